Source: an optimization exercise on an open RTL-to-GDS flow (aim: small area). Production flows keep margins and buffers that such runs may drop. At most, simulation tests tie the RTL to the original design; equivalence was not proved. Order is by start time. A run may have started before the one above it ended, and the first run may already hold edits. Not every run is shown, and edits may drop behaviour that the tests do not exercise. Only the layout flow was run in runs 6, 9, 10 and 13; the RTL was not checked for function there. Power and IR drop assume default switching activity.

--- flow/design.v ---
package agu_pkg;
  localparam int CH_SRC1   = 0;
  localparam int CH_SRC2   = 1;
  localparam int CH_DEST   = 2;
  localparam int CANON_MSB = 47;
  typedef enum logic [1:0] {
    SCALE_1 = 2'd0,
    SCALE_2 = 2'd1,
    SCALE_4 = 2'd2,
    SCALE_8 = 2'd3
  } scale_e;
endpackage
import agu_pkg::*;
module agu_addr_calc
#(
  parameter int ADDR_W = 64,
  parameter int DISP_W = 32
) (
  input  logic              mem_access_i,
  input  logic [ADDR_W-1:0] base_i,
  input  logic [ADDR_W-1:0] index_i,
  input  logic              index_valid_i,
  input  logic [1:0]        scale_i,
  input  logic [DISP_W-1:0] disp_i,
  output logic [ADDR_W-1:0] addr_o,
  output logic              fault_o
);
  logic [1:0]        scale;
  logic [ADDR_W-1:0] scaled_index;
  logic [ADDR_W-1:0] disp_ext;
  logic [ADDR_W-1:0] sum;
  assign scale        = scale_i;
  assign scaled_index = index_valid_i ? (index_i << scale) : '0;
  assign disp_ext     = ADDR_W'($signed(disp_i));
  assign sum = base_i + scaled_index + disp_ext;
  assign addr_o = mem_access_i ? sum : '0;
  generate
    if (ADDR_W == 64) begin : g_canon
      logic [ADDR_W-1:CANON_MSB] upper;
      assign upper   = sum[ADDR_W-1:CANON_MSB];
      assign fault_o = mem_access_i & ~((&upper) | ~(|upper));
    end else begin : g_no_canon
      assign fault_o = 1'b0;
    end
  endgenerate
endmodule
import agu_pkg::*;
module agu_pipe_stage
#(
  parameter int ADDR_W    = 64,
  parameter int NUM_CH    = 3,
  parameter int DISP_W    = 32,
  parameter int PAYLOAD_W = 256,
  parameter int DEPTH     = 2
) (
  input  logic                     clk,
  input  logic                     resetN,
  input  logic                     flushIn,
  input  logic                     inValid,
  output logic                     inReady,
  input  logic [PAYLOAD_W-1:0]     inPayload,
  input  logic [NUM_CH-1:0]        inMemAccess,
  input  logic [NUM_CH*ADDR_W-1:0] inBase,
  input  logic [NUM_CH*ADDR_W-1:0] inIndex,
  input  logic [NUM_CH-1:0]        inIndexValid,
  input  logic [NUM_CH*2-1:0]      inScale,
  input  logic [NUM_CH*DISP_W-1:0] inDisp,
  output logic                     outValid,
  input  logic                     outReady,
  output logic [PAYLOAD_W-1:0]     outPayload,
  output logic [NUM_CH-1:0]        outMemAccess,
  output logic [NUM_CH*ADDR_W-1:0] outAddr,
  output logic [NUM_CH-1:0]        outFault,
  output logic [31:0]              acceptedCount
);
  localparam int PTR_W = $clog2(DEPTH);
  localparam int CNT_W = PTR_W + 1;
  localparam int ENTRY_W = PAYLOAD_W + NUM_CH + NUM_CH*ADDR_W + NUM_CH;
  typedef struct packed {
    logic [PAYLOAD_W-1:0]     payload;
    logic [NUM_CH-1:0]        mem_access;
    logic [NUM_CH*ADDR_W-1:0] addr;
    logic [NUM_CH-1:0]        fault;
  } entry_t;
  logic [ENTRY_W-1:0]       mem_q [DEPTH];
  entry_t                   push_entry;
  entry_t                   head;
  logic [NUM_CH*ADDR_W-1:0] calc_addr;
  logic [NUM_CH-1:0]        calc_fault;
  logic [PTR_W-1:0] wr_ptr_q, wr_ptr_d;
  logic [PTR_W-1:0] rd_ptr_q, rd_ptr_d;
  logic [CNT_W-1:0] count_q, count_d;
  logic [31:0]      acc_cnt_q, acc_cnt_d;
  logic             rdy_en_q;
  logic             push, pop;
  for (genvar c = 0; c < NUM_CH; c++) begin : g_ch
    agu_addr_calc #(
      .ADDR_W (ADDR_W),
      .DISP_W (DISP_W)
    ) u_calc (
      .mem_access_i   (inMemAccess[c]),
      .base_i         (inBase[c*ADDR_W +: ADDR_W]),
      .index_i        (inIndex[c*ADDR_W +: ADDR_W]),
      .index_valid_i  (inIndexValid[c]),
      .scale_i        (inScale[c*2 +: 2]),
      .disp_i         (inDisp[c*DISP_W +: DISP_W]),
      .addr_o         (calc_addr[c*ADDR_W +: ADDR_W]),
      .fault_o        (calc_fault[c])
    );
  end
  assign push_entry.payload    = inPayload;
  assign push_entry.mem_access = inMemAccess;
  assign push_entry.addr       = calc_addr;
  assign push_entry.fault      = calc_fault;
  assign inReady  = rdy_en_q & (count_q < CNT_W'(DEPTH));
  assign outValid = (count_q != '0);
  assign push     = inValid & inReady & ~flushIn;
  assign pop      = outValid & outReady & ~flushIn;
  always_comb begin
    wr_ptr_d  = wr_ptr_q;
    rd_ptr_d  = rd_ptr_q;
    count_d   = count_q;
    acc_cnt_d = acc_cnt_q;
    if (flushIn) begin
      wr_ptr_d = '0;
      rd_ptr_d = '0;
      count_d  = '0;
    end else begin
      if (push) begin
        wr_ptr_d  = wr_ptr_q + PTR_W'(1);
        acc_cnt_d = (&acc_cnt_q) ? acc_cnt_q : acc_cnt_q + 32'd1;   
      end
      if (pop) rd_ptr_d = rd_ptr_q + PTR_W'(1);
      case ({push, pop})
        2'b10:   count_d = count_q + CNT_W'(1);
        2'b01:   count_d = count_q - CNT_W'(1);
        default: count_d = count_q;
      endcase
    end
  end
  always_ff @(posedge clk or negedge resetN) begin
    if (!resetN) begin
      wr_ptr_q  <= '0;
      rd_ptr_q  <= '0;
      count_q   <= '0;
      acc_cnt_q <= '0;
      rdy_en_q  <= 1'b0;
    end else begin
      wr_ptr_q  <= wr_ptr_d;
      rd_ptr_q  <= rd_ptr_d;
      count_q   <= count_d;
      acc_cnt_q <= acc_cnt_d;
      rdy_en_q  <= 1'b1;
    end
  end
  always_ff @(posedge clk) begin
    if (push) mem_q[wr_ptr_q] <= push_entry;
  end
  assign head          = mem_q[rd_ptr_q];
  assign outPayload    = outValid ? head.payload    : '0;
  assign outMemAccess  = outValid ? head.mem_access : '0;
  assign outAddr       = outValid ? head.addr       : '0;
  assign outFault      = outValid ? head.fault      : '0;
  assign acceptedCount = acc_cnt_q;
endmodule
--- flow/run.sh ---
#!/bin/bash
# synth_recipe.tcl (not shown) runs the flow's synth.tcl, then flattens the netlist and writes it again
# the make line also repeats each setting of config.mk as NAME=value (left out here)
make -C /OpenROAD-flow-scripts/flow DESIGN_CONFIG=/design/flow/config.mk WORK_HOME=/design/flow/orfs CLKGATE_MAP_FILE= SYNTH_SCRIPT=/design/flow/synth_recipe.tcl finish
--- flow/config.mk ---
export PLATFORM = sky130hd
export DESIGN_NAME = agu_pipe_stage
export DESIGN_NICKNAME = agu_pipe_stage
export VERILOG_FILES = /design/flow/design.v
export SDC_FILE = /design/flow/constraint.sdc
export NUM_CORES = 4
export LEC_CHECK = 0
export CAP_MARGIN = 20
export CORE_MARGIN = 2
export CORE_UTILIZATION = 40
export SLEW_MARGIN = 20
--- flow/constraint.sdc ---
create_clock -name core_clock -period 5.5 [get_ports {clk}]
set_input_delay 1.1000 -clock core_clock [delete_from_list [all_inputs] [get_ports {clk}]]
set_output_delay 1.1000 -clock core_clock [all_outputs]
set_load 0.01 [all_outputs]
==> implementation parameters, run 1 <==
Parameter                              Value

Synth
  Yosys reg bits    945
  Number of library cell types mapped by synthesis    86
  Synth warn    1
  Register area share after synthesis    49.7%
  Count of flip-flops with a built-in enable after synthesis    908
  Ys flop type    edfxtp_1
  Mean instance size in the synthesized netlist    11.4 µm²
  Async S/R FF share, synth    3.92%
  Cell area after synthesis    56700 µm²
  Gate Count Post-Synth    4960

Die
  Die Y    381 µm
  Initial Util    40.2%
  IO Pins    1241
  Die Width    381 µm
  Core Rows    138
  Core region area    141000 µm²
  Die Area    145000 µm²

Route
  Number of DRC markers in iteration 0    3247
  DR DRC count    0
  Avg WL per Cell    24.7 µm
  Sum of routed wire length over all layers    219000 µm
  Routed Antenna Nets    0
  Length of the first detailed-routing pass in iterations    5
  Number of vias after detailed routing    46700
  Vias per Instance    5.25

GRT
  Overflow after GRT    0
  Wire length of the first global-routing pass    317000 µm
  Total global routing track utilization    29.5%
  Largest net degree at the start of global routing    146
  Number of antenna violations at the first check in global routing    45
  Via count of the first global-routing pass    47400

Timing
  Worst Setup Slack, final    139 ps
  Final number of max-transition violations    0
  Min cycle time layout    5360 ps
  Max transition margin    29.5%
  Final setup vio count    0
  Smallest hold slack    478 ps
  Peak Freq    0.187 GHz
  Final setup skew    103 ps
  Number of endpoints with negative hold slack in the final report    0
  Post-route fraction of the period consumed by the critical path    97.5%
  Transition time of the tightest slew-check pin    1060 ps

Layout
  Most common library cell in the layout ignoring fill and taps    clkdlybuf4s50_1
  # fillers    12200
  Net count reported at finish    8017
  Most frequent cells in the layout    clkdlybuf4s50_1, edfxtp_1, buf_4
  Total area of multi-input combinational cells    27700 µm²
  Utilization after layout    57.4%
  FF+latch area    28200 µm²
  Area growth from synthesis to final layout    42.9%
  Share of layout cells above drive strength 1    16.3%

Clock tree
  Clock slew at reported path FFs    60 ps
  Clock latency at the later pin of the worst-skew pair    770 ps
  Max Root-Sink Buffers    3
  Clock tree from TritonCTS    done
  Number of hold buffers added after cts    0
  CTS HTree Levels    3
  Clock root buffer    clkbuf_16
  Number of buffers inserted during clock tree synthesis    104
  Clock sink count    945

Critical path
  Data arrival time at the worst-slack endpoint    5850 ps
  CP Class    input pin to flip-flop
  Type of element capturing the critical path    flip-flop
  Top fanout value on the critical path    3
  FF-to-FF path depth    11
  Required time of the critical path    5990 ps
  Critical Path Start Type    input pin

Place
  Post-detail-place hpwl    176000 µm
  Last weighted congestion value of the routability-driven placer    0.950
  Worst setup slack before clock tree synthesis    -1010 ps
  Port bufs    1240

Power and ir drop
  Highest ir drop seen on vdd    0.295 mV
  Cell area power density    301 nW/µm²
  Leakage    31.1 nW

Run status
  Outcome    finished clean

Worst hold path
  Type of the worst min-delay path    input pin to async pin

Job
  Max-Cap Viols    0
==> stage by stage <==
step / setup TNS (ps) / std cells / total power [mW] / area [µm²]
floorplan: -6529180 / 4960 / 12.9 / 57100
global placement: -21140 / 8662 / 17.4 / 77300
detailed placement: -21620 / 8662 / 17.4 / 77300
CTS: 0 / 8852 / 24.4 / 80800
global route: -222 / 8879 / 25.6 / 81100
finish: 0 / 8883 / 24.4 / 81100
==> path summary, 6_finish.rpt <==
path	from	endpoint	slack [ps]
worst min-delay path	resetN	acc_cnt_q[29]	480
min in group core_clock	acc_cnt_q[30]	acc_cnt_q[30]	490
worst max register to register	acc_cnt_q[12]	acc_cnt_q[31]	2190
worst max-delay path	inIndex[133]	mem_q[0][2]	140
max in group asynchronous	resetN	rd_ptr_q	4340
worst min register to register	acc_cnt_q[30]	acc_cnt_q[30]	490
==> registers in the layout, indices dropped and copies added, names as in the netlist <==
register and count:
mem_q 908, wr_ptr_q 1, acc_cnt_q 32, count_q 2, rdy_en_q 1, rd_ptr_q 1
==> Yosys cell counts, types with 20 or more instances <==
master,number,area (µm²)
o21ai_0,126,631
fa_1,192,3840
dfrtp_1,37,926
buf_1,65,244
and3_1,153,957
ha_1,187,2340
nor2_1,753,2830
o21a_1,21,158
and2_1,96,601
a21o_1,80,601
edfxtp_1,908,27300
xor2_1,85,744
inv_1,56,210
o211a_1,24,240
nand2_1,479,1800
mux2i_1,598,5990
mux4_2,35,788
nor3_1,49,245
o21bai_1,43,323
a21oi_1,249,1250
nand4_1,65,407
nand2b_1,20,125
nor2b_1,26,163
nand3_1,46,230
clkbuf_1,199,747
xnor2_1,128,1120
==> report_power, final <==
part           switching [mW]  leakage, nW  internal [mW]
clock                    3.02         1.64           3.95
combinational            4.62         20.6           4.40
sequential             0.0728         8.80           8.35
==> worst max-delay path, stage by stage <==
cell and delay, ps:
clkdlybuf4s50_1 450, mux2i_1 220, nand2_1 70, and3_1 200, fa_1 430, ha_1 360, a21oi_1 260, o221ai_2 180
buf_4 160, a2111o_1 370, o32a_2 220, o211ai_2 220, buf_4 150, a21oi_1 80, mux2i_1 150, nor3_1 330
nand4_1 140, nor4_1 290, nand4_1 130, o311a_1 320
==> cell families (layout without fill, tap and decap cells) <==
| kind of cell | Yosys count | after routing | share of synthesized area (%) |
|---|---|---|---|
| AOI/OAI and AO/OA | 697 | 697 | 7.91 |
| xor gates and xnor gates | 213 | 213 | 3.29 |
| adders and majority gates | 379 | 379 | 10.9 |
| muxes | 649 | 649 | 12.3 |
| DFF | 945 | 945 | 49.7 |
| and+or+nand+nor | 1748 | 1748 | 13.8 |
| other | 1 | 25 | 0.00661 |
| buffers and inverters | 328 | 2337 | 2.18 |
==> layer usage <==
layer	vias up	wire length (µm)	GRT usage, %
li1	21900	-	-
met1	23000	88400	36.0
met2	1487	108000	50.5
met3	323	14100	6.35
met4	22	8650	11.9
met5	-	154	0
==> cell type report <==
cell class | count | area share, %
clock buffer | 131 | 3.35
timing repair buffer | 2086 | 23.6
clock inverter | 59 | 0.864
sequential | 945 | 34.8
multi-input combinational | 3687 | 34.2
tap | 1890 | 2.92
antenna | 24 | 0.0741
inverter | 61 | 0.282
==> what timing repair did <==
item,in CTS,in global routing
gates resized for setup,4,47
setup buffers,0,7
pin swaps,0,24
endpoints found under the hold margin,0,0
setup endpoints to repair,6,12
==> inputs of run 2 (changes only) <==
==> flow/design.v (replaced) <==
package agu_pkg;
  localparam int CH_SRC1   = 0;
  localparam int CH_SRC2   = 1;
  localparam int CH_DEST   = 2;
  localparam int CANON_MSB = 47;
  typedef enum logic [1:0] {
    SCALE_1 = 2'd0,
    SCALE_2 = 2'd1,
    SCALE_4 = 2'd2,
    SCALE_8 = 2'd3
  } scale_e;
endpackage
import agu_pkg::*;
module agu_addr_calc
#(
  parameter int ADDR_W = 64,
  parameter int DISP_W = 32
) (
  input  logic [ADDR_W-1:0] base_i,
  input  logic [ADDR_W-1:0] index_i,
  input  logic              index_valid_i,
  input  logic [1:0]        scale_i,
  input  logic [DISP_W-1:0] disp_i,
  output logic [ADDR_W-1:0] sum_o
);
  logic [ADDR_W-1:0] scaled_index;
  logic [ADDR_W-1:0] disp_ext;
  assign scaled_index = index_valid_i ? (index_i << scale_i) : '0;
  assign disp_ext     = ADDR_W'($signed(disp_i));
  assign sum_o        = base_i + scaled_index + disp_ext;
endmodule
import agu_pkg::*;
module agu_pipe_stage
#(
  parameter int ADDR_W    = 64,
  parameter int NUM_CH    = 3,
  parameter int DISP_W    = 32,
  parameter int PAYLOAD_W = 256,
  parameter int DEPTH     = 2
) (
  input  logic                     clk,
  input  logic                     resetN,
  input  logic                     flushIn,
  input  logic                     inValid,
  output logic                     inReady,
  input  logic [PAYLOAD_W-1:0]     inPayload,
  input  logic [NUM_CH-1:0]        inMemAccess,
  input  logic [NUM_CH*ADDR_W-1:0] inBase,
  input  logic [NUM_CH*ADDR_W-1:0] inIndex,
  input  logic [NUM_CH-1:0]        inIndexValid,
  input  logic [NUM_CH*2-1:0]      inScale,
  input  logic [NUM_CH*DISP_W-1:0] inDisp,
  output logic                     outValid,
  input  logic                     outReady,
  output logic [PAYLOAD_W-1:0]     outPayload,
  output logic [NUM_CH-1:0]        outMemAccess,
  output logic [NUM_CH*ADDR_W-1:0] outAddr,
  output logic [NUM_CH-1:0]        outFault,
  output logic [31:0]              acceptedCount
);
  localparam int ENTRY_W = PAYLOAD_W + NUM_CH + NUM_CH*ADDR_W;
  logic [NUM_CH*ADDR_W-1:0] calc_sum;
  logic [ENTRY_W-1:0]       push_entry;
  logic [ENTRY_W-1:0]       ent0_q, ent1_q;
  logic        wr_ptr_q, rd_ptr_q;
  logic [1:0]  count_q;
  logic [31:0] acc_cnt_q;
  logic        rdy_en_q;
  logic        push, pop;
  for (genvar c = 0; c < NUM_CH; c++) begin : g_ch
    agu_addr_calc #(
      .ADDR_W (ADDR_W),
      .DISP_W (DISP_W)
    ) u_calc (
      .base_i        (inBase[c*ADDR_W +: ADDR_W]),
      .index_i       (inIndex[c*ADDR_W +: ADDR_W]),
      .index_valid_i (inIndexValid[c]),
      .scale_i       (inScale[c*2 +: 2]),
      .disp_i        (inDisp[c*DISP_W +: DISP_W]),
      .sum_o         (calc_sum[c*ADDR_W +: ADDR_W])
    );
  end
  assign push_entry = {inPayload, inMemAccess, calc_sum};
  assign inReady  = rdy_en_q & ~count_q[1];
  assign outValid = (count_q != 2'd0);
  assign push     = inValid & inReady & ~flushIn;
  assign pop      = outValid & outReady & ~flushIn;
  always_ff @(posedge clk or negedge resetN) begin
    if (!resetN) begin
      wr_ptr_q  <= 1'b0;
      rd_ptr_q  <= 1'b0;
      count_q   <= 2'd0;
      acc_cnt_q <= '0;
      rdy_en_q  <= 1'b0;
    end else begin
      rdy_en_q <= 1'b1;
      if (flushIn) begin
        wr_ptr_q <= 1'b0;
        rd_ptr_q <= 1'b0;
        count_q  <= 2'd0;
      end else begin
        if (push) begin
          wr_ptr_q <= ~wr_ptr_q;
          if (~&acc_cnt_q) acc_cnt_q <= acc_cnt_q + 32'd1;
        end
        if (pop) rd_ptr_q <= ~rd_ptr_q;
        if (push & ~pop) count_q <= count_q + 2'd1;
        if (pop & ~push) count_q <= count_q - 2'd1;
      end
    end
  end
  always_ff @(posedge clk) begin
    if (~count_q[1] & ~wr_ptr_q) ent0_q <= push_entry;
    if (~count_q[1] &  wr_ptr_q) ent1_q <= push_entry;
  end
  logic [ENTRY_W-1:0]       head;
  logic [NUM_CH-1:0]        head_mem;
  logic [NUM_CH*ADDR_W-1:0] head_sum;
  assign head     = rd_ptr_q ? ent1_q : ent0_q;
  assign head_sum = head[NUM_CH*ADDR_W-1:0];
  assign head_mem = head[NUM_CH*ADDR_W +: NUM_CH];
  assign outPayload   = head[ENTRY_W-1 -: PAYLOAD_W];
  assign outMemAccess = head_mem;
  for (genvar c = 0; c < NUM_CH; c++) begin : g_out
    logic [ADDR_W-1:0]         a;
    logic [ADDR_W-1:CANON_MSB] upper;
    assign a     = head_mem[c] ? head_sum[c*ADDR_W +: ADDR_W] : '0;
    assign upper = a[ADDR_W-1:CANON_MSB];
    assign outAddr[c*ADDR_W +: ADDR_W] = a;
    assign outFault[c] = ~(&upper) & (|upper);
  end
  assign acceptedCount = acc_cnt_q;
endmodule
==> flow/flow/run.sh (new file) <==
#!/bin/bash
# Standard ORFS layout; the only change is the cell used to buffer the ports
# (buf_1 instead of the flow's default pick).
set -euo pipefail
bash standard.sh "BUFFER_PORTS_ARGS=-buffer_cell sky130_fd_sc_hd__buf_1" finish > standard_flow.log 2>&1
==> flow/standard.sh (new file) <==
#!/bin/bash
# synth_recipe.tcl (not shown) runs the flow's synth.tcl, then flattens the netlist and writes it again
# the make line also repeats each setting of config.mk as NAME=value (left out here)
make -C /OpenROAD-flow-scripts/flow DESIGN_CONFIG=/design/flow/config.mk WORK_HOME=/design/flow/orfs CLKGATE_MAP_FILE= SYNTH_SCRIPT=/design/flow/synth_recipe.tcl "${@:-finish}"
--- a/flow/config.mk
+++ b/flow/config.mk
@@ -7,5 +7,6 @@
 export LEC_CHECK = 0
 export CAP_MARGIN = 20
 export CORE_MARGIN = 2
-export CORE_UTILIZATION = 40
+export CORE_UTILIZATION = 60
+export GPL_TIMING_DRIVEN = 0
 export SLEW_MARGIN = 20
removed: flow/run.sh
==> implementation parameters, run 2 <==
Parameter                              Value

Run status
  Outcome    did not finish
  Last step reached    3_2_place_iop
  First error message    [ERROR PPL-0024] Number of IO pins (1241) exceeds maximum number of available positions (1108). Increase the die perimeter from 1227.72um to 1687.76um.

Synth
  Yosys reg bits    939
  Synth warn    1
  Cell area after synthesis    55100 µm²
  Mean instance size in the synthesized netlist    12.6 µm²
  Ys flop type    edfxtp_1
  Most frequent cells after synthesis    edfxtp_1, nand2_1, nor2_1, mux2_2, mux2i_1
  Gate Count Post-Synth    4365
  Most numerous cell in the Yosys netlist    edfxtp_1
  Main area contributors after synthesis    edfxtp_1, fa_1, mux2_2, mux2i_1, ha_1
  Cell type with the largest total area after synthesis    edfxtp_1
  Count of flip-flops with a built-in enable after synthesis    902
  Number of library cell types mapped by synthesis    82
  Async S/R FF share, synth    3.94%
  Register area share after synthesis    50.9%
  Proportion of netlist area held by the largest area contributor    49.2%

Die
  Core Rows    111
  Die Y    307 µm
  Die Width    307 µm
  Initial Util    60.3%
run 2: cell families after synthesis:
logic type / share of synthesized area [%]
compound gates: 9.52
xor+xnor: 3.45
fa+ha+maj: 11.2
buf+inv: 2.56
flops: 50.9
mux: 13.2
other cells: 0.00681
simple gates: 9.14
==> inputs of run 3 (changes only) <==
--- a/flow/config.mk
+++ b/flow/config.mk
@@ -7,6 +7,5 @@
 export LEC_CHECK = 0
 export CAP_MARGIN = 20
 export CORE_MARGIN = 2
-export CORE_UTILIZATION = 60
-export GPL_TIMING_DRIVEN = 0
+export CORE_UTILIZATION = 40
 export SLEW_MARGIN = 20
==> implementation parameters, run 3 <==
Parameter                              Value

Die
  Die Area    141000 µm²
  Core Rows    136
  Die Width    375 µm
  Core region area    137000 µm²
  Die Y    375 µm
  Initial Util    40.2%
  IO Pins    1241

Synth
  Register area share after synthesis    50.9%
  Number of library cell types mapped by synthesis    82
  Proportion of netlist area held by the largest area contributor    49.2%
  Synth warn    1
  Count of flip-flops with a built-in enable after synthesis    902
  Most frequent cells after synthesis    edfxtp_1, nand2_1, nor2_1, mux2_2, mux2i_1
  Gate Count Post-Synth    4365
  Mean instance size in the synthesized netlist    12.6 µm²
  Ys flop type    edfxtp_1
  Most numerous cell in the Yosys netlist    edfxtp_1
  Cell type with the largest total area after synthesis    edfxtp_1
  Async S/R FF share, synth    3.94%
  Yosys reg bits    939
  Cell area after synthesis    55100 µm²
  Main area contributors after synthesis    edfxtp_1, fa_1, mux2_2, mux2i_1, ha_1

Timing
  Max transition margin    33.6%
  Worst Setup Slack, final    510 ps
  Final setup vio count    0
  Peak Freq    0.200 GHz
  Post-route fraction of the period consumed by the critical path    90.7%
  Final number of max-transition violations    0
  Transition time of the tightest slew-check pin    994 ps
  Number of endpoints with negative hold slack in the final report    0
  Unrepaired setup endpoints after global routing    no
  Min cycle time layout    4990 ps
  Final setup skew    36.1 ps
  Setup_tns    0 ps

Critical path
  Critical Path Start Type    input pin
  FF-to-FF path depth    10
  Worst r2r dst    acc_cnt_q[19]
  Worst reg-to-reg setup slack    2630 ps
  Worst setup path startpoint    inScale[0]
  Type of element capturing the critical path    flip-flop
  Top fanout value on the critical path    12
  CP Class    input pin to flip-flop
  Critical Path End    ent1_q[52]
  FF-to-FF Start    acc_cnt_q[10]
  Data arrival time at the worst-slack endpoint    5450 ps
  Required time of the critical path    5960 ps

Place
  Last weighted congestion value of the routability-driven placer    1.01
  Port bufs    1240
  Post-detail-place hpwl    173000 µm
  Number of placed instances with taps included    7422
  Worst setup slack before clock tree synthesis    -208 ps

Clock tree
  Number of hold buffers added after cts    0
  Number of buffers inserted during clock tree synthesis    102
  Clock sink count    939
  Number of post-CTS setup repair buffers    0
  Post-cts gate resize count    0
  Clock slew at reported path FFs    60 ps
  Clock latency at the later pin of the worst-skew pair    760 ps
  CTS HTree Levels    3
  Max Root-Sink Buffers    3
  Clock root buffer    clkbuf_16
  Clock tree from TritonCTS    done

Route
  Avg WL per Cell    27.7 µm
  Number of vias after detailed routing    42600
  Vias per Instance    5.58
  Number of DRC markers in iteration 0    3851
  Length of the first detailed-routing pass in iterations    5
  Routed Antenna Nets    0
  Sum of routed wire length over all layers    212000 µm
  DR DRC count    0

Layout
  Largest registers ranked by flip-flop count    ent0_q (451), ent1_q (451), acc_cnt_q (32)
  Cell Count, Final, Fillers Out    7640
  Most common library cell in the layout ignoring fill and taps    buf_1
  Net count reported at finish    6864
  # fillers    12500
  Area growth from synthesis to final layout    21.3%
  Share of layout cells above drive strength 1    14.0%
  Most frequent cells in the layout    buf_1, edfxtp_1, nand2_1

GRT
  Via count of the first global-routing pass    42100
  Number of antenna violations at the first check in global routing    78
  Overflow after GRT    0
  Wire length of the first global-routing pass    296000 µm
  Total global routing track utilization    29.1%
  Largest net degree at the start of global routing    135

Power and ir drop
  Logic gate share of total power    33.5%
  Cell area power density    383 nW/µm²
  Register share of total power    39.3%
  Power after layout    25.6 mW
  Highest ir drop seen on vdd    0.300 mV
  Switching part of the total power    34.4%
  Net switching component of the power    8.80 mW
  Cell-internal power    16.8 mW
  Clock share of power    27.2%
  Leakage    25.3 nW

Job
  Max-Cap Viols    0

Worst hold path
  Type of the worst min-delay path    flip-flop to flip-flop

Run status
  Outcome    finished clean
[run 3: cell counts after synthesis]
Identical to the previous run, type by type.
[run 3: cells by family (layout without fill, tap and decap cells)]
group                      after synthesis  in the layout  share of synthesized area, %
muxes                                  614            614                          13.2
DFF                                    939            939                          50.9
other                                    1             36                       0.00681
xor gates and xnor gates               217            217                          3.45
AOI/OAI and AO/OA                      772            772                          9.52
and+or+nand+nor                       1069           1069                          9.14
adders and majority gates              379            379                          11.2
buffers and inverters                  374           1820                          2.56
[run 3: stage by stage]
| stage | hold slack (ps) | instance area, µm² | utilization (%) |
|---|---|---|---|
| after floorplan | 515 | 55100 | - |
| after global placement | 477 | 63300 | 46.2 |
| after detailed placement | 480 | 63300 | 46.2 |
| after CTS | 467 | 66700 | 48.7 |
| after global routing | 489 | 66700 | 48.7 |
| final | 493 | 66800 | 48.7 |
[run 3: power groups by stage]
stage,Clock [mW],Sequential (mW),Combinational (mW)
2_1_floorplan,0,10.2,4.90
3_3_place_gp,0,10.2,8.46
3_5_place_dp,0,10.2,8.48
4_1_cts,7.08,10.1,8.53
5_1_grt,7.34,10.2,9.24
6_report,6.95,10.1,8.56
[run 3: final cells by class]
cell class	instances	area, µm²	area share [%]
repair buffers	1499	6810	10.2
clock buffers	121	2660	3.99
diodes	35	87.6	0.131
inverters	138	518	0.776
well taps	1794	2240	3.36
clock inverters	62	747	1.12
multi-input cells	3052	25700	38.5
flip-flops and latches	939	28000	42.0
[run 3: worst min path at each step]
stage | from | endpoint | slack, ps | cells after the start
finish | acc_cnt_q[20] | acc_cnt_q[20] | 490 | 1
global route | inPayload[72] | ent1_q[267] | 490 | 1
CTS | inPayload[133] | ent0_q[328] | 470 | 1
detailed placement | acc_cnt_q[20] | acc_cnt_q[20] | 480 | 1
global placement | acc_cnt_q[30] | acc_cnt_q[30] | 480 | 1
floorplan | acc_cnt_q[31] | acc_cnt_q[31] | 510 | 1
[run 3: routing by layer]
metal,routed length (µm),track usage (%),vias up
li1,-,-,19000
met1,79100,34.2,21400
met2,101000,48.5,1725
met3,18000,8.20,413
met4,12800,15.2,52
met5,351,0,-
[run 3: critical path: stages]
cell and delay, ps:
clkbuf_4 270, mux4_2 540, and2_1 180, fa_1 470, ha_1 310, buf_4 120, o21ai_0 90, o21ai_0 450
nand3b_1 250, a2111oi_0 450, buf_4 190, nor2_1 80, o21ai_0 280, buf_4 170, o21ai_0 110, nand3b_1 140
a21oi_1 80, xnor2_1 150
==> inputs of run 4 (changes only) <==
--- a/flow/design.v
+++ b/flow/design.v
@@ -10,24 +10,189 @@
     SCALE_8 = 2'd3
   } scale_e;
 endpackage
-import agu_pkg::*;
-module agu_addr_calc
-#(
-  parameter int ADDR_W = 64,
-  parameter int DISP_W = 32
-) (
-  input  logic [ADDR_W-1:0] base_i,
-  input  logic [ADDR_W-1:0] index_i,
-  input  logic              index_valid_i,
-  input  logic [1:0]        scale_i,
-  input  logic [DISP_W-1:0] disp_i,
-  output logic [ADDR_W-1:0] sum_o
-);
-  logic [ADDR_W-1:0] scaled_index;
-  logic [ADDR_W-1:0] disp_ext;
-  assign scaled_index = index_valid_i ? (index_i << scale_i) : '0;
-  assign disp_ext     = ADDR_W'($signed(disp_i));
-  assign sum_o        = base_i + scaled_index + disp_ext;
+module agu_idx_sel (
+  input  logic [3:0] sel_i,
+  input  logic [3:0] idx_i,
+  output logic       y_o
+);
+  assign y_o = |(sel_i & idx_i);
+endmodule
+module agu_fa (
+  input  logic a_i,
+  input  logic b_i,
+  input  logic c_i,
+  output logic s_o,
+  output logic co_o
+);
+  assign s_o  = a_i ^ b_i ^ c_i;
+  assign co_o = (a_i & b_i) | (a_i & c_i) | (b_i & c_i);
+endmodule
+module agu_ha (
+  input  logic a_i,
+  input  logic b_i,
+  output logic s_o,
+  output logic co_o
+);
+  assign s_o  = a_i ^ b_i;
+  assign co_o = a_i & b_i;
+endmodule
+module agu_carry_net (
+  input  logic [63:0] p_i,
+  input  logic [63:0] g_i,
+  output logic [63:0] cy_o
+);
+  logic [15:0] gg, gp, gc;   
+  assign gg[0] = (g_i[3]) | (g_i[2] & p_i[3]) | (g_i[1] & p_i[3] & p_i[2]) | (g_i[0] & p_i[3] & p_i[2] & p_i[1]);
+  assign gp[0] = p_i[0] & p_i[1] & p_i[2] & p_i[3];
+  assign gg[1] = (g_i[7]) | (g_i[6] & p_i[7]) | (g_i[5] & p_i[7] & p_i[6]) | (g_i[4] & p_i[7] & p_i[6] & p_i[5]);
+  assign gp[1] = p_i[4] & p_i[5] & p_i[6] & p_i[7];
+  assign gg[2] = (g_i[11]) | (g_i[10] & p_i[11]) | (g_i[9] & p_i[11] & p_i[10]) | (g_i[8] & p_i[11] & p_i[10] & p_i[9]);
+  assign gp[2] = p_i[8] & p_i[9] & p_i[10] & p_i[11];
+  assign gg[3] = (g_i[15]) | (g_i[14] & p_i[15]) | (g_i[13] & p_i[15] & p_i[14]) | (g_i[12] & p_i[15] & p_i[14] & p_i[13]);
+  assign gp[3] = p_i[12] & p_i[13] & p_i[14] & p_i[15];
+  assign gg[4] = (g_i[19]) | (g_i[18] & p_i[19]) | (g_i[17] & p_i[19] & p_i[18]) | (g_i[16] & p_i[19] & p_i[18] & p_i[17]);
+  assign gp[4] = p_i[16] & p_i[17] & p_i[18] & p_i[19];
+  assign gg[5] = (g_i[23]) | (g_i[22] & p_i[23]) | (g_i[21] & p_i[23] & p_i[22]) | (g_i[20] & p_i[23] & p_i[22] & p_i[21]);
+  assign gp[5] = p_i[20] & p_i[21] & p_i[22] & p_i[23];
+  assign gg[6] = (g_i[27]) | (g_i[26] & p_i[27]) | (g_i[25] & p_i[27] & p_i[26]) | (g_i[24] & p_i[27] & p_i[26] & p_i[25]);
+  assign gp[6] = p_i[24] & p_i[25] & p_i[26] & p_i[27];
+  assign gg[7] = (g_i[31]) | (g_i[30] & p_i[31]) | (g_i[29] & p_i[31] & p_i[30]) | (g_i[28] & p_i[31] & p_i[30] & p_i[29]);
+  assign gp[7] = p_i[28] & p_i[29] & p_i[30] & p_i[31];
+  assign gg[8] = (g_i[35]) | (g_i[34] & p_i[35]) | (g_i[33] & p_i[35] & p_i[34]) | (g_i[32] & p_i[35] & p_i[34] & p_i[33]);
+  assign gp[8] = p_i[32] & p_i[33] & p_i[34] & p_i[35];
+  assign gg[9] = (g_i[39]) | (g_i[38] & p_i[39]) | (g_i[37] & p_i[39] & p_i[38]) | (g_i[36] & p_i[39] & p_i[38] & p_i[37]);
+  assign gp[9] = p_i[36] & p_i[37] & p_i[38] & p_i[39];
+  assign gg[10] = (g_i[43]) | (g_i[42] & p_i[43]) | (g_i[41] & p_i[43] & p_i[42]) | (g_i[40] & p_i[43] & p_i[42] & p_i[41]);
+  assign gp[10] = p_i[40] & p_i[41] & p_i[42] & p_i[43];
+  assign gg[11] = (g_i[47]) | (g_i[46] & p_i[47]) | (g_i[45] & p_i[47] & p_i[46]) | (g_i[44] & p_i[47] & p_i[46] & p_i[45]);
+  assign gp[11] = p_i[44] & p_i[45] & p_i[46] & p_i[47];
+  assign gg[12] = (g_i[51]) | (g_i[50] & p_i[51]) | (g_i[49] & p_i[51] & p_i[50]) | (g_i[48] & p_i[51] & p_i[50] & p_i[49]);
+  assign gp[12] = p_i[48] & p_i[49] & p_i[50] & p_i[51];
+  assign gg[13] = (g_i[55]) | (g_i[54] & p_i[55]) | (g_i[53] & p_i[55] & p_i[54]) | (g_i[52] & p_i[55] & p_i[54] & p_i[53]);
+  assign gp[13] = p_i[52] & p_i[53] & p_i[54] & p_i[55];
+  assign gg[14] = (g_i[59]) | (g_i[58] & p_i[59]) | (g_i[57] & p_i[59] & p_i[58]) | (g_i[56] & p_i[59] & p_i[58] & p_i[57]);
+  assign gp[14] = p_i[56] & p_i[57] & p_i[58] & p_i[59];
+  assign gg[15] = (g_i[63]) | (g_i[62] & p_i[63]) | (g_i[61] & p_i[63] & p_i[62]) | (g_i[60] & p_i[63] & p_i[62] & p_i[61]);
+  assign gp[15] = 1'b0;   
+  assign gc[0] = 1'b0;
+  assign gc[1] = gg[0] | (gp[0] & gc[0]);
+  assign gc[2] = gg[1] | (gp[1] & gc[1]);
+  assign gc[3] = gg[2] | (gp[2] & gc[2]);
+  assign gc[4] = gg[3] | (gp[3] & gc[3]);
+  assign gc[5] = gg[4] | (gp[4] & gc[4]);
+  assign gc[6] = gg[5] | (gp[5] & gc[5]);
+  assign gc[7] = gg[6] | (gp[6] & gc[6]);
+  assign gc[8] = gg[7] | (gp[7] & gc[7]);
+  assign gc[9] = gg[8] | (gp[8] & gc[8]);
+  assign gc[10] = gg[9] | (gp[9] & gc[9]);
+  assign gc[11] = gg[10] | (gp[10] & gc[10]);
+  assign gc[12] = gg[11] | (gp[11] & gc[11]);
+  assign gc[13] = gg[12] | (gp[12] & gc[12]);
+  assign gc[14] = gg[13] | (gp[13] & gc[13]);
+  assign gc[15] = gg[14] | (gp[14] & gc[14]);
+  assign cy_o[0] = gc[0];
+  assign cy_o[1] = g_i[0] | (p_i[0] & cy_o[0]);
+  assign cy_o[2] = g_i[1] | (p_i[1] & cy_o[1]);
+  assign cy_o[3] = g_i[2] | (p_i[2] & cy_o[2]);
+  assign cy_o[4] = gc[1];
+  assign cy_o[5] = g_i[4] | (p_i[4] & cy_o[4]);
+  assign cy_o[6] = g_i[5] | (p_i[5] & cy_o[5]);
+  assign cy_o[7] = g_i[6] | (p_i[6] & cy_o[6]);
+  assign cy_o[8] = gc[2];
+  assign cy_o[9] = g_i[8] | (p_i[8] & cy_o[8]);
+  assign cy_o[10] = g_i[9] | (p_i[9] & cy_o[9]);
+  assign cy_o[11] = g_i[10] | (p_i[10] & cy_o[10]);
+  assign cy_o[12] = gc[3];
+  assign cy_o[13] = g_i[12] | (p_i[12] & cy_o[12]);
+  assign cy_o[14] = g_i[13] | (p_i[13] & cy_o[13]);
+  assign cy_o[15] = g_i[14] | (p_i[14] & cy_o[14]);
+  assign cy_o[16] = gc[4];
+  assign cy_o[17] = g_i[16] | (p_i[16] & cy_o[16]);
+  assign cy_o[18] = g_i[17] | (p_i[17] & cy_o[17]);
+  assign cy_o[19] = g_i[18] | (p_i[18] & cy_o[18]);
+  assign cy_o[20] = gc[5];
+  assign cy_o[21] = g_i[20] | (p_i[20] & cy_o[20]);
+  assign cy_o[22] = g_i[21] | (p_i[21] & cy_o[21]);
+  assign cy_o[23] = g_i[22] | (p_i[22] & cy_o[22]);
+  assign cy_o[24] = gc[6];
+  assign cy_o[25] = g_i[24] | (p_i[24] & cy_o[24]);
+  assign cy_o[26] = g_i[25] | (p_i[25] & cy_o[25]);
+  assign cy_o[27] = g_i[26] | (p_i[26] & cy_o[26]);
+  assign cy_o[28] = gc[7];
+  assign cy_o[29] = g_i[28] | (p_i[28] & cy_o[28]);
+  assign cy_o[30] = g_i[29] | (p_i[29] & cy_o[29]);
+  assign cy_o[31] = g_i[30] | (p_i[30] & cy_o[30]);
+  assign cy_o[32] = gc[8];
+  assign cy_o[33] = g_i[32] | (p_i[32] & cy_o[32]);
+  assign cy_o[34] = g_i[33] | (p_i[33] & cy_o[33]);
+  assign cy_o[35] = g_i[34] | (p_i[34] & cy_o[34]);
+  assign cy_o[36] = gc[9];
+  assign cy_o[37] = g_i[36] | (p_i[36] & cy_o[36]);
+  assign cy_o[38] = g_i[37] | (p_i[37] & cy_o[37]);
+  assign cy_o[39] = g_i[38] | (p_i[38] & cy_o[38]);
+  assign cy_o[40] = gc[10];
+  assign cy_o[41] = g_i[40] | (p_i[40] & cy_o[40]);
+  assign cy_o[42] = g_i[41] | (p_i[41] & cy_o[41]);
+  assign cy_o[43] = g_i[42] | (p_i[42] & cy_o[42]);
+  assign cy_o[44] = gc[11];
+  assign cy_o[45] = g_i[44] | (p_i[44] & cy_o[44]);
+  assign cy_o[46] = g_i[45] | (p_i[45] & cy_o[45]);
+  assign cy_o[47] = g_i[46] | (p_i[46] & cy_o[46]);
+  assign cy_o[48] = gc[12];
+  assign cy_o[49] = g_i[48] | (p_i[48] & cy_o[48]);
+  assign cy_o[50] = g_i[49] | (p_i[49] & cy_o[49]);
+  assign cy_o[51] = g_i[50] | (p_i[50] & cy_o[50]);
+  assign cy_o[52] = gc[13];
+  assign cy_o[53] = g_i[52] | (p_i[52] & cy_o[52]);
+  assign cy_o[54] = g_i[53] | (p_i[53] & cy_o[53]);
+  assign cy_o[55] = g_i[54] | (p_i[54] & cy_o[54]);
+  assign cy_o[56] = gc[14];
+  assign cy_o[57] = g_i[56] | (p_i[56] & cy_o[56]);
+  assign cy_o[58] = g_i[57] | (p_i[57] & cy_o[57]);
+  assign cy_o[59] = g_i[58] | (p_i[58] & cy_o[58]);
+  assign cy_o[60] = gc[15];
+  assign cy_o[61] = g_i[60] | (p_i[60] & cy_o[60]);
+  assign cy_o[62] = g_i[61] | (p_i[61] & cy_o[61]);
+  assign cy_o[63] = g_i[62] | (p_i[62] & cy_o[62]);
+endmodule
+module agu_addr_calc (
+  input  logic [63:0] base_i,
+  input  logic [63:0] index_i,
+  input  logic        index_valid_i,
+  input  logic [1:0]  scale_i,
+  input  logic [31:0] disp_i,
+  output logic [63:0] sum_o
+);
+  logic [3:0]  sel;
+  logic [66:0] idx_ext;
+  logic [63:0] sidx, dext, s, c, p, g, cy;
+  assign sel[0] = index_valid_i & (scale_i == 2'd0);
+  assign sel[1] = index_valid_i & (scale_i == 2'd1);
+  assign sel[2] = index_valid_i & (scale_i == 2'd2);
+  assign sel[3] = index_valid_i & (scale_i == 2'd3);
+  assign idx_ext = {index_i, 3'b000};
+  assign dext    = {{32{disp_i[31]}}, disp_i};
+  assign c[0]    = 1'b0;
+  for (genvar i = 0; i < 64; i++) begin : g_bit
+    agu_idx_sel u_sel (
+      .sel_i (sel),
+      .idx_i ({idx_ext[i], idx_ext[i+1], idx_ext[i+2], idx_ext[i+3]}),
+      .y_o   (sidx[i])
+    );
+    if (i < 63) begin : g_csa
+      agu_fa u_fa (.a_i(base_i[i]), .b_i(sidx[i]), .c_i(dext[i]), .s_o(s[i]), .co_o(c[i+1]));
+    end else begin : g_top
+      assign s[i] = base_i[i] ^ sidx[i] ^ dext[i];
+    end
+    if (i == 0) begin : g_pg0
+      assign p[i] = s[i];
+      assign g[i] = 1'b0;
+    end else begin : g_pg
+      agu_ha u_ha (.a_i(s[i]), .b_i(c[i]), .s_o(p[i]), .co_o(g[i]));
+    end
+  end
+  agu_carry_net u_cn (.p_i(p), .g_i(g), .cy_o(cy));
+  assign sum_o = p ^ cy;
 endmodule
 import agu_pkg::*;
 module agu_pipe_stage
@@ -62,16 +227,13 @@
   logic [NUM_CH*ADDR_W-1:0] calc_sum;
   logic [ENTRY_W-1:0]       push_entry;
   logic [ENTRY_W-1:0]       ent0_q, ent1_q;
-  logic        wr_ptr_q, rd_ptr_q;
+  logic        wr_ptr_q, rd_ptr_q, rd_ptr_n_q;
   logic [1:0]  count_q;
   logic [31:0] acc_cnt_q;
   logic        rdy_en_q;
   logic        push, pop;
   for (genvar c = 0; c < NUM_CH; c++) begin : g_ch
-    agu_addr_calc #(
-      .ADDR_W (ADDR_W),
-      .DISP_W (DISP_W)
-    ) u_calc (
+    agu_addr_calc u_calc (
       .base_i        (inBase[c*ADDR_W +: ADDR_W]),
       .index_i       (inIndex[c*ADDR_W +: ADDR_W]),
       .index_valid_i (inIndexValid[c]),
@@ -89,42 +251,57 @@
     if (!resetN) begin
       wr_ptr_q  <= 1'b0;
       rd_ptr_q  <= 1'b0;
+      rd_ptr_n_q <= 1'b1;
       count_q   <= 2'd0;
-      acc_cnt_q <= '0;
       rdy_en_q  <= 1'b0;
     end else begin
       rdy_en_q <= 1'b1;
       if (flushIn) begin
         wr_ptr_q <= 1'b0;
         rd_ptr_q <= 1'b0;
+        rd_ptr_n_q <= 1'b1;
         count_q  <= 2'd0;
       end else begin
         if (push) begin
           wr_ptr_q <= ~wr_ptr_q;
-          if (~&acc_cnt_q) acc_cnt_q <= acc_cnt_q + 32'd1;
         end
-        if (pop) rd_ptr_q <= ~rd_ptr_q;
+        if (pop) begin
+          rd_ptr_q   <= ~rd_ptr_q;
+          rd_ptr_n_q <= ~rd_ptr_n_q;
+        end
         if (push & ~pop) count_q <= count_q + 2'd1;
         if (pop & ~push) count_q <= count_q - 2'd1;
       end
     end
   end
+  logic        cnt_inc;
+  logic [31:0] cnt_tog;
+  assign cnt_inc = push & ~&acc_cnt_q;
+  for (genvar i = 0; i < 32; i++) begin : g_cnt
+    if (i == 0) assign cnt_tog[i] = cnt_inc;
+    else        assign cnt_tog[i] = cnt_inc & (&acc_cnt_q[i-1:0]);
+  end
+  always_ff @(posedge clk or negedge resetN) begin
+    if (!resetN) acc_cnt_q <= '0;
+    else         acc_cnt_q <= acc_cnt_q ^ cnt_tog;
+  end
   always_ff @(posedge clk) begin
     if (~count_q[1] & ~wr_ptr_q) ent0_q <= push_entry;
     if (~count_q[1] &  wr_ptr_q) ent1_q <= push_entry;
   end
   logic [ENTRY_W-1:0]       head;
   logic [NUM_CH-1:0]        head_mem;
-  logic [NUM_CH*ADDR_W-1:0] head_sum;
-  assign head     = rd_ptr_q ? ent1_q : ent0_q;
-  assign head_sum = head[NUM_CH*ADDR_W-1:0];
+  assign head     = ({ENTRY_W{rd_ptr_n_q}} & ent0_q) | ({ENTRY_W{rd_ptr_q}} & ent1_q);
   assign head_mem = head[NUM_CH*ADDR_W +: NUM_CH];
   assign outPayload   = head[ENTRY_W-1 -: PAYLOAD_W];
   assign outMemAccess = head_mem;
   for (genvar c = 0; c < NUM_CH; c++) begin : g_out
     logic [ADDR_W-1:0]         a;
     logic [ADDR_W-1:CANON_MSB] upper;
-    assign a     = head_mem[c] ? head_sum[c*ADDR_W +: ADDR_W] : '0;
+    logic                      s0, s1;
+    assign s0    = rd_ptr_n_q & ent0_q[NUM_CH*ADDR_W + c];
+    assign s1    = rd_ptr_q   & ent1_q[NUM_CH*ADDR_W + c];
+    assign a     = ({ADDR_W{s0}} & ent0_q[c*ADDR_W +: ADDR_W]) | ({ADDR_W{s1}} & ent1_q[c*ADDR_W +: ADDR_W]);
     assign upper = a[ADDR_W-1:CANON_MSB];
     assign outAddr[c*ADDR_W +: ADDR_W] = a;
     assign outFault[c] = ~(&upper) & (|upper);
--- a/flow/config.mk
+++ b/flow/config.mk
@@ -9,3 +9,4 @@
 export CORE_MARGIN = 2
 export CORE_UTILIZATION = 40
 export SLEW_MARGIN = 20
+export SYNTH_HIERARCHICAL = 1
==> implementation parameters, run 4 <==
Parameter                              Value

Synth
  Gate Count Post-Synth    3416
  Yosys reg bits    940
  Async S/R FF share, synth    4.04%
  Most numerous cell in the Yosys netlist    edfxtp_1
  Proportion of netlist area held by the largest area contributor    55.5%
  Main area contributors after synthesis    edfxtp_1, a22o_1, fa_1, a22oi_1, ha_1
  Most frequent cells after synthesis    edfxtp_1, a22o_1, a22oi_1, nand2_1, xor2_1
  Ys flop type    edfxtp_1
  Count of flip-flops with a built-in enable after synthesis    902
  Mean instance size in the synthesized netlist    14.3 µm²
  Synth warn    7
  Number of library cell types mapped by synthesis    65
  Cell type with the largest total area after synthesis    edfxtp_1
  Cell area after synthesis    48800 µm²
  Register area share after synthesis    57.5%

Timing
  Transition time of the tightest slew-check pin    988 ps
  Worst Setup Slack, final    808 ps
  Max transition margin    34.1%
  Final number of max-transition violations    0
  Min cycle time layout    4690 ps
  Post-route fraction of the period consumed by the critical path    85.3%
  Peak Freq    0.213 GHz
  Unrepaired setup endpoints after global routing    no
  Final setup skew    52.8 ps
  Final setup vio count    0
  Number of endpoints with negative hold slack in the final report    0
  Setup_tns    0 ps

Layout
  Most common library cell in the layout ignoring fill and taps    buf_1
  Cell Count, Final, Fillers Out    6484
  Largest registers ranked by flip-flop count    ent0_q (451), ent1_q (451), acc_cnt_q (32)
  Net count reported at finish    5877
  Utilization after layout    49.3%
  # fillers    11000
  Most frequent cells in the layout    buf_1, edfxtp_1, a22o_1
  Final design instance area without fill    59900 µm²
  Share of layout cells above drive strength 1    6.97%
  Area growth from synthesis to final layout    22.8%

Die
  Die Area    125000 µm²
  Die Width    353 µm
  Core region area    121000 µm²
  IO Pins    1241
  Die Y    353 µm
  Core Rows    128
  Initial Util    40.2%

Critical path
  Critical Path End    ent0_q[183]
  Worst r2r dst    ent1_q[116]
  Data arrival time at the worst-slack endpoint    5150 ps
  Critical Path Start Type    input pin
  FF-to-FF Start    count_q[1]
  Worst setup path startpoint    inScale[4]
  Type of element capturing the critical path    flip-flop
  Worst reg-to-reg setup slack    3050 ps
  Required time of the critical path    5960 ps
  FF-to-FF path depth    3
  CP Class    input pin to flip-flop
  Top fanout value on the critical path    23

GRT
  Overflow after GRT    0
  Wire length of the first global-routing pass    261000 µm
  Total global routing track utilization    29.1%
  Largest net degree at the start of global routing    152
  Via count of the first global-routing pass    35900
  Number of antenna violations at the first check in global routing    64

Place
  Area after DPL    56300 µm²
  Port bufs    1240
  Number of placed instances with taps included    6265
  Worst setup slack before clock tree synthesis    149 ps
  Post-detail-place hpwl    149000 µm
  Last weighted congestion value of the routability-driven placer    0.950

Clock tree
  Number of hold buffers added after cts    0
  Max Root-Sink Buffers    3
  Clock root buffer    clkbuf_16
  Clock slew at reported path FFs    60 ps
  Number of post-CTS setup repair buffers    0
  CTS HTree Levels    3
  Clock latency at the later pin of the worst-skew pair    740 ps
  Clock tree from TritonCTS    done
  Number of buffers inserted during clock tree synthesis    103
  Post-cts gate resize count    0
  Clock sink count    940

Route
  Vias per Instance    5.77
  Sum of routed wire length over all layers    188000 µm
  Length of the first detailed-routing pass in iterations    6
  Avg WL per Cell    29.0 µm
  Number of vias after detailed routing    37400
  Routed Antenna Nets    0
  DR DRC count    0
  Number of DRC markers in iteration 0    3584

Run status
  Outcome    finished clean

Power and ir drop
  Cell area power density    401 nW/µm²
  Highest ir drop seen on vdd    0.284 mV
  Leakage    23.1 nW

Worst hold path
  Hold Crit Start    acc_cnt_q[19]
  Type of the worst min-delay path    flip-flop to flip-flop
  Number of cells traversed by the worst hold path    1

Job
  Max-Cap Viols    0
## run 4: changes by cell type in the layout (fill, tap and decap cells not counted), sizes merged, moves of 133 or more
cell,delta
a21oi,-133
a22o,+433
a22oi,+384
buf,-181
mux2,-302
mux2i,-252
nor2,-249
xnor2,-138
xor2,+139
## run 4: metrics by stage
stage	hold slack, ps	total power, mW
5_1_grt	506	25.0
6_report	497	24.0
3_5_place_dp	481	17.1
4_1_cts	494	24.1
2_1_floorplan	515	14.3
3_3_place_gp	473	17.0
## run 4: critical path, stage by stage
cell and delay (ps):
buf_1 180, and3b_2 260, buf_4 220, a22oi_1 210, nand2_1 90, fa_1 500
ha_1 370, and3_1 200, and3_1 190, a22o_1 230, a21oi_1 350, a211oi_1 230
o31ai_1 440, a21oi_1 170, a21o_1 220, xor2_1 160
## run 4: cell type report
type	instances	area [µm²]	share of cell area, %
inverters	23	86.3	0.144
clock buffers	125	2690	4.49
diodes	24	60.1	0.100
clock inverters	70	798	1.33
multi-input cells	2369	20700	34.6
well taps	1625	2030	3.39
flip-flops and latches	940	28000	46.8
repair buffers	1308	5450	9.09
## run 4: report_power, final
group	leakage [nW]	switching [mW]	internal (mW)	total, mW
Combinational	12.1	4.48	2.44	6.92
Clock	1.67	3.02	4.01	7.03
Sequential	9.32	0.327	9.71	10.0
Total	23.1	7.84	16.2	24.0
## run 4: logic make-up after synthesis
logic type	share of synthesized area, %
other	0.0539
AND/OR/NAND/NOR	5.33
adder cells (fa/ha/maj)	12.6
AO/OA/AOI/OAI	19.3
XOR/XNOR	4.06
buffers and inverters	1.16
flip-flops	57.5
## run 4: how the worst min path moves through the flow
stage / to
finish: acc_cnt_q[19]
global route: acc_cnt_q[23]
CTS: acc_cnt_q[19]
detailed placement: acc_cnt_q[19]
global placement: acc_cnt_q[23]
floorplan: acc_cnt_q[23]
## run 4: modules after synthesis (local to each module, per instance)
module | area, µm² | cells inside
agu_fa | 20.0 | 1
agu_pipe_stage | 33500 | 1667
agu_addr_calc | 619 | 70
agu_idx_sel | 18.8 | 3
agu_carry_net | 1220 | 195
agu_ha | 12.5 | 1
## run 4: routing by layer
metal  vias up  track usage [%]  wire [µm]
met5         -                0        175
met4        26             13.3       9450
met3       375             7.49      16000
met2      1730             46.9      88600
met1     18900             36.8      73900
li1      16400                -          -
==> inputs of run 5 (changes only) <==
--- a/flow/design.v
+++ b/flow/design.v
@@ -37,45 +37,45 @@
   assign co_o = a_i & b_i;
 endmodule
 module agu_carry_net (
-  input  logic [63:0] p_i,
-  input  logic [63:0] g_i,
-  output logic [63:0] cy_o
+  input  logic [62:1] p_i,
+  input  logic [62:1] g_i,
+  output logic [63:2] cy_o
 );
   logic [15:0] gg, gp, gc;   
-  assign gg[0] = (g_i[3]) | (g_i[2] & p_i[3]) | (g_i[1] & p_i[3] & p_i[2]) | (g_i[0] & p_i[3] & p_i[2] & p_i[1]);
-  assign gp[0] = p_i[0] & p_i[1] & p_i[2] & p_i[3];
-  assign gg[1] = (g_i[7]) | (g_i[6] & p_i[7]) | (g_i[5] & p_i[7] & p_i[6]) | (g_i[4] & p_i[7] & p_i[6] & p_i[5]);
-  assign gp[1] = p_i[4] & p_i[5] & p_i[6] & p_i[7];
-  assign gg[2] = (g_i[11]) | (g_i[10] & p_i[11]) | (g_i[9] & p_i[11] & p_i[10]) | (g_i[8] & p_i[11] & p_i[10] & p_i[9]);
-  assign gp[2] = p_i[8] & p_i[9] & p_i[10] & p_i[11];
-  assign gg[3] = (g_i[15]) | (g_i[14] & p_i[15]) | (g_i[13] & p_i[15] & p_i[14]) | (g_i[12] & p_i[15] & p_i[14] & p_i[13]);
-  assign gp[3] = p_i[12] & p_i[13] & p_i[14] & p_i[15];
-  assign gg[4] = (g_i[19]) | (g_i[18] & p_i[19]) | (g_i[17] & p_i[19] & p_i[18]) | (g_i[16] & p_i[19] & p_i[18] & p_i[17]);
-  assign gp[4] = p_i[16] & p_i[17] & p_i[18] & p_i[19];
-  assign gg[5] = (g_i[23]) | (g_i[22] & p_i[23]) | (g_i[21] & p_i[23] & p_i[22]) | (g_i[20] & p_i[23] & p_i[22] & p_i[21]);
-  assign gp[5] = p_i[20] & p_i[21] & p_i[22] & p_i[23];
-  assign gg[6] = (g_i[27]) | (g_i[26] & p_i[27]) | (g_i[25] & p_i[27] & p_i[26]) | (g_i[24] & p_i[27] & p_i[26] & p_i[25]);
-  assign gp[6] = p_i[24] & p_i[25] & p_i[26] & p_i[27];
-  assign gg[7] = (g_i[31]) | (g_i[30] & p_i[31]) | (g_i[29] & p_i[31] & p_i[30]) | (g_i[28] & p_i[31] & p_i[30] & p_i[29]);
-  assign gp[7] = p_i[28] & p_i[29] & p_i[30] & p_i[31];
-  assign gg[8] = (g_i[35]) | (g_i[34] & p_i[35]) | (g_i[33] & p_i[35] & p_i[34]) | (g_i[32] & p_i[35] & p_i[34] & p_i[33]);
-  assign gp[8] = p_i[32] & p_i[33] & p_i[34] & p_i[35];
-  assign gg[9] = (g_i[39]) | (g_i[38] & p_i[39]) | (g_i[37] & p_i[39] & p_i[38]) | (g_i[36] & p_i[39] & p_i[38] & p_i[37]);
-  assign gp[9] = p_i[36] & p_i[37] & p_i[38] & p_i[39];
-  assign gg[10] = (g_i[43]) | (g_i[42] & p_i[43]) | (g_i[41] & p_i[43] & p_i[42]) | (g_i[40] & p_i[43] & p_i[42] & p_i[41]);
-  assign gp[10] = p_i[40] & p_i[41] & p_i[42] & p_i[43];
-  assign gg[11] = (g_i[47]) | (g_i[46] & p_i[47]) | (g_i[45] & p_i[47] & p_i[46]) | (g_i[44] & p_i[47] & p_i[46] & p_i[45]);
-  assign gp[11] = p_i[44] & p_i[45] & p_i[46] & p_i[47];
-  assign gg[12] = (g_i[51]) | (g_i[50] & p_i[51]) | (g_i[49] & p_i[51] & p_i[50]) | (g_i[48] & p_i[51] & p_i[50] & p_i[49]);
-  assign gp[12] = p_i[48] & p_i[49] & p_i[50] & p_i[51];
-  assign gg[13] = (g_i[55]) | (g_i[54] & p_i[55]) | (g_i[53] & p_i[55] & p_i[54]) | (g_i[52] & p_i[55] & p_i[54] & p_i[53]);
-  assign gp[13] = p_i[52] & p_i[53] & p_i[54] & p_i[55];
-  assign gg[14] = (g_i[59]) | (g_i[58] & p_i[59]) | (g_i[57] & p_i[59] & p_i[58]) | (g_i[56] & p_i[59] & p_i[58] & p_i[57]);
-  assign gp[14] = p_i[56] & p_i[57] & p_i[58] & p_i[59];
-  assign gg[15] = (g_i[63]) | (g_i[62] & p_i[63]) | (g_i[61] & p_i[63] & p_i[62]) | (g_i[60] & p_i[63] & p_i[62] & p_i[61]);
-  assign gp[15] = 1'b0;   
+  assign gg[0] = (g_i[4]) | (g_i[3] & p_i[4]) | (g_i[2] & p_i[4] & p_i[3]) | (g_i[1] & p_i[4] & p_i[3] & p_i[2]);
+  assign gp[0] = p_i[1] & p_i[2] & p_i[3] & p_i[4];
+  assign gg[1] = (g_i[8]) | (g_i[7] & p_i[8]) | (g_i[6] & p_i[8] & p_i[7]) | (g_i[5] & p_i[8] & p_i[7] & p_i[6]);
+  assign gp[1] = p_i[5] & p_i[6] & p_i[7] & p_i[8];
+  assign gg[2] = (g_i[12]) | (g_i[11] & p_i[12]) | (g_i[10] & p_i[12] & p_i[11]) | (g_i[9] & p_i[12] & p_i[11] & p_i[10]);
+  assign gp[2] = p_i[9] & p_i[10] & p_i[11] & p_i[12];
+  assign gg[3] = (g_i[16]) | (g_i[15] & p_i[16]) | (g_i[14] & p_i[16] & p_i[15]) | (g_i[13] & p_i[16] & p_i[15] & p_i[14]);
+  assign gp[3] = p_i[13] & p_i[14] & p_i[15] & p_i[16];
+  assign gg[4] = (g_i[20]) | (g_i[19] & p_i[20]) | (g_i[18] & p_i[20] & p_i[19]) | (g_i[17] & p_i[20] & p_i[19] & p_i[18]);
+  assign gp[4] = p_i[17] & p_i[18] & p_i[19] & p_i[20];
+  assign gg[5] = (g_i[24]) | (g_i[23] & p_i[24]) | (g_i[22] & p_i[24] & p_i[23]) | (g_i[21] & p_i[24] & p_i[23] & p_i[22]);
+  assign gp[5] = p_i[21] & p_i[22] & p_i[23] & p_i[24];
+  assign gg[6] = (g_i[28]) | (g_i[27] & p_i[28]) | (g_i[26] & p_i[28] & p_i[27]) | (g_i[25] & p_i[28] & p_i[27] & p_i[26]);
+  assign gp[6] = p_i[25] & p_i[26] & p_i[27] & p_i[28];
+  assign gg[7] = (g_i[32]) | (g_i[31] & p_i[32]) | (g_i[30] & p_i[32] & p_i[31]) | (g_i[29] & p_i[32] & p_i[31] & p_i[30]);
+  assign gp[7] = p_i[29] & p_i[30] & p_i[31] & p_i[32];
+  assign gg[8] = (g_i[36]) | (g_i[35] & p_i[36]) | (g_i[34] & p_i[36] & p_i[35]) | (g_i[33] & p_i[36] & p_i[35] & p_i[34]);
+  assign gp[8] = p_i[33] & p_i[34] & p_i[35] & p_i[36];
+  assign gg[9] = (g_i[40]) | (g_i[39] & p_i[40]) | (g_i[38] & p_i[40] & p_i[39]) | (g_i[37] & p_i[40] & p_i[39] & p_i[38]);
+  assign gp[9] = p_i[37] & p_i[38] & p_i[39] & p_i[40];
+  assign gg[10] = (g_i[44]) | (g_i[43] & p_i[44]) | (g_i[42] & p_i[44] & p_i[43]) | (g_i[41] & p_i[44] & p_i[43] & p_i[42]);
+  assign gp[10] = p_i[41] & p_i[42] & p_i[43] & p_i[44];
+  assign gg[11] = (g_i[48]) | (g_i[47] & p_i[48]) | (g_i[46] & p_i[48] & p_i[47]) | (g_i[45] & p_i[48] & p_i[47] & p_i[46]);
+  assign gp[11] = p_i[45] & p_i[46] & p_i[47] & p_i[48];
+  assign gg[12] = (g_i[52]) | (g_i[51] & p_i[52]) | (g_i[50] & p_i[52] & p_i[51]) | (g_i[49] & p_i[52] & p_i[51] & p_i[50]);
+  assign gp[12] = p_i[49] & p_i[50] & p_i[51] & p_i[52];
+  assign gg[13] = (g_i[56]) | (g_i[55] & p_i[56]) | (g_i[54] & p_i[56] & p_i[55]) | (g_i[53] & p_i[56] & p_i[55] & p_i[54]);
+  assign gp[13] = p_i[53] & p_i[54] & p_i[55] & p_i[56];
+  assign gg[14] = (g_i[60]) | (g_i[59] & p_i[60]) | (g_i[58] & p_i[60] & p_i[59]) | (g_i[57] & p_i[60] & p_i[59] & p_i[58]);
+  assign gp[14] = p_i[57] & p_i[58] & p_i[59] & p_i[60];
+  assign gg[15] = (g_i[62]) | (g_i[61] & p_i[62]);
+  assign gp[15] = p_i[61] & p_i[62];
   assign gc[0] = 1'b0;
-  assign gc[1] = gg[0] | (gp[0] & gc[0]);
+  assign gc[1] = gg[0];
   assign gc[2] = gg[1] | (gp[1] & gc[1]);
   assign gc[3] = gg[2] | (gp[2] & gc[2]);
   assign gc[4] = gg[3] | (gp[3] & gc[3]);
@@ -90,69 +90,67 @@
   assign gc[13] = gg[12] | (gp[12] & gc[12]);
   assign gc[14] = gg[13] | (gp[13] & gc[13]);
   assign gc[15] = gg[14] | (gp[14] & gc[14]);
-  assign cy_o[0] = gc[0];
-  assign cy_o[1] = g_i[0] | (p_i[0] & cy_o[0]);
-  assign cy_o[2] = g_i[1] | (p_i[1] & cy_o[1]);
+  assign cy_o[2] = g_i[1];
   assign cy_o[3] = g_i[2] | (p_i[2] & cy_o[2]);
-  assign cy_o[4] = gc[1];
+  assign cy_o[4] = g_i[3] | (p_i[3] & cy_o[3]);
   assign cy_o[5] = g_i[4] | (p_i[4] & cy_o[4]);
-  assign cy_o[6] = g_i[5] | (p_i[5] & cy_o[5]);
+  assign cy_o[6] = g_i[5] | (p_i[5] & gc[1]);
   assign cy_o[7] = g_i[6] | (p_i[6] & cy_o[6]);
-  assign cy_o[8] = gc[2];
+  assign cy_o[8] = g_i[7] | (p_i[7] & cy_o[7]);
   assign cy_o[9] = g_i[8] | (p_i[8] & cy_o[8]);
-  assign cy_o[10] = g_i[9] | (p_i[9] & cy_o[9]);
+  assign cy_o[10] = g_i[9] | (p_i[9] & gc[2]);
   assign cy_o[11] = g_i[10] | (p_i[10] & cy_o[10]);
-  assign cy_o[12] = gc[3];
+  assign cy_o[12] = g_i[11] | (p_i[11] & cy_o[11]);
   assign cy_o[13] = g_i[12] | (p_i[12] & cy_o[12]);
-  assign cy_o[14] = g_i[13] | (p_i[13] & cy_o[13]);
+  assign cy_o[14] = g_i[13] | (p_i[13] & gc[3]);
   assign cy_o[15] = g_i[14] | (p_i[14] & cy_o[14]);
-  assign cy_o[16] = gc[4];
+  assign cy_o[16] = g_i[15] | (p_i[15] & cy_o[15]);
   assign cy_o[17] = g_i[16] | (p_i[16] & cy_o[16]);
-  assign cy_o[18] = g_i[17] | (p_i[17] & cy_o[17]);
+  assign cy_o[18] = g_i[17] | (p_i[17] & gc[4]);
   assign cy_o[19] = g_i[18] | (p_i[18] & cy_o[18]);
-  assign cy_o[20] = gc[5];
+  assign cy_o[20] = g_i[19] | (p_i[19] & cy_o[19]);
   assign cy_o[21] = g_i[20] | (p_i[20] & cy_o[20]);
-  assign cy_o[22] = g_i[21] | (p_i[21] & cy_o[21]);
+  assign cy_o[22] = g_i[21] | (p_i[21] & gc[5]);
   assign cy_o[23] = g_i[22] | (p_i[22] & cy_o[22]);
-  assign cy_o[24] = gc[6];
+  assign cy_o[24] = g_i[23] | (p_i[23] & cy_o[23]);
   assign cy_o[25] = g_i[24] | (p_i[24] & cy_o[24]);
-  assign cy_o[26] = g_i[25] | (p_i[25] & cy_o[25]);
+  assign cy_o[26] = g_i[25] | (p_i[25] & gc[6]);
   assign cy_o[27] = g_i[26] | (p_i[26] & cy_o[26]);
-  assign cy_o[28] = gc[7];
+  assign cy_o[28] = g_i[27] | (p_i[27] & cy_o[27]);
   assign cy_o[29] = g_i[28] | (p_i[28] & cy_o[28]);
-  assign cy_o[30] = g_i[29] | (p_i[29] & cy_o[29]);
+  assign cy_o[30] = g_i[29] | (p_i[29] & gc[7]);
   assign cy_o[31] = g_i[30] | (p_i[30] & cy_o[30]);
-  assign cy_o[32] = gc[8];
+  assign cy_o[32] = g_i[31] | (p_i[31] & cy_o[31]);
   assign cy_o[33] = g_i[32] | (p_i[32] & cy_o[32]);
-  assign cy_o[34] = g_i[33] | (p_i[33] & cy_o[33]);
+  assign cy_o[34] = g_i[33] | (p_i[33] & gc[8]);
   assign cy_o[35] = g_i[34] | (p_i[34] & cy_o[34]);
-  assign cy_o[36] = gc[9];
+  assign cy_o[36] = g_i[35] | (p_i[35] & cy_o[35]);
   assign cy_o[37] = g_i[36] | (p_i[36] & cy_o[36]);
-  assign cy_o[38] = g_i[37] | (p_i[37] & cy_o[37]);
+  assign cy_o[38] = g_i[37] | (p_i[37] & gc[9]);
   assign cy_o[39] = g_i[38] | (p_i[38] & cy_o[38]);
-  assign cy_o[40] = gc[10];
+  assign cy_o[40] = g_i[39] | (p_i[39] & cy_o[39]);
   assign cy_o[41] = g_i[40] | (p_i[40] & cy_o[40]);
-  assign cy_o[42] = g_i[41] | (p_i[41] & cy_o[41]);
+  assign cy_o[42] = g_i[41] | (p_i[41] & gc[10]);
   assign cy_o[43] = g_i[42] | (p_i[42] & cy_o[42]);
-  assign cy_o[44] = gc[11];
+  assign cy_o[44] = g_i[43] | (p_i[43] & cy_o[43]);
   assign cy_o[45] = g_i[44] | (p_i[44] & cy_o[44]);
-  assign cy_o[46] = g_i[45] | (p_i[45] & cy_o[45]);
+  assign cy_o[46] = g_i[45] | (p_i[45] & gc[11]);
   assign cy_o[47] = g_i[46] | (p_i[46] & cy_o[46]);
-  assign cy_o[48] = gc[12];
+  assign cy_o[48] = g_i[47] | (p_i[47] & cy_o[47]);
   assign cy_o[49] = g_i[48] | (p_i[48] & cy_o[48]);
-  assign cy_o[50] = g_i[49] | (p_i[49] & cy_o[49]);
+  assign cy_o[50] = g_i[49] | (p_i[49] & gc[12]);
   assign cy_o[51] = g_i[50] | (p_i[50] & cy_o[50]);
-  assign cy_o[52] = gc[13];
+  assign cy_o[52] = g_i[51] | (p_i[51] & cy_o[51]);
   assign cy_o[53] = g_i[52] | (p_i[52] & cy_o[52]);
-  assign cy_o[54] = g_i[53] | (p_i[53] & cy_o[53]);
+  assign cy_o[54] = g_i[53] | (p_i[53] & gc[13]);
   assign cy_o[55] = g_i[54] | (p_i[54] & cy_o[54]);
-  assign cy_o[56] = gc[14];
+  assign cy_o[56] = g_i[55] | (p_i[55] & cy_o[55]);
   assign cy_o[57] = g_i[56] | (p_i[56] & cy_o[56]);
-  assign cy_o[58] = g_i[57] | (p_i[57] & cy_o[57]);
+  assign cy_o[58] = g_i[57] | (p_i[57] & gc[14]);
   assign cy_o[59] = g_i[58] | (p_i[58] & cy_o[58]);
-  assign cy_o[60] = gc[15];
+  assign cy_o[60] = g_i[59] | (p_i[59] & cy_o[59]);
   assign cy_o[61] = g_i[60] | (p_i[60] & cy_o[60]);
-  assign cy_o[62] = g_i[61] | (p_i[61] & cy_o[61]);
+  assign cy_o[62] = g_i[61] | (p_i[61] & gc[15]);
   assign cy_o[63] = g_i[62] | (p_i[62] & cy_o[62]);
 endmodule
 module agu_addr_calc (
@@ -164,35 +162,40 @@
   output logic [63:0] sum_o
 );
   logic [3:0]  sel;
-  logic [66:0] idx_ext;
-  logic [63:0] sidx, dext, s, c, p, g, cy;
+  logic [63:0] sidx, dext, s, p;
+  logic [63:1] c, g;
+  logic [63:2] cy;
   assign sel[0] = index_valid_i & (scale_i == 2'd0);
   assign sel[1] = index_valid_i & (scale_i == 2'd1);
   assign sel[2] = index_valid_i & (scale_i == 2'd2);
   assign sel[3] = index_valid_i & (scale_i == 2'd3);
-  assign idx_ext = {index_i, 3'b000};
-  assign dext    = {{32{disp_i[31]}}, disp_i};
-  assign c[0]    = 1'b0;
-  for (genvar i = 0; i < 64; i++) begin : g_bit
+  assign dext   = {{32{disp_i[31]}}, disp_i};
+  assign sidx[0] = sel[0] & index_i[0];
+  assign sidx[1] = (sel[0] & index_i[1]) | (sel[1] & index_i[0]);
+  assign sidx[2] = (sel[0] & index_i[2]) | (sel[1] & index_i[1]) | (sel[2] & index_i[0]);
+  for (genvar i = 3; i < 64; i++) begin : g_sel
     agu_idx_sel u_sel (
       .sel_i (sel),
-      .idx_i ({idx_ext[i], idx_ext[i+1], idx_ext[i+2], idx_ext[i+3]}),
+      .idx_i ({index_i[i-3], index_i[i-2], index_i[i-1], index_i[i]}),
       .y_o   (sidx[i])
     );
-    if (i < 63) begin : g_csa
+  end
+  for (genvar i = 0; i < 64; i++) begin : g_csa
+    if (i < 63) begin : g_fa
       agu_fa u_fa (.a_i(base_i[i]), .b_i(sidx[i]), .c_i(dext[i]), .s_o(s[i]), .co_o(c[i+1]));
-    end else begin : g_top
-      assign s[i] = base_i[i] ^ sidx[i] ^ dext[i];
-    end
-    if (i == 0) begin : g_pg0
-      assign p[i] = s[i];
-      assign g[i] = 1'b0;
-    end else begin : g_pg
-      agu_ha u_ha (.a_i(s[i]), .b_i(c[i]), .s_o(p[i]), .co_o(g[i]));
+    end else begin : g_fa_top
+      logic unused_co;
+      agu_fa u_fa (.a_i(base_i[i]), .b_i(sidx[i]), .c_i(dext[i]), .s_o(s[i]), .co_o(unused_co));
     end
   end
-  agu_carry_net u_cn (.p_i(p), .g_i(g), .cy_o(cy));
-  assign sum_o = p ^ cy;
+  assign p[0] = s[0];
+  for (genvar i = 1; i < 63; i++) begin : g_pg
+    agu_ha u_ha (.a_i(s[i]), .b_i(c[i]), .s_o(p[i]), .co_o(g[i]));
+  end
+  assign p[63] = s[63] ^ c[63];
+  assign g[63] = 1'b0;   
+  agu_carry_net u_cn (.p_i(p[62:1]), .g_i(g[62:1]), .cy_o(cy));
+  assign sum_o = {p[63:2] ^ cy, p[1:0]};
 endmodule
 import agu_pkg::*;
 module agu_pipe_stage
==> flow/flow/run.sh (replaced) <==
#!/bin/bash
# Standard ORFS layout (standard.sh, standard synthesis) with three changes:
#  - ports are buffered with buf_1 instead of the flow's default pick;
#  - the floorplan step removes synthesis buffers instead of sizing up gates against
#    a wire-load estimate of the still unbuffered high-fanout nets;
#  - after global routing, cells on paths with positive slack are sized down.
set -euo pipefail
bash standard.sh \
  "BUFFER_PORTS_ARGS=-buffer_cell sky130_fd_sc_hd__buf_1" \
  REMOVE_ABC_BUFFERS=1 \
  RECOVER_POWER=100 \
  finish > standard_flow.log 2>&1
--- a/flow/config.mk
+++ b/flow/config.mk
@@ -8,5 +8,7 @@
 export CAP_MARGIN = 20
 export CORE_MARGIN = 2
 export CORE_UTILIZATION = 40
+export CTS_CLUSTER_DIAMETER = 150
+export CTS_CLUSTER_SIZE = 24
 export SLEW_MARGIN = 20
 export SYNTH_HIERARCHICAL = 1
==> implementation parameters, run 5 <==
Parameter                              Value

Run status
  Outcome    failed layout checks
  Fail Reasons    capacitance limit, slew limit

Critical path
  CP Class    input pin to flip-flop
  Critical Path Start Type    input pin
  Required time of the critical path    5970 ps
  FF-to-FF Start    count_q[1]
  Crit path max-delay family    compound AO/OA/AOI/OAI gates
  Type of element capturing the critical path    flip-flop
  FF-to-FF path depth    2
  Library cell contributing the largest single delay on the critical path    o31ai_2
  Worst reg-to-reg setup slack    690 ps
  CP most frequent cell    clkbuf_1
  Data arrival time at the worst-slack endpoint    5530 ps
  Worst r2r dst    ent0_q[332]
  Top fanout value on the critical path    5
  Buffers plus inverters on the worst setup path    4
  Cell-by-cell trace of the critical path    clkbuf_1 > nand2b_4 > nor2_1 > clkbuf_1 > a22oi_1 > nand2_1 > fa_1 > ha_1 > o21ai_0 > o31ai_2 > clkbuf_4 > a41o_1 > a31o_1 > a31o_1 > clkbuf_1 > a21bo_2 > a211oi_1 > o21bai_1 > xor2_1
  CP max stage delay    480 ps

Clock tree
  Post-cts gate resize count    0
  Clock slew at reported path FFs    100 ps
  Number of post-CTS setup repair buffers    0
  Clock tree from TritonCTS    done
  Clock latency at the later pin of the worst-skew pair    670 ps
  Number of hold buffers added after cts    0
  Clock root buffer    clkbuf_16
  Clock sink count    940
  CTS HTree Levels    2
  Max Root-Sink Buffers    3
  Number of buffers inserted during clock tree synthesis    45

Timing
  Number of endpoints with negative hold slack in the final report    0
  Unrepaired setup endpoints after global routing    no
  Final setup skew    20.6 ps
  Final number of max-transition violations    539
  Max transition margin    -97.7%
  Worst Setup Slack, final    441 ps
  Final setup vio count    0
  Setup_tns    0 ps
  Peak Freq    0.198 GHz
  Transition time of the tightest slew-check pin    2970 ps
  Post-route fraction of the period consumed by the critical path    92.0%
  Min cycle time layout    5060 ps

Layout
  # fillers    11100
  Most frequent cells in the layout    buf_1, edfxtp_1, a22o_1
  Most common library cell in the layout ignoring fill and taps    buf_1
  Share of layout cells above drive strength 1    5.18%
  Area growth from synthesis to final layout    17.9%
  Final design instance area without fill    57300 µm²
  Net count reported at finish    5821
  Total area of multi-input combinational cells    19900 µm²
  FF+latch area    28000 µm²
  Largest registers ranked by flip-flop count    ent0_q (451), ent1_q (451), acc_cnt_q (32)

Route
  Routed Antenna Nets    0
  Vias per Instance    5.86
  Avg WL per Cell    30.4 µm
  Sum of routed wire length over all layers    193000 µm
  Number of vias after detailed routing    37200
  DR DRC count    0
  Length of the first detailed-routing pass in iterations    7
  Number of DRC markers in iteration 0    4129

Die
  Die Y    353 µm
  Core Rows    127
  Initial Util    40.4%
  Die Width    353 µm
  IO Pins    1241
  Die Area    124000 µm²
  Core region area    120000 µm²

Worst hold path
  Endpoint of the worst hold-timing path    acc_cnt_q[23]
  Hold Crit Start    acc_cnt_q[23]
  Type of the worst min-delay path    flip-flop to flip-flop
  Number of cells traversed by the worst hold path    1

GRT
  Wire length of the first global-routing pass    265000 µm
  Via count of the first global-routing pass    35400
  Total global routing track utilization    29.9%
  Number of antenna violations at the first check in global routing    57
  Largest net degree at the start of global routing    161
  Overflow after GRT    0

Synth
  Proportion of netlist area held by the largest area contributor    55.7%
  Area fraction in and, or, nand and nor cells after synthesis    5.06%
  Register area share after synthesis    57.7%
  Async S/R FF share, synth    4.04%
  Synth warn    7
  Count of flip-flops with a built-in enable after synthesis    902
  Ys flop type    edfxtp_1
  Xor and xnor area share after synthesis    3.88%
  Yosys reg bits    940
  Cell area after synthesis    48600 µm²
  Complex-gate fraction of the synthesized area    19.2%
  Mean instance size in the synthesized netlist    14.5 µm²
  Mux share of post-synthesis cell area    0.124%
  Main area contributors after synthesis    edfxtp_1, a22o_1, fa_1, a22oi_1, ha_1
  Gate Count Post-Synth    3362
  Largest family of logic cells by synthesized area    compound AO/OA/AOI/OAI gates
  Cell type with the largest total area after synthesis    edfxtp_1
  Most numerous cell in the Yosys netlist    edfxtp_1
  Number of library cell types mapped by synthesis    67
  Most frequent cells after synthesis    edfxtp_1, a22o_1, a22oi_1, nand2_1, xor2_1
  Arithmetic-cell share of the synthesized area counting full adders, half adders and majority gates    12.7%

Power and ir drop
  Leakage    22.1 nW
  Cell area power density    364 nW/µm²
  Highest ir drop seen on vdd    0.364 mV
  Power after layout    20.8 mW

Place
  Last weighted congestion value of the routability-driven placer    1.00
  Worst setup slack before clock tree synthesis    40.2 ps
  Post-detail-place hpwl    156000 µm
  Port bufs    1240
  Area after DPL    56200 µm²

Job
  Max-Cap Viols    9
==> run 5: cell types whose count changed after synthesis, sizes merged, moves of 12 or more <==
cell,delta
nand2,-33
a41o,+12
nor2,-12
a22oi,-12
o21ai,+12
and3,+15
==> run 5: final cells by class <==
| class | instances | share of cell area, % |
|---|---|---|
| diodes | 25 | 0.109 |
| clock buffers | 62 | 2.09 |
| clock inverters | 5 | 0.157 |
| inverters | 17 | 0.111 |
| multi-input cells | 2288 | 34.7 |
| flip-flops and latches | 940 | 49.0 |
| well taps | 1612 | 3.52 |
| repair buffers | 1397 | 10.3 |
==> run 5: worst reg2reg max path, stage by stage, from the launching register on <==
cell	delay (ps)
dfrtp_1	480
nor2_1	1520
clkbuf_2	2280
==> run 5: stage by stage <==
| step | hold WS (ps) | utilization [%] | std cells |
|---|---|---|---|
| 4_1_cts | 501 | 47.8 | 6321 |
| 3_3_place_gp | 477 | 46.8 | 6254 |
| 2_1_floorplan | 515 | - | 3245 |
| 6_report | 502 | 47.6 | 6346 |
| 5_1_grt | 523 | 47.6 | 6332 |
| 3_5_place_dp | 483 | 46.8 | 6254 |
==> run 5: how the worst max path moves through the flow <==
| stage | startpoint | to | slack, ps | cells after the start |
|---|---|---|---|---|
| global placement | inScale[0] | ent1_q[44] | 70 | 17 |
| floorplan | count_q[1] | ent1_q[0] | -15950 | 1 |
| detailed placement | inScale[0] | ent0_q[44] | 40 | 19 |
| global route | inScale[2] | ent1_q[127] | 210 | 19 |
| finish | inIndexValid[0] | ent0_q[48] | 440 | 19 |
| CTS | rd_ptr_n_q | outFault[2] | 570 | 7 |
==> run 5: logic make-up (layout without fill, tap and decap cells) <==
family | after synthesis | in the layout
buffers and inverters | 134 | 1481
muxes | 6 | 6
and+or+nand+nor | 493 | 493
xor gates and xnor gates | 215 | 215
DFF | 940 | 940
AOI/OAI and AO/OA | 1194 | 1194
adders and majority gates | 379 | 379
other | 1 | 26
==> run 5: per-layer routing <==
| layer | share of wire, % | global-route usage (%) |
|---|---|---|
| met3 | 9.9 | 9.37 |
| met4 | 4.7 | 11.7 |
| met5 | 0.085 | 0 |
| met2 | 45 | 46.5 |
| met1 | 40 | 38.9 |
==> run 5: power by group <==
group,total [mW],internal (mW),switching (mW)
clock network,3.85,1.56,2.29
logic,6.97,2.41,4.55
registers,10.0,9.68,0.327
==> run 5: Yosys stat by module, one instance, submodules excluded <==
module          cells inside  copies in the design  flops+latches  cell area (µm²)
agu_addr_calc             80                     3              0              671
agu_carry_net            176                     3              0             1150
agu_fa                     1                   192              0             20.0
agu_ha                     1                   186              0             12.5
agu_idx_sel                3                   183              0             18.8
agu_pipe_stage          1667                     1            940            33500
==> inputs of run 6 (changes only) <==
--- a/flow/design.v
+++ b/flow/design.v
@@ -10,12 +10,19 @@
     SCALE_8 = 2'd3
   } scale_e;
 endpackage
-module agu_idx_sel (
-  input  logic [3:0] sel_i,
-  input  logic [3:0] idx_i,
+module agu_sh1_n (
+  input  logic [1:0] sel_i,
+  input  logic [1:0] idx_i,
+  output logic       y_n_o
+);
+  assign y_n_o = ~|(sel_i & idx_i);
+endmodule
+module agu_sh2 (
+  input  logic       sel_i,
+  input  logic [1:0] t_n_i,
   output logic       y_o
 );
-  assign y_o = |(sel_i & idx_i);
+  assign y_o = ~(sel_i ? t_n_i[1] : t_n_i[0]);
 endmodule
 module agu_fa (
   input  logic a_i,
@@ -162,24 +169,28 @@
   output logic [63:0] sum_o
 );
   logic [3:0]  sel;
+  logic [63:0] t_n;
   logic [63:0] sidx, dext, s, p;
   logic [63:1] c, g;
   logic [63:2] cy;
-  assign sel[0] = index_valid_i & (scale_i == 2'd0);
-  assign sel[1] = index_valid_i & (scale_i == 2'd1);
-  assign sel[2] = index_valid_i & (scale_i == 2'd2);
-  assign sel[3] = index_valid_i & (scale_i == 2'd3);
   assign dext   = {{32{disp_i[31]}}, disp_i};
-  assign sidx[0] = sel[0] & index_i[0];
-  assign sidx[1] = (sel[0] & index_i[1]) | (sel[1] & index_i[0]);
-  assign sidx[2] = (sel[0] & index_i[2]) | (sel[1] & index_i[1]) | (sel[2] & index_i[0]);
-  for (genvar i = 3; i < 64; i++) begin : g_sel
-    agu_idx_sel u_sel (
-      .sel_i (sel),
-      .idx_i ({index_i[i-3], index_i[i-2], index_i[i-1], index_i[i]}),
-      .y_o   (sidx[i])
+  assign sel[0] = index_valid_i & ~scale_i[0];
+  assign sel[1] = index_valid_i & scale_i[0];
+  assign sel[2] = scale_i[1];
+  assign sel[3] = 1'b0;   
+  assign t_n[0] = ~(sel[0] & index_i[0]);
+  for (genvar i = 1; i < 64; i++) begin : g_sh1
+    agu_sh1_n u_sh1 (
+      .sel_i ({sel[1], sel[0]}),
+      .idx_i ({index_i[i-1], index_i[i]}),
+      .y_n_o (t_n[i])
     );
   end
+  assign sidx[0] = ~sel[2] & ~t_n[0];
+  assign sidx[1] = ~sel[2] & ~t_n[1];
+  for (genvar i = 2; i < 64; i++) begin : g_sh2
+    agu_sh2 u_sh2 (.sel_i(sel[2]), .t_n_i({t_n[i-2], t_n[i]}), .y_o(sidx[i]));
+  end
   for (genvar i = 0; i < 64; i++) begin : g_csa
     if (i < 63) begin : g_fa
       agu_fa u_fa (.a_i(base_i[i]), .b_i(sidx[i]), .c_i(dext[i]), .s_o(s[i]), .co_o(c[i+1]));
==> implementation parameters, run 6 <==
Parameter                              Value

Synth
  Async S/R FF share, synth    4.04%
  Synth warn    7
  Ys flop type    edfxtp_1
  Most numerous cell in the Yosys netlist    edfxtp_1
  Most frequent cells after synthesis    edfxtp_1, a22o_1, xor2_1, fa_1, a22oi_2
  Count of flip-flops with a built-in enable after synthesis    902
  Cell area after synthesis    49200 µm²
  Register area share after synthesis    56.9%
  Proportion of netlist area held by the largest area contributor    55.0%
  Number of library cell types mapped by synthesis    65
  Yosys reg bits    940
  Mean instance size in the synthesized netlist    15.5 µm²
  Main area contributors after synthesis    edfxtp_1, a22o_1, fa_1, a22oi_2, ha_1
  Cell type with the largest total area after synthesis    edfxtp_1
  Gate Count Post-Synth    3179

GRT
  Via count of the first global-routing pass    34600
  Met1 track utilization from global routing    40.1%
  Met2 track demand over resource    48.9%
  Largest net degree at the start of global routing    156
  Met3 track utilization from global routing    8.66%
  Busiest layer in global routing    met2
  Number of antenna violations at the first check in global routing    73
  Overflow after GRT    0
  Total global routing track utilization    30.9%
  Wire length of the first global-routing pass    271000 µm

Die
  Die Width    355 µm
  Core Rows    128
  Die Area    126000 µm²
  Die Y    355 µm
  Initial Util    40.4%
  IO Pins    1241
  Core region area    122000 µm²

Place
  Number of placed instances with taps included    6124
  Post-detail-place hpwl    166000 µm
  Area after DPL    57200 µm²
  Last weighted congestion value of the routability-driven placer    0.991
  Port bufs    1240

Clock tree
  Post-cts gate resize count    0
  Number of hold buffers added after cts    0
  CTS HTree Levels    2
  Clock slew at reported path FFs    100 ps
  Number of post-CTS setup repair buffers    0
  Clock tree from TritonCTS    done
  Clock latency at the later pin of the worst-skew pair    690 ps
  Number of buffers inserted during clock tree synthesis    45
  Max Root-Sink Buffers    3
  Clock sink count    940
  Clock root buffer    clkbuf_16

Timing
  Transition time of the tightest slew-check pin    4610 ps
  Min cycle time layout    5250 ps
  Final number of max-transition violations    968
  Number of endpoints with negative hold slack in the final report    0
  Setup_tns    0 ps
  Unrepaired setup endpoints after global routing    no
  Post-route fraction of the period consumed by the critical path    95.5%
  Smallest hold slack    499 ps
  Max transition margin    -207%
  Peak Freq    0.190 GHz
  Final setup skew    47.9 ps
  Final setup vio count    0

Route
  Number of vias after detailed routing    35700
  Sum of routed wire length over all layers    202000 µm
  Number of DRC markers in iteration 0    3174
  Vias per Instance    5.73
  DR DRC count    0
  Avg WL per Cell    32.4 µm
  Routed Antenna Nets    0
  Length of the first detailed-routing pass in iterations    6

Power and ir drop
  Leakage    22.3 nW
  Cell area power density    363 nW/µm²
  Highest ir drop seen on vdd    0.284 mV

Layout
  Largest registers ranked by flip-flop count    ent0_q (451), ent1_q (451), acc_cnt_q (32)
  Most common library cell in the layout ignoring fill and taps    buf_1
  Final design instance area without fill    58300 µm²
  Share of layout cells above drive strength 1    10.2%
  Area growth from synthesis to final layout    18.5%
  Most frequent cells in the layout    buf_1, edfxtp_1, a22o_1
  # fillers    11100
  Cell Count, Final, Fillers Out    6238
  Utilization after layout    47.8%
  Net count reported at finish    5678

Job
  Max-Cap Viols    11

Critical path
  Type of element capturing the critical path    flip-flop
  Data arrival time at the worst-slack endpoint    5660 ps
  Top fanout value on the critical path    31
  Required time of the critical path    5910 ps
  CP Class    input pin to flip-flop
  Critical Path Start Type    input pin

Worst hold path
  Type of the worst min-delay path    flip-flop to flip-flop

Run status
  Outcome    failed layout checks
  Fail Reasons    capacitance limit, slew limit
[run 6: stage by stage]
stage          setup WS (ps)  total power [mW]
6_report                 249              21.2
5_1_grt                 63.2              22.1
4_1_cts                  461              21.2
3_5_place_dp            -252              17.3
3_3_place_gp            -234              17.2
2_1_floorplan         -15950              14.3
[run 6: final timing paths]
check	to	slack [ps]	depth (start not counted)	start
setup / recovery	ent1_q[56]	250	17	inIndexValid[0]
hold / removal	acc_cnt_q[23]	500	1	acc_cnt_q[23]
setup reg to reg	ent0_q[305]	720	2	count_q[1]
hold reg to reg	acc_cnt_q[23]	500	1	acc_cnt_q[23]
max in group asynchronous	acc_cnt_q[1]	2920	1	resetN
min in group asynchronous	acc_cnt_q[31]	1150	1	resetN
[run 6: Yosys stat by module (local to each module, per instance)]
module | copies in the design | cells | cell area [µm²]
agu_sh2 | 186 | 1 | 10.0
agu_carry_net | 3 | 184 | 1160
agu_pipe_stage | 1 | 1667 | 33500
agu_sh1_n | 189 | 1 | 12.5
agu_addr_calc | 3 | 69 | 609
agu_ha | 186 | 1 | 12.5
agu_fa | 192 | 1 | 20.0
[run 6: metal layers]
metal / share of wire (%) / vias up
met5: 0.12 / -
met4: 4.7 / 38
met3: 9.0 / 311
met2: 46 / 1555
met1: 40 / 18300
li1: - / 15600
[run 6: worst max-delay path, cell delays in order]
cell,delay [ps]
buf_1,160
nor2b_4,240
buf_12,240
clkbuf_1,460
a22oi_1,310
mux2i_1,290
fa_1,470
ha_1,320
and4_1,240
and2_1,180
a22oi_1,260
o22ai_1,170
or2_2,310
a311o_1,340
a21o_1,200
a21o_1,180
xor2_1,160
[run 6: final cells by class]
class | instances | area (µm²) | area share, %
antenna | 36 | 90.1 | 0.154
clock buffer | 72 | 1240 | 2.12
clock inverter | 6 | 105 | 0.180
inverter | 26 | 97.6 | 0.167
multi-input combinational | 2099 | 20500 | 35.2
sequential | 940 | 28000 | 48.1
tap | 1625 | 2030 | 3.49
timing repair buffer | 1434 | 6200 | 10.6
[run 6: where the power goes]
group          switching, mW  total [mW]  internal (mW)
Sequential             0.334        10.1           9.73
Combinational           4.61        7.15           2.55
Clock                   2.36        3.95           1.59
[run 6: kinds of logic after synthesis]
logic type / after synthesis / share of synthesized area [%]
xor+xnor: 212 / 3.86
other cells: 1 / 0.00762
fa+ha+maj: 379 / 12.6
mux: 186 / 3.78
simple gates: 334 / 3.87
buf+inv: 140 / 1.29
compound gates: 987 / 17.7
flops: 940 / 56.9
==> inputs of run 7 (changes only) <==
--- a/flow/design.v
+++ b/flow/design.v
@@ -10,19 +10,12 @@
     SCALE_8 = 2'd3
   } scale_e;
 endpackage
-module agu_sh1_n (
-  input  logic [1:0] sel_i,
-  input  logic [1:0] idx_i,
-  output logic       y_n_o
-);
-  assign y_n_o = ~|(sel_i & idx_i);
-endmodule
-module agu_sh2 (
-  input  logic       sel_i,
-  input  logic [1:0] t_n_i,
+module agu_idx_sel (
+  input  logic [3:0] sel_i,
+  input  logic [3:0] idx_i,
   output logic       y_o
 );
-  assign y_o = ~(sel_i ? t_n_i[1] : t_n_i[0]);
+  assign y_o = |(sel_i & idx_i);
 endmodule
 module agu_fa (
   input  logic a_i,
@@ -169,28 +162,24 @@
   output logic [63:0] sum_o
 );
   logic [3:0]  sel;
-  logic [63:0] t_n;
   logic [63:0] sidx, dext, s, p;
   logic [63:1] c, g;
   logic [63:2] cy;
+  assign sel[0] = index_valid_i & (scale_i == 2'd0);
+  assign sel[1] = index_valid_i & (scale_i == 2'd1);
+  assign sel[2] = index_valid_i & (scale_i == 2'd2);
+  assign sel[3] = index_valid_i & (scale_i == 2'd3);
   assign dext   = {{32{disp_i[31]}}, disp_i};
-  assign sel[0] = index_valid_i & ~scale_i[0];
-  assign sel[1] = index_valid_i & scale_i[0];
-  assign sel[2] = scale_i[1];
-  assign sel[3] = 1'b0;   
-  assign t_n[0] = ~(sel[0] & index_i[0]);
-  for (genvar i = 1; i < 64; i++) begin : g_sh1
-    agu_sh1_n u_sh1 (
-      .sel_i ({sel[1], sel[0]}),
-      .idx_i ({index_i[i-1], index_i[i]}),
-      .y_n_o (t_n[i])
+  assign sidx[0] = sel[0] & index_i[0];
+  assign sidx[1] = (sel[0] & index_i[1]) | (sel[1] & index_i[0]);
+  assign sidx[2] = (sel[0] & index_i[2]) | (sel[1] & index_i[1]) | (sel[2] & index_i[0]);
+  for (genvar i = 3; i < 64; i++) begin : g_sel
+    agu_idx_sel u_sel (
+      .sel_i (sel),
+      .idx_i ({index_i[i-3], index_i[i-2], index_i[i-1], index_i[i]}),
+      .y_o   (sidx[i])
     );
   end
-  assign sidx[0] = ~sel[2] & ~t_n[0];
-  assign sidx[1] = ~sel[2] & ~t_n[1];
-  for (genvar i = 2; i < 64; i++) begin : g_sh2
-    agu_sh2 u_sh2 (.sel_i(sel[2]), .t_n_i({t_n[i-2], t_n[i]}), .y_o(sidx[i]));
-  end
   for (genvar i = 0; i < 64; i++) begin : g_csa
     if (i < 63) begin : g_fa
       agu_fa u_fa (.a_i(base_i[i]), .b_i(sidx[i]), .c_i(dext[i]), .s_o(s[i]), .co_o(c[i+1]));
==> flow/flow/run.sh (replaced) <==
#!/bin/bash
# Standard ORFS layout (standard.sh, standard synthesis); the only change is the
# cell used to buffer the ports (buf_1 instead of the flow's default pick).
set -euo pipefail
bash standard.sh "BUFFER_PORTS_ARGS=-buffer_cell sky130_fd_sc_hd__buf_1" finish > standard_flow.log 2>&1
--- a/flow/config.mk
+++ b/flow/config.mk
@@ -7,7 +7,7 @@
 export LEC_CHECK = 0
 export CAP_MARGIN = 20
 export CORE_MARGIN = 2
-export CORE_UTILIZATION = 40
+export CORE_UTILIZATION = 45
 export CTS_CLUSTER_DIAMETER = 150
 export CTS_CLUSTER_SIZE = 24
 export SLEW_MARGIN = 20
==> implementation parameters, run 7 <==
Parameter                              Value

Run status
  Outcome    did not finish
  Last step reached    3_2_place_iop
  First error message    [ERROR PPL-0024] Number of IO pins (1241) exceeds maximum number of available positions (1202). Increase the die perimeter from 1330.38um to 1687.76um.

Synth
  Yosys reg bits    940
  Number of library cell types mapped by synthesis    67
  Synth warn    7
  Proportion of netlist area held by the largest area contributor    55.7%
  Mean instance size in the synthesized netlist    14.5 µm²
  Register area share after synthesis    57.7%
  Main area contributors after synthesis    edfxtp_1, a22o_1, fa_1, a22oi_1, ha_1
  Cell area after synthesis    48600 µm²
  Cell type with the largest total area after synthesis    edfxtp_1
  Async S/R FF share, synth    4.04%
  Most numerous cell in the Yosys netlist    edfxtp_1
  Count of flip-flops with a built-in enable after synthesis    902
  Ys flop type    edfxtp_1
  Most frequent cells after synthesis    edfxtp_1, a22o_1, a22oi_1, nand2_1, xor2_1
  Gate Count Post-Synth    3362

Die
  Initial Util    45.4%
  Die Width    333 µm
  Core Rows    120
  Die Y    333 µm
-- run 7: cell types whose count changed after synthesis, moves of 12 or more --
cell      change
nand2_1     +180
nand2b_1     -12
a22oi_1     +363
a22oi_2     -189
nand3_1      -12
mux2i_1     -180
-- run 7: Yosys stat by module, one instance, submodules excluded --
| module | cells inside | times used | flip-flops and latches | area (µm²) |
|---|---|---|---|---|
| agu_pipe_stage | 1667 | 1 | 940 | 33500 |
| agu_fa | 1 | 192 | 0 | 20.0 |
| agu_idx_sel | 3 | 183 | 0 | 18.8 |
| agu_ha | 1 | 186 | 0 | 12.5 |
| agu_carry_net | 176 | 3 | 0 | 1150 |
| agu_addr_calc | 80 | 3 | 0 | 671 |
-- run 7: cell families after synthesis --
group                    share of synthesized area [%]
AO/OA/AOI/OAI                                     19.2
XOR/XNOR                                          3.88
adder cells (fa/ha/maj)                           12.7
buffers and inverters                             1.31
flip-flops                                        57.7
multiplexers                                     0.124
other                                          0.00772
AND/OR/NAND/NOR                                   5.06
==> inputs of run 8 (changes only) <==
--- a/flow/config.mk
+++ b/flow/config.mk
@@ -7,7 +7,7 @@
 export LEC_CHECK = 0
 export CAP_MARGIN = 20
 export CORE_MARGIN = 2
-export CORE_UTILIZATION = 45
+export CORE_UTILIZATION = 40
 export CTS_CLUSTER_DIAMETER = 150
 export CTS_CLUSTER_SIZE = 24
 export SLEW_MARGIN = 20
==> implementation parameters, run 8 <==
Parameter                              Value

Synth
  Number of library cell types mapped by synthesis    67
  Yosys reg bits    940
  Cell type with the largest total area after synthesis    edfxtp_1
  Most numerous cell in the Yosys netlist    edfxtp_1
  Async S/R FF share, synth    4.04%
  Register area share after synthesis    57.7%
  Cell area after synthesis    48600 µm²
  Mean instance size in the synthesized netlist    14.5 µm²
  Proportion of netlist area held by the largest area contributor    55.7%
  Most frequent cells after synthesis    edfxtp_1, a22o_1, a22oi_1, nand2_1, xor2_1
  Count of flip-flops with a built-in enable after synthesis    902
  Ys flop type    edfxtp_1
  Gate Count Post-Synth    3362
  Synth warn    7
  Main area contributors after synthesis    edfxtp_1, a22o_1, fa_1, a22oi_1, ha_1

Worst hold path
  Hold Crit Start    acc_cnt_q[23]
  Type of the worst min-delay path    flip-flop to flip-flop

Route
  Vias per Instance    5.85
  DR DRC count    0
  Number of vias after detailed routing    37100
  Number of DRC markers in iteration 0    4156
  Length of the first detailed-routing pass in iterations    6
  Routed Antenna Nets    0
  Avg WL per Cell    31.7 µm
  Sum of routed wire length over all layers    201000 µm

Die
  Core Rows    127
  Initial Util    40.4%
  Core region area    120000 µm²
  Die Width    353 µm
  Die Area    124000 µm²
  Die Y    353 µm
  IO Pins    1241

Clock tree
  Number of buffers inserted during clock tree synthesis    45
  Clock latency at the later pin of the worst-skew pair    670 ps
  Clock tree from TritonCTS    done
  Clock root buffer    clkbuf_16
  Max Root-Sink Buffers    3
  Number of hold buffers added after cts    0
  Post-cts gate resize count    0
  Clock slew at reported path FFs    100 ps
  Number of post-CTS setup repair buffers    0
  Clock sink count    940
  CTS HTree Levels    2

Layout
  Most common library cell in the layout ignoring fill and taps    buf_1
  Cell Count, Final, Fillers Out    6339
  Largest registers ranked by flip-flop count    ent0_q (451), ent1_q (451), acc_cnt_q (32)
  Share of layout cells above drive strength 1    5.70%
  Area growth from synthesis to final layout    18.2%
  Final design instance area without fill    57400 µm²
  Most frequent cells in the layout    buf_1, edfxtp_1, a22o_1
  Net count reported at finish    5799

Timing
  Final number of max-transition violations    0
  Peak Freq    0.195 GHz
  Final setup skew    25.5 ps
  Post-route fraction of the period consumed by the critical path    93.5%
  Unrepaired setup endpoints after global routing    no
  Worst Setup Slack, final    359 ps
  Number of endpoints with negative hold slack in the final report    0
  Smallest hold slack    497 ps
  Max transition margin    16.1%
  Min cycle time layout    5140 ps
  Final setup vio count    0
  Transition time of the tightest slew-check pin    1260 ps

Place
  Last weighted congestion value of the routability-driven placer    0.994
  Post-detail-place hpwl    161000 µm
  Port bufs    1240
  Number of placed instances with taps included    6232
  Area after DPL    56100 µm²
  Worst setup slack before clock tree synthesis    -297 ps

Power and ir drop
  Leakage    22.2 nW
  Power after layout    20.6 mW
  Cell area power density    359 nW/µm²
  Highest ir drop seen on vdd    0.276 mV

Critical path
  Top fanout value on the critical path    25
  CP Class    input pin to flip-flop
  Critical Path Start Type    input pin
  Data arrival time at the worst-slack endpoint    5550 ps
  FF-to-FF Start    count_q[1]
  Worst setup path startpoint    inScale[5]
  Required time of the critical path    5910 ps
  Worst reg-to-reg setup slack    2940 ps
  Type of element capturing the critical path    flip-flop

Run status
  Outcome    finished clean

GRT
  Via count of the first global-routing pass    35700
  Number of antenna violations at the first check in global routing    97
  Total global routing track utilization    31.1%
  Largest net degree at the start of global routing    154
  Overflow after GRT    0
  Wire length of the first global-routing pass    273000 µm

Job
  Max-Cap Viols    0
## run 8: cell counts after synthesis
Identical to the previous run, type by type.
## run 8: area by class of cell
cell class              instances  area [µm²]
multi-input cells            2288       20000
fillers                     11000       62800
clock buffers                  63        1210
clock inverters                 4        61.3
inverters                      17        63.8
flip-flops and latches        940       28000
well taps                    1612        2020
diodes                         40         100
repair buffers               1375        5950
## run 8: through the flow
| step | TNS (ps) | util (%) |
|---|---|---|
| finish | 0 | 47.8 |
| global route | 0 | 47.7 |
| CTS | 0 | 47.7 |
| detailed placement | -6650 | 46.6 |
| global placement | -2460 | 46.6 |
| floorplan | -1926750 | - |
## run 8: per-module statistics from Yosys, one instance, submodules excluded
module,cells inside,times used
agu_fa,1,192
agu_carry_net,176,3
agu_addr_calc,80,3
agu_pipe_stage,1667,1
agu_idx_sel,3,183
agu_ha,1,186
## run 8: routing by layer
layer,routed length (µm),global-route usage (%),vias to the layer above,part of all wire [%]
li1,-,-,16200,-
met1,74200,37.6,18800,37
met2,94000,49.7,1718,47
met3,22700,12.0,366,11
met4,9270,12.9,92,4.6
met5,609,0,-,0.30
## run 8: path summary, 6_finish.rpt
check,cells after the start,to
max,18,ent1_q[191]
min,1,acc_cnt_q[23]
max reg2reg,3,ent1_q[240]
min reg2reg,1,acc_cnt_q[23]
max in group asynchronous,1,rd_ptr_q
min in group asynchronous,1,rd_ptr_q
## run 8: cells by family after synthesis
kind of cell               count (synthesis)  share of synthesized area [%]
AOI/OAI and AO/OA                       1194                           19.2
xor gates and xnor gates                 215                           3.88
adders and majority gates                379                           12.7
buffers and inverters                    134                           1.31
DFF                                      940                           57.7
muxes                                      6                          0.124
other                                      1                        0.00772
and+or+nand+nor                          493                           5.06
## run 8: where the power goes
part / internal (mW) / switching (mW) / total, mW / leakage, nW
Sequential: 9.67 / 0.322 / 9.99 / 9.32
Combinational: 2.42 / 4.34 / 6.77 / 12.2
Clock: 1.57 / 2.32 / 3.89 / 0.615
## run 8: critical path: stages
cell and delay (ps):
buf_1 150, inv_1 90, and3_4 200, buf_4 240, a22oi_1 530, nand2_1 160, fa_1 530, ha_1 400
a21oi_1 160, o21ai_0 140, a221oi_1 320, o21ai_0 130, a31o_1 280, a41o_1 310, a221oi_2 360, a21oi_1 130
xnor2_1 150, xnor2_1 140
==> inputs of run 9 (changes only) <==
--- a/flow/design.v
+++ b/flow/design.v
@@ -10,12 +10,29 @@
     SCALE_8 = 2'd3
   } scale_e;
 endpackage
+module agu_aoi222 (
+  input  logic [2:0] sel_i,
+  input  logic [2:0] idx_i,
+  output logic       y_n_o
+);
+  assign y_n_o = ~|(sel_i & idx_i);
+endmodule
+module agu_nand2 (
+  input  logic a_i,
+  input  logic b_i,
+  output logic y_n_o
+);
+  assign y_n_o = ~(a_i & b_i);
+endmodule
 module agu_idx_sel (
   input  logic [3:0] sel_i,
   input  logic [3:0] idx_i,
   output logic       y_o
 );
-  assign y_o = |(sel_i & idx_i);
+  logic y012_n, y3_n;
+  agu_aoi222 u_aoi  (.sel_i(sel_i[2:0]), .idx_i(idx_i[2:0]), .y_n_o(y012_n));
+  agu_nand2  u_nand (.a_i(sel_i[3]), .b_i(idx_i[3]), .y_n_o(y3_n));
+  assign y_o = ~(y012_n & y3_n);
 endmodule
 module agu_fa (
   input  logic a_i,
@@ -162,14 +179,15 @@
   output logic [63:0] sum_o
 );
   logic [3:0]  sel;
+  logic [63:0] t_n;
   logic [63:0] sidx, dext, s, p;
   logic [63:1] c, g;
   logic [63:2] cy;
+  assign dext   = {{32{disp_i[31]}}, disp_i};
   assign sel[0] = index_valid_i & (scale_i == 2'd0);
   assign sel[1] = index_valid_i & (scale_i == 2'd1);
   assign sel[2] = index_valid_i & (scale_i == 2'd2);
   assign sel[3] = index_valid_i & (scale_i == 2'd3);
-  assign dext   = {{32{disp_i[31]}}, disp_i};
   assign sidx[0] = sel[0] & index_i[0];
   assign sidx[1] = (sel[0] & index_i[1]) | (sel[1] & index_i[0]);
   assign sidx[2] = (sel[0] & index_i[2]) | (sel[1] & index_i[1]) | (sel[2] & index_i[0]);
==> implementation parameters, run 9 <==
Parameter                              Value

GRT
  Met2 track demand over resource    45.2%
  Total global routing track utilization    29.6%
  Busiest layer in global routing    met2
  Wire length of the first global-routing pass    261000 µm
  Met3 track utilization from global routing    11.5%
  Largest net degree at the start of global routing    175
  Met1 track utilization from global routing    35.9%
  Via count of the first global-routing pass    35900
  Number of antenna violations at the first check in global routing    83
  Overflow after GRT    0

Job
  Max-Cap Viols    0

Die
  IO Pins    1241
  Core region area    120000 µm²
  Die Area    124000 µm²
  Core Rows    127
  Die Width    352 µm
  Initial Util    40.3%
  Die Y    352 µm

Layout
  Largest registers ranked by flip-flop count    ent0_q (451), ent1_q (451), acc_cnt_q (32)
  Most frequent cells in the layout    buf_1, edfxtp_1, a22o_1
  Most common library cell in the layout ignoring fill and taps    buf_1
  Area growth from synthesis to final layout    20.0%
  # fillers    11000
  Utilization after layout    48.4%
  Net count reported at finish    5951
  Cell Count, Final, Fillers Out    6499
  Share of layout cells above drive strength 1    8.17%
  Final design instance area without fill    58100 µm²

Route
  Sum of routed wire length over all layers    193000 µm
  Length of the first detailed-routing pass in iterations    14
  Number of DRC markers in iteration 0    5063
  DR DRC count    0
  Routed Antenna Nets    0
  Avg WL per Cell    29.6 µm
  Number of vias after detailed routing    37400
  Vias per Instance    5.76

Timing
  Peak Freq    0.195 GHz
  Unrepaired setup endpoints after global routing    no
  Final setup vio count    0
  Setup_tns    0 ps
  Final number of max-transition violations    0
  Max transition margin    29.4%
  Worst Setup Slack, final    373 ps
  Final setup skew    32.4 ps
  Number of endpoints with negative hold slack in the final report    0
  Min cycle time layout    5130 ps
  Transition time of the tightest slew-check pin    1060 ps
  Post-route fraction of the period consumed by the critical path    93.2%

Synth
  Xor and xnor area share after synthesis    3.89%
  Async S/R FF share, synth    4.04%
  Mux share of post-synthesis cell area    0.124%
  Proportion of netlist area held by the largest area contributor    56.0%
  Complex-gate fraction of the synthesized area    17.0%
  Yosys reg bits    940
  Arithmetic-cell share of the synthesized area counting full adders, half adders and majority gates    12.8%
  Register area share after synthesis    57.9%
  Ys flop type    edfxtp_1
  Synth warn    7
  Count of flip-flops with a built-in enable after synthesis    902
  Largest family of logic cells by synthesized area    compound AO/OA/AOI/OAI gates
  Main area contributors after synthesis    edfxtp_1, a22o_1, fa_1, ha_1, a222oi_1
  Gate Count Post-Synth    3386
  Most frequent cells after synthesis    edfxtp_1, a22o_1, nand2_1, xor2_1, fa_1
  Cell type with the largest total area after synthesis    edfxtp_1
  Cell area after synthesis    48400 µm²
  Number of library cell types mapped by synthesis    65
  Mean instance size in the synthesized netlist    14.3 µm²
  Area fraction in and, or, nand and nor cells after synthesis    6.92%
  Most numerous cell in the Yosys netlist    edfxtp_1

Critical path
  FF-to-FF path depth    3
  Top fanout value on the critical path    12
  Critical Path Start Type    input pin
  Worst r2r dst    ent1_q[350]
  Type of element capturing the critical path    flip-flop
  Data arrival time at the worst-slack endpoint    5550 ps
  Required time of the critical path    5920 ps
  Worst reg-to-reg setup slack    2880 ps
  CP Class    input pin to flip-flop
  FF-to-FF Start    count_q[1]

Place
  Port bufs    1240
  Post-detail-place hpwl    153000 µm
  Worst setup slack before clock tree synthesis    -333 ps
  Last weighted congestion value of the routability-driven placer    0.970
  Area after DPL    56700 µm²
  Number of placed instances with taps included    6383

Worst hold path
  Hold Crit Start    acc_cnt_q[19]
  Type of the worst min-delay path    flip-flop to flip-flop
  Number of cells traversed by the worst hold path    1
  Endpoint of the worst hold-timing path    acc_cnt_q[19]

Clock tree
  Max Root-Sink Buffers    3
  CTS HTree Levels    2
  Clock tree from TritonCTS    done
  Clock latency at the later pin of the worst-skew pair    680 ps
  Number of hold buffers added after cts    0
  Clock sink count    940
  Number of buffers inserted during clock tree synthesis    45
  Clock slew at reported path FFs    100 ps
  Clock root buffer    clkbuf_16
  Number of post-CTS setup repair buffers    0
  Post-cts gate resize count    0

Power and ir drop
  Cell area power density    357 nW/µm²
  Highest ir drop seen on vdd    0.270 mV
  Leakage    22.9 nW

Run status
  Outcome    finished clean
## run 9: modules after synthesis (local to each module, per instance)
module | cells | cell area [µm²]
agu_fa | 1 | 20.0
agu_nand2 | 1 | 3.75
agu_pipe_stage | 1667 | 33500
agu_aoi222 | 1 | 10.0
agu_addr_calc | 80 | 671
agu_ha | 1 | 12.5
agu_idx_sel | 1 | 3.75
agu_carry_net | 184 | 1160
## run 9: cells by family after synthesis
| kind of cell | count (synthesis) |
|---|---|
| buffers and inverters | 146 |
| and+or+nand+nor | 712 |
| AOI/OAI and AO/OA | 987 |
| adders and majority gates | 379 |
| muxes | 6 |
| DFF | 940 |
| other | 1 |
| xor gates and xnor gates | 215 |
## run 9: per-layer routing
layer  vias to the layer above  part of all wire (%)
li1                      16500                     -
met3                       380                    12
met2                      1805                    45
met4                        50                   6.1
met5                         -                  0.18
met1                     18700                    37
## run 9: cell type report
| cell class | instances | area, µm² | area share (%) |
|---|---|---|---|
| flip-flops and latches | 940 | 28000 | 48.3 |
| clock inverters | 8 | 120 | 0.207 |
| inverters | 29 | 109 | 0.187 |
| diodes | 54 | 135 | 0.233 |
| repair buffers | 1502 | 6740 | 11.6 |
| clock buffers | 53 | 1160 | 1.99 |
| well taps | 1612 | 2020 | 3.47 |
| multi-input cells | 2301 | 19800 | 34.0 |
## run 9: how the worst max path moves through the flow
stage               slack, ps  cells past startpoint    endpoint             from
floorplan               -2180                      1   ent1_q[0]         wr_ptr_q
global placement         -210                     17  ent0_q[47]  inIndexValid[0]
detailed placement       -330                     17  ent1_q[47]  inIndexValid[0]
CTS                       410                     17  ent0_q[47]  inIndexValid[0]
global route               60                     17  ent0_q[47]  inIndexValid[0]
finish                    370                     17  ent0_q[47]  inIndexValid[0]
## run 9: metrics by stage
step / hold slack (ps) / total power [mW]
3_3_place_gp: 472 / 16.9
4_1_cts: 508 / 20.9
6_report: 509 / 20.8
3_5_place_dp: 485 / 17.0
2_1_floorplan: 515 / 14.0
5_1_grt: 521 / 21.8
## run 9: critical path, cell delays in order
cell      delay [ps]
buf_1            230
nand2_1          270
nor2_4           390
a222oi_1         150
nand2_1          120
fa_1             440
ha_1             350
and2_1           200
a221o_1          330
a22oi_1          260
o21ai_0          220
buf_4            210
o21ai_0          370
a21oi_1          160
o21ai_0          360
a21boi_0         180
xor2_1           200
## run 9: power breakdown
group          switching [mW]  internal [mW]  total (mW)
Combinational            4.28           2.59        6.87
Clock                    2.33           1.57        3.90
Sequential              0.328           9.67        10.0
==> inputs of run 10 (changes only) <==
--- a/flow/design.v
+++ b/flow/design.v
@@ -216,6 +216,18 @@
   assign sum_o = {p[63:2] ^ cy, p[1:0]};
 endmodule
 import agu_pkg::*;
+module agu_entry_load
+#(
+  parameter int W = 1
+) (
+  input  logic         load_i,
+  input  logic         hold_i,
+  input  logic [W-1:0] new_i,
+  input  logic [W-1:0] cur_i,
+  output logic [W-1:0] next_o
+);
+  assign next_o = ({W{load_i}} & new_i) | ({W{hold_i}} & cur_i);
+endmodule
 module agu_pipe_stage
 #(
   parameter int ADDR_W    = 64,
@@ -306,9 +318,21 @@
     if (!resetN) acc_cnt_q <= '0;
     else         acc_cnt_q <= acc_cnt_q ^ cnt_tog;
   end
+  logic               ld0, ld1, hold0, hold1;
+  logic [ENTRY_W-1:0] ent0_d, ent1_d;
+  assign ld0   = ~count_q[1] & ~wr_ptr_q;
+  assign ld1   = ~count_q[1] &  wr_ptr_q;
+  assign hold0 = ~ld0;
+  assign hold1 = ~ld1;
+  agu_entry_load #(.W(ENTRY_W)) u_ld0 (
+    .load_i (ld0), .hold_i (hold0), .new_i (push_entry), .cur_i (ent0_q), .next_o (ent0_d)
+  );
+  agu_entry_load #(.W(ENTRY_W)) u_ld1 (
+    .load_i (ld1), .hold_i (hold1), .new_i (push_entry), .cur_i (ent1_q), .next_o (ent1_d)
+  );
   always_ff @(posedge clk) begin
-    if (~count_q[1] & ~wr_ptr_q) ent0_q <= push_entry;
-    if (~count_q[1] &  wr_ptr_q) ent1_q <= push_entry;
+    ent0_q <= ent0_d;
+    ent1_q <= ent1_d;
   end
   logic [ENTRY_W-1:0]       head;
   logic [NUM_CH-1:0]        head_mem;
==> implementation parameters, run 10 <==
Parameter                              Value

Place
  Port bufs    1240
  Post-detail-place hpwl    155000 µm
  Worst setup slack before clock tree synthesis    -273 ps
  Last weighted congestion value of the routability-driven placer    1.02

Synth
  Proportion of netlist area held by the largest area contributor    36.6%
  Number of library cell types mapped by synthesis    68
  Synth warn    7
  Cell type with the largest total area after synthesis    dfxtp_1
  Cell area after synthesis    49300 µm²
  Most numerous cell in the Yosys netlist    a22o_1
  Ys flop type    dfxtp_1
  Gate Count Post-Synth    4491
  Mean instance size in the synthesized netlist    11.0 µm²
  Register area share after synthesis    38.6%
  Count of flip-flops with a built-in enable after synthesis    0
  Yosys reg bits    940
  Most frequent cells after synthesis    a22o_1, dfxtp_1, nand2_1, xor2_1, fa_1
  Main area contributors after synthesis    dfxtp_1, a22o_1, fa_1, ha_1, buf_6
  Async S/R FF share, synth    4.04%

Timing
  Post-route fraction of the period consumed by the critical path    93.6%
  Worst Setup Slack, final    354 ps
  Min cycle time layout    5150 ps
  Final number of max-transition violations    0
  Transition time of the tightest slew-check pin    1090 ps
  Setup_tns    0 ps
  Unrepaired setup endpoints after global routing    no
  Number of endpoints with negative hold slack in the final report    0
  Final setup skew    16.4 ps
  Max transition margin    27.1%
  Final setup vio count    0
  Smallest hold slack    295 ps
  Peak Freq    0.194 GHz

Clock tree
  Clock sink count    940
  Post-cts gate resize count    0
  Clock root buffer    clkbuf_16
  Number of post-CTS setup repair buffers    0
  CTS HTree Levels    2
  Clock tree from TritonCTS    done
  Number of buffers inserted during clock tree synthesis    45
  Clock slew at reported path FFs    100 ps
  Number of hold buffers added after cts    0
  Max Root-Sink Buffers    3
  Clock latency at the later pin of the worst-skew pair    690 ps

Die
  Core Rows    128
  Initial Util    40.4%
  Die Area    126000 µm²
  IO Pins    1241
  Die Y    355 µm
  Die Width    355 µm
  Core region area    122000 µm²

Critical path
  Required time of the critical path    6080 ps
  CP Class    input pin to flip-flop
  Critical Path Start Type    input pin
  CP max stage delay    590 ps
  Type of element capturing the critical path    flip-flop
  Library cell contributing the largest single delay on the critical path    nor2_4
  Data arrival time at the worst-slack endpoint    5720 ps
  Top fanout value on the critical path    32
  CP most frequent cell    a21o_1
  Cell-by-cell trace of the critical path    buf_1 > nand2b_4 > nor2_4 > buf_4 > a222oi_1 > nand2_1 > fa_1 > ha_1 > a21o_1 > a31o_2 > a221oi_2 > o22ai_1 > or2_2 > a311o_1 > a21o_1 > a21o_1 > xor2_1 > a22o_1

Route
  Number of DRC markers in iteration 0    5637
  DR DRC count    0
  Length of the first detailed-routing pass in iterations    10
  Vias per Instance    6.04
  Avg WL per Cell    26.9 µm
  Sum of routed wire length over all layers    204000 µm
  Routed Antenna Nets    0
  Number of vias after detailed routing    45700

Job
  Max-Cap Viols    0

GRT
  Total global routing track utilization    30.7%
  Number of antenna violations at the first check in global routing    90
  Largest net degree at the start of global routing    151
  Wire length of the first global-routing pass    295000 µm
  Via count of the first global-routing pass    43800
  Overflow after GRT    0

Layout
  Most frequent cells in the layout    a22o_1, buf_1, dfxtp_1
  Most common library cell in the layout ignoring fill and taps    a22o_1
  Share of layout cells above drive strength 1    9.16%
  Largest registers ranked by flip-flop count    ent0_q (451), ent1_q (451), acc_cnt_q (32)
  Area growth from synthesis to final layout    18.3%
  Net count reported at finish    7007
  Utilization after layout    47.8%

Power and ir drop
  Cell area power density    408 nW/µm²
  Highest ir drop seen on vdd    0.294 mV
  Cell-internal power    15.2 mW
  Logic gate share of total power    40.5%
  Net switching component of the power    8.63 mW
  Clock share of power    16.4%
  Switching part of the total power    36.3%
  Register share of total power    43.1%
  Leakage    25.7 nW

Worst hold path
  Type of the worst min-delay path    input pin to async pin

Run status
  Outcome    finished clean
==> run 10: cell count changes after synthesis, moves of 5 or more <==
cell,change
edfxtp_1,-902
a22o_2,-6
buf_4,+6
xor2_1,-10
xnor2_1,+14
nand3_1,+8
nor3_1,-7
buf_6,+154
nand4_1,+5
buf_1,+7
dfxtp_1,+902
a22o_1,+908
buf_2,+37
==> run 10: stage by stage <==
step                std cells  power, mW  cell area, µm²
floorplan                4491       16.3           49300
global placement         7452       19.7           56900
detailed placement       7452       19.9           56900
CTS                      7508       23.8           58100
global route             7553       25.2           58200
finish                   7572       23.8           58300
==> run 10: worst paths after layout <==
check / cells past startpoint / startpoint / slack [ps] / endpoint
max: 18 / inScale[5] / 350 / ent1_q[184]
min: 1 / resetN / 300 / acc_cnt_q[14]
max reg2reg: 4 / count_q[1] / 2340 / ent0_q[251]
min reg2reg: 1 / ent0_q[194] / 470 / ent0_q[194]
max in group asynchronous: 2 / resetN / 4670 / rd_ptr_n_q
min in group core_clock: 1 / ent0_q[194] / 470 / ent0_q[194]
==> run 10: routing by layer <==
metal | vias to the layer above | part of all wire [%] | global-route usage (%)
met3 | 439 | 7.7 | 6.90
met2 | 2079 | 45 | 47.9
met1 | 22700 | 42 | 39.8
met5 | - | 0.12 | 0
li1 | 20400 | - | -
met4 | 40 | 5.4 | 15.8
==> run 10: final cells by class <==
cell class | instances | area, µm²
multi-input cells | 3202 | 27700
inverters | 32 | 135
clock inverters | 5 | 58.8
well taps | 1625 | 2030
repair buffers | 1654 | 8040
fillers | 11800 | 63700
clock buffers | 51 | 1180
flip-flops and latches | 940 | 19000
diodes | 63 | 158
==> run 10: cell families (layout without fill, tap and decap cells) <==
group	Yosys count	after routing	synth area share, %
XOR/XNOR	219	219	3.89
buffers and inverters	349	1742	5.41
AO/OA/AOI/OAI	1886	1886	32.7
other	1	64	0.00761
flip-flops	940	940	38.6
AND/OR/NAND/NOR	711	711	6.75
adder cells (fa/ha/maj)	379	379	12.5
multiplexers	6	6	0.122
==> run 10: power groups by stage <==
stage / registers [mW] / logic (mW) / clock network (mW)
after floorplan: 10.1 / 6.23 / 0
after global placement: 10.3 / 9.42 / 0
after detailed placement: 10.3 / 9.52 / 0
after CTS: 10.2 / 9.58 / 4.00
after global routing: 10.5 / 10.4 / 4.23
final: 10.3 / 9.65 / 3.90
==> run 10: modules after synthesis (local to each module, per instance), a selection <==
module          flops+latches  cells inside
agu_addr_calc               0            80
agu_aoi222                  0             1
agu_carry_net               0           184
agu_fa                      0             1
agu_ha                      0             1
agu_idx_sel                 0             1
agu_nand2                   0             1
agu_pipe_stage            940          1670
==> run 10: critical path: cells and delay by family <==
kind | cells | cell delay, ps
AOI/OAI and AO/OA | 9 | 2040
xor gates and xnor gates | 1 | 170
buffers and inverters | 2 | 460
and+or+nand+nor | 4 | 1160
adders and majority gates | 2 | 740
==> inputs of run 11 (changes only) <==
--- a/flow/design.v
+++ b/flow/design.v
@@ -216,17 +216,31 @@
   assign sum_o = {p[63:2] ^ cy, p[1:0]};
 endmodule
 import agu_pkg::*;
-module agu_entry_load
+module agu_sec_load
 #(
   parameter int W = 1
 ) (
-  input  logic         load_i,
-  input  logic         hold_i,
+  input  logic [W-1:0] load_i,
+  input  logic [W-1:0] hold_i,
   input  logic [W-1:0] new_i,
   input  logic [W-1:0] cur_i,
   output logic [W-1:0] next_o
 );
-  assign next_o = ({W{load_i}} & new_i) | ({W{hold_i}} & cur_i);
+  assign next_o = (load_i & new_i) | (hold_i & cur_i);
+endmodule
+module agu_head_load_n
+#(
+  parameter int W = 1
+) (
+  input  logic [W-1:0] load_i,
+  input  logic [W-1:0] shift_i,
+  input  logic [W-1:0] hold_i,
+  input  logic [W-1:0] new_i,
+  input  logic [W-1:0] sec_i,
+  input  logic [W-1:0] cur_i,
+  output logic [W-1:0] next_n_o
+);
+  assign next_n_o = ~((load_i & new_i) | (shift_i & sec_i) | (hold_i & cur_i));
 endmodule
 module agu_pipe_stage
 #(
@@ -257,10 +271,10 @@
   output logic [31:0]              acceptedCount
 );
   localparam int ENTRY_W = PAYLOAD_W + NUM_CH + NUM_CH*ADDR_W;
+  localparam int MEM_LSB = NUM_CH*ADDR_W;
   logic [NUM_CH*ADDR_W-1:0] calc_sum;
   logic [ENTRY_W-1:0]       push_entry;
-  logic [ENTRY_W-1:0]       ent0_q, ent1_q;
-  logic        wr_ptr_q, rd_ptr_q, rd_ptr_n_q;
+  logic [ENTRY_W-1:0]       head_q, sec_q, head_n_d, sec_d;
   logic [1:0]  count_q;
   logic [31:0] acc_cnt_q;
   logic        rdy_en_q;
@@ -282,26 +296,13 @@
   assign pop      = outValid & outReady & ~flushIn;
   always_ff @(posedge clk or negedge resetN) begin
     if (!resetN) begin
-      wr_ptr_q  <= 1'b0;
-      rd_ptr_q  <= 1'b0;
-      rd_ptr_n_q <= 1'b1;
-      count_q   <= 2'd0;
-      rdy_en_q  <= 1'b0;
+      count_q  <= 2'd0;
+      rdy_en_q <= 1'b0;
     end else begin
       rdy_en_q <= 1'b1;
       if (flushIn) begin
-        wr_ptr_q <= 1'b0;
-        rd_ptr_q <= 1'b0;
-        rd_ptr_n_q <= 1'b1;
-        count_q  <= 2'd0;
+        count_q <= 2'd0;
       end else begin
-        if (push) begin
-          wr_ptr_q <= ~wr_ptr_q;
-        end
-        if (pop) begin
-          rd_ptr_q   <= ~rd_ptr_q;
-          rd_ptr_n_q <= ~rd_ptr_n_q;
-        end
         if (push & ~pop) count_q <= count_q + 2'd1;
         if (pop & ~push) count_q <= count_q - 2'd1;
       end
@@ -318,37 +319,41 @@
     if (!resetN) acc_cnt_q <= '0;
     else         acc_cnt_q <= acc_cnt_q ^ cnt_tog;
   end
-  logic               ld0, ld1, hold0, hold1;
-  logic [ENTRY_W-1:0] ent0_d, ent1_d;
-  assign ld0   = ~count_q[1] & ~wr_ptr_q;
-  assign ld1   = ~count_q[1] &  wr_ptr_q;
-  assign hold0 = ~ld0;
-  assign hold1 = ~ld1;
-  agu_entry_load #(.W(ENTRY_W)) u_ld0 (
-    .load_i (ld0), .hold_i (hold0), .new_i (push_entry), .cur_i (ent0_q), .next_o (ent0_d)
+  logic sec_ld, sec_hold, head_ld, head_shift, head_hold;
+  assign sec_ld     = ~count_q[1];
+  assign sec_hold   = count_q[1];
+  assign head_ld    = (count_q == 2'd0) | ((count_q == 2'd1) & pop);
+  assign head_shift = count_q[1] & pop;
+  assign head_hold  = ~head_ld & ~head_shift;
+  logic [ENTRY_W-1:0] sec_ld_v, sec_hold_v, head_ld_v, head_shift_v, head_hold_v;
+  assign sec_hold_v  = {ENTRY_W{sec_hold}};
+  assign head_hold_v = {ENTRY_W{head_hold}};
+  assign sec_ld_v[ENTRY_W-1:MEM_LSB]     = {(ENTRY_W-MEM_LSB){sec_ld}};
+  assign head_ld_v[ENTRY_W-1:MEM_LSB]    = {(ENTRY_W-MEM_LSB){head_ld}};
+  assign head_shift_v[ENTRY_W-1:MEM_LSB] = {(ENTRY_W-MEM_LSB){head_shift}};
+  for (genvar c = 0; c < NUM_CH; c++) begin : g_sel
+    assign sec_ld_v[c*ADDR_W +: ADDR_W]     = {ADDR_W{sec_ld & inMemAccess[c]}};
+    assign head_ld_v[c*ADDR_W +: ADDR_W]    = {ADDR_W{head_ld & inMemAccess[c]}};
+    assign head_shift_v[c*ADDR_W +: ADDR_W] = {ADDR_W{head_shift & sec_q[MEM_LSB + c]}};
+  end
+  agu_sec_load #(.W(ENTRY_W)) u_sec (
+    .load_i (sec_ld_v), .hold_i (sec_hold_v), .new_i (push_entry), .cur_i (sec_q),
+    .next_o (sec_d)
   );
-  agu_entry_load #(.W(ENTRY_W)) u_ld1 (
-    .load_i (ld1), .hold_i (hold1), .new_i (push_entry), .cur_i (ent1_q), .next_o (ent1_d)
+  agu_head_load_n #(.W(ENTRY_W)) u_head (
+    .load_i (head_ld_v), .shift_i (head_shift_v), .hold_i (head_hold_v),
+    .new_i (push_entry), .sec_i (sec_q), .cur_i (head_q), .next_n_o (head_n_d)
   );
   always_ff @(posedge clk) begin
-    ent0_q <= ent0_d;
-    ent1_q <= ent1_d;
+    sec_q  <= sec_d;
+    head_q <= ~head_n_d;
   end
-  logic [ENTRY_W-1:0]       head;
-  logic [NUM_CH-1:0]        head_mem;
-  assign head     = ({ENTRY_W{rd_ptr_n_q}} & ent0_q) | ({ENTRY_W{rd_ptr_q}} & ent1_q);
-  assign head_mem = head[NUM_CH*ADDR_W +: NUM_CH];
-  assign outPayload   = head[ENTRY_W-1 -: PAYLOAD_W];
-  assign outMemAccess = head_mem;
-  for (genvar c = 0; c < NUM_CH; c++) begin : g_out
-    logic [ADDR_W-1:0]         a;
+  assign outPayload   = head_q[ENTRY_W-1 -: PAYLOAD_W];
+  assign outMemAccess = head_q[MEM_LSB +: NUM_CH];
+  assign outAddr      = head_q[NUM_CH*ADDR_W-1:0];
+  for (genvar c = 0; c < NUM_CH; c++) begin : g_fault
     logic [ADDR_W-1:CANON_MSB] upper;
-    logic                      s0, s1;
-    assign s0    = rd_ptr_n_q & ent0_q[NUM_CH*ADDR_W + c];
-    assign s1    = rd_ptr_q   & ent1_q[NUM_CH*ADDR_W + c];
-    assign a     = ({ADDR_W{s0}} & ent0_q[c*ADDR_W +: ADDR_W]) | ({ADDR_W{s1}} & ent1_q[c*ADDR_W +: ADDR_W]);
-    assign upper = a[ADDR_W-1:CANON_MSB];
-    assign outAddr[c*ADDR_W +: ADDR_W] = a;
+    assign upper       = head_q[c*ADDR_W + CANON_MSB +: ADDR_W - CANON_MSB];
     assign outFault[c] = ~(&upper) & (|upper);
   end
   assign acceptedCount = acc_cnt_q;
==> implementation parameters, run 11 <==
Parameter                              Value

Synth
  Xor and xnor area share after synthesis    4.12%
  Cell area after synthesis    45100 µm²
  Mux share of post-synthesis cell area    0.133%
  Arithmetic-cell share of the synthesized area counting full adders, half adders and majority gates    13.8%
  Gate Count Post-Synth    4181
  Cell type with the largest total area after synthesis    dfxtp_1
  Complex-gate fraction of the synthesized area    28.4%
  Main area contributors after synthesis    dfxtp_1, a222oi_1, a22o_1, fa_1, ha_1
  Most frequent cells after synthesis    dfxtp_1, a222oi_1, inv_1, a22o_1, nand2_1
  Number of library cell types mapped by synthesis    63
  Async S/R FF share, synth    3.74%
  Area fraction in and, or, nand and nor cells after synthesis    7.22%
  Synth warn    7
  Count of flip-flops with a built-in enable after synthesis    0
  Proportion of netlist area held by the largest area contributor    40.1%
  Ys flop type    dfxtp_1
  Register area share after synthesis    42.0%
  Most numerous cell in the Yosys netlist    dfxtp_1
  Largest family of logic cells by synthesized area    compound AO/OA/AOI/OAI gates
  Mean instance size in the synthesized netlist    10.8 µm²
  Yosys reg bits    937

Die
  Die Width    340 µm
  Die Y    340 µm
  Initial Util    40.2%
  Core Rows    123

Run status
  Last step reached    3_2_place_iop
  Outcome    did not finish
  First error message    [ERROR PPL-0024] Number of IO pins (1241) exceeds maximum number of available positions (1226). Increase the die perimeter from 1358.58um to 1687.76um.
-- run 11: cells by family after synthesis --
| logic type | count (synthesis) |
|---|---|
| muxes | 6 |
| and+or+nand+nor | 696 |
| buffers and inverters | 502 |
| adders and majority gates | 381 |
| xor gates and xnor gates | 212 |
| DFF | 937 |
| other | 1 |
| AOI/OAI and AO/OA | 1446 |
-- run 11: per-module statistics from Yosys, one instance, submodules excluded, excerpt --
| module | area [µm²] | copies in the design | cells inside | flip-flops and latches |
|---|---|---|---|---|
| agu_addr_calc | 671 | 3 | 80 | 0 |
| agu_aoi222 | 10.0 | 183 | 1 | 0 |
| agu_carry_net | 1160 | 3 | 184 | 0 |
| agu_fa | 20.0 | 192 | 1 | 0 |
| agu_ha | 12.5 | 186 | 1 | 0 |
| agu_idx_sel | 3.75 | 183 | 1 | 0 |
| agu_nand2 | 3.75 | 183 | 1 | 0 |
| agu_pipe_stage | 21700 | 1 | 1560 | 937 |
==> inputs of run 12 (changes only) <==
==> flow/config.mk (replaced) <==
export PLATFORM = sky130hd
export DESIGN_NAME = agu_pipe_stage
export DESIGN_NICKNAME = agu_pipe_stage
export VERILOG_FILES = /design/flow/design.v
export SDC_FILE = /design/flow/constraint.sdc
export NUM_CORES = 4
export LEC_CHECK = 0
export CAP_MARGIN = 0
export CORE_AREA = 2.3 2.72 351.7 351.28
export CTS_CLUSTER_DIAMETER = 150
export CTS_CLUSTER_SIZE = 24
export DIE_AREA = 0 0 354 354
export SLEW_MARGIN = 0
export SYNTH_HIERARCHICAL = 1
==> implementation parameters, run 12 <==
Parameter                              Value

Clock tree
  Clock sink count    937
  Max Root-Sink Buffers    3
  Clock latency at the later pin of the worst-skew pair    670 ps
  Clock tree from TritonCTS    done
  Number of buffers inserted during clock tree synthesis    45
  CTS HTree Levels    2
  Clock root buffer    clkbuf_16
  Clock slew at reported path FFs    100 ps

Timing
  Peak Freq    0.192 GHz
  Final number of max-transition violations    0
  Final setup skew    56.2 ps
  Worst Setup Slack, final    296 ps
  Smallest hold slack    454 ps
  Transition time of the tightest slew-check pin    1060 ps
  Setup_tns    0 ps
  Min cycle time layout    5200 ps
  Final setup vio count    0
  Number of endpoints with negative hold slack in the final report    0
  Max transition margin    29.5%
  Post-route fraction of the period consumed by the critical path    94.6%

GRT
  Via count of the first global-routing pass    42100
  Total global routing track utilization    30.0%
  Overflow after GRT    0
  Largest net degree at the start of global routing    139
  Number of antenna violations at the first check in global routing    68
  Wire length of the first global-routing pass    285000 µm

Synth
  Most numerous cell in the Yosys netlist    dfxtp_1
  Cell area after synthesis    45100 µm²
  Main area contributors after synthesis    dfxtp_1, a222oi_1, a22o_1, fa_1, ha_1
  Most frequent cells after synthesis    dfxtp_1, a222oi_1, inv_1, a22o_1, nand2_1
  Count of flip-flops with a built-in enable after synthesis    0
  Register area share after synthesis    42.0%
  Gate Count Post-Synth    4181
  Number of library cell types mapped by synthesis    63
  Yosys reg bits    937
  Async S/R FF share, synth    3.74%
  Proportion of netlist area held by the largest area contributor    40.1%
  Mean instance size in the synthesized netlist    10.8 µm²
  Synth warn    7
  Cell type with the largest total area after synthesis    dfxtp_1
  Ys flop type    dfxtp_1

Route
  Sum of routed wire length over all layers    199000 µm
  Number of vias after detailed routing    44500
  DR DRC count    0
  Length of the first detailed-routing pass in iterations    13
  Avg WL per Cell    26.2 µm
  Vias per Instance    5.87
  Routed Antenna Nets    0
  Number of DRC markers in iteration 0    7482

Place
  Worst setup slack before clock tree synthesis    -524 ps
  Port bufs    1240
  Last weighted congestion value of the routability-driven placer    0.989
  Post-detail-place hpwl    154000 µm

Die
  Die Area    125000 µm²
  Core region area    122000 µm²
  Die Y    354 µm
  Die Width    354 µm
  Initial Util    37.1%
  IO Pins    1241
  Core Rows    128

Layout
  Most frequent cells in the layout    buf_1, dfxtp_1, a222oi_1
  # fillers    11700
  Largest registers ranked by flip-flop count    head_q (451), sec_q (451), acc_cnt_q (32)
  Most common library cell in the layout ignoring fill and taps    buf_1
  Share of layout cells above drive strength 1    9.98%
  Area growth from synthesis to final layout    26.2%
  Net count reported at finish    7044
  Utilization after layout    46.8%

Critical path
  Data arrival time at the worst-slack endpoint    5760 ps
  CP most frequent cell    a222oi_1
  Critical Path Start Type    input pin
  Top fanout value on the critical path    35
  CP Class    input pin to flip-flop
  FF-to-FF path depth    8
  Required time of the critical path    6060 ps
  Critical Path Stages    19
  Crit path max-delay family    compound AO/OA/AOI/OAI gates
  Library cell contributing the largest single delay on the critical path    fa_1
  Buffers plus inverters on the worst setup path    3
  Type of element capturing the critical path    flip-flop
  CP max stage delay    500 ps
  Cell-by-cell trace of the critical path    buf_1 > nand2b_4 > nor2_4 > buf_4 > a222oi_1 > nand2_1 > fa_1 > ha_1 > and2_1 > a221o_1 > a22oi_1 > o21ai_0 > or2_1 > a221oi_1 > o21bai_1 > a21o_1 > xor2_1 > a222oi_1 > inv_1

Power and ir drop
  Logic gate share of total power    47.1%
  Cell-internal power    16.5 mW
  Power after layout    28.8 mW
  Cell area power density    506 nW/µm²
  Switching part of the total power    42.9%
  Highest ir drop seen on vdd    0.408 mV
  Net switching component of the power    12.3 mW
  Clock share of power    13.5%
  Leakage    26.3 nW
  Register share of total power    39.4%

Job
  Max-Cap Viols    0

Worst hold path
  Number of cells traversed by the worst hold path    2
  Type of the worst min-delay path    flip-flop to flip-flop

Run status
  Outcome    finished clean
-- run 12: final timing paths --
path	from	to	slack [ps]
min in group asynchronous	resetN	acc_cnt_q[1]	540
max in group asynchronous	resetN	count_q[1]	4320
setup reg to reg	count_q[1]	head_q[67]	1390
setup / recovery	inScale[3]	head_q[108]	300
hold reg to reg	sec_q[43]	head_q[43]	450
hold / removal	sec_q[43]	head_q[43]	450
-- run 12: worst min-delay path: stages (launching register included) --
cell	delay, ps
dfxtp_1	340
a222oi_1	80
inv_1	50
-- run 12: kinds of logic after synthesis --
| family | after synthesis | share of synthesized area [%] |
|---|---|---|
| compound gates | 1446 | 28.4 |
| flops | 937 | 42.0 |
| simple gates | 696 | 7.22 |
| buf+inv | 502 | 4.36 |
| fa+ha+maj | 381 | 13.8 |
| xor+xnor | 212 | 4.12 |
| mux | 6 | 0.133 |
| other cells | 1 | 0.00832 |
-- run 12: stage by stage --
| step | std cells | cell area, µm² |
|---|---|---|
| after floorplan | 4181 | 45100 |
| after global placement | 7482 | 55400 |
| after detailed placement | 7482 | 55400 |
| after CTS | 7539 | 56700 |
| after global routing | 7569 | 56800 |
| final | 7582 | 56900 |
-- run 12: per-layer routing --
metal  GRT usage (%)  routed length, µm  part of all wire [%]
met1            36.4              75800                    38
met2            47.9              91800                    46
met3            8.05              18700                   9.4
met4            17.6              12300                   6.2
met5               0                270                  0.14
-- run 12: what timing repair did --
item,in CTS,in global routing
setup buffers,0,4
hold buffers,0,0
endpoints found under the hold margin,0,0
resized for setup,0,9
setup endpoints to repair,0,47
-- run 12: cell type report --
cell class	instances	area (µm²)	area share [%]
timing repair buffer	1699	8430	14.8
inverter	483	1820	3.20
clock buffer	53	1180	2.07
sequential	937	18900	33.3
antenna	37	92.6	0.163
clock inverter	4	88.8	0.156
multi-input combinational	2744	24300	42.7
tap	1625	2030	3.58
-- run 12: Yosys stat by module (local to each module, per instance), excerpt --
module | times used | flip-flops and latches
agu_idx_sel | 183 | 0
agu_addr_calc | 3 | 0
agu_fa | 192 | 0
agu_pipe_stage | 1 | 937
agu_carry_net | 3 | 0
agu_ha | 186 | 0
agu_aoi222 | 183 | 0
agu_nand2 | 183 | 0
-- run 12: power groups by stage --
| stage | registers, mW | logic, mW | clock network, mW |
|---|---|---|---|
| 5_1_grt | 11.6 | 14.6 | 4.21 |
| 6_report | 11.3 | 13.6 | 3.89 |
| 3_3_place_gp | 11.3 | 13.3 | 0 |
| 2_1_floorplan | 11.6 | 6.50 | 0 |
| 4_1_cts | 11.3 | 13.5 | 4.00 |
| 3_5_place_dp | 11.4 | 13.5 | 0 |
==> inputs of run 13 (changes only) <==
--- a/flow/design.v
+++ b/flow/design.v
@@ -216,18 +216,6 @@
   assign sum_o = {p[63:2] ^ cy, p[1:0]};
 endmodule
 import agu_pkg::*;
-module agu_sec_load
-#(
-  parameter int W = 1
-) (
-  input  logic [W-1:0] load_i,
-  input  logic [W-1:0] hold_i,
-  input  logic [W-1:0] new_i,
-  input  logic [W-1:0] cur_i,
-  output logic [W-1:0] next_o
-);
-  assign next_o = (load_i & new_i) | (hold_i & cur_i);
-endmodule
 module agu_head_load_n
 #(
   parameter int W = 1
@@ -274,7 +262,7 @@
   localparam int MEM_LSB = NUM_CH*ADDR_W;
   logic [NUM_CH*ADDR_W-1:0] calc_sum;
   logic [ENTRY_W-1:0]       push_entry;
-  logic [ENTRY_W-1:0]       head_q, sec_q, head_n_d, sec_d;
+  logic [ENTRY_W-1:0]       head_q, sec_q, head_n_d;
   logic [1:0]  count_q;
   logic [31:0] acc_cnt_q;
   logic        rdy_en_q;
@@ -319,33 +307,25 @@
     if (!resetN) acc_cnt_q <= '0;
     else         acc_cnt_q <= acc_cnt_q ^ cnt_tog;
   end
-  logic sec_ld, sec_hold, head_ld, head_shift, head_hold;
+  logic sec_ld, head_ld, head_shift, head_hold;
   assign sec_ld     = ~count_q[1];
-  assign sec_hold   = count_q[1];
   assign head_ld    = (count_q == 2'd0) | ((count_q == 2'd1) & pop);
   assign head_shift = count_q[1] & pop;
   assign head_hold  = ~head_ld & ~head_shift;
-  logic [ENTRY_W-1:0] sec_ld_v, sec_hold_v, head_ld_v, head_shift_v, head_hold_v;
-  assign sec_hold_v  = {ENTRY_W{sec_hold}};
+  logic [ENTRY_W-1:0] head_ld_v, head_shift_v, head_hold_v;
   assign head_hold_v = {ENTRY_W{head_hold}};
-  assign sec_ld_v[ENTRY_W-1:MEM_LSB]     = {(ENTRY_W-MEM_LSB){sec_ld}};
   assign head_ld_v[ENTRY_W-1:MEM_LSB]    = {(ENTRY_W-MEM_LSB){head_ld}};
   assign head_shift_v[ENTRY_W-1:MEM_LSB] = {(ENTRY_W-MEM_LSB){head_shift}};
   for (genvar c = 0; c < NUM_CH; c++) begin : g_sel
-    assign sec_ld_v[c*ADDR_W +: ADDR_W]     = {ADDR_W{sec_ld & inMemAccess[c]}};
     assign head_ld_v[c*ADDR_W +: ADDR_W]    = {ADDR_W{head_ld & inMemAccess[c]}};
     assign head_shift_v[c*ADDR_W +: ADDR_W] = {ADDR_W{head_shift & sec_q[MEM_LSB + c]}};
   end
-  agu_sec_load #(.W(ENTRY_W)) u_sec (
-    .load_i (sec_ld_v), .hold_i (sec_hold_v), .new_i (push_entry), .cur_i (sec_q),
-    .next_o (sec_d)
-  );
   agu_head_load_n #(.W(ENTRY_W)) u_head (
     .load_i (head_ld_v), .shift_i (head_shift_v), .hold_i (head_hold_v),
     .new_i (push_entry), .sec_i (sec_q), .cur_i (head_q), .next_n_o (head_n_d)
   );
   always_ff @(posedge clk) begin
-    sec_q  <= sec_d;
+    if (sec_ld) sec_q <= push_entry;
     head_q <= ~head_n_d;
   end
   assign outPayload   = head_q[ENTRY_W-1 -: PAYLOAD_W];
--- a/flow/config.mk
+++ b/flow/config.mk
@@ -5,10 +5,10 @@
 export SDC_FILE = /design/flow/constraint.sdc
 export NUM_CORES = 4
 export LEC_CHECK = 0
-export CAP_MARGIN = 0
+export CAP_MARGIN = 20
 export CORE_AREA = 2.3 2.72 351.7 351.28
 export CTS_CLUSTER_DIAMETER = 150
 export CTS_CLUSTER_SIZE = 24
 export DIE_AREA = 0 0 354 354
-export SLEW_MARGIN = 0
+export SLEW_MARGIN = 20
 export SYNTH_HIERARCHICAL = 1
==> implementation parameters, run 13 <==
Parameter                              Value

Clock tree
  Clock sink count    937
  Clock latency at the later pin of the worst-skew pair    670 ps
  Number of buffers inserted during clock tree synthesis    45
  CTS HTree Levels    2
  Clock slew at reported path FFs    100 ps
  Clock tree from TritonCTS    done
  Clock root buffer    clkbuf_16
  Max Root-Sink Buffers    3

Layout
  Most common library cell in the layout ignoring fill and taps    buf_1
  Area growth from synthesis to final layout    26.5%
  Largest registers ranked by flip-flop count    head_q (451), sec_q (451), acc_cnt_q (32)
  Cell Count, Final, Fillers Out    7179
  Final design instance area without fill    57700 µm²
  Most frequent cells in the layout    buf_1, a222oi_1, inv_1
  Share of layout cells above drive strength 1    11.3%
  Net count reported at finish    6630

Route
  Number of vias after detailed routing    41800
  Vias per Instance    5.82
  Number of DRC markers in iteration 0    7737
  Length of the first detailed-routing pass in iterations    11
  Total length of routed met2 wires    89700 µm
  Routed met3 length    21400 µm
  Metal-1 WL    84400 µm
  Avg WL per Cell    28.8 µm
  Sum of routed wire length over all layers    207000 µm
  DR DRC count    0
  DR top layer    met5
  Routed Antenna Nets    0

GRT
  Number of antenna violations at the first check in global routing    63
  Overflow after GRT    0
  Via count of the first global-routing pass    39000
  Total global routing track utilization    31.4%
  Wire length of the first global-routing pass    286000 µm
  Largest net degree at the start of global routing    162

Place
  Last weighted congestion value of the routability-driven placer    0.989
  Number of placed instances with taps included    7074
  Port bufs    1240
  Area after DPL    56300 µm²
  Post-detail-place hpwl    165000 µm
  Worst setup slack before clock tree synthesis    -429 ps

Power and ir drop
  Leakage    25.8 nW
  Highest ir drop seen on vdd    0.407 mV
  Cell area power density    494 nW/µm²

Critical path
  CP Class    input pin to flip-flop
  Top fanout value on the critical path    11
  Required time of the critical path    6040 ps
  Critical Path Start Type    input pin
  Data arrival time at the worst-slack endpoint    5730 ps
  Type of element capturing the critical path    flip-flop

Worst hold path
  Type of the worst min-delay path    flip-flop to flip-flop

Timing
  Final number of max-transition violations    0
  Transition time of the tightest slew-check pin    1160 ps
  Post-route fraction of the period consumed by the critical path    94.3%
  Final setup vio count    0
  Worst Setup Slack, final    313 ps
  Number of endpoints with negative hold slack in the final report    0
  Max transition margin    22.8%
  Min cycle time layout    5190 ps
  Final setup skew    35.9 ps
  Peak Freq    0.193 GHz
  Unrepaired setup endpoints after global routing    no

Run status
  Outcome    finished clean

Die
  Core Rows    128
  Initial Util    37.5%
  IO Pins    1241
  Die Width    354 µm
  Die Area    125000 µm²
  Die Y    354 µm
  Core region area    122000 µm²

Synth
  Gate Count Post-Synth    3727
  Mean instance size in the synthesized netlist    12.2 µm²
  Most numerous cell in the Yosys netlist    a222oi_1
  Number of library cell types mapped by synthesis    61
  Async S/R FF share, synth    3.74%
  Most frequent cells after synthesis    a222oi_1, inv_1, dfxtp_1, edfxtp_1, nand2_1
  Register area share after synthesis    51.4%
  Proportion of netlist area held by the largest area contributor    29.7%
  Synth warn    7
  Main area contributors after synthesis    edfxtp_1, dfxtp_1, a222oi_1, fa_1, ha_1
  Ys flop type    edfxtp_1
  Count of flip-flops with a built-in enable after synthesis    451
  Cell type with the largest total area after synthesis    edfxtp_1
  Yosys reg bits    937
  Cell area after synthesis    45600 µm²

Job
  Max-Cap Viols    0
==> run 13: Yosys stat by module, one instance, submodules excluded, excerpt <==
module | cells | times used | area (µm²)
agu_addr_calc | 80 | 3 | 671
agu_carry_net | 184 | 3 | 1160
agu_aoi222 | 1 | 183 | 10.0
agu_idx_sel | 1 | 183 | 3.75
agu_nand2 | 1 | 183 | 3.75
agu_pipe_stage | 1557 | 1 | 26200
agu_fa | 1 | 192 | 20.0
agu_ha | 1 | 186 | 12.5
==> run 13: cell type report <==
cell class	count	area, µm²
antenna	22	55.1
multi-input combinational	2290	20300
sequential	937	23400
tap	1625	2030
inverter	483	1820
timing repair buffer	1739	8710
clock inverter	5	63.8
fill	11500	63900
clock buffer	78	1270
==> run 13: report_power, final <==
part / total [mW] / internal, mW / leakage, nW / switching (mW)
Sequential: 12.2 / 10.5 / 8.88 / 1.64
Combinational: 12.4 / 4.47 / 16.3 / 7.91
Clock: 4.00 / 1.62 / 0.637 / 2.38
==> run 13: path summary, 6_finish.rpt <==
| check | to | depth (start not counted) | startpoint | slack [ps] |
|---|---|---|---|---|
| max in group asynchronous | acc_cnt_q[13] | 1 | resetN | 4390 |
| worst max-delay path | head_q[56] | 19 | inScale[1] | 310 |
| min in group asynchronous | acc_cnt_q[2] | 1 | resetN | 560 |
| worst min register to register | head_q[217] | 2 | head_q[217] | 470 |
| worst max register to register | head_q[225] | 9 | count_q[1] | 1950 |
| worst min-delay path | head_q[217] | 2 | head_q[217] | 470 |
==> run 13: timing repair <==
item | 4_1_cts | 5_1_grt
endpoints found under the setup margin | 0 | 19
hold buffers | 0 | 0
gates resized for setup | 0 | 8
setup buffers | 0 | 0
==> run 13: metal layers <==
metal / vias up / GRT usage [%]
li1: 18300 / -
met1: 20600 / 42.7
met2: 2435 / 46.9
met3: 385 / 8.03
met4: 32 / 14.5
met5: - / 0
==> run 13: through the flow <==
step | TNS [ps] | hold slack (ps) | power (mW) | util, %
floorplan | - | 426 | 18.3 | -
global placement | -13210 | 441 | 24.4 | 46.3
detailed placement | -19820 | 446 | 24.5 | 46.3
CTS | 0 | 462 | 28.6 | 47.4
global route | 0 | 484 | 30.0 | 47.5
finish | 0 | 469 | 28.5 | 47.5
==> run 13: critical path, stage by stage <==
cell and delay (ps):
buf_1 150, inv_1 70, and3_2 320, buf_4 200, a222oi_1 230, nand2_1 120, fa_1 470, ha_1 350
and3_1 200, a2111o_1 510, o2111ai_2 270, a211oi_2 130, or2_1 320, a311o_1 340, a21o_1 210, a21o_1 180
xor2_1 170, a222oi_1 310, inv_1 70
==> run 13: cells by family (layout without fill, tap and decap cells) <==
kind of cell             count (synthesis)  count (layout)  synth area share [%]
multiplexers                             6               6                 0.132
adder cells (fa/ha/maj)                381             381                  13.6
buffers and inverters                  500            2305                  4.30
flip-flops                             937             937                  51.4
XOR/XNOR                               211             211                  4.05
AND/OR/NAND/NOR                        696             696                  7.14
AO/OA/AOI/OAI                          995             995                  19.4
other                                    1              23               0.00822
==> inputs of run 14 (changes only) <==
==> flow/design.v: back to that of run 11 <==
==> implementation parameters, run 14 <==
Parameter                              Value

Worst hold path
  Number of cells traversed by the worst hold path    2
  Hold Crit Start    sec_q[43]
  Endpoint of the worst hold-timing path    head_q[43]
  Type of the worst min-delay path    flip-flop to flip-flop

Layout
  Area growth from synthesis to final layout    26.2%
  Net count reported at finish    7044
  Cell Count, Final, Fillers Out    7582
  # fillers    11700
  Most common library cell in the layout ignoring fill and taps    buf_1
  Most frequent cells in the layout    buf_1, dfxtp_1, a222oi_1
  Share of layout cells above drive strength 1    9.98%
  Largest registers ranked by flip-flop count    head_q (451), sec_q (451), acc_cnt_q (32)

Timing
  Min cycle time layout    5200 ps
  Final number of max-transition violations    0
  Smallest hold slack    454 ps
  Max transition margin    29.5%
  Setup_tns    0 ps
  Final setup skew    56.2 ps
  Transition time of the tightest slew-check pin    1060 ps
  Peak Freq    0.192 GHz
  Post-route fraction of the period consumed by the critical path    94.6%
  Final setup vio count    0
  Number of endpoints with negative hold slack in the final report    0
  Worst Setup Slack, final    296 ps

Synth
  Proportion of netlist area held by the largest area contributor    40.1%
  Cell type with the largest total area after synthesis    dfxtp_1
  Most frequent cells after synthesis    dfxtp_1, a222oi_1, inv_1, a22o_1, nand2_1
  Number of library cell types mapped by synthesis    63
  Count of flip-flops with a built-in enable after synthesis    0
  Main area contributors after synthesis    dfxtp_1, a222oi_1, a22o_1, fa_1, ha_1
  Async S/R FF share, synth    3.74%
  Yosys reg bits    937
  Synth warn    7
  Ys flop type    dfxtp_1
  Register area share after synthesis    42.0%
  Mean instance size in the synthesized netlist    10.8 µm²
  Most numerous cell in the Yosys netlist    dfxtp_1
  Cell area after synthesis    45100 µm²
  Gate Count Post-Synth    4181

Job
  Max-Cap Viols    0

Clock tree
  Max Root-Sink Buffers    3
  Number of hold buffers added after cts    0
  CTS HTree Levels    2
  Clock sink count    937
  Clock root buffer    clkbuf_16
  Number of buffers inserted during clock tree synthesis    45
  Clock tree from TritonCTS    done
  Clock slew at reported path FFs    100 ps
  Clock latency at the later pin of the worst-skew pair    670 ps

Place
  Port bufs    1240
  Post-detail-place hpwl    154000 µm
  Worst setup slack before clock tree synthesis    -524 ps
  Last weighted congestion value of the routability-driven placer    0.989
  Number of placed instances with taps included    7482

Critical path
  Worst reg-to-reg setup slack    1390 ps
  CP max stage delay    500 ps
  FF-to-FF path depth    8
  CP most frequent cell    a222oi_1
  FF-to-FF Start    count_q[1]
  CP Class    input pin to flip-flop
  Critical Path Start Type    input pin
  Top fanout value on the critical path    35
  Crit path max-delay family    compound AO/OA/AOI/OAI gates
  Data arrival time at the worst-slack endpoint    5760 ps
  Buffers plus inverters on the worst setup path    3
  Library cell contributing the largest single delay on the critical path    fa_1
  Worst r2r dst    head_q[67]
  Cell-by-cell trace of the critical path    buf_1 > nand2b_4 > nor2_4 > buf_4 > a222oi_1 > nand2_1 > fa_1 > ha_1 > and2_1 > a221o_1 > a22oi_1 > o21ai_0 > or2_1 > a221oi_1 > o21bai_1 > a21o_1 > xor2_1 > a222oi_1 > inv_1
  Type of element capturing the critical path    flip-flop
  Required time of the critical path    6060 ps

Die
  Core region area    122000 µm²
  Core Rows    128
  Die Y    354 µm
  Die Width    354 µm
  Die Area    125000 µm²
  IO Pins    1241
  Initial Util    37.1%

Power and ir drop
  Cell area power density    506 nW/µm²
  Highest ir drop seen on vdd    0.408 mV
  Leakage    26.3 nW

Route
  DR DRC count    0
  Length of the first detailed-routing pass in iterations    13
  Routed Antenna Nets    0
  Sum of routed wire length over all layers    199000 µm
  Number of DRC markers in iteration 0    7482
  Avg WL per Cell    26.2 µm
  Vias per Instance    5.87
  Number of vias after detailed routing    44500

GRT
  Number of antenna violations at the first check in global routing    68
  Wire length of the first global-routing pass    285000 µm
  Overflow after GRT    0
  Via count of the first global-routing pass    42100
  Largest net degree at the start of global routing    139
  Total global routing track utilization    30.0%

Run status
  Outcome    finished clean
==> run 14: cell types whose count changed after synthesis, moves of 4 or more <==
| cell | delta |
|---|---|
| a21oi_1 | -7 |
| a22o_1 | +451 |
| and2b_2 | +4 |
| dfxtp_1 | +451 |
| edfxtp_1 | -451 |
| nand4_1 | +4 |
| o21ai_0 | +5 |
| xnor2_1 | -7 |
| xor2_1 | +8 |
==> run 14: metrics by stage <==
step	util, %	cell area, µm²	power, mW
after CTS	46.6	56700	28.8
after global routing	46.8	56800	30.4
after detailed placement	45.6	55400	24.8
after global placement	45.6	55400	24.7
final	46.8	56900	28.8
after floorplan	-	45100	18.1
==> run 14: cell type report <==
| class | instances | area (µm²) | area share [%] |
|---|---|---|---|
| Timing Repair Buffer | 1699 | 8430 | 14.8 |
| Inverter | 483 | 1820 | 3.20 |
| Clock inverter | 4 | 88.8 | 0.156 |
| Multi-Input combinational cell | 2744 | 24300 | 42.7 |
| Clock buffer | 53 | 1180 | 2.07 |
| Sequential cell | 937 | 18900 | 33.3 |
| Tap cell | 1625 | 2030 | 3.58 |
| Antenna cell | 37 | 92.6 | 0.163 |
==> run 14: how the worst max path moves through the flow <==
stage                    start          end  cells past startpoint
4_1_cts        inIndexValid[0]   head_q[44]                     20
5_1_grt             inScale[3]  head_q[111]                     21
3_5_place_dp   inIndexValid[0]   head_q[56]                     19
2_1_floorplan       count_q[1]    head_q[0]                      7
6_report            inScale[3]  head_q[108]                     19
3_3_place_gp   inIndexValid[0]   head_q[56]                     19
==> run 14: metal layers <==
layer	GRT usage, %	vias up	share of wire [%]
met3	8.05	413	9.4
met2	47.9	2207	46
met1	36.4	21800	38
met4	17.6	42	6.2
li1	-	20000	-
met5	0	-	0.14
==> run 14: modules after synthesis, one instance, submodules excluded, a selection <==
module | flip-flops and latches | copies in the design | cell area (µm²)
agu_pipe_stage | 937 | 1 | 21700
agu_idx_sel | 0 | 183 | 3.75
agu_nand2 | 0 | 183 | 3.75
agu_carry_net | 0 | 3 | 1160
agu_addr_calc | 0 | 3 | 671
agu_aoi222 | 0 | 183 | 10.0
agu_fa | 0 | 192 | 20.0
==> run 14: cell families (layout without fill, tap and decap cells) <==
logic type / Yosys count / count (layout) / share of synthesized area, %
compound gates: 1446 / 1446 / 28.4
simple gates: 696 / 698 / 7.22
xor+xnor: 212 / 212 / 4.12
other cells: 1 / 38 / 0.00832
flops: 937 / 937 / 42.0
buf+inv: 502 / 2239 / 4.36
mux: 6 / 6 / 0.133
fa+ha+maj: 381 / 381 / 13.8
==> run 14: timing repair <==
action	in CTS	in global routing
setup buffers	0	4
setup endpoints to repair	0	47
resized for setup	0	9
==> run 14: worst reg2reg max path: cells and delay by family (launching register included) <==
kind,cells,cell delay [ps]
adder cells (fa/ha/maj),1,370
AO/OA/AOI/OAI,1,220
flip-flops,1,880
buffers and inverters,3,1090
AND/OR/NAND/NOR,3,1490
==> run 14: power breakdown <==
part           leakage, nW  internal, mW  switching (mW)
registers             8.03          9.56            1.77
clock network        0.612          1.55            2.34
logic                 17.7          5.34            8.23
total                 26.3          16.5            12.3
==> inputs of run 15 (changes only) <==
==> flow/flow/run.sh (replaced) <==
#!/bin/bash
# Standard ORFS layout (standard.sh, standard synthesis) with two changes:
#  - ports are buffered with buf_1 instead of the flow's default pick;
#  - the resizer may size a cell to a variant with a different footprint (for example a
#    half adder to its stronger version) instead of only buffering its output.
set -euo pipefail
bash standard.sh \
  "BUFFER_PORTS_ARGS=-buffer_cell sky130_fd_sc_hd__buf_1" \
  MATCH_CELL_FOOTPRINT=0 \
  finish > standard_flow.log 2>&1
==> implementation parameters, run 15 <==
Parameter                              Value

Critical path
  CP most frequent cell    a222oi_1
  Cell-by-cell trace of the critical path    buf_1 > nand2b_4 > nor2_4 > buf_4 > a222oi_1 > nand2_1 > fa_1 > ha_1 > and2_1 > a221o_1 > a22oi_1 > o21ai_0 > or2_1 > a221oi_1 > o21bai_1 > a21o_1 > xor2_1 > a222oi_1 > inv_1
  CP Class    input pin to flip-flop
  Required time of the critical path    6060 ps
  FF-to-FF path depth    8
  Type of element capturing the critical path    flip-flop
  Library cell contributing the largest single delay on the critical path    fa_1
  Top fanout value on the critical path    35
  Critical Path Start Type    input pin
  Data arrival time at the worst-slack endpoint    5760 ps
  CP max stage delay    500 ps

Route
  Sum of routed wire length over all layers    199000 µm
  Number of DRC markers in iteration 0    7482
  Routed Antenna Nets    0
  Avg WL per Cell    26.2 µm
  Vias per Instance    5.87
  Length of the first detailed-routing pass in iterations    13
  Number of vias after detailed routing    44500
  DR DRC count    0

Synth
  Area fraction in and, or, nand and nor cells after synthesis    7.22%
  Largest family of logic cells by synthesized area    compound AO/OA/AOI/OAI gates
  Register area share after synthesis    42.0%
  Proportion of netlist area held by the largest area contributor    40.1%
  Complex-gate fraction of the synthesized area    28.4%
  Synth warn    7
  Count of flip-flops with a built-in enable after synthesis    0
  Number of library cell types mapped by synthesis    63
  Arithmetic-cell share of the synthesized area counting full adders, half adders and majority gates    13.8%
  Cell type with the largest total area after synthesis    dfxtp_1
  Most numerous cell in the Yosys netlist    dfxtp_1
  Yosys reg bits    937
  Ys flop type    dfxtp_1
  Most frequent cells after synthesis    dfxtp_1, a222oi_1, inv_1, a22o_1, nand2_1
  Mean instance size in the synthesized netlist    10.8 µm²
  Xor and xnor area share after synthesis    4.12%
  Main area contributors after synthesis    dfxtp_1, a222oi_1, a22o_1, fa_1, ha_1
  Cell area after synthesis    45100 µm²
  Mux share of post-synthesis cell area    0.133%
  Async S/R FF share, synth    3.74%
  Gate Count Post-Synth    4181

Run status
  Outcome    finished clean

Layout
  Area growth from synthesis to final layout    26.2%
  Net count reported at finish    7044
  Most frequent cells in the layout    buf_1, dfxtp_1, a222oi_1
  Largest registers ranked by flip-flop count    head_q (451), sec_q (451), acc_cnt_q (32)
  Final design instance area without fill    56900 µm²
  Share of layout cells above drive strength 1    9.98%
  Most common library cell in the layout ignoring fill and taps    buf_1
  Utilization after layout    46.8%
  Cell Count, Final, Fillers Out    7582

Power and ir drop
  Highest ir drop seen on vdd    0.408 mV
  Power after layout    28.8 mW
  Cell area power density    506 nW/µm²
  Leakage    26.3 nW

Job
  Max-Cap Viols    0

GRT
  Largest net degree at the start of global routing    139
  Number of antenna violations at the first check in global routing    68
  Overflow after GRT    0
  Wire length of the first global-routing pass    285000 µm
  Total global routing track utilization    30.0%
  Via count of the first global-routing pass    42100

Timing
  Peak Freq    0.192 GHz
  Post-route fraction of the period consumed by the critical path    94.6%
  Smallest hold slack    454 ps
  Number of endpoints with negative hold slack in the final report    0
  Max transition margin    29.5%
  Final setup vio count    0
  Min cycle time layout    5200 ps
  Final number of max-transition violations    0
  Transition time of the tightest slew-check pin    1060 ps
  Final setup skew    56.2 ps

Place
  Port bufs    1240
  Post-detail-place hpwl    154000 µm
  Area after DPL    55400 µm²
  Number of placed instances with taps included    7482
  Last weighted congestion value of the routability-driven placer    0.989

Die
  IO Pins    1241
  Die Y    354 µm
  Core region area    122000 µm²
  Die Area    125000 µm²
  Core Rows    128
  Die Width    354 µm
  Initial Util    37.1%

Clock tree
  Clock root buffer    clkbuf_16
  Clock slew at reported path FFs    100 ps
  Clock tree from TritonCTS    done
  Max Root-Sink Buffers    3
  Clock latency at the later pin of the worst-skew pair    670 ps
  Clock sink count    937
  Number of buffers inserted during clock tree synthesis    45
  Number of hold buffers added after cts    0
  CTS HTree Levels    2

Worst hold path
  Type of the worst min-delay path    flip-flop to flip-flop
  Number of cells traversed by the worst hold path    2
run 15: through the flow:
stage,setup slack [ps],setup TNS [ps]
finish,296,0
global placement,-538,-29780
detailed placement,-524,-32860
CTS,172,0
global route,-33.8,-65.3
floorplan,-69710,-
run 15: final timing paths:
| check | start | end | slack, ps |
|---|---|---|---|
| setup / recovery | inScale[3] | head_q[108] | 300 |
| hold / removal | sec_q[43] | head_q[43] | 450 |
| setup reg to reg | count_q[1] | head_q[67] | 1390 |
| hold reg to reg | sec_q[43] | head_q[43] | 450 |
| max in group asynchronous | resetN | count_q[1] | 4320 |
| min in group asynchronous | resetN | acc_cnt_q[1] | 540 |
run 15: routing by layer:
layer | global-route usage [%] | vias to the layer above | share of wire, %
li1 | - | 20000 | -
met2 | 47.9 | 2207 | 46
met4 | 17.6 | 42 | 6.2
met5 | 0 | - | 0.14
met3 | 8.05 | 413 | 9.4
met1 | 36.4 | 21800 | 38
run 15: Yosys stat by module, one instance, submodules excluded, a selection:
module          cells inside  area (µm²)
agu_pipe_stage          1560       21700
agu_aoi222                 1        10.0
agu_idx_sel                1        3.75
agu_carry_net            184        1160
agu_fa                     1        20.0
agu_addr_calc             80         671
agu_nand2                  1        3.75
agu_ha                     1        12.5
run 15: layout make-up:
class / count / area (µm²)
Antenna cell: 37 / 92.6
Clock buffer: 53 / 1180
Clock inverter: 4 / 88.8
Fill cell: 11700 / 64700
Inverter: 483 / 1820
Multi-Input combinational cell: 2744 / 24300
Sequential cell: 937 / 18900
Tap cell: 1625 / 2030
Timing Repair Buffer: 1699 / 8430
run 15: where the power goes:
part / internal [mW] / switching [mW]
Sequential: 9.56 / 1.77
Combinational: 5.34 / 8.23
Clock: 1.55 / 2.34
run 15: cells by family after synthesis:
logic type	Yosys count
fa+ha+maj	381
other cells	1
mux	6
simple gates	696
flops	937
compound gates	1446
xor+xnor	212
buf+inv	502
run 15: repair_timing:
action,CTS,global route
gates resized for setup,0,9
setup endpoints to repair,0,47
setup buffers,0,4
run 15: critical path, delay by kind of cell:
family	cells	cell delay, ps
XOR/XNOR	1	170
AND/OR/NAND/NOR	5	910
adder cells (fa/ha/maj)	2	850
AO/OA/AOI/OAI	8	2230
buffers and inverters	3	470
==> inputs of run 16 (changes only) <==
==> flow/flow/run.sh (replaced) <==
#!/bin/bash
# Standard ORFS layout (standard.sh, standard synthesis); the only change is the
# cell used to buffer the ports (buf_1 instead of the flow's default pick).
set -euo pipefail
bash standard.sh "BUFFER_PORTS_ARGS=-buffer_cell sky130_fd_sc_hd__buf_1" finish > standard_flow.log 2>&1
--- a/flow/config.mk
+++ b/flow/config.mk
@@ -10,5 +10,7 @@
 export CTS_CLUSTER_DIAMETER = 150
 export CTS_CLUSTER_SIZE = 24
 export DIE_AREA = 0 0 354 354
+export GPL_TIMING_DRIVEN = 0
+export SETUP_SLACK_MARGIN = 0.1
 export SLEW_MARGIN = 20
 export SYNTH_HIERARCHICAL = 1
==> implementation parameters, run 16 <==
Parameter                              Value

Synth
  Async S/R FF share, synth    3.74%
  Synth warn    7
  Mean instance size in the synthesized netlist    10.8 µm²
  Gate Count Post-Synth    4181
  Number of library cell types mapped by synthesis    63
  Proportion of netlist area held by the largest area contributor    40.1%
  Ys flop type    dfxtp_1
  Count of flip-flops with a built-in enable after synthesis    0
  Most frequent cells after synthesis    dfxtp_1, a222oi_1, inv_1, a22o_1, nand2_1
  Most numerous cell in the Yosys netlist    dfxtp_1
  Yosys reg bits    937
  Main area contributors after synthesis    dfxtp_1, a222oi_1, a22o_1, fa_1, ha_1
  Cell type with the largest total area after synthesis    dfxtp_1
  Cell area after synthesis    45100 µm²
  Register area share after synthesis    42.0%

Critical path
  Critical Path Start Type    input pin
  Worst r2r dst    head_q[146]
  FF-to-FF path depth    16
  Required time of the critical path    6060 ps
  Worst setup path startpoint    inIndexValid[2]
  Type of element capturing the critical path    flip-flop
  CP Class    input pin to flip-flop
  Top fanout value on the critical path    7
  Worst reg-to-reg setup slack    400 ps
  Data arrival time at the worst-slack endpoint    5910 ps
  Critical Path End    head_q[184]
  FF-to-FF Start    count_q[1]

Power and ir drop
  Clock share of power    13.8%
  Logic gate share of total power    47.2%
  Net switching component of the power    12.3 mW
  Register share of total power    39.0%
  Cell-internal power    16.5 mW
  Cell area power density    518 nW/µm²
  Highest ir drop seen on vdd    0.339 mV
  Switching part of the total power    42.6%
  Leakage    25.1 nW

Die
  Die Width    354 µm
  Core region area    122000 µm²
  Die Area    125000 µm²
  IO Pins    1241
  Core Rows    128
  Die Y    354 µm
  Initial Util    37.1%

Clock tree
  Number of hold buffers added after cts    0
  Clock root buffer    clkbuf_16
  Clock slew at reported path FFs    100 ps
  Number of buffers inserted during clock tree synthesis    45
  Clock latency at the later pin of the worst-skew pair    690 ps
  Clock sink count    937
  Max Root-Sink Buffers    3
  CTS HTree Levels    2
  Clock tree from TritonCTS    done

Timing
  Post-route fraction of the period consumed by the critical path    97.2%
  Final number of max-transition violations    0
  Max transition margin    33.1%
  Peak Freq    0.187 GHz
  Number of endpoints with negative hold slack in the final report    0
  Min cycle time layout    5350 ps
  Final setup skew    65.6 ps
  Worst Setup Slack, final    154 ps
  Smallest hold slack    316 ps
  Unrepaired setup endpoints after global routing    no
  Setup_tns    0 ps
  Final setup vio count    0
  Transition time of the tightest slew-check pin    1000 ps

Place
  Last weighted congestion value of the routability-driven placer    0.977
  Post-detail-place hpwl    152000 µm
  Port bufs    1237
  Worst setup slack before clock tree synthesis    -987 ps

Route
  Sum of routed wire length over all layers    194000 µm
  Routed Antenna Nets    0
  Number of DRC markers in iteration 0    6875
  DR DRC count    0
  Vias per Instance    5.95
  Length of the first detailed-routing pass in iterations    12
  Number of vias after detailed routing    43200
  Avg WL per Cell    26.7 µm

Layout
  Utilization after layout    45.7%
  Most common library cell in the layout ignoring fill and taps    buf_1
  Largest registers ranked by flip-flop count    head_q (451), sec_q (451), acc_cnt_q (32)
  Area growth from synthesis to final layout    23.3%
  Most frequent cells in the layout    buf_1, dfxtp_1, a222oi_1
  Net count reported at finish    6717
  Share of layout cells above drive strength 1    5.11%

GRT
  Overflow after GRT    0
  Busiest layer in global routing    met2
  Wire length of the first global-routing pass    279000 µm
  Met2 track demand over resource    47.8%
  Met1 track utilization from global routing    35.0%
  Number of antenna violations at the first check in global routing    83
  Via count of the first global-routing pass    40800
  Total global routing track utilization    29.3%
  Met3 track utilization from global routing    8.13%
  Largest net degree at the start of global routing    105

Worst hold path
  Type of the worst min-delay path    input pin to async pin

Job
  Max-Cap Viols    0

Run status
  Outcome    finished clean
[run 16: changes by cell type in the layout (fill, tap and decap cells not counted), moves of 6 or more]
cell     before   now
buf_4       433    41
buf_16        0    45
buf_6         0    15
buf_1      1236  1227
buf_2         0     8
and2_2        6     0
and2_4        0     6
and3_4        0     6
o21ai_0      49    43
o21ai_1       1     7
[run 16: worst min path at each step]
stage,slack (ps),end,cells past startpoint,from
after CTS,280,acc_cnt_q[5],1,resetN
after global placement,440,head_q[368],2,head_q[368]
after floorplan,430,head_q[449],2,sec_q[449]
after detailed placement,450,head_q[240],2,head_q[240]
after global routing,310,acc_cnt_q[5],1,resetN
final,320,acc_cnt_q[4],1,resetN
[run 16: timing repair]
item | CTS | global route
setup endpoints to repair | 79 | 99
setup buffers | 4 | 8
cloned | 3 | 5
pin swaps | 3 | 23
resized for setup | 9 | 40
[run 16: layer usage]
metal | part of all wire, % | wire (µm) | up-vias
li1 | - | - | 19400
met1 | 38 | 73300 | 21200
met2 | 47 | 90600 | 2103
met3 | 9.6 | 18600 | 407
met4 | 5.8 | 11200 | 58
met5 | 0.20 | 382 | -
[run 16: power by group through the flow]
stage / Combinational [mW] / Clock (mW) / Sequential, mW
CTS: 13.5 / 4.08 / 11.2
floorplan: 6.50 / 0 / 11.6
detailed placement: 13.4 / 0 / 11.3
global placement: 10.1 / 0 / 10.6
finish: 13.6 / 3.98 / 11.2
global route: 14.6 / 4.30 / 11.5
[run 16: modules after synthesis (local to each module, per instance), a selection]
module          cells  flops+latches
agu_ha              1              0
agu_nand2           1              0
agu_aoi222          1              0
agu_idx_sel         1              0
agu_addr_calc      80              0
agu_fa              1              0
agu_carry_net     184              0
agu_pipe_stage   1560            937
[run 16: cells by family (layout without fill, tap and decap cells)]
| group | after synthesis | after routing | share of synthesized area, % |
|---|---|---|---|
| AOI/OAI and AO/OA | 1446 | 1446 | 28.4 |
| other | 1 | 41 | 0.00832 |
| xor gates and xnor gates | 212 | 212 | 4.12 |
| muxes | 6 | 6 | 0.133 |
| buffers and inverters | 502 | 1906 | 4.36 |
| and+or+nand+nor | 696 | 704 | 7.22 |
| adders and majority gates | 381 | 381 | 13.8 |
| DFF | 937 | 937 | 42.0 |
[run 16: cell type report]
cell class,count,area (µm²)
inverter,483,1820
buffer,19,154
clock inverter,6,135
sequential,937,18900
timing repair buffer,1347,6710
fill,11900,66000
multi-input combinational,2750,24500
clock buffer,51,1160
tap,1625,2030
antenna,40,100
[run 16: critical path, stage by stage]
cell	delay [ps]
clkbuf_2	240
nand2_4	190
nor2_4	60
buf_4	170
a222oi_1	340
nand2_1	150
fa_1	500
ha_1	350
and3_1	170
a2111o_1	480
o2111ai_4	320
a211oi_2	160
or2_1	250
buf_6	150
a311o_1	300
a21o_1	210
a21o_1	190
xor2_1	180
a222oi_1	310
inv_1	70
[run 16: metrics by stage]
step | cells | power, mW | cell area [µm²]
3_5_place_dp | 7141 | 24.7 | 53800
5_1_grt | 7244 | 30.4 | 55500
4_1_cts | 7205 | 28.8 | 55200
6_report | 7258 | 28.8 | 55500
3_3_place_gp | 7043 | 20.6 | 51700
2_1_floorplan | 4181 | 18.1 | 45100
==> inputs of run 17 (changes only) <==
--- a/flow/config.mk
+++ b/flow/config.mk
@@ -7,8 +7,9 @@
 export LEC_CHECK = 0
 export CAP_MARGIN = 20
 export CORE_AREA = 2.3 2.72 351.7 351.28
-export CTS_CLUSTER_DIAMETER = 150
-export CTS_CLUSTER_SIZE = 24
+export CTS_BUF_LIST = sky130_fd_sc_hd__clkbuf_8
+export CTS_CLUSTER_DIAMETER = 100
+export CTS_CLUSTER_SIZE = 16
 export DIE_AREA = 0 0 354 354
 export GPL_TIMING_DRIVEN = 0
 export SETUP_SLACK_MARGIN = 0.1
==> implementation parameters, run 17 <==
Parameter                              Value

Critical path
  Top fanout value on the critical path    7
  Critical Path Start Type    input pin
  Required time of the critical path    6160 ps
  Type of element capturing the critical path    flip-flop
  Data arrival time at the worst-slack endpoint    5950 ps
  CP Class    input pin to flip-flop

Die
  Core region area    122000 µm²
  Initial Util    37.1%
  Die Width    354 µm
  Core Rows    128
  Die Area    125000 µm²
  Die Y    354 µm
  IO Pins    1241

Timing
  Post-route fraction of the period consumed by the critical path    96.2%
  Unrepaired setup endpoints after global routing    no
  Min cycle time layout    5290 ps
  Transition time of the tightest slew-check pin    1000 ps
  Smallest hold slack    213 ps
  Setup_tns    0 ps
  Worst Setup Slack, final    210 ps
  Final number of max-transition violations    0
  Max transition margin    33.2%
  Final setup skew    57.3 ps
  Peak Freq    0.189 GHz
  Number of endpoints with negative hold slack in the final report    0
  Final setup vio count    0

Synth
  Cell area after synthesis    45100 µm²
  Most numerous cell in the Yosys netlist    dfxtp_1
  Mean instance size in the synthesized netlist    10.8 µm²
  Ys flop type    dfxtp_1
  Most frequent cells after synthesis    dfxtp_1, a222oi_1, inv_1, a22o_1, nand2_1
  Proportion of netlist area held by the largest area contributor    40.1%
  Gate Count Post-Synth    4181
  Main area contributors after synthesis    dfxtp_1, a222oi_1, a22o_1, fa_1, ha_1
  Count of flip-flops with a built-in enable after synthesis    0
  Yosys reg bits    937
  Register area share after synthesis    42.0%
  Cell type with the largest total area after synthesis    dfxtp_1
  Async S/R FF share, synth    3.74%
  Number of library cell types mapped by synthesis    63
  Synth warn    7

Layout
  Cell Count, Final, Fillers Out    7302
  Utilization after layout    45.6%
  Most common library cell in the layout ignoring fill and taps    buf_1
  Share of layout cells above drive strength 1    5.52%
  Most frequent cells in the layout    buf_1, dfxtp_1, a222oi_1
  Final design instance area without fill    55400 µm²
  Largest registers ranked by flip-flop count    head_q (451), sec_q (451), acc_cnt_q (32)
  Net count reported at finish    6741
  Area growth from synthesis to final layout    23.0%

GRT
  Overflow after GRT    0
  Wire length of the first global-routing pass    280000 µm
  Number of antenna violations at the first check in global routing    89
  Largest net degree at the start of global routing    105
  Total global routing track utilization    29.5%
  Via count of the first global-routing pass    41100

Clock tree
  CTS HTree Levels    3
  Max Root-Sink Buffers    3
  Clock latency at the later pin of the worst-skew pair    790 ps
  Number of buffers inserted during clock tree synthesis    72
  Clock slew at reported path FFs    110 ps
  Clock tree from TritonCTS    done
  Clock sink count    937
  Clock root buffer    clkbuf_8
  Number of hold buffers added after cts    0

Route
  Vias per Instance    5.94
  Number of vias after detailed routing    43400
  DR DRC count    0
  Length of the first detailed-routing pass in iterations    11
  Number of DRC markers in iteration 0    7029
  Avg WL per Cell    26.7 µm
  Routed Antenna Nets    0
  Sum of routed wire length over all layers    195000 µm

Worst hold path
  Type of the worst min-delay path    input pin to async pin

Power and ir drop
  Power after layout    28.6 mW
  Highest ir drop seen on vdd    0.313 mV
  Leakage    25.1 nW
  Cell area power density    515 nW/µm²

Place
  Port bufs    1237
  Last weighted congestion value of the routability-driven placer    0.977
  Area after DPL    53800 µm²
  Post-detail-place hpwl    152000 µm
  Worst setup slack before clock tree synthesis    -987 ps
  Number of placed instances with taps included    7141

Job
  Max-Cap Viols    0

Run status
  Outcome    finished clean
## run 17: cell types whose count changed in the layout (fill, tap and decap cells not counted), moves of 4 or more
cell,change
clkbuf_1,-5
clkbuf_16,-45
clkbuf_8,+73
diode_2,+7
inv_1,+9
o21ai_0,+4
o21ai_1,-4
## run 17: path summary, 6_finish.rpt
check / from / slack, ps / depth (start not counted) / endpoint
worst min-delay path: resetN / 210 / 1 / acc_cnt_q[6]
max in group asynchronous: resetN / 4820 / 2 / acc_cnt_q[30]
worst max register to register: count_q[1] / 460 / 16 / head_q[187]
min in group core_clock: sec_q[255] / 460 / 2 / head_q[255]
worst max-delay path: inIndexValid[2] / 210 / 20 / head_q[184]
worst min register to register: sec_q[255] / 460 / 2 / head_q[255]
## run 17: cell type report
type | instances | area [µm²]
repair buffers | 1346 | 6730
well taps | 1625 | 2030
clock inverters | 23 | 214
diodes | 47 | 118
multi-input cells | 2748 | 24400
inverters | 483 | 1820
fillers | 11900 | 66100
clock buffers | 74 | 1020
plain buffers | 19 | 154
flip-flops and latches | 937 | 18900
## run 17: per-layer routing
metal / routed length [µm] / vias to the layer above / global-route usage [%]
met1: 73300 / 21300 / 35.0
met5: 383 / - / 0
met2: 89700 / 2122 / 47.3
li1: - / 19500 / -
met4: 12100 / 60 / 17.5
met3: 19400 / 456 / 8.65
## run 17: cell families (layout without fill, tap and decap cells)
logic type | count (synthesis) | after routing | synth area share [%]
fa+ha+maj | 381 | 381 | 13.8
compound gates | 1446 | 1446 | 28.4
flops | 937 | 937 | 42.0
mux | 6 | 6 | 0.133
xor+xnor | 212 | 212 | 4.12
other cells | 1 | 48 | 0.00832
buf+inv | 502 | 1945 | 4.36
simple gates | 696 | 702 | 7.22
## run 17: modules after synthesis (local to each module, per instance), a selection
module,copies in the design,flops+latches,cells
agu_pipe_stage,1,937,1560
agu_carry_net,3,0,184
agu_addr_calc,3,0,80
agu_fa,192,0,1
agu_aoi222,183,0,1
agu_nand2,183,0,1
agu_idx_sel,183,0,1
## run 17: critical path, stage by stage
cell and delay (ps):
clkbuf_2 220, nand2_4 190, nor2_4 70, buf_4 170, a222oi_1 340, nand2_1 160
fa_1 500, ha_1 350, and3_1 170, a2111o_1 520, o2111ai_4 330, a211oi_2 160
or2_1 250, buf_6 140, a311o_1 300, a21o_1 210, a21o_1 190, xor2_1 190
a222oi_1 310, inv_1 60
## run 17: where the power goes
part	switching (mW)	total [mW]	internal (mW)
combinational	8.26	13.6	5.32
sequential	1.64	11.2	9.56
clock	2.50	3.79	1.29
## run 17: repair_timing
action                                 4_1_cts  5_1_grt
setup buffers                                3        8
resized for setup                            5       27
gates cloned                                 3        3
endpoints found under the hold margin        0        0
setup endpoints to repair                   30       83
pin swaps                                    3        6
==> inputs of run 18 (changes only) <==
--- a/flow/design.v
+++ b/flow/design.v
@@ -10,29 +10,12 @@
     SCALE_8 = 2'd3
   } scale_e;
 endpackage
-module agu_aoi222 (
-  input  logic [2:0] sel_i,
-  input  logic [2:0] idx_i,
-  output logic       y_n_o
-);
-  assign y_n_o = ~|(sel_i & idx_i);
-endmodule
-module agu_nand2 (
-  input  logic a_i,
-  input  logic b_i,
-  output logic y_n_o
-);
-  assign y_n_o = ~(a_i & b_i);
-endmodule
 module agu_idx_sel (
   input  logic [3:0] sel_i,
   input  logic [3:0] idx_i,
   output logic       y_o
 );
-  logic y012_n, y3_n;
-  agu_aoi222 u_aoi  (.sel_i(sel_i[2:0]), .idx_i(idx_i[2:0]), .y_n_o(y012_n));
-  agu_nand2  u_nand (.a_i(sel_i[3]), .b_i(idx_i[3]), .y_n_o(y3_n));
-  assign y_o = ~(y012_n & y3_n);
+  assign y_o = |(sel_i & idx_i);
 endmodule
 module agu_fa (
   input  logic a_i,
==> implementation parameters, run 18 <==
Parameter                              Value

Die
  IO Pins    1241
  Core Rows    128
  Core region area    122000 µm²
  Die Y    354 µm
  Die Width    354 µm
  Die Area    125000 µm²
  Initial Util    37.2%

Route
  DR top layer    met5
  Sum of routed wire length over all layers    192000 µm
  Avg WL per Cell    26.5 µm
  Total length of routed met2 wires    88600 µm
  Length of the first detailed-routing pass in iterations    10
  DR DRC count    0
  Number of vias after detailed routing    43200
  Metal-1 WL    73200 µm
  Number of DRC markers in iteration 0    5947
  Routed Antenna Nets    0
  Routed met3 length    19200 µm
  Vias per Instance    5.95

Timing
  Final number of max-transition violations    0
  Number of endpoints with negative hold slack in the final report    0
  Max transition margin    34.2%
  Peak Freq    0.191 GHz
  Final setup vio count    0
  Unrepaired setup endpoints after global routing    yes
  Final setup skew    63.6 ps
  Post-route fraction of the period consumed by the critical path    95.2%
  Transition time of the tightest slew-check pin    987 ps
  Min cycle time layout    5230 ps

Clock tree
  Clock slew at reported path FFs    120 ps
  CTS HTree Levels    3
  Clock root buffer    clkbuf_8
  Clock tree from TritonCTS    done
  Max Root-Sink Buffers    3
  Clock latency at the later pin of the worst-skew pair    780 ps
  Number of buffers inserted during clock tree synthesis    70
  Clock sink count    937

Job
  Max-Cap Viols    0

Layout
  Most common library cell in the layout ignoring fill and taps    buf_1
  Cell Count, Final, Fillers Out    7262
  Most frequent cells in the layout    buf_1, dfxtp_1, inv_1
  Net count reported at finish    6710
  Area growth from synthesis to final layout    22.3%
  Largest registers ranked by flip-flop count    head_q (451), sec_q (451), acc_cnt_q (32)
  Share of layout cells above drive strength 1    5.30%
  Final design instance area without fill    55300 µm²
  # fillers    11900

Critical path
  Data arrival time at the worst-slack endpoint    5890 ps
  Top fanout value on the critical path    33
  Critical Path Start Type    input pin
  Worst reg-to-reg setup slack    390 ps
  FF-to-FF path depth    19
  Critical Path End    head_q[191]
  Required time of the critical path    6160 ps
  Worst r2r dst    head_q[77]
  Type of element capturing the critical path    flip-flop
  FF-to-FF Start    count_q[1]
  CP Class    input pin to flip-flop
  Worst setup path startpoint    inIndexValid[2]

Synth
  Main area contributors after synthesis    dfxtp_1, a222oi_1, a22o_1, fa_1, a22oi_1
  Number of library cell types mapped by synthesis    65
  Proportion of netlist area held by the largest area contributor    39.9%
  Most frequent cells after synthesis    dfxtp_1, inv_1, a22o_1, a222oi_1, a22oi_1
  Async S/R FF share, synth    3.74%
  Register area share after synthesis    41.8%
  Ys flop type    dfxtp_1
  Cell area after synthesis    45200 µm²
  Yosys reg bits    937
  Mean instance size in the synthesized netlist    10.9 µm²
  Synth warn    7
  Count of flip-flops with a built-in enable after synthesis    0
  Gate Count Post-Synth    4157
  Most numerous cell in the Yosys netlist    dfxtp_1
  Cell type with the largest total area after synthesis    dfxtp_1

Place
  Number of placed instances with taps included    7115
  Last weighted congestion value of the routability-driven placer    0.936
  Port bufs    1237
  Post-detail-place hpwl    150000 µm
  Area after DPL    53900 µm²

Power and ir drop
  Cell area power density    512 nW/µm²
  Highest ir drop seen on vdd    0.324 mV
  Leakage    25.0 nW

GRT
  Total global routing track utilization    28.8%
  Largest net degree at the start of global routing    105
  Wire length of the first global-routing pass    275000 µm
  Number of antenna violations at the first check in global routing    80
  Via count of the first global-routing pass    40900
  Overflow after GRT    0

Run status
  Outcome    finished clean

Worst hold path
  Type of the worst min-delay path    input pin to async pin
==> run 18: cell types whose count changed in the layout (fill, tap and decap cells not counted), moves of 7 or more <==
cell      previous run  this run
inv_1              490       480
nand2_1            422       234
nand3_1             36        25
or2_2               19        10
diode_2             47        37
a22oi_1              9       372
buf_16              45        38
a211oi_1             1        10
nand2b_1            15         3
a222oi_1           634       451
a21o_1             129       138
==> run 18: kinds of logic after synthesis <==
group	share of synthesized area, %
buf+inv	4.25
mux	0.133
xor+xnor	4.10
simple gates	5.23
fa+ha+maj	13.7
other cells	0.00829
flops	41.8
compound gates	30.7
==> run 18: how the worst min path moves through the flow <==
stage | from | endpoint | cells after the start
CTS | resetN | acc_cnt_q[29] | 1
detailed placement | head_q[359] | head_q[359] | 2
global route | resetN | acc_cnt_q[29] | 1
global placement | head_q[207] | head_q[207] | 2
finish | resetN | acc_cnt_q[29] | 1
floorplan | sec_q[449] | head_q[449] | 2
==> run 18: stage by stage <==
stage                     utilization [%]  hold slack [ps]  TNS (ps)  setup WS, ps  power, mW
after floorplan                         -              434         -        -69710       18.1
after global placement               42.7              442         -       -249500       20.5
after detailed placement             44.3              445    -43190          -717       24.5
after CTS                            45.3              111         0           117       28.4
after global routing                 45.5              156         0          78.2       30.0
final                                45.5              200         0           265       28.4
==> run 18: layer usage <==
| layer | track usage [%] | up-vias |
|---|---|---|
| li1 | - | 19400 |
| met1 | 34.3 | 21200 |
| met2 | 46.3 | 2088 |
| met3 | 9.17 | 422 |
| met4 | 15.7 | 64 |
| met5 | 0 | - |
==> run 18: timing repair <==
item / CTS / global route
setup buffers: 0 / 8
gates resized for setup: 0 / 9
setup endpoints to repair: 0 / 57
hold buffers: 0 / 0
==> run 18: power breakdown <==
group / switching, mW / internal, mW
Combinational: 8.01 / 5.31
Clock: 2.43 / 1.33
Sequential: 1.70 / 9.56
Total: 12.2 / 16.2
==> run 18: critical path: stages <==
cell and delay (ps):
buf_1 280, and3_4 510, buf_12 240, a22oi_1 90
nand2_1 150, fa_1 470, ha_1 360, a21oi_1 170
o31ai_2 120, a41o_1 320, a31o_1 270, a31o_1 230
buf_6 150, a41o_1 270, a221oi_2 340, a21oi_1 140
xnor2_1 150, xnor2_1 150, a222oi_1 310, inv_1 70
==> run 18: area by class of cell <==
class                      count  area (µm²)  share of cell area (%)
inverter                     471        1780                    3.21
timing repair buffer        1341        6570                    11.9
buffer                        19         154                   0.278
clock buffer                  72         991                    1.79
multi-input combinational   2736       24600                    44.4
clock inverter                24         215                   0.389
tap                         1625        2030                    3.67
antenna                       37        92.6                   0.167
sequential                   937       18900                    34.2
==> run 18: per-module statistics from Yosys (local to each module, per instance), a selection <==
| module | copies in the design | cell area [µm²] | flops+latches |
|---|---|---|---|
| agu_fa | 192 | 20.0 | 0 |
| agu_carry_net | 3 | 1150 | 0 |
| agu_ha | 186 | 12.5 | 0 |
| agu_pipe_stage | 1 | 21700 | 937 |
| agu_idx_sel | 183 | 18.8 | 0 |
| agu_addr_calc | 3 | 671 | 0 |

-- separate check: timing with driven ports --
How much do the figures lean on ideal ports? The routed layouts below were timed once more, with nothing changed but the port constraints. Step 1 (the two cells are an assumption about what drives the block):
set clk [get_ports {clk}]
set_driving_cell -lib_cell sky130_fd_sc_hd__clkbuf_16 $clk
set_driving_cell -lib_cell sky130_fd_sc_hd__buf_2 [delete_from_list [all_inputs] $clk]
Step 2 also shifts input and output timing later by t, the mid clock arrival at the registers, as if the neighbouring blocks saw the same clock. Slacks: ideal ports / drivers / drivers and shift; pairs: ideal ports / drivers.
| run | t (ns) | setup slack, ns | cell pins on the clock port's net |
|---|---|---|---|
| run 1 | 0.805 | 0.139 / 0.189 / -0.616 | 1 |
| run 3 | 0.789 | 0.510 / 0.551 / -0.238 | 1 |
| run 4 | 0.779 | 0.808 / 0.742 / 0.085 | 1 |
| run 5 | 0.728 | 0.441 / 0.479 / -0.249 | 1 |
| run 6 | 0.748 | 0.249 / 0.238 / -0.452 | 1 |
| run 8 | 0.748 | 0.359 / 0.370 / -0.378 | 1 |
| run 9 | 0.727 | 0.373 / 0.371 / -0.356 | 1 |
| run 10 | 0.754 | 0.354 / 0.232 / -0.522 | 1 |
| run 12 | 0.729 | 0.296 / 0.351 / -0.378 | 1 |
| run 13 | 0.732 | 0.313 / 0.350 / -0.382 | 1 |
| run 14 | 0.729 | 0.296 / 0.351 / -0.378 | 1 |
| run 15 | 0.729 | 0.296 / 0.351 / -0.378 | 1 |
| run 16 | 0.738 | 0.154 / 0.215 / -0.524 | 1 |
| run 17 | 0.840 | 0.210 / 0.266 / -0.574 | 1 |
| run 18 | 0.814 | 0.265 / 0.324 / -0.490 | 1 |
The setup slack of run 10, which loses most, moves by -0.122 ns with the drivers and by -0.876 ns with both steps.
